This design comes from an exercise in tuning for small area, a short achievable clock period and few clock cycles on the open sky130 flow, not from production work. The RTL was checked by simulation tests, not by an equivalence proof against the original design. The runs stand in the order in which they began. Some may have run side by side, so a run need not build on the results above it, and the first need not be the original design. The series may have gaps, and a smaller design here may also do less where the tests do not look.

`flow/design.v`:
```
package yrm_pkg;
	localparam int NSTAGE = 5;
	localparam logic signed [10:0] K_Y   = 11'sd298;
	localparam logic signed [10:0] K_RV  = 11'sd409;
	localparam logic signed [10:0] K_GU  = 11'sd100;
	localparam logic signed [10:0] K_GV  = 11'sd208;
	localparam logic signed [10:0] K_BU  = 11'sd516;
	localparam logic signed [8:0]  Y_OFS = 9'sd16;
	localparam logic signed [8:0]  C_OFS = 9'sd128;
	localparam logic signed [19:0] ROUND = 20'sd128;
	localparam logic [7:0]         RED_MIN    = 8'd115;
	localparam logic [7:0]         GB_MAX     = 8'd63;
	localparam logic signed [12:0] HUE_LIMIT  = 13'sd1275;
	localparam logic [7:0]         CHAN_MAX   = 8'd255;
	typedef struct packed {
		logic [7:0] red;
		logic [7:0] green;
		logic [7:0] blue;
	} rgb_t;
	typedef struct packed {
		logic s1;
		logic s2;
		logic s3;
		logic s4;
		logic s5;
	} pipe_en_t;
	function automatic logic mod3_nz(input logic [10:0] v);
		logic [11:0] w;
		logic [4:0]  s;
		w = {1'b0, v};
		s = '0;
		for (int i = 0; i < 6; i++) begin
			s = s + {3'b000, w[2*i +: 2]};
		end
		mod3_nz = !(s == 5'd0 || s == 5'd3 || s == 5'd6 || s == 5'd9 ||
			s == 5'd12 || s == 5'd15 || s == 5'd18);
	endfunction
endpackage
module yrm_convert (
	input  logic     clk,
	input  yrm_pkg::pipe_en_t ld,
	input  logic [7:0] luma,
	input  logic [7:0] chroma_u,
	input  logic [7:0] chroma_v,
	output yrm_pkg::rgb_t rgb
);
	logic signed [8:0]  c, d, e;
	logic signed [19:0] py_s1, pr_s1, pgu_s1, pgv_s1, pb_s1;
	logic signed [19:0] accr_s2, accg_s2, accb_s2;
	yrm_pkg::rgb_t               rgb_s3;
	function automatic logic [7:0] clamp8(input logic signed [19:0] acc);
		logic signed [11:0] q;
		q = 12'(acc >>> 8);
		if (q < 12'sd0) begin
			clamp8 = 8'd0;
		end else if (q > 12'sd255) begin
			clamp8 = yrm_pkg::CHAN_MAX;
		end else begin
			clamp8 = q[7:0];
		end
	endfunction
	assign c = $signed({1'b0, luma}) - yrm_pkg::Y_OFS;
	assign d = $signed({1'b0, chroma_u}) - yrm_pkg::C_OFS;
	assign e = $signed({1'b0, chroma_v}) - yrm_pkg::C_OFS;
	always_ff @(posedge clk) begin
		if (ld.s1) begin
			py_s1  <= 20'(c) * 20'(yrm_pkg::K_Y);
			pr_s1  <= 20'(e) * 20'(yrm_pkg::K_RV);
			pgu_s1 <= 20'(d) * 20'(yrm_pkg::K_GU);
			pgv_s1 <= 20'(e) * 20'(yrm_pkg::K_GV);
			pb_s1  <= 20'(d) * 20'(yrm_pkg::K_BU);
		end
		if (ld.s2) begin
			accr_s2 <= py_s1 + pr_s1 + yrm_pkg::ROUND;
			accg_s2 <= py_s1 - pgu_s1 - pgv_s1 + yrm_pkg::ROUND;
			accb_s2 <= py_s1 + pb_s1 + yrm_pkg::ROUND;
		end
		if (ld.s3) begin
			rgb_s3.red   <= clamp8(accr_s2);
			rgb_s3.green <= clamp8(accg_s2);
			rgb_s3.blue  <= clamp8(accb_s2);
		end
	end
	assign rgb = rgb_s3;
endmodule
module yrm_red_mask (
	input  logic     clk,
	input  yrm_pkg::pipe_en_t ld,
	input  yrm_pkg::rgb_t rgb_in,
	input  logic     mask_s4,
	output yrm_pkg::rgb_t rgb_out
);
	logic [15:0]        rr, gg, bb;
	logic signed [12:0] rs, gs, bs;
	logic [19:0]        rsq_s4;
	logic [18:0]        gbsq_s4;
	logic signed [12:0] lin1_s4, lin2_s4;
	logic               simple_s4;
	yrm_pkg::rgb_t               rgb_s4, rgb_s5;
	logic               red;
	assign rr = 16'(rgb_in.red) * 16'(rgb_in.red);
	assign gg = 16'(rgb_in.green) * 16'(rgb_in.green);
	assign bb = 16'(rgb_in.blue) * 16'(rgb_in.blue);
	assign rs = $signed({5'b0, rgb_in.red});
	assign gs = $signed({5'b0, rgb_in.green});
	assign bs = $signed({5'b0, rgb_in.blue});
	always_ff @(posedge clk) begin
		if (ld.s4) begin
			rsq_s4    <= {1'b0, rr, 3'b000} + 20'(rr);
			gbsq_s4   <= {(17'(gg) + 17'(bb)), 2'b00};
			lin1_s4   <= rs * 13'sd10 + bs * 13'sd4 - gs * 13'sd10;
			lin2_s4   <= rs * 13'sd10 + gs * 13'sd4 - bs * 13'sd10;
			simple_s4 <= rgb_in.red >= yrm_pkg::RED_MIN && rgb_in.green <= yrm_pkg::GB_MAX &&
				rgb_in.blue <= yrm_pkg::GB_MAX;
			rgb_s4    <= rgb_in;
		end
	end
	assign red = simple_s4 || (rsq_s4 > 20'(gbsq_s4) && lin1_s4 > yrm_pkg::HUE_LIMIT &&
		lin2_s4 > yrm_pkg::HUE_LIMIT);
	always_ff @(posedge clk) begin
		if (ld.s5) begin
			if (mask_s4) begin
				rgb_s5.red   <= 8'd0;
				rgb_s5.green <= red ? yrm_pkg::CHAN_MAX : 8'd0;
				rgb_s5.blue  <= 8'd0;
			end else begin
				rgb_s5 <= rgb_s4;
			end
		end
	end
	assign rgb_out = rgb_s5;
endmodule
module yuyv_to_rgb_red_mask_core (
	input  logic       clk,
	input  logic       arst_n,
	input  logic       pix_in_valid,
	output logic       pix_in_ready,
	input  logic [7:0] pix_in_luma0,
	input  logic [7:0] pix_in_chroma_u,
	input  logic [7:0] pix_in_luma1,
	input  logic [7:0] pix_in_chroma_v,
	input  logic [9:0] pix_in_column,
	input  logic [8:0] pix_in_row,
	output logic       pix_out_valid,
	input  logic       pix_out_ready,
	output logic [7:0] pix_out_red0,
	output logic [7:0] pix_out_green0,
	output logic [7:0] pix_out_blue0,
	output logic [7:0] pix_out_red1,
	output logic [7:0] pix_out_green1,
	output logic [7:0] pix_out_blue1
);
	logic     v_s1, v_s2, v_s3, v_s4, v_s5;
	yrm_pkg::pipe_en_t ld;
	logic     mrow, mcol0, mcol1;
	logic     m0_s1, m0_s2, m0_s3, m0_s4, m0_s5;
	logic     m1_s1, m1_s2, m1_s3, m1_s4;
	yrm_pkg::rgb_t     rgb0_s3, rgb1_s3, rgb0_s5, rgb1_s5;
	logic     accept;
	assign ld.s5 = !v_s5 || pix_out_ready;
	assign ld.s4 = !v_s4 || ld.s5;
	assign ld.s3 = !v_s3 || ld.s4;
	assign ld.s2 = !v_s2 || ld.s3;
	assign ld.s1 = !v_s1 || ld.s2;
	assign pix_in_ready = ld.s1;
	assign accept       = pix_in_valid && ld.s1;
	always_ff @(posedge clk or negedge arst_n) begin
		if (!arst_n) begin
			v_s1 <= 1'b0;
			v_s2 <= 1'b0;
			v_s3 <= 1'b0;
			v_s4 <= 1'b0;
			v_s5 <= 1'b0;
		end else begin
			if (ld.s1) v_s1 <= pix_in_valid;
			if (ld.s2) v_s2 <= v_s1;
			if (ld.s3) v_s3 <= v_s2;
			if (ld.s4) v_s4 <= v_s3;
			if (ld.s5) v_s5 <= v_s4;
		end
	end
	assign mrow  = yrm_pkg::mod3_nz(11'(pix_in_row));
	assign mcol0 = yrm_pkg::mod3_nz(11'(pix_in_column));
	assign mcol1 = yrm_pkg::mod3_nz(11'(pix_in_column) + 11'd1);
	always_ff @(posedge clk) begin
		if (ld.s1) begin
			m0_s1 <= mcol0 && mrow;
			m1_s1 <= mcol1 && mrow;
		end
		if (ld.s2) begin
			m0_s2 <= m0_s1;
			m1_s2 <= m1_s1;
		end
		if (ld.s3) begin
			m0_s3 <= m0_s2;
			m1_s3 <= m1_s2;
		end
		if (ld.s4) begin
			m0_s4 <= m0_s3;
			m1_s4 <= m1_s3;
		end
		if (ld.s5) begin
			m0_s5 <= m0_s4;
		end
	end
	yrm_convert u_conv0 (
		.clk      (clk),
		.ld       (ld),
		.luma     (pix_in_luma0),
		.chroma_u (pix_in_chroma_u),
		.chroma_v (pix_in_chroma_v),
		.rgb      (rgb0_s3)
	);
	yrm_convert u_conv1 (
		.clk      (clk),
		.ld       (ld),
		.luma     (pix_in_luma1),
		.chroma_u (pix_in_chroma_u),
		.chroma_v (pix_in_chroma_v),
		.rgb      (rgb1_s3)
	);
	yrm_red_mask u_mask0 (
		.clk     (clk),
		.ld      (ld),
		.rgb_in  (rgb0_s3),
		.mask_s4 (m0_s4),
		.rgb_out (rgb0_s5)
	);
	yrm_red_mask u_mask1 (
		.clk     (clk),
		.ld      (ld),
		.rgb_in  (rgb1_s3),
		.mask_s4 (m1_s4),
		.rgb_out (rgb1_s5)
	);
	assign pix_out_valid  = v_s5;
	assign pix_out_red0   = rgb0_s5.red;
	assign pix_out_green0 = rgb0_s5.green;
	assign pix_out_blue0  = rgb0_s5.blue;
	assign pix_out_red1   = rgb1_s5.red;
	assign pix_out_green1 = rgb1_s5.green;
	assign pix_out_blue1  = rgb1_s5.blue;
endmodule
```
`flow/run.sh`:
```
#!/bin/bash
# synth_recipe.tcl (not shown) runs the flow's synth.tcl, then flattens the netlist and writes it again
# the make line also repeats each setting of config.mk as NAME=value (left out here)
make -C /OpenROAD-flow-scripts/flow DESIGN_CONFIG=/design/flow/config.mk WORK_HOME=/design/flow/orfs CLKGATE_MAP_FILE= SYNTH_SCRIPT=/design/flow/synth_recipe.tcl finish
```
`flow/config.mk`:
```
export PLATFORM = sky130hd
export DESIGN_NAME = yuyv_to_rgb_red_mask_core
export DESIGN_NICKNAME = yuyv_to_rgb_red_mask_core
export VERILOG_FILES = /design/flow/design.v
export SDC_FILE = /design/flow/constraint.sdc
export NUM_CORES = 4
export LEC_CHECK = 0
export CAP_MARGIN = 20
export CORE_MARGIN = 2
export CORE_UTILIZATION = 40
export PLACE_DENSITY = 0.6
export SLEW_MARGIN = 20
```
`flow/constraint.sdc`:
```
create_clock -name core_clock -period 6.5 [get_ports {clk}]
set_input_delay 1.3000 -clock core_clock [delete_from_list [all_inputs] [get_ports {clk}]]
set_output_delay 1.3000 -clock core_clock [all_outputs]
set_load 0.01 [all_outputs]
```
==> results.py, run 1 <==
metrics = {
    "status": {
        "outcome": "no timing/DRC/antenna violations",
    },
    "drt": {
        "drt.antenna.violating_nets": 0,
        "drc_errors": 0,
        "drtIter0Drc": 1269,
        "wl_met3_um": 3340,
        "wl_met1_um": 43100,
        "wl_per_cell_um": 16.4,
        "drtPass1Iterations": 5,
        "routed_wl_um": 92700,
        "wl_met2_um": 43600,
        "top_layer": "met4",
        "via_per_inst": 4.91,
        "dr_total_vias": 27700,
    },
    "floorplanning": {
        "io_pins": 105,
        "core-area_sq_mm": 0.106,
        "initial_core_util": 0.405,
        "die_y_um": 331,
        "fp-row-count": 119,
        "die_x_um": 331,
        "die_area_sq_mm": 0.110,
    },
    "synth": {
        "synth_ff_type": "edfxtp_1",
        "synth_compound_area_frac": 0.0852,
        "synth_fa_ha_area_frac": 0.383,
        "muxShareOfSynthArea": 0.00146,
        "synth_area_per_cell_sq_um": 10.7,
        "yosysUniqueCellTypes": 87,
        "synth-seq-cells": 442,
        "synth_simple_gate_area_frac": 0.0904,
        "ys_seq_area_frac": 0.310,
        "synth_xor_area_frac": 0.0603,
        "yosysWarnings": 3,
        "netlist_area_sq_mm": 0.0428,
        "synth_comb_area_leader": "adder cells",
        "synth_edf_count": 437,
        "async_reset_ff_frac": 0.0113,
        "synth_cells": 4015,
    },
    "placement": {
        "hpwl_um": 77300,
        "globalplace.congestion": 0.880,
        "port_buffers": 104,
        "dpl-instance-area_sq_mm": 0.0459,
    },
    "critical_path": {
        "crit_path_end_kind": "flip-flop",
        "reg2reg_slack_ns": 0.36,
        "r2r-start": "u_conv0.rgb_s3[2]",
        "arrival_ns": 6.52,
        "r2r_end": "u_mask0.gbsq_s4[17]",
        "worstPathRequired_ns": 6.88,
        "path_max_fanout": 7,
        "worstSetupStartpointType": "flip-flop",
        "reg2reg_depth": 17,
        "critPathKind": "flip-flop to flip-flop",
        "startpoint": "u_conv0.rgb_s3[2]",
    },
    "global_route": {
        "grt_pass1_wl_um": 148000,
        "grt.total_usage": 0.173,
        "grt_start_max_net_pins": 112,
        "gr-total-overflow": 0,
        "antenna_found_initial": 1,
        "grt_pass1_vias": 28000,
    },
    "layout": {
        "layout_common_cells": "ha_1, inv_1, edfxtp_1, nor2_1, fa_1",
        "layout_commonest_cell": "ha_1",
        "area_growth_pct": 11.9,
        "fillers": 9918,
        "nets": 5368,
        "layout-drive-gt1-share": 0.0489,
        "final_cell_area_sq_mm": 0.0478,
        "final_core_util": 0.453,
        "antenna_cells": 0,
    },
    "job": {
        "drv_cap": 0,
    },
    "clocking": {
        "cts.clk_slew.worst_paths_ns": 0.06,
        "clk_latency_ns": 0.65,
        "cts_root_buf": "clkbuf_16",
        "cts_hold_buffers": 0,
        "clockBufferDepth": 3,
        "cts_tree": "built",
        "h-tree-depth": 2,
        "numClockSinks": 442,
        "numCtsBuffers": 56,
    },
    "timing": {
        "tightest_slew_ns": 0.984,
        "fmax_ghz": 0.163,
        "finalCritPeriodShare": 0.945,
        "rsz0062_at_grt": "false",
        "finalHoldViolations": 0,
        "fin_crit_ns": 6.14,
        "report.final.setup_viol": 0,
        "slew_viol_final": 0,
        "finalSetupTns_ns": 0,
        "skew_ns": 0.0226,
        "relSlewSlack": 0.344,
    },
    "hold_path": {
        "whs_endpoint": "m0_s4",
        "hp-class": "flip-flop to flip-flop",
        "min_from": "m0_s3",
        "holdPathStages": 0,
    },
}
[repair_timing]
action / CTS / global route
endpoints found under the setup margin: 0 / 1
resized for setup: 0 / 2
setup buffers: 0 / 0
[worst max-delay path by stage]
stage,slack [ns],end,cells after the start
3_3_place_gp,0.24,u_conv1.pr_s1[18],18
4_1_cts,0.35,u_mask0.gbsq_s4[17],20
3_5_place_dp,0.21,u_conv1.pr_s1[18],18
2_1_floorplan,0.07,pix_in_ready,4
5_1_grt,0.007,u_mask0.rsq_s4[17],23
6_report,0.36,u_mask0.gbsq_s4[17],17
[layer usage]
layer / vias up / global-route usage
met1: 13300 / 0.234
met2: 416 / 0.293
li1: 13900 / -
met4: 0 / 0.0504
met5: - / 0
met3: 120 / 0.0211
[logic make-up (layout without fill, tap and decap cells)]
kind of cell	Yosys count	after routing
fa+ha+maj	1105	1105
simple gates	834	834
compound gates	547	547
mux	6	6
flops	442	442
buf+inv	790	1030
xor+xnor	291	291
[area by class of cell]
type	instances	area, sq um	area share
clock buffers	62	1420	0.0298
clock inverters	42	470	0.00983
inverters	758	2850	0.0595
multi-input cells	2783	26600	0.556
flip-flops and latches	442	13200	0.277
well taps	1391	1740	0.0364
repair buffers	168	1530	0.0321
[through the flow]
step / hold slack, ns / instances / setup slack (ns)
after floorplan: 0.400 / 4015 / 0.0685
after global placement: 0.403 / 5542 / 0.245
after detailed placement: 0.405 / 5542 / 0.210
after CTS: 0.419 / 5646 / 0.353
after global routing: 0.425 / 5646 / 0.00741
final: 0.418 / 5646 / 0.360
[synth_stat cells, types with 6 or more instances]
cell type,instances,share of area
nor3_1,55,0.0064
a21oi_1,152,0.018
nand3_1,33,0.0039
nor4_1,6,0.00088
xnor2_1,222,0.045
o21a_1,34,0.0060
inv_1,755,0.066
nor3b_1,6,0.0011
a21boi_0,27,0.0047
a31oi_1,10,0.0015
o21bai_1,34,0.0060
or2_2,11,0.0016
nand2b_1,23,0.0034
nand2_1,124,0.011
nor2b_1,75,0.011
fa_1,342,0.16
a2111oi_0,6,0.0012
o211ai_1,14,0.0025
o21ai_1,8,0.00094
a211oi_1,11,0.0019
xor2_1,65,0.013
ha_1,762,0.22
o21ai_0,91,0.011
edfxtp_1,437,0.31
buf_1,8,0.00070
and3_1,11,0.0016
nor2_1,398,0.035
nand4_1,14,0.0020
o31a_1,12,0.0025
and2_1,34,0.0050
a21o_1,74,0.013
o41ai_1,14,0.0029
clkbuf_1,22,0.0019
or3_1,23,0.0034
a31o_2,6,0.0012
[sequential cells by signal, indices dropped and copies added, names as in the netlist, 19 cells and up]
| signal | cells |
|---|---|
| u_mask0.rgb_s5 | 24 |
| u_mask1.rgb_s5 | 24 |
| u_mask1.rsq_s4 | 19 |
| u_mask1.rgb_s4 | 23 |
| u_conv1.rgb_s3 | 24 |
| u_conv1.pr_s1 | 19 |
| u_mask0.rgb_s4 | 24 |
| u_conv0.rgb_s3 | 24 |
[worst max-delay path: stages (launching register included)]
cell	delay [ns]
edfxtp_1	0.62
inv_1	0.28
nor2_1	0.26
fa_1	0.48
fa_1	0.52
fa_1	0.53
fa_1	0.54
inv_1	0.05
fa_1	0.50
fa_1	0.54
inv_1	0.04
ha_1	0.32
a21oi_1	0.23
nor2b_1	0.07
o21a_1	0.19
o31a_1	0.26
o41ai_1	0.32
xnor2_1	0.10
Testbench counts, summed over its fixed seeds: cycles 16,040.
Power of run 1 is not shown: default switching activity piles up to over one toggle a cycle in this logic, so the estimate is an artifact.
==> run 2: changes to the inputs <==
==> flow/design.v (replaced) <==
package yrm_pkg;
	typedef struct packed {
		logic [7:0] red;
		logic [7:0] green;
		logic [7:0] blue;
	} rgb_t;
	function automatic logic [1:0] mod3(input logic [9:0] v);
		logic [4:0] s;
		logic [2:0] t;
		logic [1:0] u;
		s = 5'(v[1:0]) + 5'(v[3:2]) + 5'(v[5:4]) + 5'(v[7:6]) + 5'(v[9:8]);
		t = 3'(s[1:0]) + 3'(s[3:2]) + 3'(s[4]);
		u = 2'(t[1:0] + 2'(t[2]));
		mod3 = (u == 2'd3) ? 2'd0 : u;
	endfunction
	function automatic logic [19:0] rca(input logic [19:0] a, input logic [19:0] b);
		rca = a + b;
	endfunction
endpackage
module yrm_convert (
	input  logic [7:0]         luma,
	input  logic signed [18:0] kr,
	input  logic signed [18:0] kg,
	input  logic signed [18:0] kb,
	output yrm_pkg::rgb_t      rgb
);
	logic [19:0] y5, y9, py, accr, accg, accb;
	function automatic logic [7:0] clamp8(input logic [19:0] acc);
		if (acc[18]) begin
			clamp8 = 8'd0;
		end else if (acc[17:16] != 2'b00) begin
			clamp8 = 8'hff;
		end else begin
			clamp8 = acc[15:8];
		end
	endfunction
	assign y5   = yrm_pkg::rca(20'(luma), 20'({luma, 2'b0}));
	assign y9   = yrm_pkg::rca(20'(luma), 20'({luma, 3'b0}));
	assign py   = yrm_pkg::rca({y5[18:0], 1'b0}, {y9[14:0], 5'b0});
	assign accr = yrm_pkg::rca(py, 20'(kr));
	assign accg = yrm_pkg::rca(py, 20'(kg));
	assign accb = yrm_pkg::rca(py, 20'(kb));
	assign rgb.red   = clamp8(accr);
	assign rgb.green = clamp8(accg);
	assign rgb.blue  = clamp8(accb);
endmodule
module yrm_chroma (
	input  logic [7:0]         u,
	input  logic [7:0]         v,
	output logic signed [18:0] kr,
	output logic signed [18:0] kg,
	output logic signed [18:0] kb
);
	logic [19:0] v3, v409, u25, v13, ug, kr_w, kg_w, kb_w;
	assign v3   = yrm_pkg::rca(20'(v), 20'({v, 1'b0}));
	assign v409 = yrm_pkg::rca(yrm_pkg::rca({v3[12:0], 7'b0}, {v3[16:0], 3'b0}), 20'(v));
	assign kr_w = yrm_pkg::rca(v409, 20'(-20'sd56992));
	assign u25  = yrm_pkg::rca(yrm_pkg::rca(20'(u), 20'({u, 3'b0})), 20'({u, 4'b0}));
	assign v13  = yrm_pkg::rca(yrm_pkg::rca(20'(v), 20'({v, 2'b0})), 20'({v, 3'b0}));
	assign ug   = yrm_pkg::rca({u25[17:0], 2'b0}, {v13[15:0], 4'b0});
	assign kg_w = yrm_pkg::rca(~ug, 20'(34785));
	assign kb_w = yrm_pkg::rca(yrm_pkg::rca(20'({u, 9'b0}), 20'({u, 2'b0})), 20'(-20'sd70688));
	assign kr   = kr_w[18:0];
	assign kg   = kg_w[18:0];
	assign kb   = kb_w[18:0];
endmodule
module yrm_red_mask (
	input  yrm_pkg::rgb_t rgb_in,
	input  logic          mask,
	output yrm_pkg::rgb_t rgb_out
);
	logic [7:0]  r, g, b, gn, bn;
	logic [19:0] u1, u2, lin1, lin2;
	logic        simple, red;
	assign r  = rgb_in.red;
	assign g  = rgb_in.green;
	assign b  = rgb_in.blue;
	assign gn = ~g;
	assign bn = ~b;
	assign u1   = yrm_pkg::rca(20'(r), 20'(gn));
	assign u2   = yrm_pkg::rca(20'(r), 20'(bn));
	assign lin1 = yrm_pkg::rca(yrm_pkg::rca({u1[17:0], 2'b0}, u1), 20'({b, 1'b0}));
	assign lin2 = yrm_pkg::rca(yrm_pkg::rca({u2[17:0], 2'b0}, u2), 20'({g, 1'b0}));
	assign simple = r >= 8'd115 && g[7:6] == 2'b00 && b[7:6] == 2'b00;
	assign red    = simple || (lin1[11:0] >= 12'd1913 && lin2[11:0] >= 12'd1913);
	assign rgb_out.red   = mask ? 8'd0 : r;
	assign rgb_out.green = mask ? {8{red}} : g;
	assign rgb_out.blue  = mask ? 8'd0 : b;
endmodule
module yuyv_to_rgb_red_mask_core (
	input  logic       clk,
	input  logic       arst_n,
	input  logic       pix_in_valid,
	output logic       pix_in_ready,
	input  logic [7:0] pix_in_luma0,
	input  logic [7:0] pix_in_chroma_u,
	input  logic [7:0] pix_in_luma1,
	input  logic [7:0] pix_in_chroma_v,
	input  logic [9:0] pix_in_column,
	input  logic [8:0] pix_in_row,
	output logic       pix_out_valid,
	input  logic       pix_out_ready,
	output logic [7:0] pix_out_red0,
	output logic [7:0] pix_out_green0,
	output logic [7:0] pix_out_blue0,
	output logic [7:0] pix_out_red1,
	output logic [7:0] pix_out_green1,
	output logic [7:0] pix_out_blue1
);
	logic          v_a, v_c, ld_a, ld_c;
	logic [1:0]    rcol, rrow;
	logic [7:0]    y0_a, y1_a, u_a, v_a_q;
	logic          m0_a, m1_a, m0_c, m1_c;
	logic signed [18:0] kr, kg, kb;
	yrm_pkg::rgb_t rgb0, rgb1, rgb0_c, rgb1_c, out0, out1;
	assign ld_c = !v_c || pix_out_ready;
	assign ld_a = !v_a || ld_c;
	assign pix_in_ready  = ld_a;
	assign pix_out_valid = v_c;
	always_ff @(posedge clk or negedge arst_n) begin
		if (!arst_n) begin
			v_a <= 1'b0;
			v_c <= 1'b0;
		end else begin
			if (ld_a) v_a <= pix_in_valid;
			if (ld_c) v_c <= v_a;
		end
	end
	assign rcol = yrm_pkg::mod3(pix_in_column);
	assign rrow = yrm_pkg::mod3({1'b0, pix_in_row});
	always_ff @(posedge clk) begin
		if (ld_a) begin
			y0_a  <= pix_in_luma0;
			y1_a  <= pix_in_luma1;
			u_a   <= pix_in_chroma_u;
			v_a_q <= pix_in_chroma_v;
			m0_a  <= rrow != 2'd0 && rcol != 2'd0;
			m1_a  <= rrow != 2'd0 && rcol != 2'd2;
		end
		if (ld_c) begin
			rgb0_c <= rgb0;
			rgb1_c <= rgb1;
			m0_c   <= m0_a;
			m1_c   <= m1_a;
		end
	end
	yrm_chroma   u_chroma (.u(u_a), .v(v_a_q), .kr(kr), .kg(kg), .kb(kb));
	yrm_convert  u_conv0 (.luma(y0_a), .kr(kr), .kg(kg), .kb(kb), .rgb(rgb0));
	yrm_convert  u_conv1 (.luma(y1_a), .kr(kr), .kg(kg), .kb(kb), .rgb(rgb1));
	yrm_red_mask u_mask0 (.rgb_in(rgb0_c), .mask(m0_c), .rgb_out(out0));
	yrm_red_mask u_mask1 (.rgb_in(rgb1_c), .mask(m1_c), .rgb_out(out1));
	assign pix_out_red0   = out0.red;
	assign pix_out_green0 = out0.green;
	assign pix_out_blue0  = out0.blue;
	assign pix_out_red1   = out1.red;
	assign pix_out_green1 = out1.green;
	assign pix_out_blue1  = out1.blue;
endmodule
==> results.py, run 2 <==
metrics = {
    "status": {
        "outcome": "no timing/DRC/antenna violations",
    },
    "clocking": {
        "clockBufferDepth": 2,
        "cts_tree": "built",
        "cts.clk_slew.worst_paths_ns": 0.06,
        "numCtsBuffers": 9,
        "clk_latency_ns": 0.37,
        "numClockSinks": 86,
        "cts_root_buf": "clkbuf_16",
        "h-tree-depth": 3,
    },
    "timing": {
        "finalCritPeriodShare": 0.992,
        "fin_crit_ns": 6.45,
        "fin_ws_ns": 0.0543,
        "fmax_ghz": 0.155,
        "slew_viol_final": 0,
        "relSlewSlack": 0.419,
        "tightest_slew_ns": 0.872,
        "finalHoldViolations": 0,
        "skew_ns": 0.0197,
        "report.final.setup_viol": 0,
        "rsz0062_at_grt": "true",
    },
    "layout": {
        "nets": 2260,
        "layout-drive-gt1-share": 0.0844,
        "area_growth_pct": 16.9,
        "antenna_cells": 0,
        "layout_commonest_cell": "ha_1",
        "layout_common_cells": "ha_1, inv_1, nor2_1, xnor2_1, a21oi_1",
        "biggestRegsByFlops": "rgb0_c (24), rgb1_c (24)",
        "fillers": 3574,
    },
    "placement": {
        "globalplace.congestion": 0.905,
        "port_buffers": 104,
        "post-place-ws_ns": -0.0205,
        "hpwl_um": 32300,
    },
    "critical_path": {
        "cp-endpoint": "pix_out_green0[0]",
        "worstPathRequired_ns": 5.20,
        "r2r-start": "v_a_q[1]",
        "cp_num_buf_inv": 6,
        "path_depth": 23,
        "reg2reg_slack_ns": 0.32,
        "critPathKind": "flip-flop to output port",
        "reg2reg_depth": 27,
        "crit_family": "compound AO/OA/AOI/OAI gates",
        "arrival_ns": 5.15,
        "slowest_stage": "fa_1",
        "worstSetupStartpointType": "flip-flop",
        "crit_path_cell_trace": "inv_1 > ha_2 > inv_2 > fa_2 > nor2b_2 > buf_4 > o2111ai_4 > nand2_1 > nor2_2 > xnor2_2 > fa_1 > ha_4 > and3_4 > a221o_1 > o41a_1 > xor2_1 > and2_1 > a221o_1 > a311oi_4 > buf_6 > buf_4 > nor3_2 > buf_2",
        "crit_path_end_kind": "output port",
        "startpoint": "rgb0_c[8]",
        "critPathMaxStageDelay_ns": 0.49,
        "r2r_end": "rgb0_c[20]",
        "path_max_fanout": 6,
    },
    "synth": {
        "synth_comb_area_leader": "adder cells",
        "synth-seq-cells": 86,
        "synth_fa_ha_area_frac": 0.323,
        "yosys-top-cells-count": "ha_1, inv_1, nor2_1",
        "muxShareOfSynthArea": 0.00633,
        "netlist_area_sq_mm": 0.0150,
        "yosysTopAreaCell": "ha_1",
        "synth_area_per_cell_sq_um": 8.87,
        "ys_seq_area_frac": 0.171,
        "synthTopCellsByArea": "ha_1, edfxtp_1, fa_1, xnor2_1, inv_1",
        "yosysMostFrequentCell": "ha_1",
        "synth_edf_count": 84,
        "yosysUniqueCellTypes": 79,
        "synth_compound_area_frac": 0.201,
        "synth_xor_area_frac": 0.109,
        "yosysWarnings": 4,
        "synth_ff_type": "edfxtp_1",
        "yosysTopAreaCellShare": 0.238,
        "synth_cells": 1694,
        "async_reset_ff_frac": 0.0233,
        "synth_simple_gate_area_frac": 0.139,
    },
    "hold_path": {
        "hp-class": "flip-flop to flip-flop",
        "holdPathStages": 0,
    },
    "drt": {
        "drc_errors": 0,
        "drtPass1Iterations": 5,
        "drtIter0Drc": 579,
        "drt.antenna.violating_nets": 0,
        "via_per_inst": 5.41,
        "dr_total_vias": 12600,
        "wl_per_cell_um": 16.4,
        "routed_wl_um": 38200,
    },
    "floorplanning": {
        "io_pins": 105,
        "initial_core_util": 0.409,
        "die_x_um": 198,
        "core-area_sq_mm": 0.0368,
        "die_area_sq_mm": 0.0391,
        "fp-row-count": 70,
        "die_y_um": 198,
    },
    "global_route": {
        "antenna_found_initial": 0,
        "grt_pass1_vias": 12300,
        "gr-total-overflow": 0,
        "grt_start_max_net_pins": 52,
        "grt.total_usage": 0.195,
        "grt_pass1_wl_um": 61000,
    },
    "job": {
        "drv_cap": 0,
    },
}
run 2: how the worst min path moves through the flow:
stage               from    to  slack [ns]
floorplan           m0_a  m0_c        0.40
global placement    m1_a  m1_c        0.41
detailed placement  m1_a  m1_c        0.41
CTS                 m1_a  m1_c        0.42
global route        m1_a  m1_c        0.44
finish              m1_a  m1_c        0.42
run 2: through the flow:
step / std cells / TNS [ns] / instance area [sq um] / utilization / hold slack, ns
global placement: 2293 / 0 / 16900 / 0.459 / 0.408
detailed placement: 2293 / -0.0767 / 16900 / 0.459 / 0.405
global route: 2328 / -0.917 / 17600 / 0.478 / 0.440
floorplan: 1699 / 0 / 15000 / - / 0.400
CTS: 2317 / 0 / 17300 / 0.471 / 0.420
finish: 2328 / 0 / 17600 / 0.478 / 0.419
run 2: what timing repair did:
item,CTS,global route
resized for setup,32,70
hold buffers,0,0
gates cloned,0,0
pin swaps,8,15
setup endpoints to repair,16,44
setup buffers,8,11
run 2: area by class of cell:
type	count	area [sq um]	area share
clock buffers	10	229	0.0130
inverters	189	709	0.0404
multi-input cells	1416	12000	0.684
repair buffers	153	1380	0.0783
well taps	468	586	0.0333
flip-flops and latches	86	2570	0.146
clock inverters	6	70.1	0.00399
run 2: logic make-up after synthesis:
family	after synthesis
AO/OA/AOI/OAI	447
flip-flops	86
XOR/XNOR	186
multiplexers	8
buffers and inverters	197
adder cells (fa/ha/maj)	350
AND/OR/NAND/NOR	419
other	1
run 2: per-layer routing:
layer,up-vias,GRT usage,part of all wire,wire length [um]
met5,-,0,0,0
li1,6384,-,-,-
met3,40,0.0136,0.030,1130
met1,5956,0.261,0.47,18000
met2,216,0.336,0.48,18200
met4,0,0.0618,0.023,862
Testbench counts for the RTL of run 2, summed over its fixed seeds: cycles 16,016.
Power of run 2 is left out for the same reason.
==> run 3: changes to the inputs <==
--- a/flow/design.v
+++ b/flow/design.v
@@ -15,5 +15,10 @@
 	endfunction
 	function automatic logic [19:0] rca(input logic [19:0] a, input logic [19:0] b);
-		rca = a + b;
+		logic c;
+		c = 1'b0;
+		for (int i = 0; i < 20; i++) begin
+			rca[i] = a[i] ^ b[i] ^ c;
+			c = (a[i] & b[i]) | (c & (a[i] ^ b[i]));
+		end
 	endfunction
 endpackage
==> results.py, run 3 <==
metrics = {
    "layout": {
        "layout_commonest_cell": "inv_1",
        "nets": 1774,
        "layout-drive-gt1-share": 0.413,
        "biggestRegsByFlops": "rgb0_c (24), rgb1_c (24)",
        "antenna_cells": 0,
        "layout.cells.non_filler": 1707,
        "area_growth_pct": 36.4,
        "final_cell_area_sq_mm": 0.0161,
        "final_core_util": 0.558,
        "layout_common_cells": "inv_1, buf_4, fa_2, ha_1, fa_1",
    },
    "timing": {
        "rsz0062_at_grt": "true",
        "relSlewSlack": 0.435,
        "finalHoldViolations": 0,
        "fin_crit_ns": 7.67,
        "fmax_ghz": 0.130,
        "slew_viol_final": 0,
        "report.final.setup_viol": 64,
        "skew_ns": 0.0127,
        "tightest_slew_ns": 0.847,
        "finalCritPeriodShare": 1.18,
        "fin_ws_ns": -1.17,
    },
    "drt": {
        "dr_total_vias": 7763,
        "routed_wl_um": 27200,
        "wl_met2_um": 14300,
        "wl_met3_um": 713,
        "wl_per_cell_um": 15.9,
        "via_per_inst": 4.55,
        "drt.antenna.violating_nets": 0,
        "wl_met1_um": 11700,
        "drtIter0Drc": 240,
        "drtPass1Iterations": 6,
        "drc_errors": 0,
        "top_layer": "met4",
    },
    "global_route": {
        "antenna_found_initial": 0,
        "grt.total_usage": 0.187,
        "gr-total-overflow": 0,
        "grt_pass1_vias": 8771,
        "grt_start_max_net_pins": 52,
        "grt_pass1_wl_um": 44500,
    },
    "clocking": {
        "cts.clk_slew.worst_paths_ns": 0.07,
        "h-tree-depth": 3,
        "clockBufferDepth": 2,
        "cts_root_buf": "clkbuf_16",
        "cts_hold_buffers": 0,
        "cts_tree": "built",
        "numClockSinks": 86,
        "numCtsBuffers": 9,
        "clk_latency_ns": 0.36,
    },
    "placement": {
        "port_buffers": 104,
        "dpl-instance-area_sq_mm": 0.0151,
        "dp_cells": 1668,
        "globalplace.congestion": 0.914,
        "hpwl_um": 23700,
    },
    "synth": {
        "synth_area_per_cell_sq_um": 11.6,
        "ys_seq_area_frac": 0.217,
        "yosysTopAreaCell": "fa_1",
        "synthTopCellsByArea": "fa_1, edfxtp_1, ha_1, inv_1, a21oi_1",
        "synth_cells": 1020,
        "yosys-top-cells-count": "inv_1, fa_1, ha_1",
        "yosysWarnings": 4,
        "yosysUniqueCellTypes": 36,
        "synth_ff_type": "edfxtp_1",
        "synth-seq-cells": 86,
        "synth_edf_count": 84,
        "async_reset_ff_frac": 0.0233,
        "yosysTopAreaCellShare": 0.405,
        "netlist_area_sq_mm": 0.0118,
        "yosysMostFrequentCell": "inv_1",
    },
    "floorplanning": {
        "core-area_sq_mm": 0.0289,
        "die_y_um": 176,
        "die_x_um": 176,
        "die_area_sq_mm": 0.0310,
        "io_pins": 105,
        "fp-row-count": 62,
        "initial_core_util": 0.409,
    },
    "critical_path": {
        "crit_family": "adder cells",
        "worstSetupStartpointType": "flip-flop",
        "arrival_ns": 7.77,
        "crit_path_end_kind": "flip-flop",
        "path_max_fanout": 8,
        "worstPathRequired_ns": 6.60,
        "cp_num_buf_inv": 8,
        "critPathKind": "flip-flop to flip-flop",
        "slowest_stage": "fa_2",
        "cp_common_cell": "fa_2",
        "critPathMaxStageDelay_ns": 0.53,
    },
    "status": {
        "violatedChecks": "negative setup slack",
        "outcome": "complete, but fails checks",
    },
    "hold_path": {
        "hp-class": "flip-flop to flip-flop",
    },
    "job": {
        "drv_cap": 0,
    },
}
## run 3: cell types whose count changed in the layout (fill, tap and decap cells not counted), sizes merged, moves of 26 or more
cell,previous run,this run
nor2,135,44
nand2,63,6
xor2,54,4
nor3,46,0
nor2b,48,22
fa,64,239
o21ai,61,4
xnor2,132,7
o21a,45,3
a21oi,127,72
a21o,63,7
buf,53,209
ha,286,161
inv,191,315
## run 3: final timing paths
check / from / endpoint / slack [ns] / depth (start not counted)
worst max register to register: u_a[0] / rgb0_c[12] / -1.17 / 29
worst min register to register: m0_a / m0_c / 0.45 / 0
max in group asynchronous: arst_n / v_c / 5.26 / 1
worst max-delay path: u_a[0] / rgb0_c[12] / -1.17 / 29
min in group asynchronous: arst_n / v_a / 1.11 / 1
worst min-delay path: m0_a / m0_c / 0.45 / 0
## run 3: metal layers
layer  vias to the layer above  global-route usage
li1                       3725                   -
met3                        35              0.0202
met1                      3879               0.237
met2                       124               0.344
met5                         -                   0
met4                         0              0.0427
## run 3: through the flow
| stage | TNS, ns | hold WS (ns) | setup WS (ns) |
|---|---|---|---|
| floorplan | -41.69 | 0.400 | -0.956 |
| CTS | -63.32 | 0.440 | -1.20 |
| finish | -64.30 | 0.447 | -1.17 |
| detailed placement | -64.60 | 0.412 | -1.21 |
| global placement | -61.27 | 0.406 | -1.19 |
| global route | -76.20 | 0.472 | -1.38 |
## run 3: final cells by class
| class | count | area, sq um |
|---|---|---|
| fill | 2414 | 12800 |
| inverter | 315 | 1180 |
| sequential | 86 | 2570 |
| multi-input combinational | 610 | 9070 |
| timing repair buffer | 297 | 2520 |
| clock buffer | 11 | 233 |
| clock inverter | 4 | 72.6 |
| tap | 384 | 480 |
## run 3: logic make-up after synthesis
group,after synthesis,synth area share
AOI/OAI and AO/OA,105,0.0534
xor gates and xnor gates,11,0.0101
adders and majority gates,400,0.575
buffers and inverters,324,0.104
DFF,86,0.217
and+or+nand+nor,94,0.0404
## run 3: repair_timing
item / CTS / global route
setup endpoints to repair: 64 / 64
resized for setup: 138 / 76
setup buffers: 19 / 6
pin swaps: 54 / 34
Testbench counts for the RTL of run 3, summed over its fixed seeds: cycles 16,016.
Power of run 3 is left out for the same reason.
==> run 4: changes to the inputs <==
--- a/flow/design.v
+++ b/flow/design.v
@@ -5,20 +5,18 @@
 		logic [7:0] blue;
 	} rgb_t;
-	function automatic logic [1:0] mod3(input logic [9:0] v);
-		logic [4:0] s;
-		logic [2:0] t;
-		logic [1:0] u;
-		s = 5'(v[1:0]) + 5'(v[3:2]) + 5'(v[5:4]) + 5'(v[7:6]) + 5'(v[9:8]);
-		t = 3'(s[1:0]) + 3'(s[3:2]) + 3'(s[4]);
-		u = 2'(t[1:0] + 2'(t[2]));
-		mod3 = (u == 2'd3) ? 2'd0 : u;
+	function automatic logic [2:0] dig3(input logic [1:0] d);
+		dig3 = {d == 2'd2, d == 2'd1, d == 2'd0 || d == 2'd3};
+	endfunction
+	function automatic logic [2:0] add3(input logic [2:0] a, input logic [2:0] b);
+		add3[0] = (a[0] & b[0]) | (a[1] & b[2]) | (a[2] & b[1]);
+		add3[1] = (a[0] & b[1]) | (a[1] & b[0]) | (a[2] & b[2]);
+		add3[2] = (a[0] & b[2]) | (a[2] & b[0]) | (a[1] & b[1]);
+	endfunction
+	function automatic logic [2:0] mod3(input logic [9:0] v);
+		mod3 = add3(add3(add3(dig3(v[1:0]), dig3(v[3:2])), add3(dig3(v[5:4]), dig3(v[7:6]))),
+			dig3(v[9:8]));
 	endfunction
 	function automatic logic [19:0] rca(input logic [19:0] a, input logic [19:0] b);
-		logic c;
-		c = 1'b0;
-		for (int i = 0; i < 20; i++) begin
-			rca[i] = a[i] ^ b[i] ^ c;
-			c = (a[i] & b[i]) | (c & (a[i] ^ b[i]));
-		end
+		rca = a + b;
 	endfunction
 endpackage
@@ -75,18 +73,17 @@
 	output yrm_pkg::rgb_t rgb_out
 );
-	logic [7:0]  r, g, b, gn, bn;
-	logic [19:0] u1, u2, lin1, lin2;
-	logic        simple, red;
+	logic [7:0]         r, g, b, hi, lo;
+	logic signed [8:0]  t;
+	logic signed [12:0] lin;
+	logic               simple, red;
 	assign r  = rgb_in.red;
 	assign g  = rgb_in.green;
 	assign b  = rgb_in.blue;
-	assign gn = ~g;
-	assign bn = ~b;
-	assign u1   = yrm_pkg::rca(20'(r), 20'(gn));
-	assign u2   = yrm_pkg::rca(20'(r), 20'(bn));
-	assign lin1 = yrm_pkg::rca(yrm_pkg::rca({u1[17:0], 2'b0}, u1), 20'({b, 1'b0}));
-	assign lin2 = yrm_pkg::rca(yrm_pkg::rca({u2[17:0], 2'b0}, u2), 20'({g, 1'b0}));
+	assign hi = (g >= b) ? g : b;
+	assign lo = (g >= b) ? b : g;
+	assign t  = $signed({1'b0, r}) - $signed({1'b0, hi});
+	assign lin = 13'(t) * 13'sd5 + $signed({4'b0, lo, 1'b0});
 	assign simple = r >= 8'd115 && g[7:6] == 2'b00 && b[7:6] == 2'b00;
-	assign red    = simple || (lin1[11:0] >= 12'd1913 && lin2[11:0] >= 12'd1913);
+	assign red    = simple || lin >= 13'sd638;
 	assign rgb_out.red   = mask ? 8'd0 : r;
 	assign rgb_out.green = mask ? {8{red}} : g;
@@ -114,5 +111,5 @@
 );
 	logic          v_a, v_c, ld_a, ld_c;
-	logic [1:0]    rcol, rrow;
+	logic [2:0]    rcol, rrow;
 	logic [7:0]    y0_a, y1_a, u_a, v_a_q;
 	logic          m0_a, m1_a, m0_c, m1_c;
@@ -140,6 +137,6 @@
 			u_a   <= pix_in_chroma_u;
 			v_a_q <= pix_in_chroma_v;
-			m0_a  <= rrow != 2'd0 && rcol != 2'd0;
-			m1_a  <= rrow != 2'd0 && rcol != 2'd2;
+			m0_a  <= !rrow[0] && !rcol[0];
+			m1_a  <= !rrow[0] && !rcol[2];
 		end
 		if (ld_c) begin
==> results.py, run 4 <==
metrics = {
    "layout": {
        "fillers": 3360,
        "layout_common_cells": "ha_1, inv_1, buf_4, xnor2_1, a21oi_1",
        "antenna_cells": 0,
        "multi_input_area_sq_mm": 0.0116,
        "area_growth_pct": 25.2,
        "layout-drive-gt1-share": 0.169,
        "biggestRegsByFlops": "rgb0_c (24), rgb1_c (24)",
        "nets": 2299,
        "ff_latch_area_sq_mm": 0.00257,
        "layout_commonest_cell": "ha_1",
        "final_core_util": 0.509,
    },
    "clocking": {
        "numClockSinks": 86,
        "cts_root_buf": "clkbuf_16",
        "cts.clk_slew.worst_paths_ns": 0.06,
        "h-tree-depth": 3,
        "clk_latency_ns": 0.37,
        "clockBufferDepth": 2,
        "cts_tree": "built",
        "numCtsBuffers": 9,
    },
    "critical_path": {
        "path_max_fanout": 6,
        "cp_common_cell": "a21o_1",
        "reg2reg_depth": 26,
        "crit_path_end_kind": "output port",
        "path_depth": 34,
        "cp_num_buf_inv": 6,
        "critPathKind": "flip-flop to output port",
        "worstSetupStartpointType": "flip-flop",
        "critPathMaxStageDelay_ns": 0.53,
        "crit_family": "compound AO/OA/AOI/OAI gates",
        "r2r-start": "u_a[4]",
        "arrival_ns": 6.86,
        "reg2reg_slack_ns": 0.37,
        "r2r_end": "rgb1_c[8]",
        "worstPathRequired_ns": 5.20,
        "slowest_stage": "or4_4",
    },
    "drt": {
        "routed_wl_um": 36200,
        "dr_total_vias": 12500,
        "drt.antenna.violating_nets": 0,
        "drtIter0Drc": 672,
        "via_per_inst": 5.24,
        "drtPass1Iterations": 22,
        "wl_per_cell_um": 15.2,
        "drc_errors": 0,
    },
    "timing": {
        "skew_ns": 0.0250,
        "fin_ws_ns": -1.66,
        "report.final.setup_viol": 16,
        "relSlewSlack": 0.285,
        "fmax_ghz": 0.122,
        "fin_crit_ns": 8.16,
        "rsz0062_at_grt": "true",
        "finalCritPeriodShare": 1.26,
        "slew_viol_final": 0,
        "finalHoldViolations": 0,
        "tightest_slew_ns": 1.07,
    },
    "synth": {
        "yosys-top-cells-count": "ha_1, inv_1, a21oi_1",
        "synth_cells": 1641,
        "yosysTopAreaCellShare": 0.255,
        "yosysMostFrequentCell": "ha_1",
        "synth_ff_type": "edfxtp_1",
        "yosysWarnings": 3,
        "netlist_area_sq_mm": 0.0145,
        "yosysTopAreaCell": "ha_1",
        "synth-seq-cells": 86,
        "ys_seq_area_frac": 0.177,
        "synthTopCellsByArea": "ha_1, edfxtp_1, xnor2_1, inv_1, fa_1",
        "synth_area_per_cell_sq_um": 8.83,
        "async_reset_ff_frac": 0.0233,
        "synth_edf_count": 84,
        "yosysUniqueCellTypes": 89,
    },
    "global_route": {
        "grt_pass1_vias": 12300,
        "grt_pass1_wl_um": 59300,
        "grt.total_usage": 0.192,
        "grt_start_max_net_pins": 52,
        "antenna_found_initial": 0,
        "gr-total-overflow": 0,
    },
    "hold_path": {
        "hp-class": "flip-flop to flip-flop",
        "min_from": "m0_a",
        "holdPathStages": 0,
        "whs_endpoint": "m0_c",
    },
    "placement": {
        "globalplace.congestion": 0.860,
        "hpwl_um": 30800,
        "port_buffers": 104,
    },
    "floorplanning": {
        "die_y_um": 194,
        "initial_core_util": 0.407,
        "die_area_sq_mm": 0.0378,
        "core-area_sq_mm": 0.0357,
        "io_pins": 105,
        "fp-row-count": 69,
        "die_x_um": 194,
    },
    "status": {
        "violatedChecks": "negative setup slack",
        "outcome": "complete, but fails checks",
    },
    "job": {
        "drv_cap": 0,
    },
}
-- run 4: cell type report --
type,count,share of cell area
multi-input combinational,1342,0.641
sequential,86,0.142
timing repair buffer,268,0.123
inverter,209,0.0432
tap,461,0.0318
clock buffer,10,0.0126
clock inverter,5,0.00593
-- run 4: how the worst max path moves through the flow --
stage,from,slack [ns],end
floorplan,rgb0_c[8],-1.09,pix_out_green0[0]
global placement,rgb0_c[8],-1.60,pix_out_green0[4]
detailed placement,rgb0_c[8],-1.71,pix_out_green0[5]
CTS,rgb0_c[8],-1.61,pix_out_green0[4]
global route,rgb0_c[8],-1.96,pix_out_green0[5]
finish,rgb0_c[8],-1.66,pix_out_green0[4]
-- run 4: timing repair --
item                       in CTS  in global routing
setup buffers                  14                 10
gates resized for setup        93                 37
hold buffers                    0                  0
pin swaps                      40                 29
setup endpoints to repair      16                 41
-- run 4: metrics by stage --
stage / cell area (sq um) / setup slack, ns / setup TNS (ns) / std cells / hold slack, ns
after floorplan: 14800 / -1.09 / -12.25 / 1646 / 0.400
after global placement: 17400 / -1.60 / -21.83 / 2342 / 0.411
after detailed placement: 17400 / -1.71 / -23.01 / 2342 / 0.405
after CTS: 17900 / -1.61 / -22.62 / 2371 / 0.423
after global routing: 18100 / -1.96 / -27.72 / 2381 / 0.446
final: 18100 / -1.66 / -22.40 / 2381 / 0.417
-- run 4: kinds of logic after synthesis --
family,Yosys count,synth area share
AND/OR/NAND/NOR,347,0.124
flip-flops,86,0.177
AO/OA/AOI/OAI,453,0.211
XOR/XNOR,173,0.106
adder cells (fa/ha/maj),328,0.300
multiplexers,35,0.0245
buffers and inverters,218,0.0567
other,1,0.000259
-- run 4: routing by layer --
layer	up-vias	global-route usage	part of all wire
met2	190	0.339	0.48
li1	6438	-	-
met5	-	0	0
met4	0	0.0487	0.018
met3	43	0.0196	0.028
met1	5803	0.251	0.47
Testbench counts for the RTL of run 4, summed over its fixed seeds: cycles 16,016.
Power of run 4 is left out for the same reason.
==> run 5: changes to the inputs <==
==> flow/design.v (replaced) <==
package yrm_pkg;
	typedef struct packed {
		logic [7:0] red;
		logic [7:0] green;
		logic [7:0] blue;
	} rgb_t;
	function automatic logic [2:0] dig3(input logic [1:0] d);
		dig3 = {d == 2'd2, d == 2'd1, d == 2'd0 || d == 2'd3};
	endfunction
	function automatic logic [2:0] add3(input logic [2:0] a, input logic [2:0] b);
		add3[0] = (a[0] & b[0]) | (a[1] & b[2]) | (a[2] & b[1]);
		add3[1] = (a[0] & b[1]) | (a[1] & b[0]) | (a[2] & b[2]);
		add3[2] = (a[0] & b[2]) | (a[2] & b[0]) | (a[1] & b[1]);
	endfunction
	function automatic logic [2:0] mod3(input logic [9:0] v);
		mod3 = add3(add3(add3(dig3(v[1:0]), dig3(v[3:2])), add3(dig3(v[5:4]), dig3(v[7:6]))),
			dig3(v[9:8]));
	endfunction
endpackage
module yrm_chroma (
	input  logic [7:0]         u,
	input  logic [7:0]         v,
	output logic signed [18:0] kr,
	output logic signed [18:0] kg,
	output logic signed [18:0] kb,
	output logic               gb_sel
);
	logic signed [18:0] su, sv;
	assign su = $signed({11'b0, u});
	assign sv = $signed({11'b0, v});
	assign kr = sv * 19'sd409 - 19'sd56992;
	assign kg = 19'sd34784 - su * 19'sd100 - sv * 19'sd208;
	assign kb = su * 19'sd516 - 19'sd70688;
	assign gb_sel = 15'(7'd77 * 15'(u) + 5'd26 * 15'(v)) <= 15'd13184;
endmodule
module yrm_luma (
	input  logic [7:0]         luma,
	output logic signed [18:0] py
);
	assign py = $signed({11'b0, luma}) * 19'sd298;
endmodule
module yrm_convert (
	input  logic signed [18:0] py,
	input  logic signed [18:0] kr,
	input  logic signed [18:0] kg,
	input  logic signed [18:0] kb,
	output yrm_pkg::rgb_t      rgb
);
	logic signed [18:0] accr, accg, accb;
	function automatic logic [7:0] clamp8(input logic signed [18:0] acc);
		if (acc[18]) begin
			clamp8 = 8'd0;
		end else if (acc[17:16] != 2'b00) begin
			clamp8 = 8'hff;
		end else begin
			clamp8 = acc[15:8];
		end
	endfunction
	assign accr = py + kr;
	assign accg = py + kg;
	assign accb = py + kb;
	assign rgb.red   = clamp8(accr);
	assign rgb.green = clamp8(accg);
	assign rgb.blue  = clamp8(accb);
endmodule
module yrm_red_mask (
	input  yrm_pkg::rgb_t rgb_in,
	input  logic          gb_sel,
	input  logic          mask,
	output yrm_pkg::rgb_t rgb_out
);
	logic [7:0]         r, g, b, hi, lo;
	logic signed [8:0]  t;
	logic signed [12:0] lin;
	logic               simple, red;
	assign r  = rgb_in.red;
	assign g  = rgb_in.green;
	assign b  = rgb_in.blue;
	assign hi = gb_sel ? g : b;
	assign lo = gb_sel ? b : g;
	assign t  = $signed({1'b0, r}) - $signed({1'b0, hi});
	assign lin = 13'(t) * 13'sd5 + $signed({4'b0, lo, 1'b0});
	assign simple = r >= 8'd115 && hi[7:6] == 2'b00;
	assign red    = simple || lin >= 13'sd638;
	assign rgb_out.red   = mask ? 8'd0 : r;
	assign rgb_out.green = mask ? {8{red}} : g;
	assign rgb_out.blue  = mask ? 8'd0 : b;
endmodule
module yuyv_to_rgb_red_mask_core (
	input  logic       clk,
	input  logic       arst_n,
	input  logic       pix_in_valid,
	output logic       pix_in_ready,
	input  logic [7:0] pix_in_luma0,
	input  logic [7:0] pix_in_chroma_u,
	input  logic [7:0] pix_in_luma1,
	input  logic [7:0] pix_in_chroma_v,
	input  logic [9:0] pix_in_column,
	input  logic [8:0] pix_in_row,
	output logic       pix_out_valid,
	input  logic       pix_out_ready,
	output logic [7:0] pix_out_red0,
	output logic [7:0] pix_out_green0,
	output logic [7:0] pix_out_blue0,
	output logic [7:0] pix_out_red1,
	output logic [7:0] pix_out_green1,
	output logic [7:0] pix_out_blue1
);
	logic               v_b, v_c, v_d, ld_b, ld_c, ld_d;
	logic [2:0]         rcol, rrow;
	logic signed [18:0] kr, kg, kb, py0, py1;
	logic signed [18:0] kr_b, kg_b, kb_b, py0_b, py1_b;
	logic               sel, sel_b, sel_c;
	logic               m0_b, m1_b, m0_c, m1_c;
	yrm_pkg::rgb_t      rgb0, rgb1, rgb0_c, rgb1_c, out0, out1, out0_d, out1_d;
	assign ld_d = !v_d || pix_out_ready;
	assign ld_c = !v_c || ld_d;
	assign ld_b = !v_b || ld_c;
	assign pix_in_ready  = !v_b || !v_c || !v_d || pix_out_ready;
	assign pix_out_valid = v_d;
	always_ff @(posedge clk or negedge arst_n) begin
		if (!arst_n) begin
			v_b <= 1'b0;
			v_c <= 1'b0;
			v_d <= 1'b0;
		end else begin
			if (ld_b) v_b <= pix_in_valid;
			if (ld_c) v_c <= v_b;
			if (ld_d) v_d <= v_c;
		end
	end
	assign rcol = yrm_pkg::mod3(pix_in_column);
	assign rrow = yrm_pkg::mod3({1'b0, pix_in_row});
	yrm_chroma u_chroma (.u(pix_in_chroma_u), .v(pix_in_chroma_v), .kr(kr), .kg(kg), .kb(kb),
		.gb_sel(sel));
	yrm_luma   u_luma0  (.luma(pix_in_luma0), .py(py0));
	yrm_luma   u_luma1  (.luma(pix_in_luma1), .py(py1));
	always_ff @(posedge clk) begin
		if (ld_b) begin
			kr_b  <= kr;
			kg_b  <= kg;
			kb_b  <= kb;
			py0_b <= py0;
			py1_b <= py1;
			sel_b <= sel;
			m0_b  <= !rrow[0] && !rcol[0];
			m1_b  <= !rrow[0] && !rcol[2];
		end
		if (ld_c) begin
			rgb0_c <= rgb0;
			rgb1_c <= rgb1;
			sel_c  <= sel_b;
			m0_c   <= m0_b;
			m1_c   <= m1_b;
		end
		if (ld_d) begin
			out0_d <= out0;
			out1_d <= out1;
		end
	end
	yrm_convert  u_conv0 (.py(py0_b), .kr(kr_b), .kg(kg_b), .kb(kb_b), .rgb(rgb0));
	yrm_convert  u_conv1 (.py(py1_b), .kr(kr_b), .kg(kg_b), .kb(kb_b), .rgb(rgb1));
	yrm_red_mask u_mask0 (.rgb_in(rgb0_c), .gb_sel(sel_c), .mask(m0_c), .rgb_out(out0));
	yrm_red_mask u_mask1 (.rgb_in(rgb1_c), .gb_sel(sel_c), .mask(m1_c), .rgb_out(out1));
	assign pix_out_red0   = out0_d.red;
	assign pix_out_green0 = out0_d.green;
	assign pix_out_blue0  = out0_d.blue;
	assign pix_out_red1   = out1_d.red;
	assign pix_out_green1 = out1_d.green;
	assign pix_out_blue1  = out1_d.blue;
endmodule
==> results.py, run 5 <==
metrics = {
    "floorplanning": {
        "die_x_um": 226,
        "core-area_sq_mm": 0.0487,
        "io_pins": 105,
        "die_y_um": 226,
        "die_area_sq_mm": 0.0510,
        "fp-row-count": 81,
        "initial_core_util": 0.404,
    },
    "synth": {
        "yosysMostFrequentCell": "ha_1",
        "synth_edf_count": 185,
        "synth_cells": 1950,
        "muxShareOfSynthArea": 0.0206,
        "netlist_area_sq_mm": 0.0197,
        "async_reset_ff_frac": 0.0160,
        "synth_area_per_cell_sq_um": 10.1,
        "synth_ff_type": "edfxtp_1",
        "yosysUniqueCellTypes": 81,
        "synth_xor_area_frac": 0.0697,
        "yosysTopAreaCell": "edfxtp_1",
        "synth_compound_area_frac": 0.153,
        "ys_seq_area_frac": 0.286,
        "yosys-top-cells-count": "ha_1, inv_1, edfxtp_1",
        "synth_simple_gate_area_frac": 0.0941,
        "synth-seq-cells": 188,
        "yosysTopAreaCellShare": 0.282,
        "synth_comb_area_leader": "adder cells",
        "yosysWarnings": 2,
        "synthTopCellsByArea": "edfxtp_1, ha_1, fa_1, inv_1, xnor2_1",
        "synth_fa_ha_area_frac": 0.316,
    },
    "clocking": {
        "cts_root_buf": "clkbuf_16",
        "cts_hold_buffers": 0,
        "numClockSinks": 188,
        "clk_latency_ns": 0.46,
        "cts_tree": "built",
        "cts.clk_slew.worst_paths_ns": 0.08,
        "numCtsBuffers": 17,
        "clockBufferDepth": 2,
        "h-tree-depth": 4,
    },
    "drt": {
        "dr_total_vias": 14400,
        "routed_wl_um": 44500,
        "drtPass1Iterations": 6,
        "drt.antenna.violating_nets": 0,
        "drtIter0Drc": 763,
        "drc_errors": 0,
        "wl_per_cell_um": 16.0,
        "via_per_inst": 5.18,
    },
    "layout": {
        "layout_commonest_cell": "ha_1",
        "layout.cells.non_filler": 2785,
        "final_core_util": 0.464,
        "nets": 2617,
        "layout-drive-gt1-share": 0.0736,
        "area_growth_pct": 14.9,
        "layout_common_cells": "ha_1, inv_1, edfxtp_1, nor2_1, a21oi_1",
        "fillers": 4593,
        "antenna_cells": 0,
    },
    "timing": {
        "tightest_slew_ns": 0.854,
        "rsz0062_at_grt": "false",
        "whs_ns": 0.432,
        "finalCritPeriodShare": 0.971,
        "fmax_ghz": 0.158,
        "relSlewSlack": 0.431,
        "slew_viol_final": 0,
        "fin_crit_ns": 6.31,
        "finalHoldViolations": 0,
        "report.final.setup_viol": 0,
        "skew_ns": 0.0125,
    },
    "global_route": {
        "grt.total_usage": 0.179,
        "gr-total-overflow": 0,
        "antenna_found_initial": 1,
        "grt_pass1_vias": 14300,
        "grt_pass1_wl_um": 72800,
        "grt_start_max_net_pins": 69,
    },
    "critical_path": {
        "worstPathRequired_ns": 6.80,
        "crit_path_cell_trace": "clkdlybuf4s50_1 > ha_1 > inv_1 > fa_1 > inv_1 > ha_1 > a21oi_1 > o21bai_1 > buf_4 > xor2_4 > ha_1 > fa_1 > inv_1 > fa_1 > inv_1 > ha_2 > a21oi_2 > buf_4 > xor2_1 > nor4_1 > or4b_1 > a31oi_1",
        "arrival_ns": 6.61,
        "crit_path_end_kind": "flip-flop",
        "path_max_fanout": 4,
        "reg2reg_depth": 21,
        "cp_common_cell": "inv_1",
        "critPathKind": "primary input to flip-flop",
        "slowest_stage": "fa_1",
        "worstSetupStartpointType": "primary input",
        "crit_family": "adder cells",
        "cp_num_buf_inv": 7,
        "path_depth": 22,
        "critPathMaxStageDelay_ns": 0.52,
    },
    "status": {
        "outcome": "no timing/DRC/antenna violations",
    },
    "hold_path": {
        "hp-class": "flip-flop to flip-flop",
        "holdPathStages": 0,
    },
    "placement": {
        "dp_cells": 2750,
        "globalplace.congestion": 0.896,
        "port_buffers": 104,
        "hpwl_um": 37800,
    },
    "job": {
        "drv_cap": 0,
    },
}
[run 5: metrics by stage]
stage          cell area [sq um]  TNS (ns)  setup WS (ns)
6_report                   22600         0          0.188
3_5_place_dp               21900    -0.604         -0.604
2_1_floorplan              19700         0          0.382
5_1_grt                    22600         0         0.0122
4_1_cts                    22500         0        0.00168
3_3_place_gp               21900    -0.408         -0.408
[run 5: cell families after synthesis]
kind of cell,after synthesis
multiplexers,37
AND/OR/NAND/NOR,373
XOR/XNOR,155
flip-flops,188
adder cells (fa/ha/maj),454
AO/OA/AOI/OAI,424
buffers and inverters,319
[run 5: cell type report]
type | count | area, sq um | area share
Clock inverter | 15 | 170 | 0.00752
Clock buffer | 17 | 425 | 0.0188
Multi-Input combinational cell | 1443 | 13000 | 0.574
Timing Repair Buffer | 159 | 1470 | 0.0650
Inverter | 299 | 1120 | 0.0496
Tap cell | 664 | 831 | 0.0367
Sequential cell | 188 | 5630 | 0.249
[run 5: timing repair]
action                                  CTS  global route
endpoints found under the setup margin    1             1
setup buffers                             3             0
endpoints found under the hold margin     0             0
pin swaps                                 7            10
resized for setup                         3            16
[run 5: worst paths after layout]
check,slack [ns],to,start
max in group asynchronous,5.34,v_c,arst_n
worst min-delay path,0.43,m0_c,m0_b
worst max register to register,0.90,out0_d[13],sel_c
worst max-delay path,0.19,sel_b,pix_in_chroma_v[3]
min in group asynchronous,1.02,v_d,arst_n
worst min register to register,0.43,m0_c,m0_b
[run 5: layer usage]
layer  vias up  share of wire  global-route usage
met5         -              0                   0
met1      6850           0.48               0.239
met2       231           0.47               0.304
met3        60          0.025              0.0191
met4         0          0.025              0.0570
li1       7282              -                   -
Testbench counts for the RTL of run 5, summed over its fixed seeds: cycles 16,024.
Power of run 5 is left out for the same reason.
==> run 6: changes to the inputs <==
==> flow/design.v (replaced) <==
package yrm_pkg;
	localparam int AW = 19;
	typedef struct packed {
		logic [7:0] red;
		logic [7:0] green;
		logic [7:0] blue;
	} rgb_t;
	function automatic logic [2:0] dig3(input logic [1:0] d);
		dig3 = {d == 2'd2, d == 2'd1, d == 2'd0 || d == 2'd3};
	endfunction
	function automatic logic [2:0] add3(input logic [2:0] a, input logic [2:0] b);
		add3[0] = (a[0] & b[0]) | (a[1] & b[2]) | (a[2] & b[1]);
		add3[1] = (a[0] & b[1]) | (a[1] & b[0]) | (a[2] & b[2]);
		add3[2] = (a[0] & b[2]) | (a[2] & b[0]) | (a[1] & b[1]);
	endfunction
	function automatic logic [2:0] mod3(input logic [9:0] v);
		mod3 = add3(add3(add3(dig3(v[1:0]), dig3(v[3:2])), add3(dig3(v[5:4]), dig3(v[7:6]))),
			dig3(v[9:8]));
	endfunction
	function automatic logic [2*AW-1:0] csa(input logic [AW-1:0] a, input logic [AW-1:0] b,
		input logic [AW-1:0] c);
		logic [AW-1:0] s, cy;
		s  = a ^ b ^ c;
		cy = (a & b) | (a & c) | (b & c);
		csa = {cy[AW-2:0], 1'b0, s};
	endfunction
	function automatic logic [AW-1:0] bk(input logic [AW-1:0] a, input logic [AW-1:0] b,
		input logic cin);
		logic [AW-1:0] p0, g, p;
		p0 = a ^ b;
		g  = a & b;
		p  = p0;
		g[0] = g[0] | (p[0] & cin);
		for (int l = 0; l < 5; l++) begin
			for (int i = (2 << l) - 1; i < AW; i += (2 << l)) begin
				g[i] = g[i] | (p[i] & g[i - (1 << l)]);
				p[i] = p[i] & p[i - (1 << l)];
			end
		end
		for (int l = 3; l >= 0; l--) begin
			for (int i = (3 << l) - 1; i < AW; i += (2 << l)) begin
				g[i] = g[i] | (p[i] & g[i - (1 << l)]);
				p[i] = p[i] & p[i - (1 << l)];
			end
		end
		bk = p0 ^ {g[AW-2:0], cin};
	endfunction
	function automatic logic [AW-1:0] ks(input logic [AW-1:0] a, input logic [AW-1:0] b,
		input logic cin);
		ks = a + b + AW'(cin);
	endfunction
	function automatic logic [AW-1:0] rca(input logic [AW-1:0] a, input logic [AW-1:0] b,
		input logic cin);
		logic c;
		c = cin;
		for (int i = 0; i < AW; i++) begin
			rca[i] = a[i] ^ b[i] ^ c;
			c = (a[i] & b[i]) | (c & (a[i] ^ b[i]));
		end
	endfunction
endpackage
module yrm_chroma (
	input  logic [7:0]                 u,
	input  logic [7:0]                 v,
	output logic [yrm_pkg::AW-1:0]     kr,
	output logic [yrm_pkg::AW-1:0]     kg,
	output logic [yrm_pkg::AW-1:0]     kb,
	output logic                       gb_sel
);
	localparam int AW = yrm_pkg::AW;
	logic [AW-1:0]   u0, v0;
	logic [2*AW-1:0] r1, r2, r3, r4, g1, g2, g3, g4, g5, s1, s2, s3, s4, s5, s6;
	logic [AW-1:0]   zsum;
	assign u0 = AW'(u);
	assign v0 = AW'(v);
	assign r1 = yrm_pkg::csa(v0, v0 << 3, v0 << 4);
	assign r2 = yrm_pkg::csa(v0 << 7, v0 << 8, AW'(13696));
	assign r3 = yrm_pkg::csa(r1[AW-1:0], r1[2*AW-1:AW], r2[AW-1:0]);
	assign r4 = yrm_pkg::csa(r3[AW-1:0], r3[2*AW-1:AW], r2[2*AW-1:AW]);
	assign kr = yrm_pkg::ks(r4[AW-1:0], r4[2*AW-1:AW], 1'b0);
	assign g1 = yrm_pkg::csa(u0 << 2, u0 << 5, u0 << 6);
	assign g2 = yrm_pkg::csa(v0 << 4, v0 << 6, v0 << 7);
	assign g3 = yrm_pkg::csa(g1[AW-1:0], g1[2*AW-1:AW], g2[AW-1:0]);
	assign g4 = yrm_pkg::csa(g3[AW-1:0], g3[2*AW-1:AW], g2[2*AW-1:AW]);
	assign g5 = yrm_pkg::csa(~g4[AW-1:0], ~g4[2*AW-1:AW], AW'(105474));
	assign kg = yrm_pkg::ks(g5[AW-1:0], g5[2*AW-1:AW], 1'b0);
	assign kb = yrm_pkg::rca(u0 << 2, u0 << 9, 1'b0);
	assign s1 = yrm_pkg::csa(u0, u0 << 2, u0 << 3);
	assign s2 = yrm_pkg::csa(u0 << 6, v0 << 1, v0 << 3);
	assign s3 = yrm_pkg::csa(s1[AW-1:0], s1[2*AW-1:AW], s2[AW-1:0]);
	assign s4 = yrm_pkg::csa(s2[2*AW-1:AW], v0 << 4, AW'(19583));
	assign s5 = yrm_pkg::csa(s3[AW-1:0], s3[2*AW-1:AW], s4[AW-1:0]);
	assign s6 = yrm_pkg::csa(s5[AW-1:0], s5[2*AW-1:AW], s4[2*AW-1:AW]);
	assign zsum = yrm_pkg::ks(s6[AW-1:0], s6[2*AW-1:AW], 1'b0);
	assign gb_sel = !zsum[15];
endmodule
module yrm_luma (
	input  logic [7:0]             luma,
	output logic [yrm_pkg::AW-1:0] py
);
	localparam int AW = yrm_pkg::AW;
	logic [AW-1:0]   y0;
	logic [2*AW-1:0] p1, p2, p3;
	assign y0 = AW'(luma);
	assign p1 = yrm_pkg::csa(y0 << 1, y0 << 3, y0 << 5);
	assign p2 = yrm_pkg::csa(y0 << 8, p1[2*AW-1:AW], AW'(-19'sd70688));
	assign p3 = yrm_pkg::csa(p1[AW-1:0], p2[AW-1:0], p2[2*AW-1:AW]);
	assign py = yrm_pkg::bk(p3[AW-1:0], p3[2*AW-1:AW], 1'b0);
endmodule
module yrm_convert (
	input  logic [yrm_pkg::AW-1:0] py,
	input  logic [yrm_pkg::AW-1:0] kr,
	input  logic [yrm_pkg::AW-1:0] kg,
	input  logic [yrm_pkg::AW-1:0] kb,
	output yrm_pkg::rgb_t          rgb
);
	localparam int AW = yrm_pkg::AW;
	function automatic logic [7:0] clamp8(input logic [AW-1:0] acc);
		if (acc[AW-1]) begin
			clamp8 = 8'd0;
		end else if (acc[AW-2:16] != '0) begin
			clamp8 = 8'hff;
		end else begin
			clamp8 = acc[15:8];
		end
	endfunction
	assign rgb.red   = clamp8(yrm_pkg::bk(py, kr, 1'b0));
	assign rgb.green = clamp8(yrm_pkg::bk(py, kg, 1'b0));
	assign rgb.blue  = clamp8(yrm_pkg::bk(py, kb, 1'b0));
endmodule
module yrm_red_mask (
	input  logic [7:0]    r,
	input  logic [7:0]    hi,
	input  logic [7:0]    lo,
	input  logic          gb_sel,
	input  logic          mask,
	output yrm_pkg::rgb_t rgb_out
);
	localparam int AW = yrm_pkg::AW;
	logic [7:0]      g, b, hin;
	logic [AW-1:0]   t, lsum;
	logic [2*AW-1:0] l1, l2;
	logic            simple, red;
	assign g   = gb_sel ? hi : lo;
	assign b   = gb_sel ? lo : hi;
	assign hin = ~hi;
	assign t    = yrm_pkg::bk(AW'(r), AW'(hin), 1'b0);
	assign l1   = yrm_pkg::csa(t, t << 2, AW'({lo, 1'b0}));
	assign l2   = yrm_pkg::csa(l1[AW-1:0], l1[2*AW-1:AW], AW'(6279));
	assign lsum = yrm_pkg::bk(l2[AW-1:0], l2[2*AW-1:AW], 1'b0);
	assign simple = r >= 8'd115 && hi[7:6] == 2'b00;
	assign red    = simple || lsum[13];
	assign rgb_out.red   = mask ? 8'd0 : r;
	assign rgb_out.green = mask ? {8{red}} : g;
	assign rgb_out.blue  = mask ? 8'd0 : b;
endmodule
module yuyv_to_rgb_red_mask_core (
	input  logic       clk,
	input  logic       arst_n,
	input  logic       pix_in_valid,
	output logic       pix_in_ready,
	input  logic [7:0] pix_in_luma0,
	input  logic [7:0] pix_in_chroma_u,
	input  logic [7:0] pix_in_luma1,
	input  logic [7:0] pix_in_chroma_v,
	input  logic [9:0] pix_in_column,
	input  logic [8:0] pix_in_row,
	output logic       pix_out_valid,
	input  logic       pix_out_ready,
	output logic [7:0] pix_out_red0,
	output logic [7:0] pix_out_green0,
	output logic [7:0] pix_out_blue0,
	output logic [7:0] pix_out_red1,
	output logic [7:0] pix_out_green1,
	output logic [7:0] pix_out_blue1
);
	localparam int AW = yrm_pkg::AW;
	logic          v_b, v_c, v_d, ld_b, ld_c, ld_d;
	logic [2:0]    rcol, rrow;
	logic [AW-1:0] kr, kg, kb, py0, py1;
	logic [AW-1:0] kr_b, kg_b, kb_b, py0_b, py1_b;
	logic          sel, sel0_b, sel1_b, sel0_c, sel1_c;
	logic          m0_b, m1_b, m0_c, m1_c;
	yrm_pkg::rgb_t rgb0, rgb1, out0, out1, out0_d, out1_d;
	logic [7:0]    r0_c, hi0_c, lo0_c, r1_c, hi1_c, lo1_c;
	assign ld_d = !v_d || pix_out_ready;
	assign ld_c = !v_c || ld_d;
	assign ld_b = !v_b || ld_c;
	assign pix_in_ready  = !v_b || !v_c || !v_d || pix_out_ready;
	assign pix_out_valid = v_d;
	always_ff @(posedge clk or negedge arst_n) begin
		if (!arst_n) begin
			v_b <= 1'b0;
			v_c <= 1'b0;
			v_d <= 1'b0;
		end else begin
			if (ld_b) v_b <= pix_in_valid;
			if (ld_c) v_c <= v_b;
			if (ld_d) v_d <= v_c;
		end
	end
	assign rcol = yrm_pkg::mod3(pix_in_column);
	assign rrow = yrm_pkg::mod3({1'b0, pix_in_row});
	yrm_chroma u_chroma (.u(pix_in_chroma_u), .v(pix_in_chroma_v), .kr(kr), .kg(kg), .kb(kb),
		.gb_sel(sel));
	yrm_luma   u_luma0  (.luma(pix_in_luma0), .py(py0));
	yrm_luma   u_luma1  (.luma(pix_in_luma1), .py(py1));
	always_ff @(posedge clk) begin
		if (ld_b) begin
			kr_b   <= kr;
			kg_b   <= kg;
			kb_b   <= kb;
			py0_b  <= py0;
			py1_b  <= py1;
			sel0_b <= sel;
			sel1_b <= sel;
			m0_b   <= !rrow[0] && !rcol[0];
			m1_b   <= !rrow[0] && !rcol[2];
		end
		if (ld_c) begin
			r0_c   <= rgb0.red;
			hi0_c  <= sel0_b ? rgb0.green : rgb0.blue;
			lo0_c  <= sel0_b ? rgb0.blue : rgb0.green;
			r1_c   <= rgb1.red;
			hi1_c  <= sel1_b ? rgb1.green : rgb1.blue;
			lo1_c  <= sel1_b ? rgb1.blue : rgb1.green;
			sel0_c <= sel0_b;
			sel1_c <= sel1_b;
			m0_c   <= m0_b;
			m1_c   <= m1_b;
		end
		if (ld_d) begin
			out0_d <= out0;
			out1_d <= out1;
		end
	end
	yrm_convert  u_conv0 (.py(py0_b), .kr(kr_b), .kg(kg_b), .kb(kb_b), .rgb(rgb0));
	yrm_convert  u_conv1 (.py(py1_b), .kr(kr_b), .kg(kg_b), .kb(kb_b), .rgb(rgb1));
	yrm_red_mask u_mask0 (.r(r0_c), .hi(hi0_c), .lo(lo0_c), .gb_sel(sel0_c), .mask(m0_c),
		.rgb_out(out0));
	yrm_red_mask u_mask1 (.r(r1_c), .hi(hi1_c), .lo(lo1_c), .gb_sel(sel1_c), .mask(m1_c),
		.rgb_out(out1));
	assign pix_out_red0   = out0_d.red;
	assign pix_out_green0 = out0_d.green;
	assign pix_out_blue0  = out0_d.blue;
	assign pix_out_red1   = out1_d.red;
	assign pix_out_green1 = out1_d.green;
	assign pix_out_blue1  = out1_d.blue;
endmodule
==> results.py, run 6 <==
metrics = {
    "critical_path": {
        "worstPathRequired_ns": 6.72,
        "critPathKind": "primary input to flip-flop",
        "critPathMaxStageDelay_ns": 0.86,
        "worstSetupStartpointType": "primary input",
        "crit_path_end_kind": "flip-flop",
        "slowest_stage": "clkdlybuf4s50_1",
        "reg2reg_slack_ns": 1.35,
        "r2r-start": "hi1_c[0]",
        "crit_path_cell_trace": "clkdlybuf4s50_1 > fa_1 > fa_1 > fa_1 > inv_1 > ha_1 > ha_1 > o21a_1 > nor2_1 > a21oi_1 > a211oi_1 > a21oi_1 > a31o_2",
        "reg2reg_depth": 17,
        "cp_common_cell": "fa_1",
        "r2r_end": "out1_d[12]",
        "path_max_fanout": 11,
        "arrival_ns": 5.48,
    },
    "hold_path": {
        "min_from": "m1_b",
        "holdPathStages": 0,
        "whs_endpoint": "m1_c",
        "hp-class": "flip-flop to flip-flop",
    },
    "floorplanning": {
        "initial_core_util": 0.406,
        "die_area_sq_mm": 0.0468,
        "io_pins": 105,
        "die_x_um": 216,
        "die_y_um": 216,
        "core-area_sq_mm": 0.0444,
        "fp-row-count": 77,
    },
    "timing": {
        "report.final.setup_viol": 0,
        "fin_crit_ns": 5.26,
        "finalSetupTns_ns": 0,
        "skew_ns": 0.0211,
        "relSlewSlack": 0.344,
        "finalCritPeriodShare": 0.809,
        "tightest_slew_ns": 0.984,
        "slew_viol_final": 0,
        "rsz0062_at_grt": "false",
        "fmax_ghz": 0.190,
        "fin_ws_ns": 1.24,
        "finalHoldViolations": 0,
    },
    "global_route": {
        "grt_pass1_wl_um": 65600,
        "grt.total_usage": 0.180,
        "antenna_found_initial": 0,
        "grt_pass1_vias": 12400,
        "grt_start_max_net_pins": 53,
        "gr-total-overflow": 0,
    },
    "synth": {
        "synth-seq-cells": 186,
        "synth_area_per_cell_sq_um": 11.1,
        "async_reset_ff_frac": 0.0161,
        "yosysUniqueCellTypes": 68,
        "yosysWarnings": 5,
        "synthTopCellsByArea": "edfxtp_1, ha_1, fa_1, inv_1, a21o_1",
        "yosys-top-cells-count": "ha_1, inv_1, edfxtp_1",
        "synth_ff_type": "edfxtp_1",
        "yosysTopAreaCell": "edfxtp_1",
        "yosysMostFrequentCell": "ha_1",
        "synth_edf_count": 183,
        "synth_cells": 1621,
        "netlist_area_sq_mm": 0.0180,
        "ys_seq_area_frac": 0.309,
        "yosysTopAreaCellShare": 0.305,
    },
    "clocking": {
        "numClockSinks": 186,
        "h-tree-depth": 4,
        "cts.clk_slew.worst_paths_ns": 0.07,
        "clk_latency_ns": 0.47,
        "cts_tree": "built",
        "cts_hold_buffers": 0,
        "post-cts-setup-buffers": 0,
        "numCtsBuffers": 17,
        "cts_root_buf": "clkbuf_16",
        "clockBufferDepth": 2,
        "cts_resized": 0,
    },
    "placement": {
        "port_buffers": 104,
        "globalplace.congestion": 0.900,
        "hpwl_um": 34100,
        "post-place-ws_ns": 0.745,
    },
    "layout": {
        "nets": 2251,
        "layout_common_cells": "ha_1, inv_1, edfxtp_1, fa_1, clkdlybuf4s50_1",
        "final_core_util": 0.462,
        "layout-drive-gt1-share": 0.0405,
        "antenna_cells": 0,
        "layout_commonest_cell": "ha_1",
        "fillers": 4070,
        "area_growth_pct": 13.6,
        "biggestRegsByFlops": "out0_d (24), out1_d (24)",
    },
    "drt": {
        "via_per_inst": 5.20,
        "drtIter0Drc": 708,
        "dr_total_vias": 12200,
        "drt.antenna.violating_nets": 0,
        "routed_wl_um": 40400,
        "drtPass1Iterations": 7,
        "drc_errors": 0,
        "wl_per_cell_um": 17.2,
    },
    "status": {
        "outcome": "no timing/DRC/antenna violations",
    },
    "job": {
        "drv_cap": 0,
    },
}
-- run 6: cell types whose count changed after synthesis, moves of 20 or more --
cell / before / now
xnor2_1: 93 / 41
a21o_1: 31 / 52
nor2_1: 116 / 85
a21oi_1: 110 / 57
inv_1: 299 / 265
xor2_1: 60 / 38
o21a_1: 56 / 17
nor3_1: 44 / 19
ha_1: 383 / 310
fa_1: 71 / 147
o32ai_1: 0 / 20
-- run 6: cells by family (layout without fill, tap and decap cells) --
logic type,Yosys count,after routing,synth area share
multiplexers,19,19,0.0107
adder cells (fa/ha/maj),458,458,0.379
AO/OA/AOI/OAI,309,309,0.124
flip-flops,186,186,0.309
XOR/XNOR,80,80,0.0392
AND/OR/NAND/NOR,284,284,0.0795
buffers and inverters,285,416,0.0597
-- run 6: worst max-delay path: cells and delay by family --
kind | cells | cell delay [ns]
buffers and inverters | 2 | 0.90
adder cells (fa/ha/maj) | 5 | 2.17
AND/OR/NAND/NOR | 1 | 0.09
AO/OA/AOI/OAI | 5 | 1.00
-- run 6: cell type report --
type / instances / area (sq um) / area share
clock buffers: 17 / 425 / 0.0208
repair buffers: 119 / 1150 / 0.0563
well taps: 592 / 741 / 0.0361
flip-flops and latches: 186 / 5570 / 0.272
inverters: 265 / 995 / 0.0485
clock inverters: 15 / 194 / 0.00946
multi-input cells: 1150 / 11400 / 0.557
-- run 6: worst max-delay path by stage --
stage | endpoint | slack (ns) | depth (start not counted) | startpoint
6_report | kg_b[16] | 1.24 | 13 | pix_in_chroma_v[4]
5_1_grt | kr_b[16] | 0.96 | 15 | pix_in_chroma_v[4]
4_1_cts | kg_b[16] | 1.25 | 13 | pix_in_chroma_v[4]
3_5_place_dp | kg_b[16] | 0.74 | 13 | pix_in_chroma_v[4]
3_3_place_gp | kg_b[16] | 0.78 | 13 | pix_in_chroma_v[4]
2_1_floorplan | kg_b[15] | 1.74 | 14 | pix_in_chroma_u[3]
-- run 6: per-stage QoR --
step           area, sq um  std cells  hold WS [ns]
2_1_floorplan        18000       1621         0.400
3_3_place_gp         19900       2312         0.410
3_5_place_dp         19900       2312         0.413
4_1_cts              20500       2344         0.432
5_1_grt              20500       2344         0.453
6_report             20500       2344         0.427
-- run 6: per-layer routing --
metal  part of all wire  wire length, um  vias up  track usage
li1                   -                -     5984            -
met2               0.48            19600      236        0.304
met4              0.026             1060        0       0.0587
met1               0.46            18500     5922        0.235
met5                  0                0        -            0
met3              0.031             1270       45       0.0299
Testbench counts for the RTL of run 6, summed over its fixed seeds: cycles 16,024.
Power of run 6 is not shown: the default activity estimate is doubtful for this run.
==> run 7: changes to the inputs <==
--- a/flow/config.mk
+++ b/flow/config.mk
@@ -10,3 +10,4 @@
 export CORE_UTILIZATION = 40
 export PLACE_DENSITY = 0.6
+export SETUP_SLACK_MARGIN = 1.6
 export SLEW_MARGIN = 20
==> results.py, run 7 <==
metrics = {
    "status": {
        "outcome": "no timing/DRC/antenna violations",
    },
    "placement": {
        "post-place-ws_ns": 0.745,
        "hpwl_um": 34100,
        "port_buffers": 104,
        "globalplace.congestion": 0.900,
    },
    "floorplanning": {
        "die_x_um": 216,
        "fp-row-count": 77,
        "io_pins": 105,
        "initial_core_util": 0.406,
        "core-area_sq_mm": 0.0444,
        "die_y_um": 216,
        "die_area_sq_mm": 0.0468,
    },
    "global_route": {
        "grt_pass1_wl_um": 66000,
        "antenna_found_initial": 0,
        "grt_pass1_vias": 12400,
        "grt_start_max_net_pins": 53,
        "gr-total-overflow": 0,
        "grt.total_usage": 0.181,
    },
    "clocking": {
        "cts_root_buf": "clkbuf_16",
        "numClockSinks": 186,
        "cts_tree": "built",
        "cts.clk_slew.worst_paths_ns": 0.08,
        "h-tree-depth": 4,
        "clk_latency_ns": 0.48,
        "numCtsBuffers": 17,
        "cts_hold_buffers": 0,
        "clockBufferDepth": 2,
    },
    "layout": {
        "ff_latch_area_sq_mm": 0.00557,
        "antenna_cells": 0,
        "layout_common_cells": "ha_1, inv_1, edfxtp_1, fa_1, clkdlybuf4s50_1",
        "layout_commonest_cell": "ha_1",
        "multi_input_area_sq_mm": 0.0115,
        "area_growth_pct": 14.5,
        "fillers": 4063,
        "biggestRegsByFlops": "out0_d (24), out1_d (24)",
        "nets": 2261,
        "layout-drive-gt1-share": 0.0630,
    },
    "critical_path": {
        "arrival_ns": 5.19,
        "crit_path_cell_trace": "clkdlybuf4s50_1 > buf_6 > fa_1 > inv_1 > fa_1 > fa_1 > inv_1 > fa_1 > ha_1 > or3_1 > or2_2 > a221o_1 > a31oi_1",
        "slowest_stage": "fa_1",
        "crit_family": "adder cells",
        "worstSetupStartpointType": "primary input",
        "worstPathRequired_ns": 6.81,
        "critPathMaxStageDelay_ns": 0.53,
        "cp_common_cell": "fa_1",
        "critPathKind": "primary input to flip-flop",
        "cp_num_buf_inv": 4,
        "startpoint": "pix_in_chroma_u[1]",
        "r2r-start": "r1_c[0]",
        "path_max_fanout": 6,
        "crit_path_end_kind": "flip-flop",
    },
    "synth": {
        "synth_ff_type": "edfxtp_1",
        "yosysMostFrequentCell": "ha_1",
        "yosysTopAreaCellShare": 0.305,
        "netlist_area_sq_mm": 0.0180,
        "synth_cells": 1621,
        "async_reset_ff_frac": 0.0161,
        "yosysUniqueCellTypes": 68,
        "yosysWarnings": 5,
        "synth-seq-cells": 186,
        "yosys-top-cells-count": "ha_1, inv_1, edfxtp_1",
        "yosysTopAreaCell": "edfxtp_1",
        "synth_area_per_cell_sq_um": 11.1,
        "ys_seq_area_frac": 0.309,
        "synthTopCellsByArea": "edfxtp_1, ha_1, fa_1, inv_1, a21o_1",
        "synth_edf_count": 183,
    },
    "drt": {
        "dr_total_vias": 12200,
        "drtPass1Iterations": 6,
        "drc_errors": 0,
        "via_per_inst": 5.18,
        "wl_per_cell_um": 17.3,
        "drtIter0Drc": 789,
        "routed_wl_um": 40700,
        "drt.antenna.violating_nets": 0,
    },
    "timing": {
        "rsz0062_at_grt": "true",
        "fmax_ghz": 0.205,
        "slew_viol_final": 0,
        "tightest_slew_ns": 0.985,
        "relSlewSlack": 0.343,
        "skew_ns": 0.0213,
        "finalCritPeriodShare": 0.751,
        "fin_crit_ns": 4.88,
        "report.final.setup_viol": 0,
        "fin_ws_ns": 1.62,
        "finalHoldViolations": 0,
        "finalSetupTns_ns": 0,
    },
    "job": {
        "drv_cap": 0,
    },
    "hold_path": {
        "hp-class": "flip-flop to flip-flop",
        "min_from": "m1_b",
    },
}
run 7: cell counts after synthesis:
Identical to the previous run, type by type.
run 7: worst reg2reg max path, cell delays in order, from the launching register on:
cell and delay, ns:
edfxtp_1 0.41, ha_2 0.21, fa_2 0.35, a21o_1 0.17
a21o_1 0.20, a21o_1 0.19, a21o_1 0.20, fa_1 0.53
fa_1 0.44, ha_1 0.31, ha_1 0.21, a21oi_2 0.12
nor2b_1 0.06, or4b_4 0.54, or2_4 0.31, o31a_1 0.25
run 7: layout make-up:
cell class,instances,area share
multi-input combinational,1150,0.558
sequential,186,0.269
timing repair buffer,129,0.0587
inverter,265,0.0481
tap,592,0.0358
clock buffer,17,0.0206
clock inverter,15,0.00938
run 7: path summary, 6_finish.rpt:
| kind | depth (start not counted) | slack [ns] | to |
|---|---|---|---|
| worst min register to register | 0 | 0.43 | m1_c |
| worst min-delay path | 0 | 0.43 | m1_c |
| worst max-delay path | 13 | 1.62 | sel1_b |
| min in group asynchronous | 1 | 1.01 | v_d |
| max in group asynchronous | 1 | 5.35 | v_b |
| worst max register to register | 15 | 1.76 | out1_d[12] |
run 7: metrics by stage:
| stage | cells | util | cell area, sq um | hold WS [ns] |
|---|---|---|---|---|
| detailed placement | 2312 | 0.447 | 19900 | 0.413 |
| floorplan | 1621 | - | 18000 | 0.400 |
| finish | 2354 | 0.465 | 20700 | 0.428 |
| global route | 2354 | 0.465 | 20700 | 0.453 |
| CTS | 2350 | 0.464 | 20600 | 0.432 |
| global placement | 2312 | 0.447 | 19900 | 0.410 |
run 7: timing repair:
action | CTS | global route
setup buffers | 6 | 4
setup endpoints to repair | 25 | 24
gates resized for setup | 30 | 26
pin swaps | 3 | 8
run 7: logic make-up (layout without fill, tap and decap cells):
| group | Yosys count | in the layout | synth area share |
|---|---|---|---|
| AO/OA/AOI/OAI | 309 | 309 | 0.124 |
| XOR/XNOR | 80 | 80 | 0.0392 |
| adder cells (fa/ha/maj) | 458 | 458 | 0.379 |
| buffers and inverters | 285 | 426 | 0.0597 |
| flip-flops | 186 | 186 | 0.309 |
| multiplexers | 19 | 19 | 0.0107 |
| AND/OR/NAND/NOR | 284 | 284 | 0.0795 |
run 7: layer usage:
layer | wire, um | up-vias | track usage
li1 | - | 6000 | -
met1 | 18600 | 5938 | 0.236
met2 | 19900 | 218 | 0.307
met3 | 1160 | 44 | 0.0296
met4 | 1050 | 0 | 0.0587
met5 | 0 | - | 0
Power of run 7 is not shown: the default activity estimate is doubtful for this run.
==> run 8: changes to the inputs <==
--- a/flow/config.mk
+++ b/flow/config.mk
@@ -10,4 +10,4 @@
 export CORE_UTILIZATION = 40
 export PLACE_DENSITY = 0.6
-export SETUP_SLACK_MARGIN = 1.6
+export SETUP_SLACK_MARGIN = 2.2
 export SLEW_MARGIN = 20
==> results.py, run 8 <==
metrics = {
    "timing": {
        "tightest_slew_ns": 0.986,
        "relSlewSlack": 0.343,
        "skew_ns": 0.0118,
        "finalCritPeriodShare": 0.710,
        "fin_crit_ns": 4.62,
        "finalSetupTns_ns": 0,
        "slew_viol_final": 0,
        "fmax_ghz": 0.217,
        "finalHoldViolations": 0,
        "rsz0062_at_grt": "true",
        "report.final.setup_viol": 0,
    },
    "layout": {
        "layout_common_cells": "ha_1, inv_1, edfxtp_1, fa_1, nor2_1",
        "final_core_util": 0.479,
        "final_cell_area_sq_mm": 0.0213,
        "antenna_cells": 0,
        "area_growth_pct": 17.8,
        "nets": 2279,
        "biggestRegsByFlops": "out0_d (24), out1_d (24)",
        "layout-drive-gt1-share": 0.121,
        "fillers": 3994,
        "layout_commonest_cell": "ha_1",
    },
    "clocking": {
        "h-tree-depth": 4,
        "cts.clk_slew.worst_paths_ns": 0.07,
        "clk_latency_ns": 0.46,
        "numClockSinks": 186,
        "numCtsBuffers": 17,
        "clockBufferDepth": 2,
        "cts_tree": "built",
        "cts_root_buf": "clkbuf_16",
    },
    "drt": {
        "drc_errors": 0,
        "top_layer": "met4",
        "routed_wl_um": 40400,
        "drtPass1Iterations": 5,
        "dr_total_vias": 12100,
        "via_per_inst": 5.10,
        "wl_per_cell_um": 17.0,
        "drtIter0Drc": 691,
        "wl_met1_um": 18700,
        "wl_met3_um": 944,
        "drt.antenna.violating_nets": 0,
        "wl_met2_um": 19800,
    },
    "global_route": {
        "grt_pass1_wl_um": 66500,
        "grt_start_max_net_pins": 53,
        "grt_pass1_vias": 12600,
        "grt.total_usage": 0.181,
        "gr-total-overflow": 0,
        "antenna_found_initial": 0,
    },
    "critical_path": {
        "r2r_end": "out1_d[15]",
        "critPathKind": "flip-flop to flip-flop",
        "worstPathRequired_ns": 6.71,
        "worstSetupStartpointType": "flip-flop",
        "crit_path_end_kind": "flip-flop",
        "reg2reg_depth": 15,
        "arrival_ns": 4.83,
        "path_max_fanout": 8,
        "r2r-start": "r1_c[0]",
        "startpoint": "r1_c[0]",
        "reg2reg_slack_ns": 1.88,
    },
    "floorplanning": {
        "fp-row-count": 77,
        "initial_core_util": 0.406,
        "core-area_sq_mm": 0.0444,
        "io_pins": 105,
        "die_area_sq_mm": 0.0468,
        "die_x_um": 216,
        "die_y_um": 216,
    },
    "synth": {
        "synth_edf_count": 183,
        "ys_seq_area_frac": 0.309,
        "yosysWarnings": 5,
        "synth_cells": 1621,
        "async_reset_ff_frac": 0.0161,
        "synth_ff_type": "edfxtp_1",
        "yosysMostFrequentCell": "ha_1",
        "yosysTopAreaCellShare": 0.305,
        "yosys-top-cells-count": "ha_1, inv_1, edfxtp_1",
        "synth_area_per_cell_sq_um": 11.1,
        "netlist_area_sq_mm": 0.0180,
        "synthTopCellsByArea": "edfxtp_1, ha_1, fa_1, inv_1, a21o_1",
        "yosysUniqueCellTypes": 68,
        "synth-seq-cells": 186,
        "yosysTopAreaCell": "edfxtp_1",
    },
    "hold_path": {
        "whs_endpoint": "m1_c",
        "hp-class": "flip-flop to flip-flop",
        "min_from": "m1_b",
        "holdPathStages": 0,
    },
    "placement": {
        "hpwl_um": 33600,
        "dpl-instance-area_sq_mm": 0.0201,
        "globalplace.congestion": 0.898,
        "port_buffers": 104,
    },
    "job": {
        "drv_cap": 0,
    },
    "status": {
        "outcome": "no timing/DRC/antenna violations",
    },
}
## run 8: cell counts after synthesis
Identical to the previous run, type by type.
## run 8: worst max-delay path: stages (launching register included)
cell and delay [ns]:
edfxtp_1 0.43, ha_2 0.22, fa_2 0.35, a21o_1 0.17, a21o_1 0.18, a21o_1 0.16, a21o_1 0.20, fa_2 0.56
fa_2 0.46, ha_4 0.18, ha_4 0.22, a21oi_2 0.11, nor2b_1 0.06, or4b_4 0.54, or2_4 0.28, o31a_1 0.25
## run 8: per-layer routing
| metal | vias to the layer above | track usage |
|---|---|---|
| met5 | - | 0 |
| met4 | 0 | 0.0591 |
| met3 | 45 | 0.0246 |
| met2 | 179 | 0.311 |
| met1 | 5849 | 0.236 |
| li1 | 6029 | - |
## run 8: what timing repair did
action	in CTS	in global routing
hold endpoints to repair	0	0
gates resized for setup	142	64
setup endpoints to repair	46	29
setup buffers	23	10
gates cloned	0	0
pin swaps	50	52
hold buffers	0	0
## run 8: how the worst max path moves through the flow
stage | depth (start not counted) | end
after CTS | 15 | out1_d[15]
after floorplan | 16 | out1_d[10]
after detailed placement | 13 | sel1_b
after global routing | 17 | out1_d[15]
after global placement | 13 | sel1_b
final | 15 | out1_d[15]
## run 8: area by class of cell
type / count / area (sq um) / share of cell area
inverters: 265 / 1010 / 0.0474
clock buffers: 18 / 429 / 0.0202
repair buffers: 147 / 1390 / 0.0656
clock inverters: 14 / 190 / 0.00894
flip-flops and latches: 186 / 5570 / 0.262
multi-input cells: 1150 / 11900 / 0.561
well taps: 592 / 741 / 0.0348
## run 8: cell families after synthesis
| kind of cell | after synthesis | synth area share |
|---|---|---|
| AO/OA/AOI/OAI | 309 | 0.124 |
| XOR/XNOR | 80 | 0.0392 |
| adder cells (fa/ha/maj) | 458 | 0.379 |
| buffers and inverters | 285 | 0.0597 |
| flip-flops | 186 | 0.309 |
| multiplexers | 19 | 0.0107 |
| AND/OR/NAND/NOR | 284 | 0.0795 |
## run 8: metrics by stage
step / hold WS, ns / setup slack [ns] / instances
5_1_grt: 0.437 / 1.67 / 2372
3_5_place_dp: 0.407 / 0.752 / 2307
3_3_place_gp: 0.408 / 0.892 / 2307
2_1_floorplan: 0.400 / 1.90 / 1621
4_1_cts: 0.425 / 1.90 / 2362
6_report: 0.422 / 1.88 / 2372
Power of run 8 is not shown: the default activity estimate is doubtful for this run.
==> run 9: changes to the inputs <==
--- a/flow/config.mk
+++ b/flow/config.mk
@@ -10,4 +10,4 @@
 export CORE_UTILIZATION = 40
 export PLACE_DENSITY = 0.6
-export SETUP_SLACK_MARGIN = 2.2
+export SETUP_SLACK_MARGIN = 2.8
 export SLEW_MARGIN = 20
==> results.py, run 9 <==
metrics = {
    "status": {
        "outcome": "no timing/DRC/antenna violations",
    },
    "drt": {
        "routed_wl_um": 41700,
        "wl_per_cell_um": 17.3,
        "wl_met3_um": 1310,
        "drtIter0Drc": 662,
        "drc_errors": 0,
        "dr_total_vias": 12400,
        "wl_met2_um": 20500,
        "wl_met1_um": 18700,
        "drtPass1Iterations": 5,
        "top_layer": "met4",
        "drt.antenna.violating_nets": 0,
        "via_per_inst": 5.16,
    },
    "critical_path": {
        "r2r_end": "out1_d[13]",
        "worstPathRequired_ns": 6.70,
        "reg2reg_slack_ns": 1.89,
        "path_max_fanout": 8,
        "worstSetupStartpointType": "flip-flop",
        "crit_path_end_kind": "flip-flop",
        "r2r-start": "r1_c[0]",
        "arrival_ns": 4.81,
        "critPathKind": "flip-flop to flip-flop",
        "reg2reg_depth": 15,
    },
    "synth": {
        "synthTopCellsByArea": "edfxtp_1, ha_1, fa_1, inv_1, a21o_1",
        "yosysMostFrequentCell": "ha_1",
        "yosysUniqueCellTypes": 68,
        "synth_xor_area_frac": 0.0392,
        "synth_area_per_cell_sq_um": 11.1,
        "synth_comb_area_leader": "adder cells",
        "synth_simple_gate_area_frac": 0.0795,
        "synth_cells": 1621,
        "synth_edf_count": 183,
        "yosys-top-cells-count": "ha_1, inv_1, edfxtp_1",
        "yosysTopAreaCell": "edfxtp_1",
        "netlist_area_sq_mm": 0.0180,
        "synth_ff_type": "edfxtp_1",
        "synth_compound_area_frac": 0.124,
        "synth-seq-cells": 186,
        "muxShareOfSynthArea": 0.0107,
        "synth_fa_ha_area_frac": 0.379,
        "yosysTopAreaCellShare": 0.305,
        "ys_seq_area_frac": 0.309,
        "async_reset_ff_frac": 0.0161,
        "yosysWarnings": 5,
    },
    "clocking": {
        "numClockSinks": 186,
        "h-tree-depth": 4,
        "cts.clk_slew.worst_paths_ns": 0.08,
        "cts_hold_buffers": 0,
        "clk_latency_ns": 0.45,
        "cts_root_buf": "clkbuf_16",
        "cts_tree": "built",
        "clockBufferDepth": 2,
        "numCtsBuffers": 17,
    },
    "global_route": {
        "gr-total-overflow": 0,
        "grt_pass1_wl_um": 68600,
        "grt.total_usage": 0.185,
        "antenna_found_initial": 0,
        "grt_pass1_vias": 13100,
        "grt_start_max_net_pins": 71,
    },
    "timing": {
        "finalSetupTns_ns": 0,
        "finalCritPeriodShare": 0.709,
        "skew_ns": 0.0137,
        "fmax_ghz": 0.217,
        "finalHoldViolations": 0,
        "rsz0062_at_grt": "true",
        "fin_crit_ns": 4.61,
        "tightest_slew_ns": 0.993,
        "report.final.setup_viol": 0,
        "slew_viol_final": 0,
        "relSlewSlack": 0.338,
    },
    "layout": {
        "layout_commonest_cell": "ha_1",
        "multi_input_area_sq_mm": 0.0123,
        "area_growth_pct": 21.5,
        "layout_common_cells": "ha_1, inv_1, edfxtp_1, fa_1, nor2_1",
        "ff_latch_area_sq_mm": 0.00557,
        "nets": 2315,
        "layout-drive-gt1-share": 0.175,
        "biggestRegsByFlops": "out0_d (24), out1_d (24)",
        "antenna_cells": 0,
        "fillers": 3967,
    },
    "placement": {
        "hpwl_um": 33900,
        "port_buffers": 104,
        "globalplace.congestion": 0.894,
    },
    "job": {
        "drv_cap": 0,
    },
    "floorplanning": {
        "core-area_sq_mm": 0.0444,
        "initial_core_util": 0.406,
        "io_pins": 105,
        "die_y_um": 216,
        "fp-row-count": 77,
        "die_area_sq_mm": 0.0468,
        "die_x_um": 216,
    },
    "hold_path": {
        "min_from": "m1_b",
        "whs_endpoint": "m1_c",
        "holdPathStages": 0,
        "hp-class": "flip-flop to flip-flop",
    },
}
==> run 9: cell types whose count changed in the layout (fill, tap and decap cells not counted), moves of 8 or more <==
cell / previous run / this run
buf_4: 39 / 69
ha_4: 20 / 32
inv_1: 250 / 242
fa_2: 17 / 26
fa_1: 130 / 121
ha_1: 285 / 271
==> run 9: worst max-delay path by stage <==
stage                       startpoint  slack, ns          to
detailed placement  pix_in_chroma_v[5]       0.85      sel1_b
global route                   r1_c[0]       1.76  out1_d[11]
finish                         r1_c[0]       1.89  out1_d[13]
floorplan                      r1_c[0]       1.90  out1_d[10]
CTS                           hi1_c[0]       1.92  out1_d[13]
global placement    pix_in_chroma_v[5]       0.91      sel1_b
==> run 9: stage by stage <==
step | hold WS [ns] | cell area, sq um | std cells | utilization | setup WS, ns
after floorplan | 0.400 | 18500 | 1621 | - | 1.90
final | 0.420 | 21900 | 2408 | 0.494 | 1.89
after global placement | 0.406 | 20300 | 2307 | 0.457 | 0.908
after CTS | 0.419 | 21600 | 2395 | 0.486 | 1.92
after detailed placement | 0.412 | 20300 | 2307 | 0.457 | 0.848
after global routing | 0.446 | 21900 | 2408 | 0.494 | 1.76
==> run 9: layout make-up <==
cell class / instances / share of cell area
Tap cell: 592 / 0.0338
Sequential cell: 186 / 0.254
Timing Repair Buffer: 183 / 0.0779
Clock inverter: 15 / 0.00816
Clock buffer: 17 / 0.0194
Inverter: 265 / 0.0472
Multi-Input combinational cell: 1150 / 0.559
==> run 9: cell families after synthesis <==
family,after synthesis
buffers and inverters,285
adders and majority gates,458
DFF,186
xor gates and xnor gates,80
AOI/OAI and AO/OA,309
muxes,19
and+or+nand+nor,284
==> run 9: worst max-delay path: stages (launching register included) <==
cell and delay (ns):
edfxtp_1 0.44, ha_4 0.19, fa_2 0.33, a21o_1 0.17, a21o_1 0.17, a21o_1 0.15
a21o_1 0.18, fa_2 0.59, fa_2 0.46, ha_4 0.18, ha_4 0.21, a21oi_2 0.14
nor2b_1 0.06, or4b_4 0.56, or2_4 0.30, o31a_1 0.25
==> run 9: what timing repair did <==
action | in CTS | in global routing
pin swaps | 94 | 70
endpoints found under the setup margin | 65 | 65
resized for setup | 234 | 58
setup buffers | 56 | 13
gates cloned | 0 | 0
endpoints found under the hold margin | 0 | 0
==> run 9: per-layer routing <==
layer	up-vias	GRT usage
li1	6097	-
met4	0	0.0605
met5	-	0
met1	6030	0.239
met3	62	0.0248
met2	231	0.321
Power of run 9 is not shown: the default activity estimate is doubtful for this run.
==> run 10: changes to the inputs <==
--- a/flow/config.mk
+++ b/flow/config.mk
@@ -10,4 +10,4 @@
 export CORE_UTILIZATION = 40
 export PLACE_DENSITY = 0.6
-export SETUP_SLACK_MARGIN = 2.8
+export SETUP_SLACK_MARGIN = 3.5
 export SLEW_MARGIN = 20
==> results.py, run 10 <==
metrics = {
    "status": {
        "outcome": "no timing/DRC/antenna violations",
    },
    "drt": {
        "routed_wl_um": 43700,
        "via_per_inst": 5.14,
        "drtPass1Iterations": 5,
        "wl_per_cell_um": 17.7,
        "drt.antenna.violating_nets": 0,
        "dr_total_vias": 12700,
        "drtIter0Drc": 709,
        "drc_errors": 0,
    },
    "synth": {
        "yosysTopAreaCell": "edfxtp_1",
        "synth_cells": 1621,
        "yosysMostFrequentCell": "ha_1",
        "synthTopCellsByArea": "edfxtp_1, ha_1, fa_1, inv_1, a21o_1",
        "synth_edf_count": 183,
        "netlist_area_sq_mm": 0.0180,
        "synth-seq-cells": 186,
        "yosysWarnings": 5,
        "yosys-top-cells-count": "ha_1, inv_1, edfxtp_1",
        "yosysUniqueCellTypes": 68,
        "yosysTopAreaCellShare": 0.305,
        "synth_ff_type": "edfxtp_1",
        "ys_seq_area_frac": 0.309,
        "synth_area_per_cell_sq_um": 11.1,
        "async_reset_ff_frac": 0.0161,
    },
    "floorplanning": {
        "io_pins": 105,
        "die_y_um": 216,
        "initial_core_util": 0.406,
        "fp-row-count": 77,
        "die_x_um": 216,
        "die_area_sq_mm": 0.0468,
        "core-area_sq_mm": 0.0444,
    },
    "layout": {
        "layout_commonest_cell": "ha_1",
        "biggestRegsByFlops": "out0_d (24), out1_d (24)",
        "area_growth_pct": 30.5,
        "layout_common_cells": "ha_1, inv_1, edfxtp_1, fa_1, buf_4",
        "nets": 2372,
        "multi_input_area_sq_mm": 0.0133,
        "fillers": 3785,
        "ff_latch_area_sq_mm": 0.00557,
        "antenna_cells": 0,
        "layout-drive-gt1-share": 0.286,
    },
    "clocking": {
        "numCtsBuffers": 17,
        "cts.clk_slew.worst_paths_ns": 0.07,
        "cts_hold_buffers": 0,
        "clk_latency_ns": 0.45,
        "h-tree-depth": 4,
        "cts_root_buf": "clkbuf_16",
        "cts_tree": "built",
        "numClockSinks": 186,
        "clockBufferDepth": 2,
    },
    "placement": {
        "port_buffers": 104,
        "post-place-ws_ns": 0.847,
        "globalplace.congestion": 0.902,
        "hpwl_um": 33900,
    },
    "timing": {
        "tightest_slew_ns": 0.994,
        "fin_ws_ns": 1.91,
        "slew_viol_final": 0,
        "finalCritPeriodShare": 0.705,
        "finalHoldViolations": 0,
        "finalSetupTns_ns": 0,
        "skew_ns": 0.0139,
        "rsz0062_at_grt": "true",
        "relSlewSlack": 0.337,
        "fin_crit_ns": 4.59,
        "fmax_ghz": 0.218,
        "report.final.setup_viol": 0,
    },
    "global_route": {
        "grt_pass1_wl_um": 69400,
        "grt.total_usage": 0.189,
        "antenna_found_initial": 0,
        "grt_pass1_vias": 13100,
        "gr-total-overflow": 0,
        "grt_start_max_net_pins": 50,
    },
    "hold_path": {
        "hp-class": "flip-flop to flip-flop",
    },
    "critical_path": {
        "worstPathRequired_ns": 6.71,
        "crit_path_end_kind": "flip-flop",
        "worstSetupStartpointType": "flip-flop",
        "path_max_fanout": 8,
        "critPathKind": "flip-flop to flip-flop",
        "arrival_ns": 4.79,
    },
    "job": {
        "drv_cap": 0,
    },
}
run 10: cell counts after synthesis:
Identical to the previous run, type by type.
run 10: layer usage:
metal | vias to the layer above | track usage | wire [um] | part of all wire
met5 | - | 0 | 0 | 0
met1 | 6168 | 0.242 | 19300 | 0.44
met3 | 61 | 0.0209 | 1280 | 0.029
met2 | 239 | 0.333 | 21600 | 0.50
met4 | 0 | 0.0635 | 1410 | 0.032
li1 | 6206 | - | - | -
run 10: what timing repair did:
item                                    4_1_cts  5_1_grt
setup buffers                                97       27
pin swaps                                   139      128
endpoints found under the setup margin      170      111
resized for setup                           366      167
cloned                                        0        0
run 10: through the flow:
| step | hold WS, ns | area, sq um | std cells | utilization |
|---|---|---|---|---|
| after floorplan | 0.400 | 18600 | 1621 | - |
| after global placement | 0.417 | 20300 | 2308 | 0.458 |
| final | 0.425 | 23600 | 2465 | 0.530 |
| after CTS | 0.429 | 22600 | 2438 | 0.508 |
| after global routing | 0.439 | 23600 | 2465 | 0.530 |
| after detailed placement | 0.412 | 20400 | 2309 | 0.458 |
run 10: kinds of logic (layout without fill, tap and decap cells):
kind of cell	Yosys count	after routing	synth area share
buf+inv	285	537	0.0597
xor+xnor	80	80	0.0392
fa+ha+maj	458	458	0.379
mux	19	19	0.0107
flops	186	186	0.309
compound gates	309	309	0.124
simple gates	284	284	0.0795
run 10: worst max-delay path, cell delays in order (launching register included):
cell      delay, ns
edfxtp_1       0.41
ha_2           0.20
fa_2           0.34
a21o_1         0.16
a21o_1         0.17
a21o_1         0.16
a21o_1         0.19
fa_2           0.58
fa_2           0.46
ha_4           0.18
ha_4           0.22
a21oi_2        0.11
nor2b_1        0.05
or4b_4         0.56
or2_4          0.31
o31a_1         0.25
run 10: final timing paths:
kind	slack, ns	to	startpoint	depth (start not counted)
min in group asynchronous	1.02	v_b	arst_n	1
worst max-delay path	1.91	out1_d[12]	r1_c[0]	15
worst max register to register	1.91	out1_d[12]	r1_c[0]	15
max in group asynchronous	5.34	v_d	arst_n	1
worst min register to register	0.43	m1_c	m1_b	0
worst min-delay path	0.43	m1_c	m1_b	0
run 10: layout make-up:
| class | instances | share of cell area |
|---|---|---|
| Sequential cell | 186 | 0.236 |
| Multi-Input combinational cell | 1150 | 0.566 |
| Inverter | 265 | 0.0440 |
| Clock inverter | 13 | 0.00574 |
| Timing Repair Buffer | 240 | 0.0980 |
| Tap cell | 592 | 0.0314 |
| Clock buffer | 19 | 0.0184 |
Power of run 10 is not shown: the default activity estimate is doubtful for this run.
==> run 11: changes to the inputs <==
==> flow/design.v (replaced) <==
package yrm_pkg;
	localparam int AW = 19;
	typedef struct packed {
		logic [7:0] red;
		logic [7:0] green;
		logic [7:0] blue;
	} rgb_t;
	function automatic logic [2:0] dig3(input logic [1:0] d);
		dig3 = {d == 2'd2, d == 2'd1, d == 2'd0 || d == 2'd3};
	endfunction
	function automatic logic [2:0] add3(input logic [2:0] a, input logic [2:0] b);
		add3[0] = (a[0] & b[0]) | (a[1] & b[2]) | (a[2] & b[1]);
		add3[1] = (a[0] & b[1]) | (a[1] & b[0]) | (a[2] & b[2]);
		add3[2] = (a[0] & b[2]) | (a[2] & b[0]) | (a[1] & b[1]);
	endfunction
	function automatic logic [2:0] mod3(input logic [9:0] v);
		mod3 = add3(add3(add3(dig3(v[1:0]), dig3(v[3:2])), add3(dig3(v[5:4]), dig3(v[7:6]))),
			dig3(v[9:8]));
	endfunction
	function automatic logic [2*AW-1:0] csa(input logic [AW-1:0] a, input logic [AW-1:0] b,
		input logic [AW-1:0] c);
		logic [AW-1:0] s, cy;
		s  = a ^ b ^ c;
		cy = (a & b) | (a & c) | (b & c);
		csa = {cy[AW-2:0], 1'b0, s};
	endfunction
	function automatic logic [AW-1:0] bk(input logic [AW-1:0] a, input logic [AW-1:0] b,
		input logic cin);
		logic [AW-1:0] p0, g, p;
		p0 = a ^ b;
		g  = a & b;
		p  = p0;
		g[0] = g[0] | (p[0] & cin);
		for (int l = 0; l < 5; l++) begin
			for (int i = (2 << l) - 1; i < AW; i += (2 << l)) begin
				g[i] = g[i] | (p[i] & g[i - (1 << l)]);
				p[i] = p[i] & p[i - (1 << l)];
			end
		end
		for (int l = 3; l >= 0; l--) begin
			for (int i = (3 << l) - 1; i < AW; i += (2 << l)) begin
				g[i] = g[i] | (p[i] & g[i - (1 << l)]);
				p[i] = p[i] & p[i - (1 << l)];
			end
		end
		bk = p0 ^ {g[AW-2:0], cin};
	endfunction
	function automatic logic [AW-1:0] ks(input logic [AW-1:0] a, input logic [AW-1:0] b,
		input logic cin);
		ks = a + b + AW'(cin);
	endfunction
	function automatic logic [AW-1:0] rca(input logic [AW-1:0] a, input logic [AW-1:0] b,
		input logic cin);
		logic c;
		c = cin;
		for (int i = 0; i < AW; i++) begin
			rca[i] = a[i] ^ b[i] ^ c;
			c = (a[i] & b[i]) | (c & (a[i] ^ b[i]));
		end
	endfunction
	function automatic logic [AW-1:0] t_py_hi(input logic [3:0] n);
		case (n)
			4'd0: t_py_hi = 19'd0;
			4'd1: t_py_hi = 19'd4768;
			4'd2: t_py_hi = 19'd9536;
			4'd3: t_py_hi = 19'd14304;
			4'd4: t_py_hi = 19'd19072;
			4'd5: t_py_hi = 19'd23840;
			4'd6: t_py_hi = 19'd28608;
			4'd7: t_py_hi = 19'd33376;
			4'd8: t_py_hi = 19'd38144;
			4'd9: t_py_hi = 19'd42912;
			4'd10: t_py_hi = 19'd47680;
			4'd11: t_py_hi = 19'd52448;
			4'd12: t_py_hi = 19'd57216;
			4'd13: t_py_hi = 19'd61984;
			4'd14: t_py_hi = 19'd66752;
			4'd15: t_py_hi = 19'd71520;
			default: t_py_hi = '0;
		endcase
	endfunction
	function automatic logic [AW-1:0] t_py_lo(input logic [3:0] n);
		case (n)
			4'd0: t_py_lo = 19'd453600;
			4'd1: t_py_lo = 19'd453898;
			4'd2: t_py_lo = 19'd454196;
			4'd3: t_py_lo = 19'd454494;
			4'd4: t_py_lo = 19'd454792;
			4'd5: t_py_lo = 19'd455090;
			4'd6: t_py_lo = 19'd455388;
			4'd7: t_py_lo = 19'd455686;
			4'd8: t_py_lo = 19'd455984;
			4'd9: t_py_lo = 19'd456282;
			4'd10: t_py_lo = 19'd456580;
			4'd11: t_py_lo = 19'd456878;
			4'd12: t_py_lo = 19'd457176;
			4'd13: t_py_lo = 19'd457474;
			4'd14: t_py_lo = 19'd457772;
			4'd15: t_py_lo = 19'd458070;
			default: t_py_lo = '0;
		endcase
	endfunction
	function automatic logic [AW-1:0] t_kr_hi(input logic [3:0] n);
		case (n)
			4'd0: t_kr_hi = 19'd0;
			4'd1: t_kr_hi = 19'd6544;
			4'd2: t_kr_hi = 19'd13088;
			4'd3: t_kr_hi = 19'd19632;
			4'd4: t_kr_hi = 19'd26176;
			4'd5: t_kr_hi = 19'd32720;
			4'd6: t_kr_hi = 19'd39264;
			4'd7: t_kr_hi = 19'd45808;
			4'd8: t_kr_hi = 19'd52352;
			4'd9: t_kr_hi = 19'd58896;
			4'd10: t_kr_hi = 19'd65440;
			4'd11: t_kr_hi = 19'd71984;
			4'd12: t_kr_hi = 19'd78528;
			4'd13: t_kr_hi = 19'd85072;
			4'd14: t_kr_hi = 19'd91616;
			4'd15: t_kr_hi = 19'd98160;
			default: t_kr_hi = '0;
		endcase
	endfunction
	function automatic logic [AW-1:0] t_kr_lo(input logic [3:0] n);
		case (n)
			4'd0: t_kr_lo = 19'd13696;
			4'd1: t_kr_lo = 19'd14105;
			4'd2: t_kr_lo = 19'd14514;
			4'd3: t_kr_lo = 19'd14923;
			4'd4: t_kr_lo = 19'd15332;
			4'd5: t_kr_lo = 19'd15741;
			4'd6: t_kr_lo = 19'd16150;
			4'd7: t_kr_lo = 19'd16559;
			4'd8: t_kr_lo = 19'd16968;
			4'd9: t_kr_lo = 19'd17377;
			4'd10: t_kr_lo = 19'd17786;
			4'd11: t_kr_lo = 19'd18195;
			4'd12: t_kr_lo = 19'd18604;
			4'd13: t_kr_lo = 19'd19013;
			4'd14: t_kr_lo = 19'd19422;
			4'd15: t_kr_lo = 19'd19831;
			default: t_kr_lo = '0;
		endcase
	endfunction
	function automatic logic [AW-1:0] t_gu_hi(input logic [3:0] n);
		case (n)
			4'd0: t_gu_hi = 19'd0;
			4'd1: t_gu_hi = 19'd1600;
			4'd2: t_gu_hi = 19'd3200;
			4'd3: t_gu_hi = 19'd4800;
			4'd4: t_gu_hi = 19'd6400;
			4'd5: t_gu_hi = 19'd8000;
			4'd6: t_gu_hi = 19'd9600;
			4'd7: t_gu_hi = 19'd11200;
			4'd8: t_gu_hi = 19'd12800;
			4'd9: t_gu_hi = 19'd14400;
			4'd10: t_gu_hi = 19'd16000;
			4'd11: t_gu_hi = 19'd17600;
			4'd12: t_gu_hi = 19'd19200;
			4'd13: t_gu_hi = 19'd20800;
			4'd14: t_gu_hi = 19'd22400;
			4'd15: t_gu_hi = 19'd24000;
			default: t_gu_hi = '0;
		endcase
	endfunction
	function automatic logic [AW-1:0] t_gu_lo(input logic [3:0] n);
		case (n)
			4'd0: t_gu_lo = 19'd0;
			4'd1: t_gu_lo = 19'd100;
			4'd2: t_gu_lo = 19'd200;
			4'd3: t_gu_lo = 19'd300;
			4'd4: t_gu_lo = 19'd400;
			4'd5: t_gu_lo = 19'd500;
			4'd6: t_gu_lo = 19'd600;
			4'd7: t_gu_lo = 19'd700;
			4'd8: t_gu_lo = 19'd800;
			4'd9: t_gu_lo = 19'd900;
			4'd10: t_gu_lo = 19'd1000;
			4'd11: t_gu_lo = 19'd1100;
			4'd12: t_gu_lo = 19'd1200;
			4'd13: t_gu_lo = 19'd1300;
			4'd14: t_gu_lo = 19'd1400;
			4'd15: t_gu_lo = 19'd1500;
			default: t_gu_lo = '0;
		endcase
	endfunction
	function automatic logic [AW-1:0] t_gv_hi(input logic [3:0] n);
		case (n)
			4'd0: t_gv_hi = 19'd0;
			4'd1: t_gv_hi = 19'd3328;
			4'd2: t_gv_hi = 19'd6656;
			4'd3: t_gv_hi = 19'd9984;
			4'd4: t_gv_hi = 19'd13312;
			4'd5: t_gv_hi = 19'd16640;
			4'd6: t_gv_hi = 19'd19968;
			4'd7: t_gv_hi = 19'd23296;
			4'd8: t_gv_hi = 19'd26624;
			4'd9: t_gv_hi = 19'd29952;
			4'd10: t_gv_hi = 19'd33280;
			4'd11: t_gv_hi = 19'd36608;
			4'd12: t_gv_hi = 19'd39936;
			4'd13: t_gv_hi = 19'd43264;
			4'd14: t_gv_hi = 19'd46592;
			4'd15: t_gv_hi = 19'd49920;
			default: t_gv_hi = '0;
		endcase
	endfunction
	function automatic logic [AW-1:0] t_gv_lo(input logic [3:0] n);
		case (n)
			4'd0: t_gv_lo = 19'd26932;
			4'd1: t_gv_lo = 19'd27140;
			4'd2: t_gv_lo = 19'd27348;
			4'd3: t_gv_lo = 19'd27556;
			4'd4: t_gv_lo = 19'd27764;
			4'd5: t_gv_lo = 19'd27972;
			4'd6: t_gv_lo = 19'd28180;
			4'd7: t_gv_lo = 19'd28388;
			4'd8: t_gv_lo = 19'd28596;
			4'd9: t_gv_lo = 19'd28804;
			4'd10: t_gv_lo = 19'd29012;
			4'd11: t_gv_lo = 19'd29220;
			4'd12: t_gv_lo = 19'd29428;
			4'd13: t_gv_lo = 19'd29636;
			4'd14: t_gv_lo = 19'd29844;
			4'd15: t_gv_lo = 19'd30052;
			default: t_gv_lo = '0;
		endcase
	endfunction
endpackage
module yrm_chroma (
	input  logic [7:0]                 u,
	input  logic [7:0]                 v,
	output logic [yrm_pkg::AW-1:0]     kr,
	output logic [yrm_pkg::AW-1:0]     kg_s,
	output logic [yrm_pkg::AW-1:0]     kg_c,
	output logic [yrm_pkg::AW-1:0]     kb
);
	localparam int AW = yrm_pkg::AW;
	logic [AW-1:0]   u0;
	logic [7:0]      un, vn;
	logic [2*AW-1:0] g1, g2;
	assign u0 = AW'(u);
	assign un = ~u;
	assign vn = ~v;
	assign kr = yrm_pkg::ks(yrm_pkg::t_kr_hi(v[7:4]), yrm_pkg::t_kr_lo(v[3:0]), 1'b0);
	assign g1   = yrm_pkg::csa(yrm_pkg::t_gu_hi(un[7:4]), yrm_pkg::t_gu_lo(un[3:0]),
		yrm_pkg::t_gv_hi(vn[7:4]));
	assign g2   = yrm_pkg::csa(g1[AW-1:0], g1[2*AW-1:AW], yrm_pkg::t_gv_lo(vn[3:0]));
	assign kg_s = g2[AW-1:0];
	assign kg_c = g2[2*AW-1:AW];
	assign kb = yrm_pkg::rca(u0 << 2, u0 << 9, 1'b0);
endmodule
module yrm_gb_order (
	input  logic [yrm_pkg::AW-1:0] kg_s,
	input  logic [yrm_pkg::AW-1:0] kg_c,
	input  logic [yrm_pkg::AW-1:0] kb,
	output logic                   gb_sel
);
	localparam int AW = yrm_pkg::AW;
	logic [2*AW-1:0] d1;
	logic [AW-1:0]   diff;
	assign d1     = yrm_pkg::csa(kg_s, kg_c, ~kb);
	assign diff   = yrm_pkg::ks(d1[AW-1:0], d1[2*AW-1:AW], 1'b1);
	assign gb_sel = !diff[AW-1];
endmodule
module yrm_luma (
	input  logic [7:0]             luma,
	output logic [yrm_pkg::AW-1:0] py
);
	assign py = yrm_pkg::ks(yrm_pkg::t_py_hi(luma[7:4]), yrm_pkg::t_py_lo(luma[3:0]), 1'b0);
endmodule
module yrm_convert (
	input  logic [yrm_pkg::AW-1:0] py,
	input  logic [yrm_pkg::AW-1:0] kr,
	input  logic [yrm_pkg::AW-1:0] kg_s,
	input  logic [yrm_pkg::AW-1:0] kg_c,
	input  logic [yrm_pkg::AW-1:0] kb,
	output yrm_pkg::rgb_t          rgb
);
	localparam int AW = yrm_pkg::AW;
	logic [2*AW-1:0] g1;
	function automatic logic [7:0] clamp8(input logic [AW-1:0] acc);
		if (acc[AW-1]) begin
			clamp8 = 8'd0;
		end else if (acc[AW-2:16] != '0) begin
			clamp8 = 8'hff;
		end else begin
			clamp8 = acc[15:8];
		end
	endfunction
	assign g1 = yrm_pkg::csa(py, kg_s, kg_c);
	assign rgb.red   = clamp8(yrm_pkg::bk(py, kr, 1'b0));
	assign rgb.green = clamp8(yrm_pkg::ks(g1[AW-1:0], g1[2*AW-1:AW], 1'b0));
	assign rgb.blue  = clamp8(yrm_pkg::bk(py, kb, 1'b0));
endmodule
module yrm_red_mask (
	input  logic [7:0]    r,
	input  logic [7:0]    hi,
	input  logic [7:0]    lo,
	input  logic          gb_sel,
	output yrm_pkg::rgb_t rgb_out,
	output logic          red
);
	localparam int AW = yrm_pkg::AW;
	logic [7:0]      g, b, hin;
	logic [AW-1:0]   t, lsum;
	logic [2*AW-1:0] l1, l2;
	logic            simple;
	assign g   = gb_sel ? hi : lo;
	assign b   = gb_sel ? lo : hi;
	assign hin = ~hi;
	assign t    = yrm_pkg::bk(AW'(r), AW'(hin), 1'b0);
	assign l1   = yrm_pkg::csa(t, t << 2, AW'({lo, 1'b0}));
	assign l2   = yrm_pkg::csa(l1[AW-1:0], l1[2*AW-1:AW], AW'(6279));
	assign lsum = yrm_pkg::bk(l2[AW-1:0], l2[2*AW-1:AW], 1'b0);
	assign simple = r >= 8'd115 && hi[7:6] == 2'b00;
	assign red    = simple || lsum[13];
	assign rgb_out.red   = r;
	assign rgb_out.green = g;
	assign rgb_out.blue  = b;
endmodule
module yuyv_to_rgb_red_mask_core (
	input  logic       clk,
	input  logic       arst_n,
	input  logic       pix_in_valid,
	output logic       pix_in_ready,
	input  logic [7:0] pix_in_luma0,
	input  logic [7:0] pix_in_chroma_u,
	input  logic [7:0] pix_in_luma1,
	input  logic [7:0] pix_in_chroma_v,
	input  logic [9:0] pix_in_column,
	input  logic [8:0] pix_in_row,
	output logic       pix_out_valid,
	input  logic       pix_out_ready,
	output logic [7:0] pix_out_red0,
	output logic [7:0] pix_out_green0,
	output logic [7:0] pix_out_blue0,
	output logic [7:0] pix_out_red1,
	output logic [7:0] pix_out_green1,
	output logic [7:0] pix_out_blue1
);
	localparam int AW = yrm_pkg::AW;
	logic          v_b, v_c, v_d, ld_b, ld_c, ld_d;
	logic [2:0]    rcol, rrow;
	logic [AW-1:0] kr, kg_s, kg_c, kb, py0, py1;
	logic [AW-1:0] kr_b, kg_s_b, kg_c_b, kb_b, py0_b, py1_b;
	logic          gb_sel, sel0_c, sel1_c;
	logic          m0_b, m1_b, m0_c, m1_c;
	yrm_pkg::rgb_t rgb0, rgb1, out0, out1, out0_d, out1_d;
	logic          red0, red1, red0_d, red1_d, m0_d, m1_d;
	logic [7:0]    r0_c, hi0_c, lo0_c, r1_c, hi1_c, lo1_c;
	assign ld_d = !v_d || pix_out_ready;
	assign ld_c = !v_c || ld_d;
	assign ld_b = !v_b || ld_c;
	assign pix_in_ready  = !v_b || !v_c || !v_d || pix_out_ready;
	assign pix_out_valid = v_d;
	always_ff @(posedge clk or negedge arst_n) begin
		if (!arst_n) begin
			v_b <= 1'b0;
			v_c <= 1'b0;
			v_d <= 1'b0;
		end else begin
			if (ld_b) v_b <= pix_in_valid;
			if (ld_c) v_c <= v_b;
			if (ld_d) v_d <= v_c;
		end
	end
	assign rcol = yrm_pkg::mod3(pix_in_column);
	assign rrow = yrm_pkg::mod3({1'b0, pix_in_row});
	yrm_chroma u_chroma (.u(pix_in_chroma_u), .v(pix_in_chroma_v), .kr(kr), .kg_s(kg_s),
		.kg_c(kg_c), .kb(kb));
	yrm_luma   u_luma0  (.luma(pix_in_luma0), .py(py0));
	yrm_luma   u_luma1  (.luma(pix_in_luma1), .py(py1));
	always_ff @(posedge clk) begin
		if (ld_b) begin
			kr_b   <= kr;
			kg_s_b <= kg_s;
			kg_c_b <= kg_c;
			kb_b   <= kb;
			py0_b  <= py0;
			py1_b  <= py1;
			m0_b   <= !rrow[0] && !rcol[0];
			m1_b   <= !rrow[0] && !rcol[2];
		end
		if (ld_c) begin
			r0_c   <= rgb0.red;
			hi0_c  <= gb_sel ? rgb0.green : rgb0.blue;
			lo0_c  <= gb_sel ? rgb0.blue : rgb0.green;
			r1_c   <= rgb1.red;
			hi1_c  <= gb_sel ? rgb1.green : rgb1.blue;
			lo1_c  <= gb_sel ? rgb1.blue : rgb1.green;
			sel0_c <= gb_sel;
			sel1_c <= gb_sel;
			m0_c   <= m0_b;
			m1_c   <= m1_b;
		end
		if (ld_d) begin
			out0_d <= out0;
			out1_d <= out1;
			red0_d <= red0;
			red1_d <= red1;
			m0_d   <= m0_c;
			m1_d   <= m1_c;
		end
	end
	yrm_gb_order u_order (.kg_s(kg_s_b), .kg_c(kg_c_b), .kb(kb_b), .gb_sel(gb_sel));
	yrm_convert  u_conv0 (.py(py0_b), .kr(kr_b), .kg_s(kg_s_b), .kg_c(kg_c_b), .kb(kb_b),
		.rgb(rgb0));
	yrm_convert  u_conv1 (.py(py1_b), .kr(kr_b), .kg_s(kg_s_b), .kg_c(kg_c_b), .kb(kb_b),
		.rgb(rgb1));
	yrm_red_mask u_mask0 (.r(r0_c), .hi(hi0_c), .lo(lo0_c), .gb_sel(sel0_c), .rgb_out(out0),
		.red(red0));
	yrm_red_mask u_mask1 (.r(r1_c), .hi(hi1_c), .lo(lo1_c), .gb_sel(sel1_c), .rgb_out(out1),
		.red(red1));
	assign pix_out_red0   = m0_d ? 8'd0 : out0_d.red;
	assign pix_out_green0 = m0_d ? {8{red0_d}} : out0_d.green;
	assign pix_out_blue0  = m0_d ? 8'd0 : out0_d.blue;
	assign pix_out_red1   = m1_d ? 8'd0 : out1_d.red;
	assign pix_out_green1 = m1_d ? {8{red1_d}} : out1_d.green;
	assign pix_out_blue1  = m1_d ? 8'd0 : out1_d.blue;
endmodule
--- a/flow/config.mk
+++ b/flow/config.mk
@@ -10,4 +10,4 @@
 export CORE_UTILIZATION = 40
 export PLACE_DENSITY = 0.6
-export SETUP_SLACK_MARGIN = 3.5
+export SETUP_SLACK_MARGIN = 2.2
 export SLEW_MARGIN = 20
==> results.py, run 11 <==
metrics = {
    "synth": {
        "yosysMostFrequentCell": "ha_1",
        "netlist_area_sq_mm": 0.0179,
        "yosysWarnings": 6,
        "yosysTopAreaCell": "edfxtp_1",
        "yosysUniqueCellTypes": 65,
        "synth_cells": 1738,
        "synth_area_per_cell_sq_um": 10.3,
        "ys_seq_area_frac": 0.341,
        "synthTopCellsByArea": "edfxtp_1, ha_1, fa_1, inv_1, o21ai_0",
        "yosys-top-cells-count": "ha_1, inv_1, edfxtp_1",
        "async_reset_ff_frac": 0.0147,
        "synth_ff_type": "edfxtp_1",
        "synth-seq-cells": 204,
        "yosysTopAreaCellShare": 0.336,
        "synth_edf_count": 201,
    },
    "critical_path": {
        "reg2reg_slack_ns": 2.38,
        "cp_common_cell": "a21o_1",
        "crit_path_end_kind": "flip-flop",
        "arrival_ns": 4.38,
        "worstSetupStartpointType": "flip-flop",
        "critPathMaxStageDelay_ns": 0.57,
        "cp_num_buf_inv": 0,
        "slowest_stage": "fa_2",
        "path_max_fanout": 2,
        "crit_path_cell_trace": "ha_2 > fa_2 > a21o_1 > a21o_1 > a21o_1 > a21o_1 > fa_2 > fa_1 > ha_1 > ha_1 > a21oi_1 > nor2b_1 > o21ai_1 > o211ai_1",
        "worstPathRequired_ns": 6.76,
        "critPathKind": "flip-flop to flip-flop",
        "crit_family": "adder cells",
    },
    "timing": {
        "tightest_slew_ns": 0.914,
        "slew_viol_final": 0,
        "skew_ns": 0.0252,
        "finalSetupTns_ns": 0,
        "fmax_ghz": 0.243,
        "report.final.setup_viol": 0,
        "relSlewSlack": 0.386,
        "finalHoldViolations": 0,
        "fin_crit_ns": 4.12,
        "finalCritPeriodShare": 0.634,
        "rsz0062_at_grt": "true",
    },
    "layout": {
        "fillers": 4132,
        "layout_commonest_cell": "ha_1",
        "biggestRegsByFlops": "out0_d (24), out1_d (24)",
        "layout-drive-gt1-share": 0.0583,
        "nets": 2242,
        "ff_latch_area_sq_mm": 0.00611,
        "multi_input_area_sq_mm": 0.0109,
        "area_growth_pct": 14.2,
        "layout_common_cells": "ha_1, inv_1, edfxtp_1, o21ai_0, nand2_1",
        "final_core_util": 0.463,
    },
    "clocking": {
        "h-tree-depth": 1,
        "clockBufferDepth": 3,
        "cts_root_buf": "clkbuf_16",
        "cts.clk_slew.worst_paths_ns": 0.06,
        "cts_hold_buffers": 0,
        "clk_latency_ns": 0.55,
        "numCtsBuffers": 26,
        "cts_tree": "built",
        "numClockSinks": 204,
    },
    "placement": {
        "globalplace.congestion": 0.895,
        "port_buffers": 104,
        "hpwl_um": 34800,
    },
    "floorplanning": {
        "die_y_um": 216,
        "initial_core_util": 0.406,
        "die_area_sq_mm": 0.0466,
        "die_x_um": 216,
        "io_pins": 105,
        "core-area_sq_mm": 0.0442,
        "fp-row-count": 77,
    },
    "global_route": {
        "grt_start_max_net_pins": 54,
        "grt.total_usage": 0.183,
        "grt_pass1_wl_um": 67400,
        "antenna_found_initial": 1,
        "gr-total-overflow": 0,
        "grt_pass1_vias": 12800,
    },
    "job": {
        "drv_cap": 0,
    },
    "drt": {
        "dr_total_vias": 12800,
        "routed_wl_um": 42400,
        "wl_per_cell_um": 17.3,
        "drt.antenna.violating_nets": 0,
        "drtPass1Iterations": 7,
        "drtIter0Drc": 676,
        "drc_errors": 0,
        "via_per_inst": 5.22,
    },
    "hold_path": {
        "hp-class": "flip-flop to flip-flop",
    },
    "status": {
        "outcome": "no timing/DRC/antenna violations",
    },
}
==> run 11: per-stage QoR <==
step | cells | setup WS, ns | hold WS [ns] | area, sq um
2_1_floorplan | 1738 | 2.30 | 0.400 | 17900
3_5_place_dp | 2395 | 1.35 | 0.405 | 19600
6_report | 2447 | 2.38 | 0.418 | 20500
4_1_cts | 2446 | 2.19 | 0.418 | 20500
3_3_place_gp | 2395 | 1.37 | 0.402 | 19600
5_1_grt | 2446 | 2.13 | 0.429 | 20500
==> run 11: per-layer routing <==
layer | global-route usage | routed length [um] | vias up
li1 | - | - | 6396
met1 | 0.231 | 18700 | 6087
met2 | 0.323 | 20700 | 230
met3 | 0.0241 | 1510 | 70
met4 | 0.0618 | 1460 | 0
met5 | 0 | 0 | -
==> run 11: cell families after synthesis <==
family,count (synthesis),synth area share
muxes,33,0.0208
other,1,0.000209
buffers and inverters,270,0.0568
adders and majority gates,355,0.283
AOI/OAI and AO/OA,425,0.157
DFF,204,0.341
and+or+nand+nor,354,0.0946
xor gates and xnor gates,96,0.0469
==> run 11: worst paths after layout <==
check | startpoint | to | depth (start not counted)
min in group asynchronous | arst_n | v_c | 1
hold reg to reg | m0_c | m0_d | 0
setup reg to reg | r0_c[0] | red0_d | 14
setup / recovery | r0_c[0] | red0_d | 14
max in group asynchronous | arst_n | v_b | 1
hold / removal | m0_c | m0_d | 0
==> run 11: cell type report <==
class | instances | share of cell area
antenna | 1 | 0.000122
clock buffer | 29 | 0.0333
clock inverter | 19 | 0.00763
inverter | 228 | 0.0420
multi-input combinational | 1264 | 0.530
sequential | 204 | 0.298
tap | 592 | 0.0362
timing repair buffer | 109 | 0.0517
timing repair inverter | 1 | 0.000366
==> run 11: repair_timing <==
item	4_1_cts	5_1_grt
cloned	1	0
resized for setup	9	28
endpoints found under the setup margin	24	26
setup buffers	2	0
pin swaps	0	1
Testbench counts for the RTL of run 11, summed over its fixed seeds: cycles 16,024.
Power of run 11 is not shown: the default activity estimate is doubtful for this run.
==> run 12: changes to the inputs <==
--- a/flow/config.mk
+++ b/flow/config.mk
@@ -10,4 +10,4 @@
 export CORE_UTILIZATION = 40
 export PLACE_DENSITY = 0.6
-export SETUP_SLACK_MARGIN = 2.2
+export SETUP_SLACK_MARGIN = 2.8
 export SLEW_MARGIN = 20
==> results.py, run 12 <==
metrics = {
    "clocking": {
        "cts_hold_buffers": 0,
        "cts.clk_slew.worst_paths_ns": 0.06,
        "cts_tree": "built",
        "numClockSinks": 204,
        "h-tree-depth": 1,
        "numCtsBuffers": 26,
        "cts_root_buf": "clkbuf_16",
        "clockBufferDepth": 3,
        "clk_latency_ns": 0.54,
    },
    "layout": {
        "layout_commonest_cell": "ha_1",
        "ff_latch_area_sq_mm": 0.00611,
        "biggestRegsByFlops": "out0_d (24), out1_d (24)",
        "layout_common_cells": "ha_1, inv_1, edfxtp_1, o21ai_0",
        "area_growth_pct": 18.2,
        "nets": 2274,
        "fillers": 4104,
        "layout-drive-gt1-share": 0.112,
        "multi_input_area_sq_mm": 0.0112,
    },
    "synth": {
        "netlist_area_sq_mm": 0.0179,
        "synthTopCellsByArea": "edfxtp_1, ha_1, fa_1, inv_1, o21ai_0",
        "synth_ff_type": "edfxtp_1",
        "async_reset_ff_frac": 0.0147,
        "yosysMostFrequentCell": "ha_1",
        "synth_edf_count": 201,
        "synth_cells": 1738,
        "muxShareOfSynthArea": 0.0208,
        "synth-seq-cells": 204,
        "synth_compound_area_frac": 0.157,
        "yosysWarnings": 6,
        "yosys-top-cells-count": "ha_1, inv_1, edfxtp_1",
        "yosysTopAreaCellShare": 0.336,
        "synth_simple_gate_area_frac": 0.0946,
        "synth_area_per_cell_sq_um": 10.3,
        "yosysTopAreaCell": "edfxtp_1",
        "yosysUniqueCellTypes": 65,
        "synth_xor_area_frac": 0.0469,
        "synth_comb_area_leader": "adder cells",
        "synth_fa_ha_area_frac": 0.283,
        "ys_seq_area_frac": 0.341,
    },
    "drt": {
        "routed_wl_um": 43900,
        "wl_met3_um": 1590,
        "top_layer": "met4",
        "drc_errors": 0,
        "via_per_inst": 5.30,
        "drtPass1Iterations": 5,
        "drtIter0Drc": 706,
        "wl_met2_um": 21000,
        "wl_met1_um": 19200,
        "wl_per_cell_um": 17.7,
        "drt.antenna.violating_nets": 0,
        "dr_total_vias": 13100,
    },
    "critical_path": {
        "path_max_fanout": 2,
        "cp_num_buf_inv": 0,
        "crit_family": "adder cells",
        "critPathMaxStageDelay_ns": 0.56,
        "crit_path_cell_trace": "ha_2 > fa_2 > a21o_1 > a21o_1 > a21o_1 > a21o_1 > fa_2 > fa_1 > ha_4 > ha_4 > a21oi_2 > nor2b_1 > o21ai_1 > o211ai_1",
        "worstPathRequired_ns": 6.79,
        "slowest_stage": "fa_2",
        "cp_common_cell": "a21o_1",
        "critPathKind": "flip-flop to flip-flop",
        "crit_path_end_kind": "flip-flop",
        "arrival_ns": 4.16,
        "worstSetupStartpointType": "flip-flop",
    },
    "status": {
        "outcome": "no timing/DRC/antenna violations",
    },
    "floorplanning": {
        "die_x_um": 216,
        "io_pins": 105,
        "core-area_sq_mm": 0.0442,
        "die_y_um": 216,
        "initial_core_util": 0.406,
        "die_area_sq_mm": 0.0466,
        "fp-row-count": 77,
    },
    "timing": {
        "slew_viol_final": 0,
        "report.final.setup_viol": 0,
        "finalHoldViolations": 0,
        "finalCritPeriodShare": 0.596,
        "finalSetupTns_ns": 0,
        "skew_ns": 0.0146,
        "relSlewSlack": 0.381,
        "fin_crit_ns": 3.87,
        "fin_ws_ns": 2.63,
        "tightest_slew_ns": 0.922,
        "rsz0062_at_grt": "true",
        "fmax_ghz": 0.258,
    },
    "global_route": {
        "grt_pass1_wl_um": 70000,
        "grt.total_usage": 0.189,
        "antenna_found_initial": 1,
        "gr-total-overflow": 0,
        "grt_pass1_vias": 13300,
        "grt_start_max_net_pins": 54,
    },
    "placement": {
        "hpwl_um": 35100,
        "post-place-ws_ns": 1.51,
        "port_buffers": 104,
        "globalplace.congestion": 0.884,
    },
    "hold_path": {
        "hp-class": "flip-flop to flip-flop",
    },
    "job": {
        "drv_cap": 0,
    },
}
## run 12: cell counts after synthesis
No cell type changed its count.
## run 12: routing by layer
layer	vias up	GRT usage
li1	6465	-
met1	6318	0.241
met2	247	0.325
met3	97	0.0199
met4	0	0.0848
met5	-	0
## run 12: cell type report
type | count | share of cell area
repair inverters | 2 | 0.000590
repair buffers | 139 | 0.0611
well taps | 592 | 0.0349
flip-flops and latches | 204 | 0.288
diodes | 1 | 0.000118
multi-input cells | 1265 | 0.530
clock buffers | 30 | 0.0324
inverters | 228 | 0.0424
clock inverters | 18 | 0.0101
## run 12: path summary, 6_finish.rpt
check | start | to | slack [ns] | cells after the start
max reg2reg | r0_c[0] | red0_d | 2.63 | 14
max | r0_c[0] | red0_d | 2.63 | 14
max in group asynchronous | arst_n | v_b | 5.40 | 1
min in group asynchronous | arst_n | v_d | 0.95 | 1
min reg2reg | m0_b | m0_c | 0.41 | 0
min | m0_b | m0_c | 0.41 | 0
## run 12: kinds of logic (layout without fill, tap and decap cells)
| logic type | after synthesis | in the layout |
|---|---|---|
| DFF | 204 | 204 |
| and+or+nand+nor | 354 | 354 |
| muxes | 33 | 33 |
| adders and majority gates | 355 | 355 |
| xor gates and xnor gates | 96 | 96 |
| buffers and inverters | 270 | 417 |
| other | 1 | 2 |
| AOI/OAI and AO/OA | 425 | 426 |
## run 12: per-stage QoR
stage                     cell area, sq um  hold slack, ns  std cells  utilization
after floorplan                      18100           0.400       1738            -
after global placement               19700           0.402       2394        0.446
after detailed placement             19800           0.408       2395        0.447
after CTS                            20900           0.412       2459        0.472
after global routing                 21200           0.420       2478        0.479
final                                21200           0.413       2479        0.479
## run 12: worst reg2reg max path, stage by stage (launching register included)
cell	delay [ns]
edfxtp_1	0.46
ha_2	0.22
fa_2	0.35
a21o_1	0.17
a21o_1	0.17
a21o_1	0.16
a21o_1	0.18
fa_2	0.56
fa_1	0.46
ha_4	0.31
ha_4	0.20
a21oi_2	0.11
nor2b_1	0.05
o21ai_1	0.12
o211ai_1	0.09
## run 12: what timing repair did
| item | 4_1_cts | 5_1_grt |
|---|---|---|
| cloned | 2 | 1 |
| resized for setup | 78 | 76 |
| pin swaps | 22 | 39 |
| setup buffers | 14 | 18 |
| setup endpoints to repair | 77 | 54 |
Power of run 12 is not shown: the default activity estimate is doubtful for this run.
==> run 13: changes to the inputs <==
--- a/flow/config.mk
+++ b/flow/config.mk
@@ -6,4 +6,5 @@
 export NUM_CORES = 4
 export LEC_CHECK = 0
+export ABC_AREA = 1
 export CAP_MARGIN = 20
 export CORE_MARGIN = 2
==> results.py, run 13 <==
metrics = {
    "synth": {
        "synth_cells": 2290,
        "synth_fa_ha_area_frac": 0.264,
        "synth_compound_area_frac": 0.0889,
        "synthTopCellsByArea": "edfxtp_1, ha_1, nand2_1, fa_1, inv_1",
        "synth_comb_area_leader": "adder cells",
        "yosysMostFrequentCell": "nand2_1",
        "synth-seq-cells": 204,
        "synth_area_per_cell_sq_um": 8.38,
        "synth_simple_gate_area_frac": 0.204,
        "synth_ff_type": "edfxtp_1",
        "yosysTopAreaCellShare": 0.315,
        "yosysTopAreaCell": "edfxtp_1",
        "async_reset_ff_frac": 0.0147,
        "synth_xor_area_frac": 0.0310,
        "synth_edf_count": 201,
        "yosys-top-cells-count": "nand2_1, inv_1, ha_1",
        "netlist_area_sq_mm": 0.0192,
        "ys_seq_area_frac": 0.318,
        "yosysUniqueCellTypes": 49,
        "yosysWarnings": 6,
        "muxShareOfSynthArea": 0,
    },
    "clocking": {
        "cts_root_buf": "clkbuf_16",
        "cts_hold_buffers": 0,
        "cts.clk_slew.worst_paths_ns": 0.06,
        "numClockSinks": 204,
        "clk_latency_ns": 0.53,
        "clockBufferDepth": 3,
        "numCtsBuffers": 25,
        "h-tree-depth": 1,
        "cts_tree": "built",
    },
    "timing": {
        "fmax_ghz": 0.265,
        "finalSetupTns_ns": 0,
        "finalHoldViolations": 0,
        "fin_crit_ns": 3.77,
        "report.final.setup_viol": 0,
        "skew_ns": 0.0170,
        "relSlewSlack": 0.549,
        "tightest_slew_ns": 0.675,
        "rsz0062_at_grt": "true",
        "slew_viol_final": 0,
        "finalCritPeriodShare": 0.581,
    },
    "critical_path": {
        "path_max_fanout": 2,
        "crit_family": "adder cells",
        "slowest_stage": "fa_1",
        "crit_path_end_kind": "flip-flop",
        "worstPathRequired_ns": 6.77,
        "cp_num_buf_inv": 2,
        "path_depth": 15,
        "arrival_ns": 4.05,
        "critPathMaxStageDelay_ns": 0.50,
        "reg2reg_depth": 15,
        "crit_path_cell_trace": "ha_2 > fa_2 > buf_4 > fa_1 > xnor2_2 > fa_1 > inv_1 > ha_1 > ha_1 > a21oi_1 > o31ai_2 > nand4_1 > o211ai_1 > nand4_1 > nand2_1",
        "critPathKind": "flip-flop to flip-flop",
        "worstSetupStartpointType": "flip-flop",
    },
    "placement": {
        "port_buffers": 104,
        "hpwl_um": 40500,
        "globalplace.congestion": 0.895,
    },
    "layout": {
        "antenna_cells": 0,
        "nets": 2817,
        "area_growth_pct": 14.6,
        "layout-drive-gt1-share": 0.0742,
        "fillers": 4639,
        "layout_commonest_cell": "nand2_1",
        "ff_latch_area_sq_mm": 0.00611,
        "multi_input_area_sq_mm": 0.0115,
        "biggestRegsByFlops": "out0_d (24), out1_d (24)",
        "layout_common_cells": "nand2_1, inv_1, ha_1, edfxtp_1, nor2_1",
    },
    "job": {
        "drv_cap": 0,
    },
    "global_route": {
        "grt_pass1_vias": 14600,
        "antenna_found_initial": 0,
        "grt_pass1_wl_um": 77100,
        "grt.total_usage": 0.197,
        "grt_start_max_net_pins": 65,
        "gr-total-overflow": 0,
    },
    "floorplanning": {
        "io_pins": 105,
        "die_area_sq_mm": 0.0497,
        "fp-row-count": 80,
        "die_y_um": 223,
        "initial_core_util": 0.404,
        "core-area_sq_mm": 0.0475,
        "die_x_um": 223,
    },
    "drt": {
        "wl_per_cell_um": 16.2,
        "drtIter0Drc": 916,
        "routed_wl_um": 49200,
        "dr_total_vias": 15300,
        "via_per_inst": 5.02,
        "drc_errors": 0,
        "drtPass1Iterations": 5,
        "drt.antenna.violating_nets": 0,
    },
    "hold_path": {
        "hp-class": "flip-flop to flip-flop",
        "holdPathStages": 0,
    },
    "status": {
        "outcome": "no timing/DRC/antenna violations",
    },
}
run 13: metal layers:
metal	up-vias	track usage	share of wire
met2	323	0.346	0.48
met5	-	0	0
met1	7112	0.253	0.44
li1	7744	-	-
met3	89	0.0225	0.039
met4	0	0.0660	0.037
run 13: worst paths after layout:
check                      startpoint      to  slack [ns]
setup / recovery              r1_c[0]  red1_d        2.73
min in group asynchronous      arst_n     v_d        0.96
hold reg to reg                  m0_c    m0_d        0.42
hold / removal                   m0_c    m0_d        0.42
max in group asynchronous      arst_n     v_b        5.41
setup reg to reg              r1_c[0]  red1_d        2.73
run 13: cell families after synthesis:
family,after synthesis
simple gates,895
buf+inv,459
fa+ha+maj,353
compound gates,310
flops,204
xor+xnor,68
other cells,1
run 13: through the flow:
stage	utilization	hold slack [ns]	cells	setup slack (ns)	area, sq um
final	0.462	0.421	3042	2.73	22000
after global routing	0.462	0.441	3042	2.58	22000
after CTS	0.458	0.421	3037	2.72	21800
after detailed placement	0.438	0.405	2979	1.97	20800
after global placement	0.438	0.401	2979	1.98	20800
after floorplan	-	0.400	2290	2.89	19200
run 13: timing repair:
item / in CTS / in global routing
setup buffers: 11 / 4
cloned: 2 / 0
pin swaps: 20 / 45
resized for setup: 31 / 56
endpoints found under the setup margin: 24 / 23
run 13: cell type report:
cell class,count,area share
clock buffer,27,0.0288
clock inverter,18,0.00581
inverter,424,0.0725
multi-input combinational,1629,0.525
sequential,204,0.278
tap,615,0.0350
timing repair buffer,125,0.0553
run 13: worst register-to-register path, stage by stage (launching register included):
cell	delay, ns
edfxtp_1	0.44
ha_2	0.23
fa_2	0.37
buf_4	0.15
fa_1	0.41
xnor2_2	0.18
fa_1	0.50
inv_1	0.04
ha_1	0.29
ha_1	0.31
a21oi_1	0.16
o31ai_2	0.09
nand4_1	0.07
o211ai_1	0.10
nand4_1	0.11
nand2_1	0.05
Power of run 13 is not shown: the default activity estimate is doubtful for this run.
==> run 14: changes to the inputs <==
--- a/flow/config.mk
+++ b/flow/config.mk
@@ -6,9 +6,8 @@
 export NUM_CORES = 4
 export LEC_CHECK = 0
-export ABC_AREA = 1
 export CAP_MARGIN = 20
 export CORE_MARGIN = 2
-export CORE_UTILIZATION = 40
-export PLACE_DENSITY = 0.6
+export CORE_UTILIZATION = 60
+export PLACE_DENSITY = 0.72
 export SETUP_SLACK_MARGIN = 2.8
 export SLEW_MARGIN = 20
==> results.py, run 14 <==
metrics = {
    "status": {
        "outcome": "no timing/DRC/antenna violations",
    },
    "synth": {
        "ys_seq_area_frac": 0.341,
        "yosysTopAreaCell": "edfxtp_1",
        "yosysMostFrequentCell": "ha_1",
        "yosysUniqueCellTypes": 65,
        "synth_edf_count": 201,
        "async_reset_ff_frac": 0.0147,
        "synth_ff_type": "edfxtp_1",
        "netlist_area_sq_mm": 0.0179,
        "yosysWarnings": 6,
        "yosys-top-cells-count": "ha_1, inv_1, edfxtp_1",
        "synth_cells": 1738,
        "synthTopCellsByArea": "edfxtp_1, ha_1, fa_1, inv_1, o21ai_0",
        "synth-seq-cells": 204,
        "synth_area_per_cell_sq_um": 10.3,
        "yosysTopAreaCellShare": 0.336,
    },
    "clocking": {
        "cts_hold_buffers": 0,
        "cts_tree": "built",
        "h-tree-depth": 1,
        "clockBufferDepth": 3,
        "clk_latency_ns": 0.51,
        "numClockSinks": 204,
        "numCtsBuffers": 23,
        "cts_root_buf": "clkbuf_16",
        "cts.clk_slew.worst_paths_ns": 0.06,
    },
    "global_route": {
        "gr-total-overflow": 0,
        "antenna_found_initial": 0,
        "grt_pass1_vias": 12900,
        "grt_start_max_net_pins": 53,
        "grt_pass1_wl_um": 65600,
        "grt.total_usage": 0.267,
    },
    "floorplanning": {
        "io_pins": 105,
        "die_x_um": 177,
        "fp-row-count": 63,
        "initial_core_util": 0.607,
        "core-area_sq_mm": 0.0296,
        "die_y_um": 177,
        "die_area_sq_mm": 0.0313,
    },
    "critical_path": {
        "critPathKind": "flip-flop to flip-flop",
        "cp_common_cell": "a21o_1",
        "crit_path_end_kind": "flip-flop",
        "reg2reg_slack_ns": 2.54,
        "worstSetupStartpointType": "flip-flop",
        "cp_num_buf_inv": 1,
        "path_max_fanout": 2,
        "crit_family": "adder cells",
        "arrival_ns": 4.20,
        "critPathMaxStageDelay_ns": 0.56,
        "worstPathRequired_ns": 6.74,
        "slowest_stage": "fa_2",
        "crit_path_cell_trace": "ha_2 > fa_2 > a21o_1 > a21o_1 > a21o_1 > a21o_1 > fa_2 > buf_4 > fa_1 > ha_1 > ha_1 > a21oi_1 > o211ai_1",
    },
    "layout": {
        "area_growth_pct": 16.0,
        "layout-drive-gt1-share": 0.108,
        "biggestRegsByFlops": "out0_d (24), out1_d (24)",
        "fillers": 2220,
        "antenna_cells": 0,
        "layout_common_cells": "ha_1, inv_1, edfxtp_1, o21ai_0",
        "layout_commonest_cell": "ha_1",
        "multi_input_area_sq_mm": 0.0112,
        "ff_latch_area_sq_mm": 0.00611,
        "nets": 2278,
    },
    "timing": {
        "fin_ws_ns": 2.54,
        "tightest_slew_ns": 0.915,
        "relSlewSlack": 0.386,
        "finalCritPeriodShare": 0.609,
        "rsz0062_at_grt": "true",
        "slew_viol_final": 0,
        "fmax_ghz": 0.253,
        "skew_ns": 0.00666,
        "fin_crit_ns": 3.96,
        "report.final.setup_viol": 0,
        "finalHoldViolations": 0,
        "finalSetupTns_ns": 0,
    },
    "placement": {
        "port_buffers": 104,
        "globalplace.congestion": 0.952,
        "hpwl_um": 33000,
        "post-place-ws_ns": 1.57,
    },
    "drt": {
        "drtIter0Drc": 763,
        "wl_per_cell_um": 18.2,
        "routed_wl_um": 41500,
        "drc_errors": 0,
        "drtPass1Iterations": 6,
        "dr_total_vias": 13300,
        "via_per_inst": 5.85,
        "drt.antenna.violating_nets": 0,
    },
    "hold_path": {
        "hp-class": "flip-flop to flip-flop",
    },
    "job": {
        "drv_cap": 0,
    },
}
## run 14: cell count changes after synthesis, moves of 33 or more
cell	delta
inv_1	-188
nor2_1	-77
nand4_1	-40
nor2b_1	+48
nand2_1	-393
nand3_1	-92
xnor2_1	+38
a21o_1	+33
## run 14: per-stage QoR
step | instances | area, sq um | utilization | hold WS, ns
2_1_floorplan | 1738 | 18100 | - | 0.400
3_3_place_gp | 2194 | 19500 | 0.660 | 0.400
3_5_place_dp | 2194 | 19500 | 0.660 | 0.408
4_1_cts | 2251 | 20500 | 0.692 | 0.422
5_1_grt | 2276 | 20800 | 0.704 | 0.423
6_report | 2276 | 20800 | 0.704 | 0.421
## run 14: kinds of logic after synthesis
kind of cell	Yosys count	synth area share
compound gates	425	0.157
buf+inv	270	0.0568
other cells	1	0.000209
mux	33	0.0208
simple gates	354	0.0946
xor+xnor	96	0.0469
flops	204	0.341
fa+ha+maj	355	0.283
## run 14: final cells by class
| class | count | share of cell area |
|---|---|---|
| well taps | 390 | 0.0234 |
| inverters | 228 | 0.0436 |
| repair buffers | 147 | 0.0658 |
| clock inverters | 13 | 0.00776 |
| repair inverters | 1 | 0.000361 |
| flip-flops and latches | 204 | 0.294 |
| multi-input cells | 1265 | 0.537 |
| clock buffers | 28 | 0.0286 |
## run 14: repair_timing
action,4_1_cts,5_1_grt
pin swaps,22,35
cloned,2,0
setup endpoints to repair,73,52
setup buffers,14,25
resized for setup,78,77
## run 14: final timing paths
path | endpoint | cells after the start | startpoint
min in group asynchronous | v_d | 1 | arst_n
setup / recovery | red1_d | 13 | r1_c[0]
hold / removal | m1_c | 0 | m1_b
setup reg to reg | red1_d | 13 | r1_c[0]
max in group asynchronous | v_c | 1 | arst_n
hold reg to reg | m1_c | 0 | m1_b
## run 14: metal layers
layer  global-route usage  wire length [um]  part of all wire
met5                    0                 0                 0
met4               0.0844              1380             0.033
met3               0.0309              1750             0.042
met2                0.479             20700              0.50
met1                0.338             17600              0.43
Power of run 14 is not shown: the default activity estimate is doubtful for this run.
==> run 15: changes to the inputs <==
--- a/flow/config.mk
+++ b/flow/config.mk
@@ -8,6 +8,9 @@
 export CAP_MARGIN = 20
 export CORE_MARGIN = 2
-export CORE_UTILIZATION = 60
-export PLACE_DENSITY = 0.72
+export CORE_UTILIZATION = 40
+export CTS_BUF_LIST = sky130_fd_sc_hd__clkbuf_8
+export CTS_CLUSTER_DIAMETER = 60
+export CTS_CLUSTER_SIZE = 24
+export PLACE_DENSITY = 0.6
 export SETUP_SLACK_MARGIN = 2.8
 export SLEW_MARGIN = 20
==> results.py, run 15 <==
metrics = {
    "synth": {
        "synth-seq-cells": 204,
        "synth_comb_area_leader": "adder cells",
        "synth_simple_gate_area_frac": 0.0946,
        "yosysMostFrequentCell": "ha_1",
        "async_reset_ff_frac": 0.0147,
        "synth_fa_ha_area_frac": 0.283,
        "yosysWarnings": 6,
        "synth_area_per_cell_sq_um": 10.3,
        "yosysTopAreaCell": "edfxtp_1",
        "netlist_area_sq_mm": 0.0179,
        "yosysTopAreaCellShare": 0.336,
        "synth_cells": 1738,
        "synth_ff_type": "edfxtp_1",
        "synth_xor_area_frac": 0.0469,
        "muxShareOfSynthArea": 0.0208,
        "synth_compound_area_frac": 0.157,
        "ys_seq_area_frac": 0.341,
        "yosysUniqueCellTypes": 65,
        "synth_edf_count": 201,
        "yosys-top-cells-count": "ha_1, inv_1, edfxtp_1",
        "synthTopCellsByArea": "edfxtp_1, ha_1, fa_1, inv_1, o21ai_0",
    },
    "job": {
        "drv_cap": 0,
    },
    "timing": {
        "rsz0062_at_grt": "true",
        "report.final.setup_viol": 0,
        "relSlewSlack": 0.400,
        "tightest_slew_ns": 0.893,
        "skew_ns": 0.0248,
        "finalHoldViolations": 0,
        "finalSetupTns_ns": 0,
        "finalCritPeriodShare": 0.600,
        "whs_ns": 0.428,
        "fmax_ghz": 0.257,
        "slew_viol_final": 0,
        "fin_crit_ns": 3.90,
        "fin_ws_ns": 2.60,
    },
    "hold_path": {
        "hp-class": "flip-flop to flip-flop",
    },
    "global_route": {
        "gr-total-overflow": 0,
        "grt.total_usage": 0.188,
        "grt_pass1_vias": 13300,
        "antenna_found_initial": 2,
        "grt_pass1_wl_um": 69600,
        "grt_start_max_net_pins": 54,
    },
    "floorplanning": {
        "initial_core_util": 0.406,
        "die_x_um": 216,
        "io_pins": 105,
        "die_y_um": 216,
        "die_area_sq_mm": 0.0466,
        "fp-row-count": 77,
        "core-area_sq_mm": 0.0442,
    },
    "clocking": {
        "h-tree-depth": 1,
        "numCtsBuffers": 26,
        "numClockSinks": 204,
        "clk_latency_ns": 0.60,
        "clockBufferDepth": 3,
        "cts_root_buf": "clkbuf_8",
        "cts_tree": "built",
        "cts.clk_slew.worst_paths_ns": 0.08,
    },
    "layout": {
        "area_growth_pct": 16.5,
        "fillers": 4128,
        "nets": 2275,
        "final_cell_area_sq_mm": 0.0209,
        "layout_common_cells": "ha_1, inv_1, edfxtp_1, o21ai_0",
        "biggestRegsByFlops": "out0_d (24), out1_d (24)",
        "layout_commonest_cell": "ha_1",
        "layout-drive-gt1-share": 0.113,
    },
    "drt": {
        "drtIter0Drc": 698,
        "routed_wl_um": 43800,
        "drc_errors": 0,
        "dr_total_vias": 13100,
        "via_per_inst": 5.30,
        "drt.antenna.violating_nets": 0,
        "wl_per_cell_um": 17.7,
        "drtPass1Iterations": 5,
    },
    "placement": {
        "hpwl_um": 35100,
        "globalplace.congestion": 0.884,
        "port_buffers": 104,
        "dpl-instance-area_sq_mm": 0.0198,
        "post-place-ws_ns": 1.51,
    },
    "critical_path": {
        "path_max_fanout": 2,
        "crit_path_end_kind": "flip-flop",
        "critPathKind": "flip-flop to flip-flop",
        "worstPathRequired_ns": 6.83,
        "worstSetupStartpointType": "flip-flop",
        "arrival_ns": 4.22,
    },
    "status": {
        "outcome": "no timing/DRC/antenna violations",
    },
}
## run 15: path summary, 6_finish.rpt
kind | from | endpoint | slack, ns | depth (start not counted)
max | hi1_c[0] | red1_d | 2.60 | 15
min | m0_c | m0_d | 0.43 | 0
max reg2reg | hi1_c[0] | red1_d | 2.60 | 15
min reg2reg | m0_c | m0_d | 0.43 | 0
max in group asynchronous | arst_n | v_b | 5.45 | 1
min in group asynchronous | arst_n | v_d | 0.90 | 1
## run 15: area by class of cell
type | count | area [sq um] | area share
diodes | 2 | 5.00 | 0.000239
clock buffers | 26 | 358 | 0.0171
clock inverters | 21 | 238 | 0.0114
inverters | 228 | 898 | 0.0430
multi-input cells | 1265 | 11200 | 0.538
flip-flops and latches | 204 | 6110 | 0.292
well taps | 592 | 741 | 0.0354
repair buffers | 139 | 1290 | 0.0618
repair inverters | 3 | 17.5 | 0.000838
## run 15: cell families after synthesis
family | Yosys count
multiplexers | 33
adder cells (fa/ha/maj) | 355
XOR/XNOR | 96
buffers and inverters | 270
AND/OR/NAND/NOR | 354
other | 1
AO/OA/AOI/OAI | 425
flip-flops | 204
## run 15: layer usage
layer  GRT usage  part of all wire  wire, um  vias to the layer above
met5           0                 0         0                        -
met4      0.0841             0.048      2090                        0
met3      0.0179             0.031      1340                       88
met2       0.325              0.48     21100                      268
met1       0.240              0.44     19200                     6328
li1            -                 -         -                     6456
## run 15: critical path: stages (launching register included)
cell and delay, ns:
edfxtp_1 0.37, inv_2 0.05, ha_2 0.18, fa_2 0.36, a21o_1 0.19, a21o_1 0.20, a21o_1 0.16, a21o_1 0.18
fa_2 0.57, fa_1 0.46, ha_4 0.30, ha_4 0.19, a21oi_2 0.11, nor2b_1 0.06, o21ai_1 0.14, o211ai_1 0.11
## run 15: stage by stage
| step | utilization | std cells |
|---|---|---|
| 5_1_grt | 0.473 | 2479 |
| 6_report | 0.473 | 2480 |
| 4_1_cts | 0.465 | 2456 |
| 2_1_floorplan | - | 1738 |
| 3_3_place_gp | 0.446 | 2394 |
| 3_5_place_dp | 0.447 | 2395 |
## run 15: timing repair
action / 4_1_cts / 5_1_grt
gates resized for setup: 75 / 69
pin swaps: 19 / 34
cloned: 2 / 2
hold buffers: 0 / 0
setup buffers: 12 / 20
setup endpoints to repair: 73 / 56
Power of run 15 is not shown: the default activity estimate is doubtful for this run.
==> run 16: changes to the inputs <==
--- a/flow/config.mk
+++ b/flow/config.mk
@@ -9,8 +9,6 @@
 export CORE_MARGIN = 2
 export CORE_UTILIZATION = 40
-export CTS_BUF_LIST = sky130_fd_sc_hd__clkbuf_8
-export CTS_CLUSTER_DIAMETER = 60
-export CTS_CLUSTER_SIZE = 24
 export PLACE_DENSITY = 0.6
 export SETUP_SLACK_MARGIN = 2.8
 export SLEW_MARGIN = 20
+export TNS_END_PERCENT = 5
==> results.py, run 16 <==
metrics = {
    "critical_path": {
        "startpoint": "r0_c[0]",
        "worstPathRequired_ns": 6.76,
        "critPathMaxStageDelay_ns": 0.52,
        "r2r_end": "red0_d",
        "r2r-start": "r0_c[0]",
        "path_max_fanout": 2,
        "worstSetupStartpointType": "flip-flop",
        "crit_path_cell_trace": "ha_2 > fa_2 > a21o_1 > a21o_1 > a21o_1 > a21o_1 > fa_1 > fa_1 > ha_4 > ha_4 > a21oi_2 > nor2b_1 > o21ai_1 > o211ai_1",
        "crit_path_end_kind": "flip-flop",
        "reg2reg_slack_ns": 2.56,
        "arrival_ns": 4.20,
        "cp_common_cell": "a21o_1",
        "slowest_stage": "fa_1",
        "cp-endpoint": "red0_d",
        "critPathKind": "flip-flop to flip-flop",
        "reg2reg_depth": 14,
    },
    "clocking": {
        "cts.clk_slew.worst_paths_ns": 0.06,
        "clk_latency_ns": 0.55,
        "clockBufferDepth": 3,
        "cts_tree": "built",
        "cts_root_buf": "clkbuf_16",
        "h-tree-depth": 1,
        "numCtsBuffers": 26,
        "numClockSinks": 204,
    },
    "floorplanning": {
        "die_x_um": 216,
        "die_y_um": 216,
        "fp-row-count": 77,
        "core-area_sq_mm": 0.0442,
        "io_pins": 105,
        "die_area_sq_mm": 0.0466,
        "initial_core_util": 0.406,
    },
    "synth": {
        "synthTopCellsByArea": "edfxtp_1, ha_1, fa_1, inv_1, o21ai_0",
        "yosysTopAreaCell": "edfxtp_1",
        "yosysTopAreaCellShare": 0.336,
        "ys_seq_area_frac": 0.341,
        "synth_area_per_cell_sq_um": 10.3,
        "async_reset_ff_frac": 0.0147,
        "yosysWarnings": 6,
        "yosys-top-cells-count": "ha_1, inv_1, edfxtp_1",
        "netlist_area_sq_mm": 0.0179,
        "synth_edf_count": 201,
        "synth-seq-cells": 204,
        "yosysUniqueCellTypes": 65,
        "yosysMostFrequentCell": "ha_1",
        "synth_ff_type": "edfxtp_1",
        "synth_cells": 1738,
    },
    "timing": {
        "slew_viol_final": 0,
        "relSlewSlack": 0.386,
        "skew_ns": 0.0261,
        "report.final.setup_viol": 0,
        "finalSetupTns_ns": 0,
        "fin_crit_ns": 3.94,
        "finalCritPeriodShare": 0.606,
        "rsz0062_at_grt": "true",
        "tightest_slew_ns": 0.914,
        "fmax_ghz": 0.254,
        "whs_ns": 0.418,
        "finalHoldViolations": 0,
    },
    "placement": {
        "hpwl_um": 34800,
        "dpl-instance-area_sq_mm": 0.0196,
        "port_buffers": 104,
        "globalplace.congestion": 0.895,
    },
    "global_route": {
        "grt_pass1_wl_um": 68100,
        "gr-total-overflow": 0,
        "grt_start_max_net_pins": 54,
        "grt.total_usage": 0.185,
        "grt_pass1_vias": 12900,
        "antenna_found_initial": 1,
    },
    "layout": {
        "biggestRegsByFlops": "out0_d (24), out1_d (24)",
        "multi_input_area_sq_mm": 0.0111,
        "nets": 2261,
        "final_cell_area_sq_mm": 0.0208,
        "layout-drive-gt1-share": 0.0913,
        "ff_latch_area_sq_mm": 0.00611,
        "layout_common_cells": "ha_1, inv_1, edfxtp_1, o21ai_0, nand2_1",
        "area_growth_pct": 16.0,
        "fillers": 4114,
        "final_core_util": 0.471,
        "layout_commonest_cell": "ha_1",
    },
    "drt": {
        "drc_errors": 0,
        "drtIter0Drc": 699,
        "drt.antenna.violating_nets": 0,
        "wl_per_cell_um": 17.5,
        "drtPass1Iterations": 7,
        "dr_total_vias": 13000,
        "routed_wl_um": 43100,
        "via_per_inst": 5.26,
    },
    "job": {
        "drv_cap": 0,
    },
    "hold_path": {
        "hp-class": "flip-flop to flip-flop",
    },
    "status": {
        "outcome": "no timing/DRC/antenna violations",
    },
}
## run 16: per-layer routing
metal	vias up	part of all wire	GRT usage
met2	262	0.49	0.326
li1	6438	-	-
met1	6187	0.44	0.232
met5	-	0	0
met4	0	0.038	0.0676
met3	81	0.037	0.0248
## run 16: final cells by class
class	count	share of cell area
inverters	228	0.0414
repair inverters	1	0.000361
well taps	592	0.0356
flip-flops and latches	204	0.294
clock buffers	29	0.0328
repair buffers	127	0.0572
multi-input cells	1265	0.531
diodes	1	0.000120
clock inverters	19	0.00752
## run 16: worst min path at each step
stage          startpoint  endpoint  slack (ns)  cells after the start
3_3_place_gp         m0_b      m0_c        0.40                      0
2_1_floorplan        m0_b      m0_c        0.40                      0
3_5_place_dp         m0_c      m0_d        0.40                      0
6_report             m0_c      m0_d        0.42                      0
5_1_grt              m0_c      m0_d        0.43                      0
4_1_cts              m0_c      m0_d        0.42                      0
## run 16: critical path, delay by kind of cell, from the launching register on
| kind | cells | cell delay, ns |
|---|---|---|
| compound gates | 7 | 1.06 |
| flops | 1 | 0.46 |
| fa+ha+maj | 6 | 2.07 |
| simple gates | 1 | 0.05 |
## run 16: cells by family (layout without fill, tap and decap cells)
logic type / Yosys count / in the layout / synth area share
XOR/XNOR: 96 / 96 / 0.0469
buffers and inverters: 270 / 404 / 0.0568
AND/OR/NAND/NOR: 354 / 354 / 0.0946
flip-flops: 204 / 204 / 0.341
other: 1 / 2 / 0.000209
AO/OA/AOI/OAI: 425 / 426 / 0.157
multiplexers: 33 / 33 / 0.0208
adder cells (fa/ha/maj): 355 / 355 / 0.283
## run 16: what timing repair did
| item | 4_1_cts | 5_1_grt |
|---|---|---|
| pin swaps | 35 | 27 |
| resized for setup | 67 | 57 |
| hold buffers | 0 | 0 |
| endpoints found under the hold margin | 0 | 0 |
| setup buffers | 13 | 7 |
| endpoints found under the setup margin | 80 | 82 |
| cloned | 2 | 0 |
## run 16: through the flow
stage               setup WS (ns)  std cells
floorplan                    2.30       1738
global placement             1.37       2395
detailed placement           1.35       2395
CTS                          2.55       2458
global route                 2.41       2465
finish                       2.56       2466
Power of run 16 is not shown: the default activity estimate is doubtful for this run.
==> run 17: changes to the inputs <==
--- a/flow/design.v
+++ b/flow/design.v
@@ -25,25 +25,4 @@
 		csa = {cy[AW-2:0], 1'b0, s};
 	endfunction
-	function automatic logic [AW-1:0] bk(input logic [AW-1:0] a, input logic [AW-1:0] b,
-		input logic cin);
-		logic [AW-1:0] p0, g, p;
-		p0 = a ^ b;
-		g  = a & b;
-		p  = p0;
-		g[0] = g[0] | (p[0] & cin);
-		for (int l = 0; l < 5; l++) begin
-			for (int i = (2 << l) - 1; i < AW; i += (2 << l)) begin
-				g[i] = g[i] | (p[i] & g[i - (1 << l)]);
-				p[i] = p[i] & p[i - (1 << l)];
-			end
-		end
-		for (int l = 3; l >= 0; l--) begin
-			for (int i = (3 << l) - 1; i < AW; i += (2 << l)) begin
-				g[i] = g[i] | (p[i] & g[i - (1 << l)]);
-				p[i] = p[i] & p[i - (1 << l)];
-			end
-		end
-		bk = p0 ^ {g[AW-2:0], cin};
-	endfunction
 	function automatic logic [AW-1:0] ks(input logic [AW-1:0] a, input logic [AW-1:0] b,
 		input logic cin);
@@ -290,7 +269,7 @@
 	endfunction
 	assign g1 = yrm_pkg::csa(py, kg_s, kg_c);
-	assign rgb.red   = clamp8(yrm_pkg::bk(py, kr, 1'b0));
+	assign rgb.red   = clamp8(yrm_pkg::ks(py, kr, 1'b0));
 	assign rgb.green = clamp8(yrm_pkg::ks(g1[AW-1:0], g1[2*AW-1:AW], 1'b0));
-	assign rgb.blue  = clamp8(yrm_pkg::bk(py, kb, 1'b0));
+	assign rgb.blue  = clamp8(yrm_pkg::ks(py, kb, 1'b0));
 endmodule
 module yrm_red_mask (
@@ -310,8 +289,8 @@
 	assign b   = gb_sel ? lo : hi;
 	assign hin = ~hi;
-	assign t    = yrm_pkg::bk(AW'(r), AW'(hin), 1'b0);
+	assign t    = yrm_pkg::ks(AW'(r), AW'(hin), 1'b0);
 	assign l1   = yrm_pkg::csa(t, t << 2, AW'({lo, 1'b0}));
 	assign l2   = yrm_pkg::csa(l1[AW-1:0], l1[2*AW-1:AW], AW'(6279));
-	assign lsum = yrm_pkg::bk(l2[AW-1:0], l2[2*AW-1:AW], 1'b0);
+	assign lsum = yrm_pkg::ks(l2[AW-1:0], l2[2*AW-1:AW], 1'b0);
 	assign simple = r >= 8'd115 && hi[7:6] == 2'b00;
 	assign red    = simple || lsum[13];
--- a/flow/config.mk
+++ b/flow/config.mk
@@ -9,6 +9,8 @@
 export CORE_MARGIN = 2
 export CORE_UTILIZATION = 40
+export CTS_BUF_LIST = sky130_fd_sc_hd__clkbuf_8
+export CTS_CLUSTER_DIAMETER = 60
+export CTS_CLUSTER_SIZE = 24
 export PLACE_DENSITY = 0.6
 export SETUP_SLACK_MARGIN = 2.8
 export SLEW_MARGIN = 20
-export TNS_END_PERCENT = 5
==> results.py, run 17 <==
metrics = {
    "synth": {
        "yosysMostFrequentCell": "ha_1",
        "netlist_area_sq_mm": 0.0179,
        "synth_area_per_cell_sq_um": 9.97,
        "synth_ff_type": "edfxtp_1",
        "yosys-top-cells-count": "ha_1, inv_1, edfxtp_1",
        "ys_seq_area_frac": 0.342,
        "synth_cells": 1791,
        "synth-seq-cells": 204,
        "synth_edf_count": 201,
        "yosysUniqueCellTypes": 79,
        "yosysWarnings": 6,
        "yosysTopAreaCellShare": 0.338,
        "yosysTopAreaCell": "edfxtp_1",
        "async_reset_ff_frac": 0.0147,
        "synthTopCellsByArea": "edfxtp_1, ha_1, fa_1, inv_1, a21oi_1",
    },
    "global_route": {
        "gr-total-overflow": 0,
        "grt_pass1_wl_um": 67000,
        "grt_start_max_net_pins": 64,
        "grt.total_usage": 0.181,
        "grt_pass1_vias": 12500,
        "antenna_found_initial": 0,
    },
    "drt": {
        "drtPass1Iterations": 5,
        "drtIter0Drc": 667,
        "wl_per_cell_um": 16.9,
        "drt.antenna.violating_nets": 0,
        "via_per_inst": 5.23,
        "routed_wl_um": 42600,
        "drc_errors": 0,
        "dr_total_vias": 13200,
    },
    "timing": {
        "finalCritPeriodShare": 0.572,
        "relSlewSlack": 0.439,
        "fmax_ghz": 0.269,
        "slew_viol_final": 0,
        "report.final.setup_viol": 0,
        "finalSetupTns_ns": 0,
        "tightest_slew_ns": 0.842,
        "fin_crit_ns": 3.72,
        "rsz0062_at_grt": "true",
        "finalHoldViolations": 0,
        "skew_ns": 0.0255,
    },
    "job": {
        "drv_cap": 0,
    },
    "floorplanning": {
        "core-area_sq_mm": 0.0441,
        "die_area_sq_mm": 0.0463,
        "die_y_um": 215,
        "io_pins": 105,
        "initial_core_util": 0.405,
        "die_x_um": 215,
        "fp-row-count": 77,
    },
    "critical_path": {
        "crit_path_end_kind": "flip-flop",
        "worstSetupStartpointType": "primary input",
        "r2r_end": "red0_d",
        "cp_num_buf_inv": 2,
        "worstPathRequired_ns": 6.79,
        "r2r-start": "r0_c[0]",
        "crit_family": "compound AO/OA/AOI/OAI gates",
        "slowest_stage": "fa_2",
        "reg2reg_depth": 15,
        "arrival_ns": 4.01,
        "critPathMaxStageDelay_ns": 0.35,
        "crit_path_cell_trace": "clkdlybuf4s18_2 > inv_1 > ha_4 > nand2_1 > o21ai_1 > a21oi_1 > ha_2 > fa_2 > a21o_1 > a21oi_2 > o21bai_1 > a21oi_2 > o21bai_1 > a21o_1 > nor4_2 > a311oi_2",
        "critPathKind": "primary input to flip-flop",
        "path_max_fanout": 7,
        "reg2reg_slack_ns": 2.84,
    },
    "clocking": {
        "cts_tree": "built",
        "clockBufferDepth": 3,
        "h-tree-depth": 1,
        "numCtsBuffers": 21,
        "numClockSinks": 204,
        "cts.clk_slew.worst_paths_ns": 0.10,
        "clk_latency_ns": 0.58,
        "cts_hold_buffers": 0,
        "cts_root_buf": "clkbuf_8",
    },
    "layout": {
        "layout_commonest_cell": "ha_1",
        "layout_common_cells": "ha_1, inv_1, edfxtp_1, nand2_1, nor2_1",
        "antenna_cells": 0,
        "fillers": 4218,
        "layout-drive-gt1-share": 0.121,
        "area_growth_pct": 15.8,
        "biggestRegsByFlops": "out0_d (24), out1_d (24)",
        "nets": 2305,
    },
    "status": {
        "outcome": "no timing/DRC/antenna violations",
    },
    "hold_path": {
        "holdPathStages": 0,
        "hp-class": "flip-flop to flip-flop",
        "whs_endpoint": "m1_c",
        "min_from": "m1_b",
    },
    "placement": {
        "hpwl_um": 34700,
        "globalplace.congestion": 0.902,
        "port_buffers": 104,
    },
}
run 17: changes by cell type in the layout (fill, tap and decap cells not counted), sizes merged, moves of 9 or more:
cell	previous run	this run
a22oi	13	2
clkbuf	37	28
o32ai	16	0
nor2	94	105
inv	227	246
fa	86	60
buf	28	46
nand2	98	113
a21oi	99	118
a32o	12	0
o22ai	6	36
run 17: worst register-to-register path: cells and delay by family, from the launching register on:
kind | cells | cell delay, ns
adders and majority gates | 4 | 1.26
xor gates and xnor gates | 1 | 0.12
DFF | 1 | 0.48
buffers and inverters | 2 | 0.27
AOI/OAI and AO/OA | 8 | 1.29
run 17: repair_timing:
action                                  in CTS  in global routing
pin swaps                                   22                 60
endpoints found under the setup margin      41                 49
setup buffers                               15                 21
gates resized for setup                     68                 81
run 17: cell type report:
| type | instances | area (sq um) | area share |
|---|---|---|---|
| multi-input combinational | 1312 | 11100 | 0.538 |
| timing repair buffer | 145 | 1320 | 0.0639 |
| sequential | 204 | 6110 | 0.296 |
| inverter | 239 | 918 | 0.0444 |
| tap | 592 | 741 | 0.0358 |
| clock inverter | 17 | 160 | 0.00775 |
| clock buffer | 21 | 289 | 0.0140 |
run 17: layer usage:
layer  track usage  routed length, um
met1         0.239              19200
met2         0.303              20100
met3        0.0280               1820
met4        0.0611               1500
met5             0                  0
run 17: cell families after synthesis:
group | count (synthesis) | share of synthesized area
XOR/XNOR | 96 | 0.0479
AO/OA/AOI/OAI | 474 | 0.173
adder cells (fa/ha/maj) | 331 | 0.257
buffers and inverters | 275 | 0.0583
multiplexers | 29 | 0.0187
AND/OR/NAND/NOR | 381 | 0.103
flip-flops | 204 | 0.342
other | 1 | 0.000210
run 17: worst max path at each step:
| stage | start | end | cells after the start |
|---|---|---|---|
| floorplan | pix_in_luma0[1] | py0_b[15] | 15 |
| global placement | pix_in_chroma_v[0] | kr_b[14] | 17 |
| detailed placement | pix_in_chroma_v[0] | kr_b[14] | 17 |
| CTS | pix_in_chroma_v[1] | kr_b[14] | 17 |
| global route | pix_in_luma1[0] | py1_b[15] | 16 |
| finish | pix_in_luma1[0] | py1_b[15] | 16 |
run 17: metrics by stage:
| step | hold slack [ns] | utilization | area (sq um) | cells | setup slack, ns |
|---|---|---|---|---|---|
| after floorplan | 0.400 | - | 18000 | 1791 | 2.72 |
| after global placement | 0.403 | 0.445 | 19600 | 2456 | 1.67 |
| after detailed placement | 0.406 | 0.445 | 19600 | 2456 | 1.60 |
| after CTS | 0.433 | 0.460 | 20300 | 2509 | 2.73 |
| after global routing | 0.453 | 0.468 | 20700 | 2530 | 2.57 |
| final | 0.429 | 0.468 | 20700 | 2530 | 2.78 |
Testbench counts for the RTL of run 17, summed over its fixed seeds: cycles 16,024.
Power of run 17 is not shown: the default activity estimate is doubtful for this run.
==> run 18: changes to the inputs <==
--- a/flow/config.mk
+++ b/flow/config.mk
@@ -13,4 +13,4 @@
 export CTS_CLUSTER_SIZE = 24
 export PLACE_DENSITY = 0.6
-export SETUP_SLACK_MARGIN = 2.8
+export SETUP_SLACK_MARGIN = 3.2
 export SLEW_MARGIN = 20
==> results.py, run 18 <==
metrics = {
    "drt": {
        "drtPass1Iterations": 7,
        "dr_total_vias": 13700,
        "routed_wl_um": 45100,
        "via_per_inst": 5.29,
        "drc_errors": 0,
        "wl_per_cell_um": 17.4,
        "drt.antenna.violating_nets": 0,
        "drtIter0Drc": 723,
    },
    "timing": {
        "finalSetupTns_ns": 0,
        "fin_ws_ns": 2.92,
        "tightest_slew_ns": 0.859,
        "rsz0062_at_grt": "true",
        "fin_crit_ns": 3.58,
        "finalHoldViolations": 0,
        "relSlewSlack": 0.427,
        "slew_viol_final": 0,
        "finalCritPeriodShare": 0.550,
        "skew_ns": 0.0264,
        "fmax_ghz": 0.280,
        "whs_ns": 0.430,
        "report.final.setup_viol": 0,
    },
    "job": {
        "drv_cap": 0,
    },
    "placement": {
        "post-place-ws_ns": 1.49,
        "hpwl_um": 35200,
        "dpl-instance-area_sq_mm": 0.0198,
        "port_buffers": 104,
        "globalplace.congestion": 0.912,
    },
    "layout": {
        "ff_latch_area_sq_mm": 0.00611,
        "area_growth_pct": 23.7,
        "nets": 2372,
        "layout-drive-gt1-share": 0.210,
        "fillers": 4054,
        "layout_commonest_cell": "ha_1",
        "multi_input_area_sq_mm": 0.0118,
        "final_cell_area_sq_mm": 0.0221,
        "biggestRegsByFlops": "out0_d (24), out1_d (24)",
        "antenna_cells": 0,
        "layout_common_cells": "ha_1, inv_1, edfxtp_1, nand2_1, buf_4",
    },
    "floorplanning": {
        "die_y_um": 215,
        "core-area_sq_mm": 0.0441,
        "initial_core_util": 0.405,
        "fp-row-count": 77,
        "io_pins": 105,
        "die_x_um": 215,
        "die_area_sq_mm": 0.0463,
    },
    "critical_path": {
        "critPathMaxStageDelay_ns": 0.48,
        "slowest_stage": "fa_1",
        "arrival_ns": 3.91,
        "crit_family": "adder cells",
        "crit_path_end_kind": "flip-flop",
        "worstPathRequired_ns": 6.83,
        "crit_path_cell_trace": "inv_2 > ha_4 > inv_2 > fa_2 > xnor2_2 > fa_1 > inv_1 > ha_1 > inv_1 > ha_1 > nand2_1 > o21bai_1 > a21o_1 > a21o_1 > a21o_1 > a21oi_2 > o21ai_2 > a31o_2",
        "critPathKind": "flip-flop to flip-flop",
        "cp_num_buf_inv": 4,
        "worstSetupStartpointType": "flip-flop",
        "path_max_fanout": 2,
        "cp_common_cell": "a21o_1",
    },
    "synth": {
        "synth_ff_type": "edfxtp_1",
        "synth_area_per_cell_sq_um": 9.97,
        "synthTopCellsByArea": "edfxtp_1, ha_1, fa_1, inv_1, a21oi_1",
        "async_reset_ff_frac": 0.0147,
        "yosysTopAreaCell": "edfxtp_1",
        "synth-seq-cells": 204,
        "synth_cells": 1791,
        "yosys-top-cells-count": "ha_1, inv_1, edfxtp_1",
        "ys_seq_area_frac": 0.342,
        "yosysUniqueCellTypes": 79,
        "yosysTopAreaCellShare": 0.338,
        "synth_edf_count": 201,
        "yosysMostFrequentCell": "ha_1",
        "yosysWarnings": 6,
        "netlist_area_sq_mm": 0.0179,
    },
    "clocking": {
        "numClockSinks": 204,
        "h-tree-depth": 1,
        "clk_latency_ns": 0.58,
        "cts_root_buf": "clkbuf_8",
        "numCtsBuffers": 23,
        "cts_hold_buffers": 0,
        "cts.clk_slew.worst_paths_ns": 0.10,
        "clockBufferDepth": 3,
        "cts_tree": "built",
    },
    "global_route": {
        "antenna_found_initial": 0,
        "grt_pass1_wl_um": 70600,
        "grt_start_max_net_pins": 55,
        "grt.total_usage": 0.191,
        "grt_pass1_vias": 13400,
        "gr-total-overflow": 0,
    },
    "status": {
        "outcome": "no timing/DRC/antenna violations",
    },
    "hold_path": {
        "hp-class": "flip-flop to flip-flop",
    },
}
-- run 18: cell counts after synthesis --
No cell type changed its count.
-- run 18: cell type report --
class                      instances  area share
sequential                       204       0.277
clock buffer                      23      0.0143
clock inverter                    18     0.00883
inverter                         239      0.0439
timing repair buffer             210      0.0885
tap                              592      0.0335
multi-input combinational       1312       0.534
-- run 18: cell families (layout without fill, tap and decap cells) --
family                   after synthesis  count (layout)  synth area share
flip-flops                           204             204             0.342
multiplexers                          29              29            0.0187
AND/OR/NAND/NOR                      381             381             0.103
XOR/XNOR                              96              96            0.0479
buffers and inverters                275             490            0.0583
other                                  1               1          0.000210
adder cells (fa/ha/maj)              331             331             0.257
AO/OA/AOI/OAI                        474             474             0.173
-- run 18: layer usage --
| metal | GRT usage | part of all wire |
|---|---|---|
| met1 | 0.243 | 0.44 |
| met4 | 0.0680 | 0.036 |
| met2 | 0.333 | 0.49 |
| met3 | 0.0222 | 0.034 |
| met5 | 0 | 0 |
-- run 18: per-stage QoR --
step	std cells	util
2_1_floorplan	1791	-
3_3_place_gp	2456	0.449
3_5_place_dp	2457	0.449
4_1_cts	2548	0.475
5_1_grt	2598	0.501
6_report	2598	0.501
-- run 18: worst paths after layout --
kind	start	end	slack, ns	cells after the start
min in group asynchronous	arst_n	v_d	0.90	1
hold reg to reg	m0_b	m0_c	0.43	0
hold / removal	m0_b	m0_c	0.43	0
max in group asynchronous	arst_n	v_c	5.45	1
setup reg to reg	hi1_c[0]	red1_d	2.92	18
setup / recovery	hi1_c[0]	red1_d	2.92	18
-- run 18: repair_timing --
item | 4_1_cts | 5_1_grt
cloned | 1 | 1
setup endpoints to repair | 121 | 86
setup buffers | 49 | 49
pin swaps | 50 | 71
resized for setup | 198 | 180
Power of run 18 is not shown: the default activity estimate is doubtful for this run.
==> run 19: changes to the inputs <==
--- a/flow/config.mk
+++ b/flow/config.mk
@@ -10,7 +10,7 @@
 export CORE_UTILIZATION = 40
 export CTS_BUF_LIST = sky130_fd_sc_hd__clkbuf_8
-export CTS_CLUSTER_DIAMETER = 60
-export CTS_CLUSTER_SIZE = 24
+export CTS_CLUSTER_DIAMETER = 50
+export CTS_CLUSTER_SIZE = 20
 export PLACE_DENSITY = 0.6
-export SETUP_SLACK_MARGIN = 3.2
+export SETUP_SLACK_MARGIN = 2.6
 export SLEW_MARGIN = 20
==> results.py, run 19 <==
metrics = {
    "drt": {
        "drc_errors": 0,
        "wl_per_cell_um": 16.9,
        "dr_total_vias": 13200,
        "drt.antenna.violating_nets": 0,
        "drtPass1Iterations": 7,
        "via_per_inst": 5.25,
        "routed_wl_um": 42700,
        "drtIter0Drc": 689,
    },
    "critical_path": {
        "cp-endpoint": "pix_in_ready",
        "crit_path_end_kind": "output port",
        "slowest_stage": "clkdlybuf4s50_1",
        "critPathKind": "primary input to output port",
        "crit_path_cell_trace": "clkdlybuf4s50_1 > nor2b_4 > nand3_1 > clkdlybuf4s50_1",
        "worstSetupStartpointType": "primary input",
        "reg2reg_depth": 17,
        "cp_num_buf_inv": 2,
        "r2r_end": "red1_d",
        "reg2reg_slack_ns": 2.76,
        "arrival_ns": 2.50,
        "path_depth": 4,
        "r2r-start": "r1_c[0]",
        "worstPathRequired_ns": 5.20,
        "startpoint": "pix_out_ready",
        "cp_common_cell": "clkdlybuf4s50_1",
        "crit_family": "buffers and inverters",
        "path_max_fanout": 3,
        "critPathMaxStageDelay_ns": 0.49,
    },
    "synth": {
        "synth_cells": 1791,
        "yosysTopAreaCell": "edfxtp_1",
        "yosys-top-cells-count": "ha_1, inv_1, edfxtp_1",
        "synth_edf_count": 201,
        "synth_ff_type": "edfxtp_1",
        "yosysWarnings": 6,
        "yosysUniqueCellTypes": 79,
        "synth_area_per_cell_sq_um": 9.97,
        "yosysTopAreaCellShare": 0.338,
        "synth-seq-cells": 204,
        "yosysMostFrequentCell": "ha_1",
        "netlist_area_sq_mm": 0.0179,
        "ys_seq_area_frac": 0.342,
        "async_reset_ff_frac": 0.0147,
        "synthTopCellsByArea": "edfxtp_1, ha_1, fa_1, inv_1, a21oi_1",
    },
    "clocking": {
        "cts_tree": "built",
        "h-tree-depth": 1,
        "cts_root_buf": "clkbuf_8",
        "clockBufferDepth": 3,
        "cts.clk_slew.worst_paths_ns": 0.09,
        "numClockSinks": 204,
        "clk_latency_ns": 0.61,
        "cts_hold_buffers": 0,
        "numCtsBuffers": 28,
    },
    "timing": {
        "report.final.setup_viol": 0,
        "whs_ns": 0.425,
        "rsz0062_at_grt": "true",
        "fin_ws_ns": 2.70,
        "fmax_ghz": 0.263,
        "finalSetupTns_ns": 0,
        "finalCritPeriodShare": 0.584,
        "tightest_slew_ns": 0.848,
        "finalHoldViolations": 0,
        "skew_ns": 0.0324,
        "slew_viol_final": 0,
        "relSlewSlack": 0.435,
        "fin_crit_ns": 3.80,
    },
    "floorplanning": {
        "fp-row-count": 77,
        "initial_core_util": 0.405,
        "io_pins": 105,
        "die_y_um": 215,
        "die_area_sq_mm": 0.0463,
        "die_x_um": 215,
        "core-area_sq_mm": 0.0441,
    },
    "global_route": {
        "grt.total_usage": 0.185,
        "grt_pass1_wl_um": 68300,
        "gr-total-overflow": 0,
        "grt_start_max_net_pins": 55,
        "antenna_found_initial": 0,
        "grt_pass1_vias": 12900,
    },
    "hold_path": {
        "hp-class": "flip-flop to flip-flop",
    },
    "placement": {
        "port_buffers": 104,
        "dpl-instance-area_sq_mm": 0.0196,
        "post-place-ws_ns": 1.40,
        "hpwl_um": 34700,
        "globalplace.congestion": 0.917,
    },
    "layout": {
        "nets": 2288,
        "area_growth_pct": 14.9,
        "final_cell_area_sq_mm": 0.0205,
        "layout-drive-gt1-share": 0.0950,
        "biggestRegsByFlops": "out0_d (24), out1_d (24)",
        "layout_common_cells": "ha_1, inv_1, edfxtp_1, nand2_1, nor2_1",
        "layout_commonest_cell": "ha_1",
        "antenna_cells": 0,
    },
    "job": {
        "drv_cap": 0,
    },
    "status": {
        "outcome": "no timing/DRC/antenna violations",
    },
}
## run 19: cell type report
type,instances,area [sq um]
multi-input combinational,1312,11000
clock buffer,29,399
fill,4208,23600
tap,592,741
timing repair buffer,121,1140
sequential,204,6110
inverter,239,898
clock inverter,22,285
## run 19: logic make-up after synthesis
group,share of synthesized area
and+or+nand+nor,0.103
DFF,0.342
xor gates and xnor gates,0.0479
adders and majority gates,0.257
buffers and inverters,0.0583
other,0.000210
AOI/OAI and AO/OA,0.173
muxes,0.0187
## run 19: per-stage QoR
step / std cells / util
2_1_floorplan: 1791 / -
3_3_place_gp: 2455 / 0.443
3_5_place_dp: 2455 / 0.443
4_1_cts: 2511 / 0.460
5_1_grt: 2519 / 0.465
6_report: 2519 / 0.465
## run 19: per-layer routing
| layer | GRT usage | wire length, um | up-vias | share of wire |
|---|---|---|---|---|
| met5 | 0 | 0 | - | 0 |
| met4 | 0.0483 | 1140 | 0 | 0.027 |
| met3 | 0.0279 | 1790 | 65 | 0.042 |
| li1 | - | - | 6659 | - |
| met1 | 0.242 | 19400 | 6233 | 0.45 |
| met2 | 0.318 | 20400 | 263 | 0.48 |
## run 19: worst min-delay path by stage
stage          from   end  cells past startpoint
2_1_floorplan  m0_b  m0_c                      0
3_3_place_gp   m1_c  m1_d                      0
3_5_place_dp   m1_b  m1_c                      0
4_1_cts        m1_b  m1_c                      0
5_1_grt        m0_b  m0_c                      0
6_report       m1_b  m1_c                      0
## run 19: worst register-to-register path, stage by stage, from the launching register on
cell	delay, ns
edfxtp_1	0.44
ha_2	0.21
inv_1	0.06
fa_2	0.42
xnor2_2	0.17
fa_1	0.50
inv_1	0.04
ha_1	0.26
inv_1	0.04
ha_1	0.26
nand2_1	0.07
o21bai_1	0.06
a21o_1	0.18
a21o_1	0.17
a21o_1	0.18
a21oi_2	0.13
o21ai_1	0.08
a31o_2	0.25
## run 19: repair_timing
| item | CTS | global route |
|---|---|---|
| gates resized for setup | 32 | 73 |
| cloned | 0 | 0 |
| setup buffers | 5 | 8 |
| pin swaps | 3 | 12 |
| endpoints found under the setup margin | 50 | 24 |
Power of run 19 is not shown: the default activity estimate is doubtful for this run.
==> run 20: changes to the inputs <==
--- a/flow/config.mk
+++ b/flow/config.mk
@@ -13,4 +13,4 @@
 export CTS_CLUSTER_SIZE = 20
 export PLACE_DENSITY = 0.6
-export SETUP_SLACK_MARGIN = 2.6
+export SETUP_SLACK_MARGIN = 3.0
 export SLEW_MARGIN = 20
==> results.py, run 20 <==
metrics = {
    "status": {
        "outcome": "no timing/DRC/antenna violations",
    },
    "synth": {
        "synthTopCellsByArea": "edfxtp_1, ha_1, fa_1, inv_1, a21oi_1",
        "synth_area_per_cell_sq_um": 9.97,
        "synth_ff_type": "edfxtp_1",
        "ys_seq_area_frac": 0.342,
        "yosysMostFrequentCell": "ha_1",
        "netlist_area_sq_mm": 0.0179,
        "synth_cells": 1791,
        "synth-seq-cells": 204,
        "yosys-top-cells-count": "ha_1, inv_1, edfxtp_1",
        "yosysWarnings": 6,
        "async_reset_ff_frac": 0.0147,
        "yosysUniqueCellTypes": 79,
        "yosysTopAreaCellShare": 0.338,
        "synth_edf_count": 201,
        "yosysTopAreaCell": "edfxtp_1",
    },
    "timing": {
        "slew_viol_final": 0,
        "tightest_slew_ns": 0.872,
        "report.final.setup_viol": 0,
        "relSlewSlack": 0.418,
        "finalCritPeriodShare": 0.551,
        "fin_crit_ns": 3.58,
        "finalHoldViolations": 0,
        "finalSetupTns_ns": 0,
        "rsz0062_at_grt": "true",
        "fmax_ghz": 0.279,
        "skew_ns": 0.0220,
    },
    "layout": {
        "fillers": 4166,
        "layout_commonest_cell": "ha_1",
        "layout-drive-gt1-share": 0.160,
        "nets": 2352,
        "area_growth_pct": 19.5,
        "antenna_cells": 0,
        "layout_common_cells": "ha_1, inv_1, edfxtp_1, nand2_1, nor2_1",
        "final_core_util": 0.484,
        "layout.cells.non_filler": 2580,
        "biggestRegsByFlops": "out0_d (24), out1_d (24)",
    },
    "job": {
        "drv_cap": 0,
    },
    "clocking": {
        "numCtsBuffers": 26,
        "numClockSinks": 204,
        "clockBufferDepth": 3,
        "clk_latency_ns": 0.59,
        "cts_hold_buffers": 0,
        "h-tree-depth": 1,
        "cts_root_buf": "clkbuf_8",
        "cts_tree": "built",
        "cts.clk_slew.worst_paths_ns": 0.09,
    },
    "floorplanning": {
        "initial_core_util": 0.405,
        "io_pins": 105,
        "core-area_sq_mm": 0.0441,
        "die_area_sq_mm": 0.0463,
        "fp-row-count": 77,
        "die_x_um": 215,
        "die_y_um": 215,
    },
    "critical_path": {
        "path_max_fanout": 3,
        "crit_path_end_kind": "flip-flop",
        "worstSetupStartpointType": "flip-flop",
        "critPathKind": "flip-flop to flip-flop",
        "worstPathRequired_ns": 6.84,
        "arrival_ns": 3.92,
    },
    "global_route": {
        "gr-total-overflow": 0,
        "grt_start_max_net_pins": 60,
        "grt_pass1_wl_um": 68300,
        "antenna_found_initial": 0,
        "grt.total_usage": 0.184,
        "grt_pass1_vias": 12800,
    },
    "drt": {
        "wl_per_cell_um": 16.7,
        "drt.antenna.violating_nets": 0,
        "via_per_inst": 5.18,
        "routed_wl_um": 43200,
        "drtIter0Drc": 741,
        "drc_errors": 0,
        "dr_total_vias": 13400,
        "drtPass1Iterations": 6,
    },
    "placement": {
        "dp_cells": 2456,
        "globalplace.congestion": 0.912,
        "port_buffers": 104,
        "hpwl_um": 34800,
    },
    "hold_path": {
        "hp-class": "flip-flop to flip-flop",
    },
}
-- run 20: cell counts after synthesis --
Identical to the previous run, type by type.
-- run 20: path summary, 6_finish.rpt --
| kind | startpoint | to | slack (ns) | cells past startpoint |
|---|---|---|---|---|
| hold reg to reg | m1_c | m1_d | 0.42 | 0 |
| setup reg to reg | r1_c[0] | red1_d | 2.92 | 15 |
| setup / recovery | r1_c[0] | red1_d | 2.92 | 15 |
| hold / removal | m1_c | m1_d | 0.42 | 0 |
| min in group asynchronous | arst_n | v_b | 0.89 | 1 |
| max in group asynchronous | arst_n | v_d | 5.45 | 1 |
-- run 20: worst max-delay path, stage by stage (launching register included) --
cell,delay [ns]
edfxtp_1,0.50
ha_4,0.22
inv_2,0.05
fa_2,0.22
inv_2,0.04
a21oi_2,0.13
o21ai_2,0.10
a21oi_1,0.21
o21bai_2,0.11
a21o_1,0.19
a21o_1,0.21
maj3_1,0.37
ha_1,0.19
ha_1,0.29
a211o_1,0.29
a31o_2,0.22
-- run 20: per-stage QoR --
stage / setup slack, ns / hold slack, ns / instance area, sq um
2_1_floorplan: 2.74 / 0.400 / 18100
3_3_place_gp: 1.68 / 0.400 / 19800
6_report: 2.92 / 0.424 / 21300
4_1_cts: 2.85 / 0.426 / 20500
3_5_place_dp: 1.60 / 0.405 / 19800
5_1_grt: 2.71 / 0.440 / 21300
-- run 20: final cells by class --
cell class                      count  area, sq um  share of cell area
Inverter                          239          950              0.0445
Multi-Input combinational cell   1312        11300               0.529
Sequential cell                   204         6110               0.286
Tap cell                          592          741              0.0347
Clock inverter                     19          170             0.00797
Timing Repair Buffer              187         1710              0.0802
Clock buffer                       27          372              0.0174
-- run 20: logic make-up (layout without fill, tap and decap cells) --
logic type	count (synthesis)	in the layout	share of synthesized area
fa+ha+maj	331	331	0.257
buf+inv	275	472	0.0583
simple gates	381	381	0.103
flops	204	204	0.342
xor+xnor	96	96	0.0479
compound gates	474	474	0.173
other cells	1	1	0.000210
mux	29	29	0.0187
-- run 20: timing repair --
action | in CTS | in global routing
setup buffers | 23 | 54
setup endpoints to repair | 63 | 71
hold endpoints to repair | 0 | 0
pin swaps | 53 | 59
gates resized for setup | 97 | 138
-- run 20: routing by layer --
metal,vias to the layer above,part of all wire,GRT usage
met5,-,0,0
met2,229,0.47,0.311
li1,6787,-,-
met1,6281,0.46,0.247
met4,0,0.031,0.0575
met3,70,0.035,0.0208
Power of run 20 is not shown: the default activity estimate is doubtful for this run.
==> run 21: changes to the inputs <==
--- a/flow/config.mk
+++ b/flow/config.mk
@@ -13,4 +13,4 @@
 export CTS_CLUSTER_SIZE = 20
 export PLACE_DENSITY = 0.6
-export SETUP_SLACK_MARGIN = 3.0
+export SETUP_SLACK_MARGIN = 3.2
 export SLEW_MARGIN = 20
==> results.py, run 21 <==
metrics = {
    "status": {
        "outcome": "no timing/DRC/antenna violations",
    },
    "timing": {
        "rsz0062_at_grt": "true",
        "finalCritPeriodShare": 0.549,
        "report.final.setup_viol": 0,
        "slew_viol_final": 0,
        "tightest_slew_ns": 0.850,
        "relSlewSlack": 0.433,
        "finalSetupTns_ns": 0,
        "skew_ns": 0.0223,
        "fmax_ghz": 0.280,
        "finalHoldViolations": 0,
        "fin_crit_ns": 3.57,
    },
    "synth": {
        "synth_edf_count": 201,
        "yosysUniqueCellTypes": 79,
        "yosysTopAreaCell": "edfxtp_1",
        "synth_ff_type": "edfxtp_1",
        "async_reset_ff_frac": 0.0147,
        "yosysWarnings": 6,
        "ys_seq_area_frac": 0.342,
        "netlist_area_sq_mm": 0.0179,
        "synthTopCellsByArea": "edfxtp_1, ha_1, fa_1, inv_1, a21oi_1",
        "yosys-top-cells-count": "ha_1, inv_1, edfxtp_1",
        "yosysTopAreaCellShare": 0.338,
        "synth_cells": 1791,
        "yosysMostFrequentCell": "ha_1",
        "synth-seq-cells": 204,
        "synth_area_per_cell_sq_um": 9.97,
    },
    "global_route": {
        "gr-total-overflow": 0,
        "grt_pass1_vias": 13400,
        "grt_pass1_wl_um": 70200,
        "grt-busiest-layer": "met2",
        "met3_usage": 0.0215,
        "grt_start_max_net_pins": 55,
        "use_met2": 0.331,
        "grt.met1_usage": 0.241,
        "antenna_found_initial": 0,
        "grt.total_usage": 0.189,
    },
    "critical_path": {
        "crit_path_cell_trace": "ha_1 > a21o_1 > a21oi_2 > o21ai_1 > a21oi_2 > xnor2_2 > inv_1 > fa_1 > inv_1 > ha_1 > ha_1 > a21o_1 > a21oi_2 > o21ai_1 > a31o_2",
        "arrival_ns": 3.89,
        "path_max_fanout": 2,
        "worstSetupStartpointType": "flip-flop",
        "cp_num_buf_inv": 2,
        "worstPathRequired_ns": 6.82,
        "crit_path_end_kind": "flip-flop",
        "critPathMaxStageDelay_ns": 0.50,
        "critPathKind": "flip-flop to flip-flop",
        "slowest_stage": "fa_1",
        "crit_family": "adder cells",
    },
    "clocking": {
        "h-tree-depth": 1,
        "clk_latency_ns": 0.58,
        "cts_hold_buffers": 0,
        "numClockSinks": 204,
        "clockBufferDepth": 3,
        "cts_root_buf": "clkbuf_8",
        "numCtsBuffers": 23,
        "cts.clk_slew.worst_paths_ns": 0.08,
        "cts_tree": "built",
    },
    "drt": {
        "via_per_inst": 5.29,
        "dr_total_vias": 13700,
        "wl_per_cell_um": 17.3,
        "routed_wl_um": 44900,
        "drc_errors": 0,
        "drtPass1Iterations": 7,
        "drt.antenna.violating_nets": 0,
        "drtIter0Drc": 684,
    },
    "layout": {
        "antenna_cells": 0,
        "layout_commonest_cell": "ha_1",
        "biggestRegsByFlops": "out0_d (24), out1_d (24)",
        "nets": 2372,
        "layout_common_cells": "ha_1, inv_1, edfxtp_1, nand2_1, buf_4",
        "layout-drive-gt1-share": 0.203,
        "area_growth_pct": 23.1,
        "fillers": 4093,
    },
    "job": {
        "drv_cap": 0,
    },
    "floorplanning": {
        "die_x_um": 215,
        "io_pins": 105,
        "core-area_sq_mm": 0.0441,
        "initial_core_util": 0.405,
        "die_y_um": 215,
        "fp-row-count": 77,
        "die_area_sq_mm": 0.0463,
    },
    "placement": {
        "port_buffers": 104,
        "globalplace.congestion": 0.912,
        "hpwl_um": 35200,
    },
    "hold_path": {
        "hp-class": "flip-flop to flip-flop",
    },
}
-- run 21: cell types whose count changed in the layout (fill, tap and decap cells not counted), moves of 6 or more --
cell | previous run | this run
a21oi_1 | 93 | 86
buf_4 | 82 | 94
buf_6 | 1 | 12
clkdlybuf4s50_1 | 75 | 63
dlygate4sd2_1 | 1 | 13
ha_1 | 252 | 243
nor2_1 | 100 | 88
nor2_2 | 3 | 9
nor2_4 | 2 | 8
o22ai_1 | 36 | 14
o22ai_2 | 0 | 22
-- run 21: area by class of cell --
| cell class | instances | area (sq um) | share of cell area |
|---|---|---|---|
| multi-input cells | 1312 | 11800 | 0.537 |
| inverters | 239 | 966 | 0.0440 |
| well taps | 592 | 741 | 0.0337 |
| clock buffers | 23 | 317 | 0.0144 |
| clock inverters | 17 | 131 | 0.00598 |
| flip-flops and latches | 204 | 6110 | 0.278 |
| repair buffers | 210 | 1910 | 0.0868 |
-- run 21: worst reg2reg max path: stages (launching register included) --
cell and delay (ns):
edfxtp_1 0.42, ha_1 0.32, a21o_1 0.18, a21oi_2 0.18, o21ai_1 0.09, a21oi_2 0.22
xnor2_2 0.15, inv_1 0.08, fa_1 0.50, inv_1 0.04, ha_1 0.28, ha_1 0.27
a21o_1 0.19, a21oi_2 0.11, o21ai_1 0.08, a31o_2 0.21
-- run 21: kinds of logic (layout without fill, tap and decap cells) --
group,after synthesis,count (layout),share of synthesized area
compound gates,474,474,0.173
simple gates,381,381,0.103
fa+ha+maj,331,331,0.257
buf+inv,275,489,0.0583
flops,204,204,0.342
xor+xnor,96,96,0.0479
mux,29,29,0.0187
other cells,1,1,0.000210
-- run 21: through the flow --
| stage | instance area (sq um) | hold slack (ns) | cells | setup slack [ns] | utilization |
|---|---|---|---|---|---|
| CTS | 20900 | 0.429 | 2552 | 2.88 | 0.474 |
| detailed placement | 19800 | 0.406 | 2457 | 1.49 | 0.449 |
| global route | 22000 | 0.446 | 2597 | 2.77 | 0.498 |
| floorplan | 18200 | 0.400 | 1791 | 2.74 | - |
| finish | 22000 | 0.425 | 2597 | 2.93 | 0.498 |
| global placement | 19800 | 0.401 | 2456 | 1.55 | 0.449 |
-- run 21: repair_timing --
action	in CTS	in global routing
cloned	0	1
pin swaps	56	83
gates resized for setup	188	165
endpoints found under the setup margin	121	84
setup buffers	55	44
-- run 21: final timing paths --
check / from / to / slack [ns] / cells after the start
max: r1_c[1] / red1_d / 2.93 / 15
min: m1_b / m1_c / 0.43 / 0
max reg2reg: r1_c[1] / red1_d / 2.93 / 15
min reg2reg: m1_b / m1_c / 0.43 / 0
max in group asynchronous: arst_n / v_c / 5.44 / 1
min in group asynchronous: arst_n / v_d / 0.91 / 1
-- run 21: metal layers --
metal	up-vias	routed length [um]
met5	-	0
li1	6821	-
met1	6615	19800
met4	0	1730
met2	231	21800
met3	79	1580
Power of run 21 is not shown: the default activity estimate is doubtful for this run.
==> run 22: changes to the inputs <==
--- a/flow/config.mk
+++ b/flow/config.mk
@@ -13,4 +13,4 @@
 export CTS_CLUSTER_SIZE = 20
 export PLACE_DENSITY = 0.6
-export SETUP_SLACK_MARGIN = 3.2
+export SETUP_SLACK_MARGIN = 3.5
 export SLEW_MARGIN = 20
==> results.py, run 22 <==
metrics = {
    "hold_path": {
        "holdPathStages": 0,
        "hp-class": "flip-flop to flip-flop",
    },
    "floorplanning": {
        "core-area_sq_mm": 0.0441,
        "die_y_um": 215,
        "fp-row-count": 77,
        "io_pins": 105,
        "die_x_um": 215,
        "initial_core_util": 0.405,
        "die_area_sq_mm": 0.0463,
    },
    "timing": {
        "fin_ws_ns": 2.91,
        "finalSetupTns_ns": 0,
        "fmax_ghz": 0.278,
        "rsz0062_at_grt": "true",
        "skew_ns": 0.0231,
        "relSlewSlack": 0.431,
        "slew_viol_final": 0,
        "tightest_slew_ns": 0.854,
        "finalHoldViolations": 0,
        "fin_crit_ns": 3.59,
        "finalCritPeriodShare": 0.553,
        "report.final.setup_viol": 0,
        "whs_ns": 0.419,
    },
    "layout": {
        "antenna_cells": 0,
        "biggestRegsByFlops": "out0_d (24), out1_d (24)",
        "multi_input_area_sq_mm": 0.0126,
        "fillers": 3951,
        "layout_common_cells": "ha_1, edfxtp_1, inv_1, buf_4, nand2_1",
        "nets": 2457,
        "ff_latch_area_sq_mm": 0.00611,
        "layout.cells.non_filler": 2687,
        "area_growth_pct": 32.4,
        "layout_commonest_cell": "ha_1",
        "layout-drive-gt1-share": 0.323,
    },
    "drt": {
        "routed_wl_um": 47700,
        "wl_per_cell_um": 17.7,
        "via_per_inst": 5.28,
        "drc_errors": 0,
        "drtPass1Iterations": 6,
        "drt.antenna.violating_nets": 0,
        "dr_total_vias": 14200,
        "drtIter0Drc": 711,
    },
    "placement": {
        "post-place-ws_ns": 1.55,
        "hpwl_um": 35400,
        "port_buffers": 104,
        "dp_cells": 2455,
        "globalplace.congestion": 0.880,
    },
    "synth": {
        "yosysUniqueCellTypes": 79,
        "yosys-top-cells-count": "ha_1, inv_1, edfxtp_1",
        "synth_ff_type": "edfxtp_1",
        "yosysMostFrequentCell": "ha_1",
        "synthTopCellsByArea": "edfxtp_1, ha_1, fa_1, inv_1, a21oi_1",
        "netlist_area_sq_mm": 0.0179,
        "yosysTopAreaCell": "edfxtp_1",
        "synth_edf_count": 201,
        "synth_cells": 1791,
        "yosysWarnings": 6,
        "yosysTopAreaCellShare": 0.338,
        "async_reset_ff_frac": 0.0147,
        "synth_area_per_cell_sq_um": 9.97,
        "synth-seq-cells": 204,
        "ys_seq_area_frac": 0.342,
    },
    "clocking": {
        "cts_root_buf": "clkbuf_8",
        "cts_tree": "built",
        "numClockSinks": 204,
        "cts_hold_buffers": 0,
        "numCtsBuffers": 27,
        "h-tree-depth": 1,
        "clockBufferDepth": 3,
        "clk_latency_ns": 0.60,
        "cts.clk_slew.worst_paths_ns": 0.09,
    },
    "global_route": {
        "grt_pass1_vias": 13900,
        "grt_start_max_net_pins": 58,
        "antenna_found_initial": 1,
        "gr-total-overflow": 0,
        "grt_pass1_wl_um": 72900,
        "grt.total_usage": 0.197,
    },
    "critical_path": {
        "crit_path_end_kind": "flip-flop",
        "reg2reg_depth": 16,
        "path_max_fanout": 3,
        "arrival_ns": 3.94,
        "worstPathRequired_ns": 6.84,
        "critPathKind": "flip-flop to flip-flop",
        "worstSetupStartpointType": "flip-flop",
    },
    "job": {
        "drv_cap": 0,
    },
    "status": {
        "outcome": "no timing/DRC/antenna violations",
    },
}
[run 22: cell type report]
type                       instances  area share
multi-input combinational       1312       0.533
tap                              592      0.0313
inverter                         239      0.0419
sequential                       204       0.259
timing repair buffer             291       0.109
clock inverter                    22      0.0107
clock buffer                      27      0.0157
[run 22: cells by family after synthesis]
kind of cell / Yosys count / synth area share
muxes: 29 / 0.0187
other: 1 / 0.000210
buffers and inverters: 275 / 0.0583
AOI/OAI and AO/OA: 474 / 0.173
DFF: 204 / 0.342
adders and majority gates: 331 / 0.257
xor gates and xnor gates: 96 / 0.0479
and+or+nand+nor: 381 / 0.103
[run 22: metal layers]
layer	part of all wire	up-vias	GRT usage	wire length (um)
li1	-	7003	-	-
met1	0.42	6762	0.245	20000
met3	0.041	111	0.0290	1960
met4	0.038	2	0.0632	1830
met2	0.50	305	0.351	23900
met5	0.00027	-	0	13
[run 22: path summary, 6_finish.rpt]
check	from	to	slack (ns)
worst max-delay path	r1_c[0]	red1_d	2.91
worst min-delay path	m1_c	m1_d	0.42
worst max register to register	r1_c[0]	red1_d	2.91
worst min register to register	m1_c	m1_d	0.42
max in group asynchronous	arst_n	v_c	5.46
min in group asynchronous	arst_n	v_b	0.89
[run 22: critical path, cell delays in order (launching register included)]
cell      delay, ns
edfxtp_1       0.49
ha_4           0.18
inv_2          0.03
fa_2           0.36
inv_2          0.07
a21oi_2        0.05
o21ai_2        0.23
xnor2_2        0.12
fa_1           0.48
inv_1          0.04
ha_1           0.27
ha_1           0.29
a21o_1         0.18
a21o_1         0.16
a21oi_2        0.15
o21ai_2        0.06
a31o_2         0.20
[run 22: what timing repair did]
item,CTS,global route
hold endpoints to repair,0,0
setup buffers,122,56
cloned,4,1
setup endpoints to repair,208,136
pin swaps,118,135
gates resized for setup,483,275
[run 22: through the flow]
stage,instance area (sq um),utilization
floorplan,18300,-
global placement,19900,0.451
detailed placement,19900,0.451
CTS,22200,0.502
global route,23600,0.536
finish,23600,0.536
Power of run 22 is not shown: the default activity estimate is doubtful for this run.
==> run 23: changes to the inputs <==
--- a/flow/design.v
+++ b/flow/design.v
@@ -279,5 +279,6 @@
 	input  logic          gb_sel,
 	output yrm_pkg::rgb_t rgb_out,
-	output logic          red
+	output logic          red_simple,
+	output logic          red_hue
 );
 	localparam int AW = yrm_pkg::AW;
@@ -285,5 +286,4 @@
 	logic [AW-1:0]   t, lsum;
 	logic [2*AW-1:0] l1, l2;
-	logic            simple;
 	assign g   = gb_sel ? hi : lo;
 	assign b   = gb_sel ? lo : hi;
@@ -293,6 +293,6 @@
 	assign l2   = yrm_pkg::csa(l1[AW-1:0], l1[2*AW-1:AW], AW'(6279));
 	assign lsum = yrm_pkg::ks(l2[AW-1:0], l2[2*AW-1:AW], 1'b0);
-	assign simple = r >= 8'd115 && hi[7:6] == 2'b00;
-	assign red    = simple || lsum[13];
+	assign red_simple = r >= 8'd115 && hi[7:6] == 2'b00;
+	assign red_hue    = lsum[13];
 	assign rgb_out.red   = r;
 	assign rgb_out.green = g;
@@ -327,5 +327,5 @@
 	logic          m0_b, m1_b, m0_c, m1_c;
 	yrm_pkg::rgb_t rgb0, rgb1, out0, out1, out0_d, out1_d;
-	logic          red0, red1, red0_d, red1_d, m0_d, m1_d;
+	logic          rs0, rh0, rs1, rh1, rs0_d, rh0_d, rs1_d, rh1_d, m0_d, m1_d;
 	logic [7:0]    r0_c, hi0_c, lo0_c, r1_c, hi1_c, lo1_c;
 	assign ld_d = !v_d || pix_out_ready;
@@ -377,6 +377,8 @@
 			out0_d <= out0;
 			out1_d <= out1;
-			red0_d <= red0;
-			red1_d <= red1;
+			rs0_d  <= rs0;
+			rh0_d  <= rh0;
+			rs1_d  <= rs1;
+			rh1_d  <= rh1;
 			m0_d   <= m0_c;
 			m1_d   <= m1_c;
@@ -389,12 +391,12 @@
 		.rgb(rgb1));
 	yrm_red_mask u_mask0 (.r(r0_c), .hi(hi0_c), .lo(lo0_c), .gb_sel(sel0_c), .rgb_out(out0),
-		.red(red0));
+		.red_simple(rs0), .red_hue(rh0));
 	yrm_red_mask u_mask1 (.r(r1_c), .hi(hi1_c), .lo(lo1_c), .gb_sel(sel1_c), .rgb_out(out1),
-		.red(red1));
+		.red_simple(rs1), .red_hue(rh1));
 	assign pix_out_red0   = m0_d ? 8'd0 : out0_d.red;
-	assign pix_out_green0 = m0_d ? {8{red0_d}} : out0_d.green;
+	assign pix_out_green0 = m0_d ? {8{rs0_d || rh0_d}} : out0_d.green;
 	assign pix_out_blue0  = m0_d ? 8'd0 : out0_d.blue;
 	assign pix_out_red1   = m1_d ? 8'd0 : out1_d.red;
-	assign pix_out_green1 = m1_d ? {8{red1_d}} : out1_d.green;
+	assign pix_out_green1 = m1_d ? {8{rs1_d || rh1_d}} : out1_d.green;
 	assign pix_out_blue1  = m1_d ? 8'd0 : out1_d.blue;
 endmodule
--- a/flow/config.mk
+++ b/flow/config.mk
@@ -13,4 +13,4 @@
 export CTS_CLUSTER_SIZE = 20
 export PLACE_DENSITY = 0.6
-export SETUP_SLACK_MARGIN = 3.5
+export SETUP_SLACK_MARGIN = 3.0
 export SLEW_MARGIN = 20
==> results.py, run 23 <==
metrics = {
    "drt": {
        "drtIter0Drc": 851,
        "drtPass1Iterations": 9,
        "dr_total_vias": 13700,
        "via_per_inst": 5.33,
        "routed_wl_um": 44900,
        "drc_errors": 0,
        "drt.antenna.violating_nets": 0,
        "wl_per_cell_um": 17.5,
    },
    "timing": {
        "report.final.setup_viol": 0,
        "rsz0062_at_grt": "true",
        "finalSetupTns_ns": 0,
        "fin_crit_ns": 3.67,
        "fmax_ghz": 0.272,
        "finalCritPeriodShare": 0.565,
        "slew_viol_final": 0,
        "relSlewSlack": 0.358,
        "skew_ns": 0.0317,
        "finalHoldViolations": 0,
        "tightest_slew_ns": 0.963,
        "whs_ns": 0.431,
    },
    "floorplanning": {
        "die_x_um": 216,
        "die_area_sq_mm": 0.0466,
        "die_y_um": 216,
        "core-area_sq_mm": 0.0443,
        "fp-row-count": 77,
        "initial_core_util": 0.405,
        "io_pins": 105,
    },
    "layout": {
        "layout.cells.non_filler": 2566,
        "biggestRegsByFlops": "out0_d (24), out1_d (24)",
        "area_growth_pct": 20.5,
        "nets": 2336,
        "layout_common_cells": "ha_1, inv_1, edfxtp_1, nor2_1, a21oi_1",
        "layout_commonest_cell": "ha_1",
        "final_core_util": 0.488,
        "fillers": 4012,
        "layout-drive-gt1-share": 0.162,
    },
    "synth": {
        "yosysUniqueCellTypes": 79,
        "async_reset_ff_frac": 0.0146,
        "netlist_area_sq_mm": 0.0180,
        "synth-seq-cells": 206,
        "synth_area_per_cell_sq_um": 9.99,
        "yosysWarnings": 6,
        "synth_ff_type": "edfxtp_1",
        "yosysTopAreaCell": "edfxtp_1",
        "yosys-top-cells-count": "ha_1, inv_1, edfxtp_1",
        "synth_cells": 1797,
        "synth_edf_count": 203,
        "synthTopCellsByArea": "edfxtp_1, ha_1, fa_1, inv_1, a21oi_1",
        "yosysMostFrequentCell": "ha_1",
        "yosysTopAreaCellShare": 0.339,
        "ys_seq_area_frac": 0.344,
    },
    "critical_path": {
        "worstPathRequired_ns": 6.87,
        "critPathKind": "flip-flop to flip-flop",
        "crit_path_end_kind": "flip-flop",
        "path_max_fanout": 2,
        "worstSetupStartpointType": "flip-flop",
        "arrival_ns": 4.04,
    },
    "placement": {
        "dp_cells": 2457,
        "hpwl_um": 35500,
        "globalplace.congestion": 0.926,
        "port_buffers": 104,
    },
    "clocking": {
        "cts_root_buf": "clkbuf_8",
        "clockBufferDepth": 3,
        "cts_hold_buffers": 0,
        "numClockSinks": 206,
        "cts.clk_slew.worst_paths_ns": 0.08,
        "numCtsBuffers": 25,
        "cts_tree": "built",
        "clk_latency_ns": 0.61,
        "h-tree-depth": 1,
    },
    "global_route": {
        "grt_pass1_wl_um": 70500,
        "gr-total-overflow": 0,
        "grt.total_usage": 0.189,
        "grt_pass1_vias": 13300,
        "antenna_found_initial": 1,
        "grt_start_max_net_pins": 56,
    },
    "status": {
        "outcome": "no timing/DRC/antenna violations",
    },
    "job": {
        "drv_cap": 0,
    },
    "hold_path": {
        "hp-class": "flip-flop to flip-flop",
    },
}
-- run 23: logic make-up after synthesis --
family,Yosys count,synth area share
flip-flops,206,0.344
AO/OA/AOI/OAI,464,0.171
multiplexers,31,0.0197
adder cells (fa/ha/maj),331,0.255
AND/OR/NAND/NOR,391,0.103
other,1,0.000209
buffers and inverters,268,0.0564
XOR/XNOR,105,0.0512
-- run 23: through the flow --
| step | worst slack [ns] | cell area (sq um) |
|---|---|---|
| after floorplan | 2.71 | 18200 |
| after global placement | 1.72 | 19800 |
| after detailed placement | 1.69 | 19800 |
| after CTS | 2.84 | 20900 |
| after global routing | 2.67 | 21600 |
| final | 2.83 | 21600 |
-- run 23: final cells by class --
class,count,area [sq um],area share
clock buffers,25,344,0.0159
multi-input cells,1324,11700,0.541
flip-flops and latches,206,6170,0.285
diodes,1,2.50,0.000116
clock inverters,21,230,0.0106
inverters,230,896,0.0414
well taps,592,741,0.0342
repair buffers,167,1550,0.0717
-- run 23: what timing repair did --
item                       in CTS  in global routing
setup endpoints to repair      84                 47
gates resized for setup       128                146
cloned                          1                  0
setup buffers                  36                 25
pin swaps                      41                 70
-- run 23: metal layers --
metal  wire, um  track usage  part of all wire  vias up
met3       2040       0.0242             0.045       92
met5          0            0                 0        -
met4       1610       0.0610             0.036        0
met1      19200        0.240              0.43     6493
met2      22000        0.332              0.49      324
li1           -            -                 -     6765
-- run 23: worst paths after layout --
kind,start,to,slack (ns),depth (start not counted)
worst min-delay path,m0_c,m0_d,0.43,0
max in group asynchronous,arst_n,v_c,5.47,1
worst max register to register,hi0_c[0],rh0_d,2.83,17
worst min register to register,m0_c,m0_d,0.43,0
min in group asynchronous,arst_n,v_d,0.89,1
worst max-delay path,hi0_c[0],rh0_d,2.83,17
-- run 23: critical path, stage by stage (launching register included) --
cell and delay, ns:
edfxtp_1 0.43, inv_2 0.10, ha_4 0.13, inv_2 0.03
fa_2 0.36, inv_2 0.07, a21oi_2 0.05, o21ai_2 0.22
xnor2_2 0.13, fa_1 0.50, inv_1 0.05, ha_1 0.27
ha_1 0.29, a21o_1 0.15, a21o_1 0.16, a21oi_2 0.19
o21ai_1 0.08, a31o_2 0.20
Testbench counts for the RTL of run 23, summed over its fixed seeds: cycles 16,024.
Power of run 23 is not shown: the default activity estimate is doubtful for this run.

-- afterwards: timing with drivers on the ports --
In the flow no input, the clock included, has a driving cell. The finished layouts below were timed again as built, in two steps.
Step 1 (the two cells are an assumption about what drives the block):
set clk [get_ports {clk}]
set_driving_cell -lib_cell sky130_fd_sc_hd__clkbuf_16 $clk
set_driving_cell -lib_cell sky130_fd_sc_hd__buf_2 [delete_from_list [all_inputs] $clk]
Step 2 also shifts input and output timing later by t, the mid clock arrival at the registers, as if the neighbouring blocks saw the same clock.
a / b / c = ideal ports / drivers / drivers and shift; a / b = the first two.
run | shift t [ns] | setup WS [ns] | worst setup path after step 2 | worst register clock-pin slew, ns | cell pins on the clock port's net
run 1 | 0.710 | 0.360 / 0.360 / 0.174 | input to register | 0.07 / 0.07 | 1
run 2 | 0.412 | 0.054 / 0.004 / 0.321 | register to register | 0.08 / 0.08 | 1
run 3 | 0.397 | -1.170 / -1.212 / -1.170 | register to register | 0.07 / 0.07 | 1
run 4 | 0.412 | -1.665 / -1.715 / -1.303 | register to output | 0.08 / 0.08 | 1
run 5 | 0.507 | 0.188 / 0.222 / -0.285 | input to register | 0.08 / 0.08 | 1
run 6 | 0.518 | 1.239 / 1.273 / 0.755 | input to register | 0.08 / 0.08 | 1
run 7 | 0.520 | 1.616 / 1.649 / 1.128 | input to register | 0.08 / 0.08 | 1
run 8 | 0.508 | 1.882 / 1.882 / 1.594 | input to register | 0.08 / 0.08 | 1
run 9 | 0.502 | 1.891 / 1.891 / 1.598 | input to register | 0.08 / 0.08 | 1
run 10 | 0.500 | 1.915 / 1.915 / 1.619 | input to register | 0.08 / 0.08 | 1
run 11 | 0.589 | 2.379 / 2.379 / 1.831 | input to register | 0.06 / 0.06 | 1
run 12 | 0.593 | 2.626 / 2.626 / 2.311 | input to register | 0.06 / 0.06 | 1
run 13 | 0.580 | 2.725 / 2.725 / 2.454 | input to register | 0.06 / 0.06 | 1
run 14 | 0.562 | 2.540 / 2.540 / 2.343 | input to register | 0.06 / 0.06 | 1
run 15 | 0.642 | 2.603 / 2.603 / 2.287 | input to register | 0.09 / 0.09 | 1
run 16 | 0.591 | 2.559 / 2.559 / 2.178 | input to register | 0.06 / 0.06 | 1
run 17 | 0.618 | 2.780 / 2.811 / 2.193 | input to register | 0.11 / 0.11 | 1
run 18 | 0.613 | 2.923 / 2.923 / 2.442 | input to register | 0.11 / 0.11 | 1
run 19 | 0.639 | 2.704 / 2.670 / 2.135 | input to register | 0.09 / 0.09 | 1
run 20 | 0.629 | 2.920 / 2.920 / 2.400 | input to register | 0.10 / 0.10 | 1
run 21 | 0.615 | 2.934 / 2.934 / 2.457 | input to register | 0.09 / 0.09 | 1
run 22 | 0.641 | 2.908 / 2.908 / 2.508 | input to register | 0.09 / 0.09 | 1
run 23 | 0.644 | 2.826 / 2.826 / 2.320 | input to register | 0.10 / 0.10 | 1
With both steps, setup timing fails in run 5, where it was met with ideal ports. The setup slack of run 17, which loses most, moves by +0.031 ns with the drivers and by -0.587 ns with both steps.
